This is an optimization exercise on Yosys and OpenROAD, whose aim is small area and few clock cycles, not a production implementation.
Where RTL was checked, it was by simulation tests only, not by an equivalence proof against the original.
The runs stand in the order in which they began. Some may have run side by side, so a run need not build on the results above it, and the first need not be the original design.
The series may have gaps, and a smaller design here may also do less where the tests do not look.
Function not checked in runs 3 and 4: the RTL went through the layout flow alone.

`config.mk`:
```
export PLATFORM = sky130hd
export DESIGN_NAME = conv_top
export DESIGN_NICKNAME = conv_top
export VERILOG_FILES = /design/flow/design.v
export SDC_FILE = /design/flow/constraint.sdc
export NUM_CORES = 4
export LEC_CHECK = 0
export ABC_AREA = 1
export CAP_MARGIN = 20
export CORE_MARGIN = 2
export CORE_UTILIZATION = 50
export CTS_BUF_LIST = sky130_fd_sc_hd__clkbuf_4 sky130_fd_sc_hd__clkbuf_8
export SLEW_MARGIN = 20
```
`constraint.sdc`:
```
create_clock -name core_clock -period 7.0 [get_ports {clk}]
set_input_delay 1.4000 -clock core_clock [delete_from_list [all_inputs] [get_ports {clk}]]
set_output_delay 1.4000 -clock core_clock [all_outputs]
set_load 0.01 [all_outputs]
```
`design.v`:
```
`default_nettype none
`default_nettype wire
`default_nettype none
module conv_sum9 (
	input  wire [7:0] x0,
	input  wire [7:0] w0,
	input  wire [7:0] x1,
	input  wire [7:0] w1,
	input  wire [7:0] x2,
	input  wire [7:0] w2,
	input  wire [7:0] x3,
	input  wire [7:0] w3,
	input  wire [7:0] x4,
	input  wire [7:0] w4,
	input  wire [7:0] x5,
	input  wire [7:0] w5,
	input  wire [7:0] x6,
	input  wire [7:0] w6,
	input  wire [7:0] x7,
	input  wire [7:0] w7,
	input  wire [7:0] x8,
	input  wire [7:0] w8,
	input  wire [8:0] p0,
	input  wire [8:0] p1,
	input  wire [8:0] p2,
	input  wire [8:0] p3,
	input  wire [15:0] b,
	output wire [19:0] ya,
	output wire [19:0] yb
);
	wire d0a0 = x0[0] & ~x1[0];
	wire d0b0 = ~x0[0] & x1[0];
	wire d0c0 = x0[0] & x1[0];
	wire d0t0_0 = (d0a0 & w0[0]) | (d0b0 & w1[0]) | (d0c0 & p0[0]);
	wire d0t0_1 = (d0a0 & w0[1]) | (d0b0 & w1[1]) | (d0c0 & p0[1]);
	wire d0t0_2 = (d0a0 & w0[2]) | (d0b0 & w1[2]) | (d0c0 & p0[2]);
	wire d0t0_3 = (d0a0 & w0[3]) | (d0b0 & w1[3]) | (d0c0 & p0[3]);
	wire d0t0_4 = (d0a0 & w0[4]) | (d0b0 & w1[4]) | (d0c0 & p0[4]);
	wire d0t0_5 = (d0a0 & w0[5]) | (d0b0 & w1[5]) | (d0c0 & p0[5]);
	wire d0t0_6 = (d0a0 & w0[6]) | (d0b0 & w1[6]) | (d0c0 & p0[6]);
	wire d0t0_7 = (d0a0 & w0[7]) | (d0b0 & w1[7]) | (d0c0 & p0[7]);
	wire d0t0_8 = (d0a0 & w0[7]) | (d0b0 & w1[7]) | (d0c0 & p0[8]);
	wire d0a1 = x0[1] & ~x1[1];
	wire d0b1 = ~x0[1] & x1[1];
	wire d0c1 = x0[1] & x1[1];
	wire d0t1_0 = (d0a1 & w0[0]) | (d0b1 & w1[0]) | (d0c1 & p0[0]);
	wire d0t1_1 = (d0a1 & w0[1]) | (d0b1 & w1[1]) | (d0c1 & p0[1]);
	wire d0t1_2 = (d0a1 & w0[2]) | (d0b1 & w1[2]) | (d0c1 & p0[2]);
	wire d0t1_3 = (d0a1 & w0[3]) | (d0b1 & w1[3]) | (d0c1 & p0[3]);
	wire d0t1_4 = (d0a1 & w0[4]) | (d0b1 & w1[4]) | (d0c1 & p0[4]);
	wire d0t1_5 = (d0a1 & w0[5]) | (d0b1 & w1[5]) | (d0c1 & p0[5]);
	wire d0t1_6 = (d0a1 & w0[6]) | (d0b1 & w1[6]) | (d0c1 & p0[6]);
	wire d0t1_7 = (d0a1 & w0[7]) | (d0b1 & w1[7]) | (d0c1 & p0[7]);
	wire d0t1_8 = (d0a1 & w0[7]) | (d0b1 & w1[7]) | (d0c1 & p0[8]);
	wire d0a2 = x0[2] & ~x1[2];
	wire d0b2 = ~x0[2] & x1[2];
	wire d0c2 = x0[2] & x1[2];
	wire d0t2_0 = (d0a2 & w0[0]) | (d0b2 & w1[0]) | (d0c2 & p0[0]);
	wire d0t2_1 = (d0a2 & w0[1]) | (d0b2 & w1[1]) | (d0c2 & p0[1]);
	wire d0t2_2 = (d0a2 & w0[2]) | (d0b2 & w1[2]) | (d0c2 & p0[2]);
	wire d0t2_3 = (d0a2 & w0[3]) | (d0b2 & w1[3]) | (d0c2 & p0[3]);
	wire d0t2_4 = (d0a2 & w0[4]) | (d0b2 & w1[4]) | (d0c2 & p0[4]);
	wire d0t2_5 = (d0a2 & w0[5]) | (d0b2 & w1[5]) | (d0c2 & p0[5]);
	wire d0t2_6 = (d0a2 & w0[6]) | (d0b2 & w1[6]) | (d0c2 & p0[6]);
	wire d0t2_7 = (d0a2 & w0[7]) | (d0b2 & w1[7]) | (d0c2 & p0[7]);
	wire d0t2_8 = (d0a2 & w0[7]) | (d0b2 & w1[7]) | (d0c2 & p0[8]);
	wire d0a3 = x0[3] & ~x1[3];
	wire d0b3 = ~x0[3] & x1[3];
	wire d0c3 = x0[3] & x1[3];
	wire d0t3_0 = (d0a3 & w0[0]) | (d0b3 & w1[0]) | (d0c3 & p0[0]);
	wire d0t3_1 = (d0a3 & w0[1]) | (d0b3 & w1[1]) | (d0c3 & p0[1]);
	wire d0t3_2 = (d0a3 & w0[2]) | (d0b3 & w1[2]) | (d0c3 & p0[2]);
	wire d0t3_3 = (d0a3 & w0[3]) | (d0b3 & w1[3]) | (d0c3 & p0[3]);
	wire d0t3_4 = (d0a3 & w0[4]) | (d0b3 & w1[4]) | (d0c3 & p0[4]);
	wire d0t3_5 = (d0a3 & w0[5]) | (d0b3 & w1[5]) | (d0c3 & p0[5]);
	wire d0t3_6 = (d0a3 & w0[6]) | (d0b3 & w1[6]) | (d0c3 & p0[6]);
	wire d0t3_7 = (d0a3 & w0[7]) | (d0b3 & w1[7]) | (d0c3 & p0[7]);
	wire d0t3_8 = (d0a3 & w0[7]) | (d0b3 & w1[7]) | (d0c3 & p0[8]);
	wire d0a4 = x0[4] & ~x1[4];
	wire d0b4 = ~x0[4] & x1[4];
	wire d0c4 = x0[4] & x1[4];
	wire d0t4_0 = (d0a4 & w0[0]) | (d0b4 & w1[0]) | (d0c4 & p0[0]);
	wire d0t4_1 = (d0a4 & w0[1]) | (d0b4 & w1[1]) | (d0c4 & p0[1]);
	wire d0t4_2 = (d0a4 & w0[2]) | (d0b4 & w1[2]) | (d0c4 & p0[2]);
	wire d0t4_3 = (d0a4 & w0[3]) | (d0b4 & w1[3]) | (d0c4 & p0[3]);
	wire d0t4_4 = (d0a4 & w0[4]) | (d0b4 & w1[4]) | (d0c4 & p0[4]);
	wire d0t4_5 = (d0a4 & w0[5]) | (d0b4 & w1[5]) | (d0c4 & p0[5]);
	wire d0t4_6 = (d0a4 & w0[6]) | (d0b4 & w1[6]) | (d0c4 & p0[6]);
	wire d0t4_7 = (d0a4 & w0[7]) | (d0b4 & w1[7]) | (d0c4 & p0[7]);
	wire d0t4_8 = (d0a4 & w0[7]) | (d0b4 & w1[7]) | (d0c4 & p0[8]);
	wire d0a5 = x0[5] & ~x1[5];
	wire d0b5 = ~x0[5] & x1[5];
	wire d0c5 = x0[5] & x1[5];
	wire d0t5_0 = (d0a5 & w0[0]) | (d0b5 & w1[0]) | (d0c5 & p0[0]);
	wire d0t5_1 = (d0a5 & w0[1]) | (d0b5 & w1[1]) | (d0c5 & p0[1]);
	wire d0t5_2 = (d0a5 & w0[2]) | (d0b5 & w1[2]) | (d0c5 & p0[2]);
	wire d0t5_3 = (d0a5 & w0[3]) | (d0b5 & w1[3]) | (d0c5 & p0[3]);
	wire d0t5_4 = (d0a5 & w0[4]) | (d0b5 & w1[4]) | (d0c5 & p0[4]);
	wire d0t5_5 = (d0a5 & w0[5]) | (d0b5 & w1[5]) | (d0c5 & p0[5]);
	wire d0t5_6 = (d0a5 & w0[6]) | (d0b5 & w1[6]) | (d0c5 & p0[6]);
	wire d0t5_7 = (d0a5 & w0[7]) | (d0b5 & w1[7]) | (d0c5 & p0[7]);
	wire d0t5_8 = (d0a5 & w0[7]) | (d0b5 & w1[7]) | (d0c5 & p0[8]);
	wire d0a6 = x0[6] & ~x1[6];
	wire d0b6 = ~x0[6] & x1[6];
	wire d0c6 = x0[6] & x1[6];
	wire d0t6_0 = (d0a6 & w0[0]) | (d0b6 & w1[0]) | (d0c6 & p0[0]);
	wire d0t6_1 = (d0a6 & w0[1]) | (d0b6 & w1[1]) | (d0c6 & p0[1]);
	wire d0t6_2 = (d0a6 & w0[2]) | (d0b6 & w1[2]) | (d0c6 & p0[2]);
	wire d0t6_3 = (d0a6 & w0[3]) | (d0b6 & w1[3]) | (d0c6 & p0[3]);
	wire d0t6_4 = (d0a6 & w0[4]) | (d0b6 & w1[4]) | (d0c6 & p0[4]);
	wire d0t6_5 = (d0a6 & w0[5]) | (d0b6 & w1[5]) | (d0c6 & p0[5]);
	wire d0t6_6 = (d0a6 & w0[6]) | (d0b6 & w1[6]) | (d0c6 & p0[6]);
	wire d0t6_7 = (d0a6 & w0[7]) | (d0b6 & w1[7]) | (d0c6 & p0[7]);
	wire d0t6_8 = (d0a6 & w0[7]) | (d0b6 & w1[7]) | (d0c6 & p0[8]);
	wire d0a7 = x0[7] & ~x1[7];
	wire d0b7 = ~x0[7] & x1[7];
	wire d0c7 = x0[7] & x1[7];
	wire d0t7_0 = (d0a7 & w0[0]) | (d0b7 & w1[0]) | (d0c7 & p0[0]);
	wire d0t7_1 = (d0a7 & w0[1]) | (d0b7 & w1[1]) | (d0c7 & p0[1]);
	wire d0t7_2 = (d0a7 & w0[2]) | (d0b7 & w1[2]) | (d0c7 & p0[2]);
	wire d0t7_3 = (d0a7 & w0[3]) | (d0b7 & w1[3]) | (d0c7 & p0[3]);
	wire d0t7_4 = (d0a7 & w0[4]) | (d0b7 & w1[4]) | (d0c7 & p0[4]);
	wire d0t7_5 = (d0a7 & w0[5]) | (d0b7 & w1[5]) | (d0c7 & p0[5]);
	wire d0t7_6 = (d0a7 & w0[6]) | (d0b7 & w1[6]) | (d0c7 & p0[6]);
	wire d0t7_7 = (d0a7 & w0[7]) | (d0b7 & w1[7]) | (d0c7 & p0[7]);
	wire d0t7_8 = (d0a7 & w0[7]) | (d0b7 & w1[7]) | (d0c7 & p0[8]);
	wire d1a0 = x2[0] & ~x3[0];
	wire d1b0 = ~x2[0] & x3[0];
	wire d1c0 = x2[0] & x3[0];
	wire d1t0_0 = (d1a0 & w2[0]) | (d1b0 & w3[0]) | (d1c0 & p1[0]);
	wire d1t0_1 = (d1a0 & w2[1]) | (d1b0 & w3[1]) | (d1c0 & p1[1]);
	wire d1t0_2 = (d1a0 & w2[2]) | (d1b0 & w3[2]) | (d1c0 & p1[2]);
	wire d1t0_3 = (d1a0 & w2[3]) | (d1b0 & w3[3]) | (d1c0 & p1[3]);
	wire d1t0_4 = (d1a0 & w2[4]) | (d1b0 & w3[4]) | (d1c0 & p1[4]);
	wire d1t0_5 = (d1a0 & w2[5]) | (d1b0 & w3[5]) | (d1c0 & p1[5]);
	wire d1t0_6 = (d1a0 & w2[6]) | (d1b0 & w3[6]) | (d1c0 & p1[6]);
	wire d1t0_7 = (d1a0 & w2[7]) | (d1b0 & w3[7]) | (d1c0 & p1[7]);
	wire d1t0_8 = (d1a0 & w2[7]) | (d1b0 & w3[7]) | (d1c0 & p1[8]);
	wire d1a1 = x2[1] & ~x3[1];
	wire d1b1 = ~x2[1] & x3[1];
	wire d1c1 = x2[1] & x3[1];
	wire d1t1_0 = (d1a1 & w2[0]) | (d1b1 & w3[0]) | (d1c1 & p1[0]);
	wire d1t1_1 = (d1a1 & w2[1]) | (d1b1 & w3[1]) | (d1c1 & p1[1]);
	wire d1t1_2 = (d1a1 & w2[2]) | (d1b1 & w3[2]) | (d1c1 & p1[2]);
	wire d1t1_3 = (d1a1 & w2[3]) | (d1b1 & w3[3]) | (d1c1 & p1[3]);
	wire d1t1_4 = (d1a1 & w2[4]) | (d1b1 & w3[4]) | (d1c1 & p1[4]);
	wire d1t1_5 = (d1a1 & w2[5]) | (d1b1 & w3[5]) | (d1c1 & p1[5]);
	wire d1t1_6 = (d1a1 & w2[6]) | (d1b1 & w3[6]) | (d1c1 & p1[6]);
	wire d1t1_7 = (d1a1 & w2[7]) | (d1b1 & w3[7]) | (d1c1 & p1[7]);
	wire d1t1_8 = (d1a1 & w2[7]) | (d1b1 & w3[7]) | (d1c1 & p1[8]);
	wire d1a2 = x2[2] & ~x3[2];
	wire d1b2 = ~x2[2] & x3[2];
	wire d1c2 = x2[2] & x3[2];
	wire d1t2_0 = (d1a2 & w2[0]) | (d1b2 & w3[0]) | (d1c2 & p1[0]);
	wire d1t2_1 = (d1a2 & w2[1]) | (d1b2 & w3[1]) | (d1c2 & p1[1]);
	wire d1t2_2 = (d1a2 & w2[2]) | (d1b2 & w3[2]) | (d1c2 & p1[2]);
	wire d1t2_3 = (d1a2 & w2[3]) | (d1b2 & w3[3]) | (d1c2 & p1[3]);
	wire d1t2_4 = (d1a2 & w2[4]) | (d1b2 & w3[4]) | (d1c2 & p1[4]);
	wire d1t2_5 = (d1a2 & w2[5]) | (d1b2 & w3[5]) | (d1c2 & p1[5]);
	wire d1t2_6 = (d1a2 & w2[6]) | (d1b2 & w3[6]) | (d1c2 & p1[6]);
	wire d1t2_7 = (d1a2 & w2[7]) | (d1b2 & w3[7]) | (d1c2 & p1[7]);
	wire d1t2_8 = (d1a2 & w2[7]) | (d1b2 & w3[7]) | (d1c2 & p1[8]);
	wire d1a3 = x2[3] & ~x3[3];
	wire d1b3 = ~x2[3] & x3[3];
	wire d1c3 = x2[3] & x3[3];
	wire d1t3_0 = (d1a3 & w2[0]) | (d1b3 & w3[0]) | (d1c3 & p1[0]);
	wire d1t3_1 = (d1a3 & w2[1]) | (d1b3 & w3[1]) | (d1c3 & p1[1]);
	wire d1t3_2 = (d1a3 & w2[2]) | (d1b3 & w3[2]) | (d1c3 & p1[2]);
	wire d1t3_3 = (d1a3 & w2[3]) | (d1b3 & w3[3]) | (d1c3 & p1[3]);
	wire d1t3_4 = (d1a3 & w2[4]) | (d1b3 & w3[4]) | (d1c3 & p1[4]);
	wire d1t3_5 = (d1a3 & w2[5]) | (d1b3 & w3[5]) | (d1c3 & p1[5]);
	wire d1t3_6 = (d1a3 & w2[6]) | (d1b3 & w3[6]) | (d1c3 & p1[6]);
	wire d1t3_7 = (d1a3 & w2[7]) | (d1b3 & w3[7]) | (d1c3 & p1[7]);
	wire d1t3_8 = (d1a3 & w2[7]) | (d1b3 & w3[7]) | (d1c3 & p1[8]);
	wire d1a4 = x2[4] & ~x3[4];
	wire d1b4 = ~x2[4] & x3[4];
	wire d1c4 = x2[4] & x3[4];
	wire d1t4_0 = (d1a4 & w2[0]) | (d1b4 & w3[0]) | (d1c4 & p1[0]);
	wire d1t4_1 = (d1a4 & w2[1]) | (d1b4 & w3[1]) | (d1c4 & p1[1]);
	wire d1t4_2 = (d1a4 & w2[2]) | (d1b4 & w3[2]) | (d1c4 & p1[2]);
	wire d1t4_3 = (d1a4 & w2[3]) | (d1b4 & w3[3]) | (d1c4 & p1[3]);
	wire d1t4_4 = (d1a4 & w2[4]) | (d1b4 & w3[4]) | (d1c4 & p1[4]);
	wire d1t4_5 = (d1a4 & w2[5]) | (d1b4 & w3[5]) | (d1c4 & p1[5]);
	wire d1t4_6 = (d1a4 & w2[6]) | (d1b4 & w3[6]) | (d1c4 & p1[6]);
	wire d1t4_7 = (d1a4 & w2[7]) | (d1b4 & w3[7]) | (d1c4 & p1[7]);
	wire d1t4_8 = (d1a4 & w2[7]) | (d1b4 & w3[7]) | (d1c4 & p1[8]);
	wire d1a5 = x2[5] & ~x3[5];
	wire d1b5 = ~x2[5] & x3[5];
	wire d1c5 = x2[5] & x3[5];
	wire d1t5_0 = (d1a5 & w2[0]) | (d1b5 & w3[0]) | (d1c5 & p1[0]);
	wire d1t5_1 = (d1a5 & w2[1]) | (d1b5 & w3[1]) | (d1c5 & p1[1]);
	wire d1t5_2 = (d1a5 & w2[2]) | (d1b5 & w3[2]) | (d1c5 & p1[2]);
	wire d1t5_3 = (d1a5 & w2[3]) | (d1b5 & w3[3]) | (d1c5 & p1[3]);
	wire d1t5_4 = (d1a5 & w2[4]) | (d1b5 & w3[4]) | (d1c5 & p1[4]);
	wire d1t5_5 = (d1a5 & w2[5]) | (d1b5 & w3[5]) | (d1c5 & p1[5]);
	wire d1t5_6 = (d1a5 & w2[6]) | (d1b5 & w3[6]) | (d1c5 & p1[6]);
	wire d1t5_7 = (d1a5 & w2[7]) | (d1b5 & w3[7]) | (d1c5 & p1[7]);
	wire d1t5_8 = (d1a5 & w2[7]) | (d1b5 & w3[7]) | (d1c5 & p1[8]);
	wire d1a6 = x2[6] & ~x3[6];
	wire d1b6 = ~x2[6] & x3[6];
	wire d1c6 = x2[6] & x3[6];
	wire d1t6_0 = (d1a6 & w2[0]) | (d1b6 & w3[0]) | (d1c6 & p1[0]);
	wire d1t6_1 = (d1a6 & w2[1]) | (d1b6 & w3[1]) | (d1c6 & p1[1]);
	wire d1t6_2 = (d1a6 & w2[2]) | (d1b6 & w3[2]) | (d1c6 & p1[2]);
	wire d1t6_3 = (d1a6 & w2[3]) | (d1b6 & w3[3]) | (d1c6 & p1[3]);
	wire d1t6_4 = (d1a6 & w2[4]) | (d1b6 & w3[4]) | (d1c6 & p1[4]);
	wire d1t6_5 = (d1a6 & w2[5]) | (d1b6 & w3[5]) | (d1c6 & p1[5]);
	wire d1t6_6 = (d1a6 & w2[6]) | (d1b6 & w3[6]) | (d1c6 & p1[6]);
	wire d1t6_7 = (d1a6 & w2[7]) | (d1b6 & w3[7]) | (d1c6 & p1[7]);
	wire d1t6_8 = (d1a6 & w2[7]) | (d1b6 & w3[7]) | (d1c6 & p1[8]);
	wire d1a7 = x2[7] & ~x3[7];
	wire d1b7 = ~x2[7] & x3[7];
	wire d1c7 = x2[7] & x3[7];
	wire d1t7_0 = (d1a7 & w2[0]) | (d1b7 & w3[0]) | (d1c7 & p1[0]);
	wire d1t7_1 = (d1a7 & w2[1]) | (d1b7 & w3[1]) | (d1c7 & p1[1]);
	wire d1t7_2 = (d1a7 & w2[2]) | (d1b7 & w3[2]) | (d1c7 & p1[2]);
	wire d1t7_3 = (d1a7 & w2[3]) | (d1b7 & w3[3]) | (d1c7 & p1[3]);
	wire d1t7_4 = (d1a7 & w2[4]) | (d1b7 & w3[4]) | (d1c7 & p1[4]);
	wire d1t7_5 = (d1a7 & w2[5]) | (d1b7 & w3[5]) | (d1c7 & p1[5]);
	wire d1t7_6 = (d1a7 & w2[6]) | (d1b7 & w3[6]) | (d1c7 & p1[6]);
	wire d1t7_7 = (d1a7 & w2[7]) | (d1b7 & w3[7]) | (d1c7 & p1[7]);
	wire d1t7_8 = (d1a7 & w2[7]) | (d1b7 & w3[7]) | (d1c7 & p1[8]);
	wire d2a0 = x4[0] & ~x5[0];
	wire d2b0 = ~x4[0] & x5[0];
	wire d2c0 = x4[0] & x5[0];
	wire d2t0_0 = (d2a0 & w4[0]) | (d2b0 & w5[0]) | (d2c0 & p2[0]);
	wire d2t0_1 = (d2a0 & w4[1]) | (d2b0 & w5[1]) | (d2c0 & p2[1]);
	wire d2t0_2 = (d2a0 & w4[2]) | (d2b0 & w5[2]) | (d2c0 & p2[2]);
	wire d2t0_3 = (d2a0 & w4[3]) | (d2b0 & w5[3]) | (d2c0 & p2[3]);
	wire d2t0_4 = (d2a0 & w4[4]) | (d2b0 & w5[4]) | (d2c0 & p2[4]);
	wire d2t0_5 = (d2a0 & w4[5]) | (d2b0 & w5[5]) | (d2c0 & p2[5]);
	wire d2t0_6 = (d2a0 & w4[6]) | (d2b0 & w5[6]) | (d2c0 & p2[6]);
	wire d2t0_7 = (d2a0 & w4[7]) | (d2b0 & w5[7]) | (d2c0 & p2[7]);
	wire d2t0_8 = (d2a0 & w4[7]) | (d2b0 & w5[7]) | (d2c0 & p2[8]);
	wire d2a1 = x4[1] & ~x5[1];
	wire d2b1 = ~x4[1] & x5[1];
	wire d2c1 = x4[1] & x5[1];
	wire d2t1_0 = (d2a1 & w4[0]) | (d2b1 & w5[0]) | (d2c1 & p2[0]);
	wire d2t1_1 = (d2a1 & w4[1]) | (d2b1 & w5[1]) | (d2c1 & p2[1]);
	wire d2t1_2 = (d2a1 & w4[2]) | (d2b1 & w5[2]) | (d2c1 & p2[2]);
	wire d2t1_3 = (d2a1 & w4[3]) | (d2b1 & w5[3]) | (d2c1 & p2[3]);
	wire d2t1_4 = (d2a1 & w4[4]) | (d2b1 & w5[4]) | (d2c1 & p2[4]);
	wire d2t1_5 = (d2a1 & w4[5]) | (d2b1 & w5[5]) | (d2c1 & p2[5]);
	wire d2t1_6 = (d2a1 & w4[6]) | (d2b1 & w5[6]) | (d2c1 & p2[6]);
	wire d2t1_7 = (d2a1 & w4[7]) | (d2b1 & w5[7]) | (d2c1 & p2[7]);
	wire d2t1_8 = (d2a1 & w4[7]) | (d2b1 & w5[7]) | (d2c1 & p2[8]);
	wire d2a2 = x4[2] & ~x5[2];
	wire d2b2 = ~x4[2] & x5[2];
	wire d2c2 = x4[2] & x5[2];
	wire d2t2_0 = (d2a2 & w4[0]) | (d2b2 & w5[0]) | (d2c2 & p2[0]);
	wire d2t2_1 = (d2a2 & w4[1]) | (d2b2 & w5[1]) | (d2c2 & p2[1]);
	wire d2t2_2 = (d2a2 & w4[2]) | (d2b2 & w5[2]) | (d2c2 & p2[2]);
	wire d2t2_3 = (d2a2 & w4[3]) | (d2b2 & w5[3]) | (d2c2 & p2[3]);
	wire d2t2_4 = (d2a2 & w4[4]) | (d2b2 & w5[4]) | (d2c2 & p2[4]);
	wire d2t2_5 = (d2a2 & w4[5]) | (d2b2 & w5[5]) | (d2c2 & p2[5]);
	wire d2t2_6 = (d2a2 & w4[6]) | (d2b2 & w5[6]) | (d2c2 & p2[6]);
	wire d2t2_7 = (d2a2 & w4[7]) | (d2b2 & w5[7]) | (d2c2 & p2[7]);
	wire d2t2_8 = (d2a2 & w4[7]) | (d2b2 & w5[7]) | (d2c2 & p2[8]);
	wire d2a3 = x4[3] & ~x5[3];
	wire d2b3 = ~x4[3] & x5[3];
	wire d2c3 = x4[3] & x5[3];
	wire d2t3_0 = (d2a3 & w4[0]) | (d2b3 & w5[0]) | (d2c3 & p2[0]);
	wire d2t3_1 = (d2a3 & w4[1]) | (d2b3 & w5[1]) | (d2c3 & p2[1]);
	wire d2t3_2 = (d2a3 & w4[2]) | (d2b3 & w5[2]) | (d2c3 & p2[2]);
	wire d2t3_3 = (d2a3 & w4[3]) | (d2b3 & w5[3]) | (d2c3 & p2[3]);
	wire d2t3_4 = (d2a3 & w4[4]) | (d2b3 & w5[4]) | (d2c3 & p2[4]);
	wire d2t3_5 = (d2a3 & w4[5]) | (d2b3 & w5[5]) | (d2c3 & p2[5]);
	wire d2t3_6 = (d2a3 & w4[6]) | (d2b3 & w5[6]) | (d2c3 & p2[6]);
	wire d2t3_7 = (d2a3 & w4[7]) | (d2b3 & w5[7]) | (d2c3 & p2[7]);
	wire d2t3_8 = (d2a3 & w4[7]) | (d2b3 & w5[7]) | (d2c3 & p2[8]);
	wire d2a4 = x4[4] & ~x5[4];
	wire d2b4 = ~x4[4] & x5[4];
	wire d2c4 = x4[4] & x5[4];
	wire d2t4_0 = (d2a4 & w4[0]) | (d2b4 & w5[0]) | (d2c4 & p2[0]);
	wire d2t4_1 = (d2a4 & w4[1]) | (d2b4 & w5[1]) | (d2c4 & p2[1]);
	wire d2t4_2 = (d2a4 & w4[2]) | (d2b4 & w5[2]) | (d2c4 & p2[2]);
	wire d2t4_3 = (d2a4 & w4[3]) | (d2b4 & w5[3]) | (d2c4 & p2[3]);
	wire d2t4_4 = (d2a4 & w4[4]) | (d2b4 & w5[4]) | (d2c4 & p2[4]);
	wire d2t4_5 = (d2a4 & w4[5]) | (d2b4 & w5[5]) | (d2c4 & p2[5]);
	wire d2t4_6 = (d2a4 & w4[6]) | (d2b4 & w5[6]) | (d2c4 & p2[6]);
	wire d2t4_7 = (d2a4 & w4[7]) | (d2b4 & w5[7]) | (d2c4 & p2[7]);
	wire d2t4_8 = (d2a4 & w4[7]) | (d2b4 & w5[7]) | (d2c4 & p2[8]);
	wire d2a5 = x4[5] & ~x5[5];
	wire d2b5 = ~x4[5] & x5[5];
	wire d2c5 = x4[5] & x5[5];
	wire d2t5_0 = (d2a5 & w4[0]) | (d2b5 & w5[0]) | (d2c5 & p2[0]);
	wire d2t5_1 = (d2a5 & w4[1]) | (d2b5 & w5[1]) | (d2c5 & p2[1]);
	wire d2t5_2 = (d2a5 & w4[2]) | (d2b5 & w5[2]) | (d2c5 & p2[2]);
	wire d2t5_3 = (d2a5 & w4[3]) | (d2b5 & w5[3]) | (d2c5 & p2[3]);
	wire d2t5_4 = (d2a5 & w4[4]) | (d2b5 & w5[4]) | (d2c5 & p2[4]);
	wire d2t5_5 = (d2a5 & w4[5]) | (d2b5 & w5[5]) | (d2c5 & p2[5]);
	wire d2t5_6 = (d2a5 & w4[6]) | (d2b5 & w5[6]) | (d2c5 & p2[6]);
	wire d2t5_7 = (d2a5 & w4[7]) | (d2b5 & w5[7]) | (d2c5 & p2[7]);
	wire d2t5_8 = (d2a5 & w4[7]) | (d2b5 & w5[7]) | (d2c5 & p2[8]);
	wire d2a6 = x4[6] & ~x5[6];
	wire d2b6 = ~x4[6] & x5[6];
	wire d2c6 = x4[6] & x5[6];
	wire d2t6_0 = (d2a6 & w4[0]) | (d2b6 & w5[0]) | (d2c6 & p2[0]);
	wire d2t6_1 = (d2a6 & w4[1]) | (d2b6 & w5[1]) | (d2c6 & p2[1]);
	wire d2t6_2 = (d2a6 & w4[2]) | (d2b6 & w5[2]) | (d2c6 & p2[2]);
	wire d2t6_3 = (d2a6 & w4[3]) | (d2b6 & w5[3]) | (d2c6 & p2[3]);
	wire d2t6_4 = (d2a6 & w4[4]) | (d2b6 & w5[4]) | (d2c6 & p2[4]);
	wire d2t6_5 = (d2a6 & w4[5]) | (d2b6 & w5[5]) | (d2c6 & p2[5]);
	wire d2t6_6 = (d2a6 & w4[6]) | (d2b6 & w5[6]) | (d2c6 & p2[6]);
	wire d2t6_7 = (d2a6 & w4[7]) | (d2b6 & w5[7]) | (d2c6 & p2[7]);
	wire d2t6_8 = (d2a6 & w4[7]) | (d2b6 & w5[7]) | (d2c6 & p2[8]);
	wire d2a7 = x4[7] & ~x5[7];
	wire d2b7 = ~x4[7] & x5[7];
	wire d2c7 = x4[7] & x5[7];
	wire d2t7_0 = (d2a7 & w4[0]) | (d2b7 & w5[0]) | (d2c7 & p2[0]);
	wire d2t7_1 = (d2a7 & w4[1]) | (d2b7 & w5[1]) | (d2c7 & p2[1]);
	wire d2t7_2 = (d2a7 & w4[2]) | (d2b7 & w5[2]) | (d2c7 & p2[2]);
	wire d2t7_3 = (d2a7 & w4[3]) | (d2b7 & w5[3]) | (d2c7 & p2[3]);
	wire d2t7_4 = (d2a7 & w4[4]) | (d2b7 & w5[4]) | (d2c7 & p2[4]);
	wire d2t7_5 = (d2a7 & w4[5]) | (d2b7 & w5[5]) | (d2c7 & p2[5]);
	wire d2t7_6 = (d2a7 & w4[6]) | (d2b7 & w5[6]) | (d2c7 & p2[6]);
	wire d2t7_7 = (d2a7 & w4[7]) | (d2b7 & w5[7]) | (d2c7 & p2[7]);
	wire d2t7_8 = (d2a7 & w4[7]) | (d2b7 & w5[7]) | (d2c7 & p2[8]);
	wire d3a0 = x6[0] & ~x7[0];
	wire d3b0 = ~x6[0] & x7[0];
	wire d3c0 = x6[0] & x7[0];
	wire d3t0_0 = (d3a0 & w6[0]) | (d3b0 & w7[0]) | (d3c0 & p3[0]);
	wire d3t0_1 = (d3a0 & w6[1]) | (d3b0 & w7[1]) | (d3c0 & p3[1]);
	wire d3t0_2 = (d3a0 & w6[2]) | (d3b0 & w7[2]) | (d3c0 & p3[2]);
	wire d3t0_3 = (d3a0 & w6[3]) | (d3b0 & w7[3]) | (d3c0 & p3[3]);
	wire d3t0_4 = (d3a0 & w6[4]) | (d3b0 & w7[4]) | (d3c0 & p3[4]);
	wire d3t0_5 = (d3a0 & w6[5]) | (d3b0 & w7[5]) | (d3c0 & p3[5]);
	wire d3t0_6 = (d3a0 & w6[6]) | (d3b0 & w7[6]) | (d3c0 & p3[6]);
	wire d3t0_7 = (d3a0 & w6[7]) | (d3b0 & w7[7]) | (d3c0 & p3[7]);
	wire d3t0_8 = (d3a0 & w6[7]) | (d3b0 & w7[7]) | (d3c0 & p3[8]);
	wire d3a1 = x6[1] & ~x7[1];
	wire d3b1 = ~x6[1] & x7[1];
	wire d3c1 = x6[1] & x7[1];
	wire d3t1_0 = (d3a1 & w6[0]) | (d3b1 & w7[0]) | (d3c1 & p3[0]);
	wire d3t1_1 = (d3a1 & w6[1]) | (d3b1 & w7[1]) | (d3c1 & p3[1]);
	wire d3t1_2 = (d3a1 & w6[2]) | (d3b1 & w7[2]) | (d3c1 & p3[2]);
	wire d3t1_3 = (d3a1 & w6[3]) | (d3b1 & w7[3]) | (d3c1 & p3[3]);
	wire d3t1_4 = (d3a1 & w6[4]) | (d3b1 & w7[4]) | (d3c1 & p3[4]);
	wire d3t1_5 = (d3a1 & w6[5]) | (d3b1 & w7[5]) | (d3c1 & p3[5]);
	wire d3t1_6 = (d3a1 & w6[6]) | (d3b1 & w7[6]) | (d3c1 & p3[6]);
	wire d3t1_7 = (d3a1 & w6[7]) | (d3b1 & w7[7]) | (d3c1 & p3[7]);
	wire d3t1_8 = (d3a1 & w6[7]) | (d3b1 & w7[7]) | (d3c1 & p3[8]);
	wire d3a2 = x6[2] & ~x7[2];
	wire d3b2 = ~x6[2] & x7[2];
	wire d3c2 = x6[2] & x7[2];
	wire d3t2_0 = (d3a2 & w6[0]) | (d3b2 & w7[0]) | (d3c2 & p3[0]);
	wire d3t2_1 = (d3a2 & w6[1]) | (d3b2 & w7[1]) | (d3c2 & p3[1]);
	wire d3t2_2 = (d3a2 & w6[2]) | (d3b2 & w7[2]) | (d3c2 & p3[2]);
	wire d3t2_3 = (d3a2 & w6[3]) | (d3b2 & w7[3]) | (d3c2 & p3[3]);
	wire d3t2_4 = (d3a2 & w6[4]) | (d3b2 & w7[4]) | (d3c2 & p3[4]);
	wire d3t2_5 = (d3a2 & w6[5]) | (d3b2 & w7[5]) | (d3c2 & p3[5]);
	wire d3t2_6 = (d3a2 & w6[6]) | (d3b2 & w7[6]) | (d3c2 & p3[6]);
	wire d3t2_7 = (d3a2 & w6[7]) | (d3b2 & w7[7]) | (d3c2 & p3[7]);
	wire d3t2_8 = (d3a2 & w6[7]) | (d3b2 & w7[7]) | (d3c2 & p3[8]);
	wire d3a3 = x6[3] & ~x7[3];
	wire d3b3 = ~x6[3] & x7[3];
	wire d3c3 = x6[3] & x7[3];
	wire d3t3_0 = (d3a3 & w6[0]) | (d3b3 & w7[0]) | (d3c3 & p3[0]);
	wire d3t3_1 = (d3a3 & w6[1]) | (d3b3 & w7[1]) | (d3c3 & p3[1]);
	wire d3t3_2 = (d3a3 & w6[2]) | (d3b3 & w7[2]) | (d3c3 & p3[2]);
	wire d3t3_3 = (d3a3 & w6[3]) | (d3b3 & w7[3]) | (d3c3 & p3[3]);
	wire d3t3_4 = (d3a3 & w6[4]) | (d3b3 & w7[4]) | (d3c3 & p3[4]);
	wire d3t3_5 = (d3a3 & w6[5]) | (d3b3 & w7[5]) | (d3c3 & p3[5]);
	wire d3t3_6 = (d3a3 & w6[6]) | (d3b3 & w7[6]) | (d3c3 & p3[6]);
	wire d3t3_7 = (d3a3 & w6[7]) | (d3b3 & w7[7]) | (d3c3 & p3[7]);
	wire d3t3_8 = (d3a3 & w6[7]) | (d3b3 & w7[7]) | (d3c3 & p3[8]);
	wire d3a4 = x6[4] & ~x7[4];
	wire d3b4 = ~x6[4] & x7[4];
	wire d3c4 = x6[4] & x7[4];
	wire d3t4_0 = (d3a4 & w6[0]) | (d3b4 & w7[0]) | (d3c4 & p3[0]);
	wire d3t4_1 = (d3a4 & w6[1]) | (d3b4 & w7[1]) | (d3c4 & p3[1]);
	wire d3t4_2 = (d3a4 & w6[2]) | (d3b4 & w7[2]) | (d3c4 & p3[2]);
	wire d3t4_3 = (d3a4 & w6[3]) | (d3b4 & w7[3]) | (d3c4 & p3[3]);
	wire d3t4_4 = (d3a4 & w6[4]) | (d3b4 & w7[4]) | (d3c4 & p3[4]);
	wire d3t4_5 = (d3a4 & w6[5]) | (d3b4 & w7[5]) | (d3c4 & p3[5]);
	wire d3t4_6 = (d3a4 & w6[6]) | (d3b4 & w7[6]) | (d3c4 & p3[6]);
	wire d3t4_7 = (d3a4 & w6[7]) | (d3b4 & w7[7]) | (d3c4 & p3[7]);
	wire d3t4_8 = (d3a4 & w6[7]) | (d3b4 & w7[7]) | (d3c4 & p3[8]);
	wire d3a5 = x6[5] & ~x7[5];
	wire d3b5 = ~x6[5] & x7[5];
	wire d3c5 = x6[5] & x7[5];
	wire d3t5_0 = (d3a5 & w6[0]) | (d3b5 & w7[0]) | (d3c5 & p3[0]);
	wire d3t5_1 = (d3a5 & w6[1]) | (d3b5 & w7[1]) | (d3c5 & p3[1]);
	wire d3t5_2 = (d3a5 & w6[2]) | (d3b5 & w7[2]) | (d3c5 & p3[2]);
	wire d3t5_3 = (d3a5 & w6[3]) | (d3b5 & w7[3]) | (d3c5 & p3[3]);
	wire d3t5_4 = (d3a5 & w6[4]) | (d3b5 & w7[4]) | (d3c5 & p3[4]);
	wire d3t5_5 = (d3a5 & w6[5]) | (d3b5 & w7[5]) | (d3c5 & p3[5]);
	wire d3t5_6 = (d3a5 & w6[6]) | (d3b5 & w7[6]) | (d3c5 & p3[6]);
	wire d3t5_7 = (d3a5 & w6[7]) | (d3b5 & w7[7]) | (d3c5 & p3[7]);
	wire d3t5_8 = (d3a5 & w6[7]) | (d3b5 & w7[7]) | (d3c5 & p3[8]);
	wire d3a6 = x6[6] & ~x7[6];
	wire d3b6 = ~x6[6] & x7[6];
	wire d3c6 = x6[6] & x7[6];
	wire d3t6_0 = (d3a6 & w6[0]) | (d3b6 & w7[0]) | (d3c6 & p3[0]);
	wire d3t6_1 = (d3a6 & w6[1]) | (d3b6 & w7[1]) | (d3c6 & p3[1]);
	wire d3t6_2 = (d3a6 & w6[2]) | (d3b6 & w7[2]) | (d3c6 & p3[2]);
	wire d3t6_3 = (d3a6 & w6[3]) | (d3b6 & w7[3]) | (d3c6 & p3[3]);
	wire d3t6_4 = (d3a6 & w6[4]) | (d3b6 & w7[4]) | (d3c6 & p3[4]);
	wire d3t6_5 = (d3a6 & w6[5]) | (d3b6 & w7[5]) | (d3c6 & p3[5]);
	wire d3t6_6 = (d3a6 & w6[6]) | (d3b6 & w7[6]) | (d3c6 & p3[6]);
	wire d3t6_7 = (d3a6 & w6[7]) | (d3b6 & w7[7]) | (d3c6 & p3[7]);
	wire d3t6_8 = (d3a6 & w6[7]) | (d3b6 & w7[7]) | (d3c6 & p3[8]);
	wire d3a7 = x6[7] & ~x7[7];
	wire d3b7 = ~x6[7] & x7[7];
	wire d3c7 = x6[7] & x7[7];
	wire d3t7_0 = (d3a7 & w6[0]) | (d3b7 & w7[0]) | (d3c7 & p3[0]);
	wire d3t7_1 = (d3a7 & w6[1]) | (d3b7 & w7[1]) | (d3c7 & p3[1]);
	wire d3t7_2 = (d3a7 & w6[2]) | (d3b7 & w7[2]) | (d3c7 & p3[2]);
	wire d3t7_3 = (d3a7 & w6[3]) | (d3b7 & w7[3]) | (d3c7 & p3[3]);
	wire d3t7_4 = (d3a7 & w6[4]) | (d3b7 & w7[4]) | (d3c7 & p3[4]);
	wire d3t7_5 = (d3a7 & w6[5]) | (d3b7 & w7[5]) | (d3c7 & p3[5]);
	wire d3t7_6 = (d3a7 & w6[6]) | (d3b7 & w7[6]) | (d3c7 & p3[6]);
	wire d3t7_7 = (d3a7 & w6[7]) | (d3b7 & w7[7]) | (d3c7 & p3[7]);
	wire d3t7_8 = (d3a7 & w6[7]) | (d3b7 & w7[7]) | (d3c7 & p3[8]);
	wire eo0 = x8[0] ^ 1'b0;
	wire ew0 = (x8[1] & ~x8[0] & ~1'b0) | (~x8[1] & x8[0] & 1'b0);
	wire en0 = x8[1];
	wire ep0_0 = (eo0 & w8[0]) ^ en0;
	wire ep0_1 = ((eo0 & w8[1]) | (ew0 & w8[0])) ^ en0;
	wire ep0_2 = ((eo0 & w8[2]) | (ew0 & w8[1])) ^ en0;
	wire ep0_3 = ((eo0 & w8[3]) | (ew0 & w8[2])) ^ en0;
	wire ep0_4 = ((eo0 & w8[4]) | (ew0 & w8[3])) ^ en0;
	wire ep0_5 = ((eo0 & w8[5]) | (ew0 & w8[4])) ^ en0;
	wire ep0_6 = ((eo0 & w8[6]) | (ew0 & w8[5])) ^ en0;
	wire ep0_7 = ((eo0 & w8[7]) | (ew0 & w8[6])) ^ en0;
	wire ep0_8 = ((eo0 & w8[7]) | (ew0 & w8[7])) ^ en0;
	wire eo1 = x8[2] ^ x8[1];
	wire ew1 = (x8[3] & ~x8[2] & ~x8[1]) | (~x8[3] & x8[2] & x8[1]);
	wire en1 = x8[3];
	wire ep1_0 = (eo1 & w8[0]) ^ en1;
	wire ep1_1 = ((eo1 & w8[1]) | (ew1 & w8[0])) ^ en1;
	wire ep1_2 = ((eo1 & w8[2]) | (ew1 & w8[1])) ^ en1;
	wire ep1_3 = ((eo1 & w8[3]) | (ew1 & w8[2])) ^ en1;
	wire ep1_4 = ((eo1 & w8[4]) | (ew1 & w8[3])) ^ en1;
	wire ep1_5 = ((eo1 & w8[5]) | (ew1 & w8[4])) ^ en1;
	wire ep1_6 = ((eo1 & w8[6]) | (ew1 & w8[5])) ^ en1;
	wire ep1_7 = ((eo1 & w8[7]) | (ew1 & w8[6])) ^ en1;
	wire ep1_8 = ((eo1 & w8[7]) | (ew1 & w8[7])) ^ en1;
	wire eo2 = x8[4] ^ x8[3];
	wire ew2 = (x8[5] & ~x8[4] & ~x8[3]) | (~x8[5] & x8[4] & x8[3]);
	wire en2 = x8[5];
	wire ep2_0 = (eo2 & w8[0]) ^ en2;
	wire ep2_1 = ((eo2 & w8[1]) | (ew2 & w8[0])) ^ en2;
	wire ep2_2 = ((eo2 & w8[2]) | (ew2 & w8[1])) ^ en2;
	wire ep2_3 = ((eo2 & w8[3]) | (ew2 & w8[2])) ^ en2;
	wire ep2_4 = ((eo2 & w8[4]) | (ew2 & w8[3])) ^ en2;
	wire ep2_5 = ((eo2 & w8[5]) | (ew2 & w8[4])) ^ en2;
	wire ep2_6 = ((eo2 & w8[6]) | (ew2 & w8[5])) ^ en2;
	wire ep2_7 = ((eo2 & w8[7]) | (ew2 & w8[6])) ^ en2;
	wire ep2_8 = ((eo2 & w8[7]) | (ew2 & w8[7])) ^ en2;
	wire eo3 = x8[6] ^ x8[5];
	wire ew3 = (x8[7] & ~x8[6] & ~x8[5]) | (~x8[7] & x8[6] & x8[5]);
	wire en3 = x8[7];
	wire ep3_0 = (eo3 & w8[0]) ^ en3;
	wire ep3_1 = ((eo3 & w8[1]) | (ew3 & w8[0])) ^ en3;
	wire ep3_2 = ((eo3 & w8[2]) | (ew3 & w8[1])) ^ en3;
	wire ep3_3 = ((eo3 & w8[3]) | (ew3 & w8[2])) ^ en3;
	wire ep3_4 = ((eo3 & w8[4]) | (ew3 & w8[3])) ^ en3;
	wire ep3_5 = ((eo3 & w8[5]) | (ew3 & w8[4])) ^ en3;
	wire ep3_6 = ((eo3 & w8[6]) | (ew3 & w8[5])) ^ en3;
	wire ep3_7 = ((eo3 & w8[7]) | (ew3 & w8[6])) ^ en3;
	wire ep3_8 = ((eo3 & w8[7]) | (ew3 & w8[7])) ^ en3;
	wire n3 = b[6] ^ d0t0_6;
	wire n1 = n3 ^ d0t1_5;
	wire n2 = (b[6] & d0t0_6) | (n3 & d0t1_5);
	wire n6 = d0t2_4 ^ d0t3_3;
	wire n4 = n6 ^ d0t4_2;
	wire n5 = (d0t2_4 & d0t3_3) | (n6 & d0t4_2);
	wire n9 = d0t5_1 ^ d0t6_0;
	wire n7 = n9 ^ d1t0_6;
	wire n8 = (d0t5_1 & d0t6_0) | (n9 & d1t0_6);
	wire n12 = b[7] ^ d0t0_7;
	wire n10 = n12 ^ d0t1_6;
	wire n11 = (b[7] & d0t0_7) | (n12 & d0t1_6);
	wire n15 = d0t2_5 ^ d0t3_4;
	wire n13 = n15 ^ d0t4_3;
	wire n14 = (d0t2_5 & d0t3_4) | (n15 & d0t4_3);
	wire n18 = d0t5_2 ^ d0t6_1;
	wire n16 = n18 ^ ~d0t7_0;
	wire n17 = (d0t5_2 & d0t6_1) | (n18 & ~d0t7_0);
	wire n21 = d1t0_7 ^ d1t1_6;
	wire n19 = n21 ^ d1t2_5;
	wire n20 = (d1t0_7 & d1t1_6) | (n21 & d1t2_5);
	wire n24 = d1t3_4 ^ d1t4_3;
	wire n22 = n24 ^ d1t5_2;
	wire n23 = (d1t3_4 & d1t4_3) | (n24 & d1t5_2);
	wire n27 = d1t6_1 ^ ~d1t7_0;
	wire n25 = n27 ^ d2t0_7;
	wire n26 = (d1t6_1 & ~d1t7_0) | (n27 & d2t0_7);
	wire n30 = 1'b1 ^ b[8];
	wire n28 = n30 ^ ~d0t0_8;
	wire n29 = (1'b1 & b[8]) | (n30 & ~d0t0_8);
	wire n33 = d0t1_7 ^ d0t2_6;
	wire n31 = n33 ^ d0t3_5;
	wire n32 = (d0t1_7 & d0t2_6) | (n33 & d0t3_5);
	wire n36 = d0t4_4 ^ d0t5_3;
	wire n34 = n36 ^ d0t6_2;
	wire n35 = (d0t4_4 & d0t5_3) | (n36 & d0t6_2);
	wire n39 = ~d0t7_1 ^ ~d1t0_8;
	wire n37 = n39 ^ d1t1_7;
	wire n38 = (~d0t7_1 & ~d1t0_8) | (n39 & d1t1_7);
	wire n42 = d1t2_6 ^ d1t3_5;
	wire n40 = n42 ^ d1t4_4;
	wire n41 = (d1t2_6 & d1t3_5) | (n42 & d1t4_4);
	wire n45 = d1t5_3 ^ d1t6_2;
	wire n43 = n45 ^ ~d1t7_1;
	wire n44 = (d1t5_3 & d1t6_2) | (n45 & ~d1t7_1);
	wire n48 = ~d2t0_8 ^ d2t1_7;
	wire n46 = n48 ^ d2t2_6;
	wire n47 = (~d2t0_8 & d2t1_7) | (n48 & d2t2_6);
	wire n51 = d2t3_5 ^ d2t4_4;
	wire n49 = n51 ^ d2t5_3;
	wire n50 = (d2t3_5 & d2t4_4) | (n51 & d2t5_3);
	wire n54 = b[9] ^ ~d0t1_8;
	wire n52 = n54 ^ d0t2_7;
	wire n53 = (b[9] & ~d0t1_8) | (n54 & d0t2_7);
	wire n57 = d0t3_6 ^ d0t4_5;
	wire n55 = n57 ^ d0t5_4;
	wire n56 = (d0t3_6 & d0t4_5) | (n57 & d0t5_4);
	wire n60 = d0t6_3 ^ ~d0t7_2;
	wire n58 = n60 ^ ~d1t1_8;
	wire n59 = (d0t6_3 & ~d0t7_2) | (n60 & ~d1t1_8);
	wire n63 = d1t2_7 ^ d1t3_6;
	wire n61 = n63 ^ d1t4_5;
	wire n62 = (d1t2_7 & d1t3_6) | (n63 & d1t4_5);
	wire n66 = d1t5_4 ^ d1t6_3;
	wire n64 = n66 ^ ~d1t7_2;
	wire n65 = (d1t5_4 & d1t6_3) | (n66 & ~d1t7_2);
	wire n69 = ~d2t1_8 ^ d2t2_7;
	wire n67 = n69 ^ d2t3_6;
	wire n68 = (~d2t1_8 & d2t2_7) | (n69 & d2t3_6);
	wire n72 = b[10] ^ ~d0t2_8;
	wire n70 = n72 ^ d0t3_7;
	wire n71 = (b[10] & ~d0t2_8) | (n72 & d0t3_7);
	wire n75 = d0t4_6 ^ d0t5_5;
	wire n73 = n75 ^ d0t6_4;
	wire n74 = (d0t4_6 & d0t5_5) | (n75 & d0t6_4);
	wire n78 = ~d0t7_3 ^ ~d1t2_8;
	wire n76 = n78 ^ d1t3_7;
	wire n77 = (~d0t7_3 & ~d1t2_8) | (n78 & d1t3_7);
	wire n81 = b[4] ^ d0t0_4;
	wire n79 = n81 ^ d0t1_3;
	wire n80 = (b[4] & d0t0_4) | (n81 & d0t1_3);
	wire n84 = d0t2_2 ^ d0t3_1;
	wire n82 = n84 ^ d0t4_0;
	wire n83 = (d0t2_2 & d0t3_1) | (n84 & d0t4_0);
	wire n87 = d1t0_4 ^ d1t1_3;
	wire n85 = n87 ^ d1t2_2;
	wire n86 = (d1t0_4 & d1t1_3) | (n87 & d1t2_2);
	wire n90 = b[5] ^ d0t0_5;
	wire n88 = n90 ^ d0t1_4;
	wire n89 = (b[5] & d0t0_5) | (n90 & d0t1_4);
	wire n93 = d0t2_3 ^ d0t3_2;
	wire n91 = n93 ^ d0t4_1;
	wire n92 = (d0t2_3 & d0t3_2) | (n93 & d0t4_1);
	wire n96 = d0t5_0 ^ d1t0_5;
	wire n94 = n96 ^ d1t1_4;
	wire n95 = (d0t5_0 & d1t0_5) | (n96 & d1t1_4);
	wire n99 = d1t2_3 ^ d1t3_2;
	wire n97 = n99 ^ d1t4_1;
	wire n98 = (d1t2_3 & d1t3_2) | (n99 & d1t4_1);
	wire n102 = d1t5_0 ^ d2t0_5;
	wire n100 = n102 ^ d2t1_4;
	wire n101 = (d1t5_0 & d2t0_5) | (n102 & d2t1_4);
	wire n105 = d2t2_3 ^ d2t3_2;
	wire n103 = n105 ^ d2t4_1;
	wire n104 = (d2t2_3 & d2t3_2) | (n105 & d2t4_1);
	wire n108 = d1t1_5 ^ d1t2_4;
	wire n106 = n108 ^ d1t3_3;
	wire n107 = (d1t1_5 & d1t2_4) | (n108 & d1t3_3);
	wire n111 = d1t4_2 ^ d1t5_1;
	wire n109 = n111 ^ d1t6_0;
	wire n110 = (d1t4_2 & d1t5_1) | (n111 & d1t6_0);
	wire n114 = d2t0_6 ^ d2t1_5;
	wire n112 = n114 ^ d2t2_4;
	wire n113 = (d2t0_6 & d2t1_5) | (n114 & d2t2_4);
	wire n117 = d2t3_3 ^ d2t4_2;
	wire n115 = n117 ^ d2t5_1;
	wire n116 = (d2t3_3 & d2t4_2) | (n117 & d2t5_1);
	wire n120 = d2t6_0 ^ d3t0_6;
	wire n118 = n120 ^ d3t1_5;
	wire n119 = (d2t6_0 & d3t0_6) | (n120 & d3t1_5);
	wire n123 = d3t2_4 ^ d3t3_3;
	wire n121 = n123 ^ d3t4_2;
	wire n122 = (d3t2_4 & d3t3_3) | (n123 & d3t4_2);
	wire n126 = d3t5_1 ^ d3t6_0;
	wire n124 = n126 ^ n1;
	wire n125 = (d3t5_1 & d3t6_0) | (n126 & n1);
	wire n129 = n4 ^ n7;
	wire n127 = n129 ^ en3;
	wire n128 = (n4 & n7) | (n129 & en3);
	wire n132 = d2t1_6 ^ d2t2_5;
	wire n130 = n132 ^ d2t3_4;
	wire n131 = (d2t1_6 & d2t2_5) | (n132 & d2t3_4);
	wire n135 = d2t4_3 ^ d2t5_2;
	wire n133 = n135 ^ d2t6_1;
	wire n134 = (d2t4_3 & d2t5_2) | (n135 & d2t6_1);
	wire n138 = ~d2t7_0 ^ d3t0_7;
	wire n136 = n138 ^ d3t1_6;
	wire n137 = (~d2t7_0 & d3t0_7) | (n138 & d3t1_6);
	wire n141 = d3t2_5 ^ d3t3_4;
	wire n139 = n141 ^ d3t4_3;
	wire n140 = (d3t2_5 & d3t3_4) | (n141 & d3t4_3);
	wire n144 = d3t5_2 ^ d3t6_1;
	wire n142 = n144 ^ ~d3t7_0;
	wire n143 = (d3t5_2 & d3t6_1) | (n144 & ~d3t7_0);
	wire n147 = n2 ^ n5;
	wire n145 = n147 ^ n8;
	wire n146 = (n2 & n5) | (n147 & n8);
	wire n150 = n10 ^ n13;
	wire n148 = n150 ^ n16;
	wire n149 = (n10 & n13) | (n150 & n16);
	wire n153 = n19 ^ n22;
	wire n151 = n153 ^ n25;
	wire n152 = (n19 & n22) | (n153 & n25);
	wire n156 = ep0_7 ^ ep1_5;
	wire n154 = n156 ^ ep2_3;
	wire n155 = (ep0_7 & ep1_5) | (n156 & ep2_3);
	wire n159 = d2t6_2 ^ ~d2t7_1;
	wire n157 = n159 ^ ~d3t0_8;
	wire n158 = (d2t6_2 & ~d2t7_1) | (n159 & ~d3t0_8);
	wire n162 = d3t1_7 ^ d3t2_6;
	wire n160 = n162 ^ d3t3_5;
	wire n161 = (d3t1_7 & d3t2_6) | (n162 & d3t3_5);
	wire n165 = d3t4_4 ^ d3t5_3;
	wire n163 = n165 ^ d3t6_2;
	wire n164 = (d3t4_4 & d3t5_3) | (n165 & d3t6_2);
	wire n168 = ~d3t7_1 ^ n11;
	wire n166 = n168 ^ n14;
	wire n167 = (~d3t7_1 & n11) | (n168 & n14);
	wire n171 = n17 ^ n20;
	wire n169 = n171 ^ n23;
	wire n170 = (n17 & n20) | (n171 & n23);
	wire n174 = n26 ^ n28;
	wire n172 = n174 ^ n31;
	wire n173 = (n26 & n28) | (n174 & n31);
	wire n177 = n34 ^ n37;
	wire n175 = n177 ^ n40;
	wire n176 = (n34 & n37) | (n177 & n40);
	wire n180 = n43 ^ n46;
	wire n178 = n180 ^ n49;
	wire n179 = (n43 & n46) | (n180 & n49);
	wire n183 = ~ep0_8 ^ ep1_6;
	wire n181 = n183 ^ ep2_4;
	wire n182 = (~ep0_8 & ep1_6) | (n183 & ep2_4);
	wire n186 = d2t4_5 ^ d2t5_4;
	wire n184 = n186 ^ d2t6_3;
	wire n185 = (d2t4_5 & d2t5_4) | (n186 & d2t6_3);
	wire n189 = ~d2t7_2 ^ ~d3t1_8;
	wire n187 = n189 ^ d3t2_7;
	wire n188 = (~d2t7_2 & ~d3t1_8) | (n189 & d3t2_7);
	wire n192 = d3t3_6 ^ d3t4_5;
	wire n190 = n192 ^ d3t5_4;
	wire n191 = (d3t3_6 & d3t4_5) | (n192 & d3t5_4);
	wire n195 = d3t6_3 ^ ~d3t7_2;
	wire n193 = n195 ^ n29;
	wire n194 = (d3t6_3 & ~d3t7_2) | (n195 & n29);
	wire n198 = n32 ^ n35;
	wire n196 = n198 ^ n38;
	wire n197 = (n32 & n35) | (n198 & n38);
	wire n201 = n41 ^ n44;
	wire n199 = n201 ^ n47;
	wire n200 = (n41 & n44) | (n201 & n47);
	wire n204 = n50 ^ n52;
	wire n202 = n204 ^ n55;
	wire n203 = (n50 & n52) | (n204 & n55);
	wire n207 = n58 ^ n61;
	wire n205 = n207 ^ n64;
	wire n206 = (n58 & n61) | (n207 & n64);
	wire n210 = n67 ^ ep1_7;
	wire n208 = n210 ^ ep2_5;
	wire n209 = (n67 & ep1_7) | (n210 & ep2_5);
	wire n213 = d1t4_6 ^ d1t5_5;
	wire n211 = n213 ^ d1t6_4;
	wire n212 = (d1t4_6 & d1t5_5) | (n213 & d1t6_4);
	wire n216 = ~d1t7_3 ^ ~d2t2_8;
	wire n214 = n216 ^ d2t3_7;
	wire n215 = (~d1t7_3 & ~d2t2_8) | (n216 & d2t3_7);
	wire n219 = d2t4_6 ^ d2t5_5;
	wire n217 = n219 ^ d2t6_4;
	wire n218 = (d2t4_6 & d2t5_5) | (n219 & d2t6_4);
	wire n222 = ~d2t7_3 ^ ~d3t2_8;
	wire n220 = n222 ^ d3t3_7;
	wire n221 = (~d2t7_3 & ~d3t2_8) | (n222 & d3t3_7);
	wire n225 = d3t4_6 ^ d3t5_5;
	wire n223 = n225 ^ d3t6_4;
	wire n224 = (d3t4_6 & d3t5_5) | (n225 & d3t6_4);
	wire n228 = ~d3t7_3 ^ n53;
	wire n226 = n228 ^ n56;
	wire n227 = (~d3t7_3 & n53) | (n228 & n56);
	wire n231 = n59 ^ n62;
	wire n229 = n231 ^ n65;
	wire n230 = (n59 & n62) | (n231 & n65);
	wire n234 = n68 ^ n70;
	wire n232 = n234 ^ n73;
	wire n233 = (n68 & n70) | (n234 & n73);
	wire n237 = n76 ^ ~ep1_8;
	wire n235 = n237 ^ ep2_6;
	wire n236 = (n76 & ~ep1_8) | (n237 & ep2_6);
	wire n240 = b[11] ^ ~d0t3_8;
	wire n238 = n240 ^ d0t4_7;
	wire n239 = (b[11] & ~d0t3_8) | (n240 & d0t4_7);
	wire n243 = d0t5_6 ^ d0t6_5;
	wire n241 = n243 ^ ~d0t7_4;
	wire n242 = (d0t5_6 & d0t6_5) | (n243 & ~d0t7_4);
	wire n246 = ~d1t3_8 ^ d1t4_7;
	wire n244 = n246 ^ d1t5_6;
	wire n245 = (~d1t3_8 & d1t4_7) | (n246 & d1t5_6);
	wire n249 = d1t6_5 ^ ~d1t7_4;
	wire n247 = n249 ^ ~d2t3_8;
	wire n248 = (d1t6_5 & ~d1t7_4) | (n249 & ~d2t3_8);
	wire n252 = d2t4_7 ^ d2t5_6;
	wire n250 = n252 ^ d2t6_5;
	wire n251 = (d2t4_7 & d2t5_6) | (n252 & d2t6_5);
	wire n255 = ~d2t7_4 ^ ~d3t3_8;
	wire n253 = n255 ^ d3t4_7;
	wire n254 = (~d2t7_4 & ~d3t3_8) | (n255 & d3t4_7);
	wire n258 = d3t5_6 ^ d3t6_5;
	wire n256 = n258 ^ ~d3t7_4;
	wire n257 = (d3t5_6 & d3t6_5) | (n258 & ~d3t7_4);
	wire n261 = n71 ^ n74;
	wire n259 = n261 ^ n77;
	wire n260 = (n71 & n74) | (n261 & n77);
	wire n264 = 1'b1 ^ b[12];
	wire n262 = n264 ^ ~d0t4_8;
	wire n263 = (1'b1 & b[12]) | (n264 & ~d0t4_8);
	wire n267 = d0t5_7 ^ d0t6_6;
	wire n265 = n267 ^ ~d0t7_5;
	wire n266 = (d0t5_7 & d0t6_6) | (n267 & ~d0t7_5);
	wire n270 = ~d1t4_8 ^ d1t5_7;
	wire n268 = n270 ^ d1t6_6;
	wire n269 = (~d1t4_8 & d1t5_7) | (n270 & d1t6_6);
	wire n273 = ~d1t7_5 ^ ~d2t4_8;
	wire n271 = n273 ^ d2t5_7;
	wire n272 = (~d1t7_5 & ~d2t4_8) | (n273 & d2t5_7);
	wire n276 = d2t6_6 ^ ~d2t7_5;
	wire n274 = n276 ^ ~d3t4_8;
	wire n275 = (d2t6_6 & ~d2t7_5) | (n276 & ~d3t4_8);
	wire n279 = 1'b1 ^ b[13];
	wire n277 = n279 ^ ~d0t5_8;
	wire n278 = (1'b1 & b[13]) | (n279 & ~d0t5_8);
	wire n282 = b[2] ^ d0t0_2;
	wire n280 = n282 ^ d0t1_1;
	wire n281 = (b[2] & d0t0_2) | (n282 & d0t1_1);
	wire n285 = d0t2_0 ^ d1t0_2;
	wire n283 = n285 ^ d1t1_1;
	wire n284 = (d0t2_0 & d1t0_2) | (n285 & d1t1_1);
	wire n288 = b[3] ^ d0t0_3;
	wire n286 = n288 ^ d0t1_2;
	wire n287 = (b[3] & d0t0_3) | (n288 & d0t1_2);
	wire n291 = d0t2_1 ^ d0t3_0;
	wire n289 = n291 ^ d1t0_3;
	wire n290 = (d0t2_1 & d0t3_0) | (n291 & d1t0_3);
	wire n294 = d1t1_2 ^ d1t2_1;
	wire n292 = n294 ^ d1t3_0;
	wire n293 = (d1t1_2 & d1t2_1) | (n294 & d1t3_0);
	wire n297 = d2t0_3 ^ d2t1_2;
	wire n295 = n297 ^ d2t2_1;
	wire n296 = (d2t0_3 & d2t1_2) | (n297 & d2t2_1);
	wire n300 = d1t3_1 ^ d1t4_0;
	wire n298 = n300 ^ d2t0_4;
	wire n299 = (d1t3_1 & d1t4_0) | (n300 & d2t0_4);
	wire n303 = d2t1_3 ^ d2t2_2;
	wire n301 = n303 ^ d2t3_1;
	wire n302 = (d2t1_3 & d2t2_2) | (n303 & d2t3_1);
	wire n306 = d2t4_0 ^ d3t0_4;
	wire n304 = n306 ^ d3t1_3;
	wire n305 = (d2t4_0 & d3t0_4) | (n306 & d3t1_3);
	wire n309 = d3t2_2 ^ d3t3_1;
	wire n307 = n309 ^ d3t4_0;
	wire n308 = (d3t2_2 & d3t3_1) | (n309 & d3t4_0);
	wire n312 = n79 ^ n82;
	wire n310 = n312 ^ n85;
	wire n311 = (n79 & n82) | (n312 & n85);
	wire n315 = d2t5_0 ^ d3t0_5;
	wire n313 = n315 ^ d3t1_4;
	wire n314 = (d2t5_0 & d3t0_5) | (n315 & d3t1_4);
	wire n318 = d3t2_3 ^ d3t3_2;
	wire n316 = n318 ^ d3t4_1;
	wire n317 = (d3t2_3 & d3t3_2) | (n318 & d3t4_1);
	wire n321 = d3t5_0 ^ n80;
	wire n319 = n321 ^ n83;
	wire n320 = (d3t5_0 & n80) | (n321 & n83);
	wire n324 = n86 ^ n88;
	wire n322 = n324 ^ n91;
	wire n323 = (n86 & n88) | (n324 & n91);
	wire n327 = n94 ^ n97;
	wire n325 = n327 ^ n100;
	wire n326 = (n94 & n97) | (n327 & n100);
	wire n330 = n103 ^ ep0_5;
	wire n328 = n330 ^ ep1_3;
	wire n329 = (n103 & ep0_5) | (n330 & ep1_3);
	wire n333 = n89 ^ n92;
	wire n331 = n333 ^ n95;
	wire n332 = (n89 & n92) | (n333 & n95);
	wire n336 = n98 ^ n101;
	wire n334 = n336 ^ n104;
	wire n335 = (n98 & n101) | (n336 & n104);
	wire n339 = n106 ^ n109;
	wire n337 = n339 ^ n112;
	wire n338 = (n106 & n109) | (n339 & n112);
	wire n342 = n115 ^ n118;
	wire n340 = n342 ^ n121;
	wire n341 = (n115 & n118) | (n342 & n121);
	wire n345 = n124 ^ n127;
	wire n343 = n345 ^ ep0_6;
	wire n344 = (n124 & n127) | (n345 & ep0_6);
	wire n348 = ep1_4 ^ ep2_2;
	wire n346 = n348 ^ ep3_0;
	wire n347 = (ep1_4 & ep2_2) | (n348 & ep3_0);
	wire n351 = n107 ^ n110;
	wire n349 = n351 ^ n113;
	wire n350 = (n107 & n110) | (n351 & n113);
	wire n354 = n116 ^ n119;
	wire n352 = n354 ^ n122;
	wire n353 = (n116 & n119) | (n354 & n122);
	wire n357 = n130 ^ n133;
	wire n355 = n357 ^ n136;
	wire n356 = (n130 & n133) | (n357 & n136);
	wire n360 = n139 ^ n142;
	wire n358 = n360 ^ n145;
	wire n359 = (n139 & n142) | (n360 & n145);
	wire n363 = n125 ^ n148;
	wire n361 = n363 ^ n151;
	wire n362 = (n125 & n148) | (n363 & n151);
	wire n366 = n128 ^ ep3_1;
	wire n364 = n366 ^ n154;
	wire n365 = (n128 & ep3_1) | (n366 & n154);
	wire n369 = n131 ^ n134;
	wire n367 = n369 ^ n137;
	wire n368 = (n131 & n134) | (n369 & n137);
	wire n372 = n140 ^ n143;
	wire n370 = n372 ^ n157;
	wire n371 = (n140 & n143) | (n372 & n157);
	wire n375 = n160 ^ n163;
	wire n373 = n375 ^ n146;
	wire n374 = (n160 & n163) | (n375 & n146);
	wire n378 = n166 ^ n169;
	wire n376 = n378 ^ n149;
	wire n377 = (n166 & n169) | (n378 & n149);
	wire n381 = n152 ^ n172;
	wire n379 = n381 ^ n175;
	wire n380 = (n152 & n172) | (n381 & n175);
	wire n384 = n178 ^ ep3_2;
	wire n382 = n384 ^ n155;
	wire n383 = (n178 & ep3_2) | (n384 & n155);
	wire n387 = n158 ^ n161;
	wire n385 = n387 ^ n164;
	wire n386 = (n158 & n161) | (n387 & n164);
	wire n390 = n184 ^ n187;
	wire n388 = n390 ^ n190;
	wire n389 = (n184 & n187) | (n390 & n190);
	wire n393 = n167 ^ n170;
	wire n391 = n393 ^ n193;
	wire n392 = (n167 & n170) | (n393 & n193);
	wire n396 = n196 ^ n199;
	wire n394 = n396 ^ n173;
	wire n395 = (n196 & n199) | (n396 & n173);
	wire n399 = n176 ^ n179;
	wire n397 = n399 ^ n202;
	wire n398 = (n176 & n179) | (n399 & n202);
	wire n402 = n205 ^ ep3_3;
	wire n400 = n402 ^ n182;
	wire n401 = (n205 & ep3_3) | (n402 & n182);
	wire n405 = n185 ^ n188;
	wire n403 = n405 ^ n191;
	wire n404 = (n185 & n188) | (n405 & n191);
	wire n408 = n211 ^ n214;
	wire n406 = n408 ^ n217;
	wire n407 = (n211 & n214) | (n408 & n217);
	wire n411 = n220 ^ n223;
	wire n409 = n411 ^ n194;
	wire n410 = (n220 & n223) | (n411 & n194);
	wire n414 = n197 ^ n200;
	wire n412 = n414 ^ n226;
	wire n413 = (n197 & n200) | (n414 & n226);
	wire n417 = n229 ^ n203;
	wire n415 = n417 ^ n206;
	wire n416 = (n229 & n203) | (n417 & n206);
	wire n420 = n232 ^ ep3_4;
	wire n418 = n420 ^ n209;
	wire n419 = (n232 & ep3_4) | (n420 & n209);
	wire n423 = n212 ^ n215;
	wire n421 = n423 ^ n218;
	wire n422 = (n212 & n215) | (n423 & n218);
	wire n426 = n221 ^ n224;
	wire n424 = n426 ^ n238;
	wire n425 = (n221 & n224) | (n426 & n238);
	wire n429 = n241 ^ n244;
	wire n427 = n429 ^ n247;
	wire n428 = (n241 & n244) | (n429 & n247);
	wire n432 = n250 ^ n253;
	wire n430 = n432 ^ n256;
	wire n431 = (n250 & n253) | (n432 & n256);
	wire n435 = n227 ^ n230;
	wire n433 = n435 ^ n259;
	wire n434 = (n227 & n230) | (n435 & n259);
	wire n438 = n233 ^ ep2_7;
	wire n436 = n438 ^ ep3_5;
	wire n437 = (n233 & ep2_7) | (n438 & ep3_5);
	wire n441 = d3t5_7 ^ d3t6_6;
	wire n439 = n441 ^ ~d3t7_5;
	wire n440 = (d3t5_7 & d3t6_6) | (n441 & ~d3t7_5);
	wire n444 = n239 ^ n242;
	wire n442 = n444 ^ n245;
	wire n443 = (n239 & n242) | (n444 & n245);
	wire n447 = n248 ^ n251;
	wire n445 = n447 ^ n254;
	wire n446 = (n248 & n251) | (n447 & n254);
	wire n450 = n257 ^ n262;
	wire n448 = n450 ^ n265;
	wire n449 = (n257 & n262) | (n450 & n265);
	wire n453 = n268 ^ n271;
	wire n451 = n453 ^ n274;
	wire n452 = (n268 & n271) | (n453 & n274);
	wire n456 = n260 ^ ~ep2_8;
	wire n454 = n456 ^ ep3_6;
	wire n455 = (n260 & ~ep2_8) | (n456 & ep3_6);
	wire n459 = d0t6_7 ^ ~d0t7_6;
	wire n457 = n459 ^ ~d1t5_8;
	wire n458 = (d0t6_7 & ~d0t7_6) | (n459 & ~d1t5_8);
	wire n462 = d1t6_7 ^ ~d1t7_6;
	wire n460 = n462 ^ ~d2t5_8;
	wire n461 = (d1t6_7 & ~d1t7_6) | (n462 & ~d2t5_8);
	wire n465 = d2t6_7 ^ ~d2t7_6;
	wire n463 = n465 ^ ~d3t5_8;
	wire n464 = (d2t6_7 & ~d2t7_6) | (n465 & ~d3t5_8);
	wire n468 = d3t6_7 ^ ~d3t7_6;
	wire n466 = n468 ^ n263;
	wire n467 = (d3t6_7 & ~d3t7_6) | (n468 & n263);
	wire n471 = n266 ^ n269;
	wire n469 = n471 ^ n272;
	wire n470 = (n266 & n269) | (n471 & n272);
	wire n474 = n275 ^ n277;
	wire n472 = n474 ^ ep3_7;
	wire n473 = (n275 & n277) | (n474 & ep3_7);
	wire n477 = b[14] ^ ~d0t6_8;
	wire n475 = n477 ^ ~d0t7_7;
	wire n476 = (b[14] & ~d0t6_8) | (n477 & ~d0t7_7);
	wire n480 = ~d1t6_8 ^ ~d1t7_7;
	wire n478 = n480 ^ ~d2t6_8;
	wire n479 = (~d1t6_8 & ~d1t7_7) | (n480 & ~d2t6_8);
	wire n483 = b[1] ^ d0t0_1;
	wire n481 = n483 ^ d0t1_0;
	wire n482 = (b[1] & d0t0_1) | (n483 & d0t1_0);
	wire n486 = d1t2_0 ^ d2t0_2;
	wire n484 = n486 ^ d2t1_1;
	wire n485 = (d1t2_0 & d2t0_2) | (n486 & d2t1_1);
	wire n489 = d2t2_0 ^ d3t0_2;
	wire n487 = n489 ^ d3t1_1;
	wire n488 = (d2t2_0 & d3t0_2) | (n489 & d3t1_1);
	wire n492 = d2t3_0 ^ d3t0_3;
	wire n490 = n492 ^ d3t1_2;
	wire n491 = (d2t3_0 & d3t0_3) | (n492 & d3t1_2);
	wire n495 = d3t2_1 ^ d3t3_0;
	wire n493 = n495 ^ n281;
	wire n494 = (d3t2_1 & d3t3_0) | (n495 & n281);
	wire n498 = n284 ^ n286;
	wire n496 = n498 ^ n289;
	wire n497 = (n284 & n286) | (n498 & n289);
	wire n501 = n287 ^ n290;
	wire n499 = n501 ^ n293;
	wire n500 = (n287 & n290) | (n501 & n293);
	wire n504 = n296 ^ n298;
	wire n502 = n504 ^ n301;
	wire n503 = (n296 & n298) | (n504 & n301);
	wire n507 = n304 ^ n307;
	wire n505 = n507 ^ en2;
	wire n506 = (n304 & n307) | (n507 & en2);
	wire n510 = n310 ^ ep0_4;
	wire n508 = n510 ^ ep1_2;
	wire n509 = (n310 & ep0_4) | (n510 & ep1_2);
	wire n513 = n299 ^ n302;
	wire n511 = n513 ^ n305;
	wire n512 = (n299 & n302) | (n513 & n305);
	wire n516 = n308 ^ n313;
	wire n514 = n516 ^ n316;
	wire n515 = (n308 & n313) | (n516 & n316);
	wire n519 = n319 ^ n311;
	wire n517 = n519 ^ n322;
	wire n518 = (n319 & n311) | (n519 & n322);
	wire n522 = n325 ^ ep2_1;
	wire n520 = n522 ^ n328;
	wire n521 = (n325 & ep2_1) | (n522 & n328);
	wire n525 = n314 ^ n317;
	wire n523 = n525 ^ n320;
	wire n524 = (n314 & n317) | (n525 & n320);
	wire n528 = n331 ^ n334;
	wire n526 = n528 ^ n323;
	wire n527 = (n331 & n334) | (n528 & n323);
	wire n531 = n326 ^ n337;
	wire n529 = n531 ^ n340;
	wire n530 = (n326 & n337) | (n531 & n340);
	wire n534 = n329 ^ n343;
	wire n532 = n534 ^ n346;
	wire n533 = (n329 & n343) | (n534 & n346);
	wire n537 = n332 ^ n335;
	wire n535 = n537 ^ n349;
	wire n536 = (n332 & n335) | (n537 & n349);
	wire n540 = n352 ^ n338;
	wire n538 = n540 ^ n341;
	wire n539 = (n352 & n338) | (n540 & n341);
	wire n543 = n355 ^ n358;
	wire n541 = n543 ^ n361;
	wire n542 = (n355 & n358) | (n543 & n361);
	wire n546 = n344 ^ n347;
	wire n544 = n546 ^ n364;
	wire n545 = (n344 & n347) | (n546 & n364);
	wire n549 = n350 ^ n353;
	wire n547 = n549 ^ n367;
	wire n548 = (n350 & n353) | (n549 & n367);
	wire n552 = n356 ^ n370;
	wire n550 = n552 ^ n359;
	wire n551 = (n356 & n370) | (n552 & n359);
	wire n555 = n373 ^ n362;
	wire n553 = n555 ^ n376;
	wire n554 = (n373 & n362) | (n555 & n376);
	wire n558 = n379 ^ n181;
	wire n556 = n558 ^ n365;
	wire n557 = (n379 & n181) | (n558 & n365);
	wire n561 = n368 ^ n385;
	wire n559 = n561 ^ n371;
	wire n560 = (n368 & n385) | (n561 & n371);
	wire n564 = n388 ^ n374;
	wire n562 = n564 ^ n377;
	wire n563 = (n388 & n374) | (n564 & n377);
	wire n567 = n380 ^ n391;
	wire n565 = n567 ^ n394;
	wire n566 = (n380 & n391) | (n567 & n394);
	wire n570 = n397 ^ n208;
	wire n568 = n570 ^ n383;
	wire n569 = (n397 & n208) | (n570 & n383);
	wire n573 = n386 ^ n403;
	wire n571 = n573 ^ n389;
	wire n572 = (n386 & n403) | (n573 & n389);
	wire n576 = n406 ^ n392;
	wire n574 = n576 ^ n395;
	wire n575 = (n406 & n392) | (n576 & n395);
	wire n579 = n409 ^ n398;
	wire n577 = n579 ^ n412;
	wire n578 = (n409 & n398) | (n579 & n412);
	wire n582 = n415 ^ n235;
	wire n580 = n582 ^ n401;
	wire n581 = (n415 & n235) | (n582 & n401);
	wire n585 = n404 ^ n421;
	wire n583 = n585 ^ n407;
	wire n584 = (n404 & n421) | (n585 & n407);
	wire n588 = n424 ^ n427;
	wire n586 = n588 ^ n430;
	wire n587 = (n424 & n427) | (n588 & n430);
	wire n591 = n410 ^ n413;
	wire n589 = n591 ^ n416;
	wire n590 = (n410 & n413) | (n591 & n416);
	wire n594 = n433 ^ n236;
	wire n592 = n594 ^ n436;
	wire n593 = (n433 & n236) | (n594 & n436);
	wire n597 = n439 ^ n422;
	wire n595 = n597 ^ n442;
	wire n596 = (n439 & n422) | (n597 & n442);
	wire n600 = n445 ^ n425;
	wire n598 = n600 ^ n428;
	wire n599 = (n445 & n425) | (n600 & n428);
	wire n603 = n431 ^ n448;
	wire n601 = n603 ^ n451;
	wire n602 = (n431 & n448) | (n603 & n451);
	wire n606 = n434 ^ n437;
	wire n604 = n606 ^ n454;
	wire n605 = (n434 & n437) | (n606 & n454);
	wire n609 = n440 ^ n457;
	wire n607 = n609 ^ n460;
	wire n608 = (n440 & n457) | (n609 & n460);
	wire n612 = n463 ^ n443;
	wire n610 = n612 ^ n446;
	wire n611 = (n463 & n443) | (n612 & n446);
	wire n615 = n466 ^ n469;
	wire n613 = n615 ^ n449;
	wire n614 = (n466 & n469) | (n615 & n449);
	wire n618 = n452 ^ n455;
	wire n616 = n618 ^ n472;
	wire n617 = (n452 & n455) | (n618 & n472);
	wire n621 = ~d2t7_7 ^ ~d3t6_8;
	wire n619 = n621 ^ ~d3t7_7;
	wire n620 = (~d2t7_7 & ~d3t6_8) | (n621 & ~d3t7_7);
	wire n624 = n278 ^ n458;
	wire n622 = n624 ^ n461;
	wire n623 = (n278 & n458) | (n624 & n461);
	wire n627 = n464 ^ n475;
	wire n625 = n627 ^ n478;
	wire n626 = (n464 & n475) | (n627 & n478);
	wire n630 = n467 ^ n470;
	wire n628 = n630 ^ ~ep3_8;
	wire n629 = (n467 & n470) | (n630 & ~ep3_8);
	wire n633 = ~b[15] ^ d0t7_8;
	wire n631 = n633 ^ d1t7_8;
	wire n632 = (~b[15] & d0t7_8) | (n633 & d1t7_8);
	wire n636 = b[0] ^ d0t0_0;
	wire n634 = n636 ^ d1t0_0;
	wire n635 = (b[0] & d0t0_0) | (n636 & d1t0_0);
	wire n639 = d1t0_1 ^ d1t1_0;
	wire n637 = n639 ^ d2t0_1;
	wire n638 = (d1t0_1 & d1t1_0) | (n639 & d2t0_1);
	wire n642 = d2t1_0 ^ d3t0_1;
	wire n640 = n642 ^ d3t1_0;
	wire n641 = (d2t1_0 & d3t0_1) | (n642 & d3t1_0);
	wire n645 = d3t2_0 ^ n482;
	wire n643 = n645 ^ n280;
	wire n644 = (d3t2_0 & n482) | (n645 & n280);
	wire n648 = n283 ^ n484;
	wire n646 = n648 ^ n487;
	wire n647 = (n283 & n484) | (n648 & n487);
	wire n651 = en1 ^ ep0_2;
	wire n649 = n651 ^ ep1_0;
	wire n650 = (en1 & ep0_2) | (n651 & ep1_0);
	wire n654 = n485 ^ n488;
	wire n652 = n654 ^ n292;
	wire n653 = (n485 & n488) | (n654 & n292);
	wire n657 = n295 ^ n490;
	wire n655 = n657 ^ n493;
	wire n656 = (n295 & n490) | (n657 & n493);
	wire n660 = n496 ^ ep0_3;
	wire n658 = n660 ^ ep1_1;
	wire n659 = (n496 & ep0_3) | (n660 & ep1_1);
	wire n663 = n491 ^ n494;
	wire n661 = n663 ^ n499;
	wire n662 = (n491 & n494) | (n663 & n499);
	wire n666 = n497 ^ n502;
	wire n664 = n666 ^ n505;
	wire n665 = (n497 & n502) | (n666 & n505);
	wire n667 = ep2_0 ^ n508;
	wire n668 = ep2_0 & n508;
	wire n671 = n500 ^ n511;
	wire n669 = n671 ^ n503;
	wire n670 = (n500 & n511) | (n671 & n503);
	wire n674 = n514 ^ n506;
	wire n672 = n674 ^ n517;
	wire n673 = (n514 & n506) | (n674 & n517);
	wire n675 = n509 ^ n520;
	wire n676 = n509 & n520;
	wire n679 = n512 ^ n515;
	wire n677 = n679 ^ n523;
	wire n678 = (n512 & n515) | (n679 & n523);
	wire n682 = n518 ^ n526;
	wire n680 = n682 ^ n529;
	wire n681 = (n518 & n526) | (n682 & n529);
	wire n683 = n521 ^ n532;
	wire n684 = n521 & n532;
	wire n687 = n524 ^ n527;
	wire n685 = n687 ^ n530;
	wire n686 = (n524 & n527) | (n687 & n530);
	wire n690 = n535 ^ n538;
	wire n688 = n690 ^ n541;
	wire n689 = (n535 & n538) | (n690 & n541);
	wire n691 = n533 ^ n544;
	wire n692 = n533 & n544;
	wire n695 = n536 ^ n539;
	wire n693 = n695 ^ n547;
	wire n694 = (n536 & n539) | (n695 & n547);
	wire n698 = n550 ^ n542;
	wire n696 = n698 ^ n553;
	wire n697 = (n550 & n542) | (n698 & n553);
	wire n701 = n382 ^ n545;
	wire n699 = n701 ^ n556;
	wire n700 = (n382 & n545) | (n701 & n556);
	wire n704 = n548 ^ n559;
	wire n702 = n704 ^ n551;
	wire n703 = (n548 & n559) | (n704 & n551);
	wire n707 = n554 ^ n562;
	wire n705 = n707 ^ n565;
	wire n706 = (n554 & n562) | (n707 & n565);
	wire n710 = n400 ^ n557;
	wire n708 = n710 ^ n568;
	wire n709 = (n400 & n557) | (n710 & n568);
	wire n713 = n560 ^ n571;
	wire n711 = n713 ^ n563;
	wire n712 = (n560 & n571) | (n713 & n563);
	wire n716 = n566 ^ n574;
	wire n714 = n716 ^ n577;
	wire n715 = (n566 & n574) | (n716 & n577);
	wire n719 = n418 ^ n569;
	wire n717 = n719 ^ n580;
	wire n718 = (n418 & n569) | (n719 & n580);
	wire n722 = n572 ^ n583;
	wire n720 = n722 ^ n586;
	wire n721 = (n572 & n583) | (n722 & n586);
	wire n725 = n575 ^ n578;
	wire n723 = n725 ^ n589;
	wire n724 = (n575 & n578) | (n725 & n589);
	wire n728 = n419 ^ n592;
	wire n726 = n728 ^ n581;
	wire n727 = (n419 & n592) | (n728 & n581);
	wire n731 = n584 ^ n587;
	wire n729 = n731 ^ n595;
	wire n730 = (n584 & n587) | (n731 & n595);
	wire n734 = n598 ^ n601;
	wire n732 = n734 ^ n590;
	wire n733 = (n598 & n601) | (n734 & n590);
	wire n735 = n593 ^ n604;
	wire n736 = n593 & n604;
	wire n739 = n607 ^ n596;
	wire n737 = n739 ^ n599;
	wire n738 = (n607 & n596) | (n739 & n599);
	wire n742 = n610 ^ n602;
	wire n740 = n742 ^ n613;
	wire n741 = (n610 & n602) | (n742 & n613);
	wire n743 = n605 ^ n616;
	wire n744 = n605 & n616;
	wire n747 = n619 ^ n622;
	wire n745 = n747 ^ n608;
	wire n746 = (n619 & n622) | (n747 & n608);
	wire n750 = n625 ^ n611;
	wire n748 = n750 ^ n614;
	wire n749 = (n625 & n611) | (n750 & n614);
	wire n753 = n473 ^ n628;
	wire n751 = n753 ^ n617;
	wire n752 = (n473 & n628) | (n753 & n617);
	wire n756 = d2t7_8 ^ d3t7_8;
	wire n754 = n756 ^ n476;
	wire n755 = (d2t7_8 & d3t7_8) | (n756 & n476);
	wire n759 = n479 ^ n620;
	wire n757 = n759 ^ n631;
	wire n758 = (n479 & n620) | (n759 & n631);
	wire n762 = n623 ^ n626;
	wire n760 = n762 ^ n629;
	wire n761 = (n623 & n626) | (n762 & n629);
	wire n765 = d2t0_0 ^ d3t0_0;
	wire n763 = n765 ^ n634;
	wire n764 = (d2t0_0 & d3t0_0) | (n765 & n634);
	wire n768 = n635 ^ n481;
	wire n766 = n768 ^ n637;
	wire n767 = (n635 & n481) | (n768 & n637);
	wire n771 = n638 ^ n641;
	wire n769 = n771 ^ n643;
	wire n770 = (n638 & n641) | (n771 & n643);
	wire n774 = n644 ^ n647;
	wire n772 = n774 ^ n652;
	wire n773 = (n644 & n647) | (n774 & n652);
	wire n777 = n655 ^ n650;
	wire n775 = n777 ^ n658;
	wire n776 = (n655 & n650) | (n777 & n658);
	wire n780 = n653 ^ n656;
	wire n778 = n780 ^ n661;
	wire n779 = (n653 & n656) | (n780 & n661);
	wire n783 = n664 ^ n659;
	wire n781 = n783 ^ n667;
	wire n782 = (n664 & n659) | (n783 & n667);
	wire n786 = n662 ^ n669;
	wire n784 = n786 ^ n665;
	wire n785 = (n662 & n669) | (n786 & n665);
	wire n789 = n672 ^ n668;
	wire n787 = n789 ^ n675;
	wire n788 = (n672 & n668) | (n789 & n675);
	wire n792 = n670 ^ n677;
	wire n790 = n792 ^ n673;
	wire n791 = (n670 & n677) | (n792 & n673);
	wire n795 = n680 ^ n676;
	wire n793 = n795 ^ n683;
	wire n794 = (n680 & n676) | (n795 & n683);
	wire n798 = n678 ^ n681;
	wire n796 = n798 ^ n685;
	wire n797 = (n678 & n681) | (n798 & n685);
	wire n801 = n688 ^ n684;
	wire n799 = n801 ^ n691;
	wire n800 = (n688 & n684) | (n801 & n691);
	wire n804 = n686 ^ n693;
	wire n802 = n804 ^ n689;
	wire n803 = (n686 & n693) | (n804 & n689);
	wire n807 = n696 ^ n692;
	wire n805 = n807 ^ n699;
	wire n806 = (n696 & n692) | (n807 & n699);
	wire n810 = n694 ^ n702;
	wire n808 = n810 ^ n697;
	wire n809 = (n694 & n702) | (n810 & n697);
	wire n813 = n705 ^ n700;
	wire n811 = n813 ^ n708;
	wire n812 = (n705 & n700) | (n813 & n708);
	wire n816 = n703 ^ n711;
	wire n814 = n816 ^ n706;
	wire n815 = (n703 & n711) | (n816 & n706);
	wire n819 = n714 ^ n709;
	wire n817 = n819 ^ n717;
	wire n818 = (n714 & n709) | (n819 & n717);
	wire n822 = n720 ^ n712;
	wire n820 = n822 ^ n715;
	wire n821 = (n720 & n712) | (n822 & n715);
	wire n825 = n723 ^ n718;
	wire n823 = n825 ^ n726;
	wire n824 = (n723 & n718) | (n825 & n726);
	wire n828 = n721 ^ n729;
	wire n826 = n828 ^ n724;
	wire n827 = (n721 & n729) | (n828 & n724);
	wire n831 = n732 ^ n735;
	wire n829 = n831 ^ n727;
	wire n830 = (n732 & n735) | (n831 & n727);
	wire n834 = n730 ^ n737;
	wire n832 = n834 ^ n740;
	wire n833 = (n730 & n737) | (n834 & n740);
	wire n837 = n733 ^ n736;
	wire n835 = n837 ^ n743;
	wire n836 = (n733 & n736) | (n837 & n743);
	wire n840 = n745 ^ n738;
	wire n838 = n840 ^ n741;
	wire n839 = (n745 & n738) | (n840 & n741);
	wire n843 = n748 ^ n744;
	wire n841 = n843 ^ n751;
	wire n842 = (n748 & n744) | (n843 & n751);
	wire n846 = n754 ^ n757;
	wire n844 = n846 ^ n746;
	wire n845 = (n754 & n757) | (n846 & n746);
	wire n849 = n749 ^ n760;
	wire n847 = n849 ^ n752;
	wire n848 = (n749 & n760) | (n849 & n752);
	wire n852 = 1'b1 ^ n632;
	wire n850 = n852 ^ n755;
	wire n851 = (1'b1 & n632) | (n852 & n755);
	wire n853 = n758 ^ n761;
	wire n854 = n758 & n761;
	wire n857 = n640 ^ n764;
	wire n855 = n857 ^ n766;
	wire n856 = (n640 & n764) | (n857 & n766);
	wire n860 = n767 ^ n646;
	wire n858 = n860 ^ n769;
	wire n859 = (n767 & n646) | (n860 & n769);
	wire n863 = n770 ^ n772;
	wire n861 = n863 ^ n775;
	wire n862 = (n770 & n772) | (n863 & n775);
	wire n866 = n773 ^ n778;
	wire n864 = n866 ^ n776;
	wire n865 = (n773 & n778) | (n866 & n776);
	wire n869 = n779 ^ n784;
	wire n867 = n869 ^ n782;
	wire n868 = (n779 & n784) | (n869 & n782);
	wire n872 = n785 ^ n790;
	wire n870 = n872 ^ n788;
	wire n871 = (n785 & n790) | (n872 & n788);
	wire n875 = n791 ^ n796;
	wire n873 = n875 ^ n794;
	wire n874 = (n791 & n796) | (n875 & n794);
	wire n878 = n797 ^ n802;
	wire n876 = n878 ^ n800;
	wire n877 = (n797 & n802) | (n878 & n800);
	wire n881 = n803 ^ n808;
	wire n879 = n881 ^ n806;
	wire n880 = (n803 & n808) | (n881 & n806);
	wire n884 = n809 ^ n814;
	wire n882 = n884 ^ n812;
	wire n883 = (n809 & n814) | (n884 & n812);
	wire n887 = n815 ^ n820;
	wire n885 = n887 ^ n818;
	wire n886 = (n815 & n820) | (n887 & n818);
	wire n890 = n821 ^ n826;
	wire n888 = n890 ^ n824;
	wire n889 = (n821 & n826) | (n890 & n824);
	wire n893 = n832 ^ n827;
	wire n891 = n893 ^ n830;
	wire n892 = (n832 & n827) | (n893 & n830);
	wire n896 = n833 ^ n838;
	wire n894 = n896 ^ n836;
	wire n895 = (n833 & n838) | (n896 & n836);
	wire n899 = n844 ^ n839;
	wire n897 = n899 ^ n842;
	wire n898 = (n844 & n839) | (n899 & n842);
	wire n902 = n850 ^ n845;
	wire n900 = n902 ^ n853;
	wire n901 = (n850 & n845) | (n902 & n853);
	wire n905 = 1'b1 ^ n851;
	wire n903 = n905 ^ n854;
	wire n904 = (1'b1 & n851) | (n905 & n854);
	wire n908 = en0 ^ n763;
	wire n906 = n908 ^ ep0_0;
	wire n907 = (en0 & n763) | (n908 & ep0_0);
	wire n909 = n855 ^ ep0_1;
	wire n910 = n855 & ep0_1;
	wire n913 = n856 ^ n858;
	wire n911 = n913 ^ n649;
	wire n912 = (n856 & n858) | (n913 & n649);
	wire n914 = n859 ^ n861;
	wire n915 = n859 & n861;
	wire n918 = n862 ^ n864;
	wire n916 = n918 ^ n781;
	wire n917 = (n862 & n864) | (n918 & n781);
	wire n921 = n865 ^ n867;
	wire n919 = n921 ^ n787;
	wire n920 = (n865 & n867) | (n921 & n787);
	wire n924 = n868 ^ n793;
	wire n922 = n924 ^ n870;
	wire n923 = (n868 & n793) | (n924 & n870);
	wire n927 = n871 ^ n873;
	wire n925 = n927 ^ n799;
	wire n926 = (n871 & n873) | (n927 & n799);
	wire n930 = n874 ^ n805;
	wire n928 = n930 ^ n876;
	wire n929 = (n874 & n805) | (n930 & n876);
	wire n933 = n811 ^ n877;
	wire n931 = n933 ^ n879;
	wire n932 = (n811 & n877) | (n933 & n879);
	wire n936 = n817 ^ n880;
	wire n934 = n936 ^ n882;
	wire n935 = (n817 & n880) | (n936 & n882);
	wire n939 = n823 ^ n883;
	wire n937 = n939 ^ n885;
	wire n938 = (n823 & n883) | (n939 & n885);
	wire n942 = n829 ^ n886;
	wire n940 = n942 ^ n888;
	wire n941 = (n829 & n886) | (n942 & n888);
	wire n945 = n835 ^ n889;
	wire n943 = n945 ^ n891;
	wire n944 = (n835 & n889) | (n945 & n891);
	wire n948 = n841 ^ n892;
	wire n946 = n948 ^ n894;
	wire n947 = (n841 & n892) | (n948 & n894);
	wire n951 = n847 ^ n895;
	wire n949 = n951 ^ n897;
	wire n950 = (n847 & n895) | (n951 & n897);
	wire n954 = n848 ^ n900;
	wire n952 = n954 ^ n898;
	wire n953 = (n848 & n900) | (n954 & n898);
	wire n955 = n901 ^ n903;
	wire n956 = n901 & n903;
	wire [19:0] ra = {1'b1, n904, n955, n950, n947, n944, n941, n938, n935, n932, n929, n926, n923, n920, n917, n915, n912, n910, n907, n906};
	wire [19:0] rb = {1'b0, n956, n953, n952, n949, n946, n943, n940, n937, n934, n931, n928, n925, n922, n919, n916, n914, n911, n909, 1'b0};
	assign ya = ra;
	assign yb = rb;
endmodule
`default_nettype wire
`default_nettype none
`timescale 1ns/1ns
module conv_top (
	input  logic                  clk,
	input  logic                  rst,
	input  logic                  coef_valid,
	output logic                  coef_ready,
	input  logic [16-1:0]  coef_data,
	input  logic                  pix_valid,
	output logic                  pix_ready,
	input  logic [8-1:0]      pix_data,
	output logic                  out_valid,
	input  logic                  out_ready,
	output logic [2-1:0][20-1:0]     out_data,
	output logic [$clog2(8)-1:0]        out_row,
	output logic [$clog2(8)-1:0]        out_col,
	output logic                  frame_done
);
	localparam int NW = 2 * 9;
	localparam int NS = 2 * 8 + 2;
	logic [4:0] coef_cnt;
	logic coef_loaded;
	logic coef_acc;
	logic [NW-1:0][8-1:0] wq;
	logic [2-1:0][16-1:0] bq;
	assign coef_loaded = (coef_cnt == 5'd20);
	assign coef_ready = !coef_loaded;
	assign coef_acc = coef_valid && coef_ready;
	always_ff @(posedge clk or posedge rst)
	begin
		if (rst)
			coef_cnt <= '0;
		else if (coef_acc)
			coef_cnt <= coef_cnt + 1'b1;
	end
	logic [7:0][8:0] pq;
	logic pair_acc;
	assign pair_acc = coef_acc && (coef_cnt == 5'd1 || coef_cnt == 5'd3 || coef_cnt == 5'd5
		|| coef_cnt == 5'd7 || coef_cnt == 5'd10 || coef_cnt == 5'd12 || coef_cnt == 5'd14
		|| coef_cnt == 5'd16);
	always_ff @(posedge clk)
	begin
		if (pair_acc)
		begin
			pq[7] <= $signed(coef_data[7:0]) + $signed(bq[1][7:0]);
			for (int i = 0; i < 7; i++)
				pq[i] <= pq[i+1];
		end
	end
	always_ff @(posedge clk)
	begin
		if (coef_acc)
		begin
			bq[1] <= coef_data;
			bq[0] <= bq[1];
			wq[NW-1] <= bq[0][8-1:0];
			for (int i = 0; i < NW - 1; i++)
				wq[i] <= wq[i+1];
		end
	end
	logic [NS-1:0][8-1:0] s;
	logic pix_acc;
	logic [2:0] qr, qc;
	logic [2:0] qr_n, qc_n;
	logic win_n;
	assign pix_ready = coef_loaded && (!out_valid || out_ready);
	assign pix_acc = pix_valid && pix_ready;
	always_ff @(posedge clk)
	begin
		if (pix_acc)
		begin
			s[0] <= pix_data;
			for (int i = 1; i < NS; i++)
				s[i] <= s[i-1];
		end
	end
	assign qc_n = qc + 1'b1;
	assign qr_n = (qc == 3'd5) ? qr + 1'b1 : qr;
	assign win_n = !(qc_n[2] && qc_n[1]) && !(qr_n[2] && qr_n[1]);
	always_ff @(posedge clk or posedge rst)
	begin
		if (rst)
		begin
			qr <= 3'd5;
			qc <= 3'd5;
			out_valid <= 1'b0;
		end
		else if (pix_acc)
		begin
			qr <= qr_n;
			qc <= qc_n;
			out_valid <= win_n;
		end
		else if (out_ready)
		begin
			out_valid <= 1'b0;
		end
	end
	assign out_row = qr;
	assign out_col = qc;
	assign frame_done = out_valid && out_ready && (qr == 3'd5) && (qc == 3'd5);
	logic [2-1:0][20-1:0] sum_a, sum_b, sum_aq, sum_bq;
	for (genvar c = 0; c < 2; c++)
	begin : g_ch
		conv_sum9 u_sum9 (
			.x0(s[17]), .w0(wq[c*9+0]),
			.x1(s[16]), .w1(wq[c*9+1]),
			.x2(s[15]), .w2(wq[c*9+2]),
			.x3(s[9]),  .w3(wq[c*9+3]),
			.x4(s[8]),  .w4(wq[c*9+4]),
			.x5(s[7]),  .w5(wq[c*9+5]),
			.x6(s[1]),  .w6(wq[c*9+6]),
			.x7(s[0]),  .w7(wq[c*9+7]),
			.x8(pix_data), .w8(wq[c*9+8]),
			.p0(pq[c*4+0]), .p1(pq[c*4+1]), .p2(pq[c*4+2]), .p3(pq[c*4+3]),
			.b(bq[c]),
			.ya(sum_a[c]),
			.yb(sum_b[c])
		);
	end
	always_ff @(posedge clk)
	begin
		if (pix_acc)
		begin
			sum_aq <= sum_a;
			sum_bq <= sum_b;
		end
	end
	for (genvar c = 0; c < 2; c++)
	begin : g_out
		assign out_data[c] = sum_aq[c] + sum_bq[c];
	end
endmodule
`default_nettype wire
```
`run.sh`:
```
#!/bin/bash
# synth_recipe.tcl (not shown) runs the flow's synth.tcl, then flattens the netlist and writes it again
# the make line also repeats each setting of config.mk as NAME=value (left out here)
make -C /OpenROAD-flow-scripts/flow DESIGN_CONFIG=/design/flow/config.mk WORK_HOME=/design/flow/orfs CLKGATE_MAP_FILE= SYNTH_SCRIPT=/design/flow/synth_recipe.tcl finish
```
==> results.toml, run 1 <==
[timing]
fin_crit_sh_pct = 89.9
maxSlewViolCount = 0
fin_crit_ns = 6.30
clock.fmax_mhz = 159
setup_viol = 0
rsz0062_at_grt = "false"
hold_viol = 0
finClkSkew_ns = 0.0610
worst_pin_slew_ns = 0.991
max_slew_margin_pct = 33.7
final.setup.tns_ns = 0

[synthesis]
yosysWarnings = 1
synth_enable_flop_cells = 466
synth.cell_area_um2 = 40500
synth_ff_type = "edfxtp_1"
yosysUniqueCellTypes = 40
syn_inst = 3721
avgSynthCellArea_um2 = 10.9
ys_seq_elements = 478
yosysSeqAreaShare_pct = 35.3
synth_nets = 4445
synthArstFlopShare_pct = 2.51

[global_route]
grt.total_usage_pct = 40.3
grt_pass1_vias = 31800
grt_max_degree = 149
grt_overflow = 0
grt_pass1_wl_um = 232000
antenna_found_initial = 3

[clock_tree]
cts_hold_buf = 0
cts.sinks = 478
cts-root-buf = "clkbuf_8"
clk_pin_slew_ns = 0.06
postCtsSetupRepairBufs = 0
cts_inserted_buffers = 88
htree_levels = 3
clockBufferDepth = 3
clk_latency_ns = 0.79
cts_tree = "done"
postCtsResizedCells = 0

[place]
gp_congestion = 1.09
io_buffers = 78
dp_hpwl_um = 132000

[worst_setup_path]
setup.worst_path.start = "s[59]"
rr_worst_depth = 12
reg2reg_slack_ns = 0.70
path_class = "reg2reg"
critPathLaunchType = "flop"
reg2reg_to = "sum_bq[31]"
reg2reg_from = "s[59]"
crit_end = "sum_bq[31]"
critPathMaxFanout = 4
required_ns = 7.50
arrival_ns = 6.80
worst_setup_path_end_kind = "flop"

[run]
maxCapViolations = 0

[floorplan]
die_y_um = 289
ioPinCount = 79
initial_utilization_pct = 50.4
coreArea_um2 = 80400
fp.dieW_um = 289
dieArea_um2 = 83300
rows = 104

[layout]
fin_nets = 4567
area_delta_synth_final_pct = 10.2
drive_gt1_share_pct = 8.19

[hold_path]
hold_class = "reg2reg"

[route]
ant_nets = 0
routed_via_density = 6.51
drc = 0
drt_wl_total_um = 164000
first_iter_violations = 5045
dr.pass1.iters = 10
wl_per_cell_um = 33.0
vias = 32400

[run_status]
status = "timing/DRC/antenna clean"
==> cells by family (layout without fill, tap and decap cells) <==
logic type / after synthesis / count (layout) / share of synthesized area (%)
AO/OA/AOI/OAI: 1126 / 1126 / 17.0
buffers and inverters: 809 / 997 / 7.75
adder cells (fa/ha/maj): 695 / 695 / 32.8
AND/OR/NAND/NOR: 518 / 518 / 5.10
flip-flops: 478 / 478 / 35.3
XOR/XNOR: 95 / 95 / 2.05
other: 0 / 1 / 0
==> final cells by class <==
cell class / count / area [µm²]
antenna: 1 / 2.50
tap: 1060 / 1330
multi-input combinational: 2434 / 23100
sequential: 478 / 14300
clock buffer: 110 / 1380
clock inverter: 46 / 453
timing repair buffer: 184 / 1590
inverter: 657 / 2500
fill: 7118 / 35800
==> routing by layer <==
metal	wire, µm	vias up	track usage [%]
li1	-	13200	-
met1	58800	16000	52.7
met2	67700	2653	56.1
met3	21200	588	12.2
met4	16300	2	30.8
met5	110	-	1.08
==> layout by cell type (no fill, tap or decap), types with 23 or more instances in the layout <==
| master | count |
|---|---|
| xor2_1 | 89 |
| o21bai_1 | 42 |
| clkinv_2 | 30 |
| o22ai_1 | 443 |
| buf_4 | 105 |
| a21oi_1 | 453 |
| nand3_1 | 39 |
| o22ai_2 | 23 |
| clkdlybuf4s50_1 | 78 |
| o221ai_1 | 88 |
| edfxtp_1 | 466 |
| nor2_1 | 88 |
| ha_1 | 82 |
| fa_1 | 613 |
| nand2_1 | 360 |
| inv_1 | 624 |
| o21ai_0 | 41 |
| clkbuf_8 | 89 |
==> synth_stat cells (42+ instances only) <==
library cell  count  share of area, %
nor2_1           89              0.82
o22ai_1         443               6.8
clkbuf_1        101              0.94
o221ai_1         88               1.9
o21bai_1         42              0.78
fa_1            613                30
xor2_1           89               1.9
ha_1             82               2.5
nand2_1         360               3.3
a21oi_1         454               5.6
edfxtp_1        466                35
inv_1           625               5.8
==> sequential cells by signal, summed over array words and instances, names as in the netlist <==
| signal | count |
|---|---|
| bq | 32 |
| coef_cnt | 5 |
| out_valid | 1 |
| pq | 72 |
| qc | 3 |
| qr | 3 |
| s | 144 |
| sum_aq | 38 |
| sum_bq | 36 |
| wq | 144 |
==> worst min path at each step <==
stage | cells past startpoint | slack [ns] | from | endpoint
after floorplan | 0 | 0.40 | s[92] | s[100]
after global placement | 0 | 0.40 | s[46] | s[54]
after detailed placement | 0 | 0.40 | s[119] | s[127]
after CTS | 0 | 0.42 | s[41] | s[49]
after global routing | 0 | 0.42 | s[32] | s[40]
final | 0 | 0.42 | s[45] | s[53]
==> per-stage QoR <==
stage	util [%]	hold WS (ns)	instances	setup slack [ns]	cell area (µm²)
after floorplan	-	0.400	3721	1.29	40500
after global placement	53.2	0.400	4813	0.604	42800
after detailed placement	53.2	0.405	4813	0.597	42800
after CTS	55.5	0.418	4969	0.961	44600
after global routing	55.5	0.421	4970	0.726	44600
final	55.5	0.416	4970	0.704	44600
==> worst max-delay path, stage by stage, from the launching register on <==
cell	delay, ns
edfxtp_1	0.55
nor2_1	0.82
inv_1	0.42
o22ai_1	0.26
o21bai_1	0.25
fa_1	0.50
fa_1	0.55
fa_1	0.65
fa_1	0.47
fa_1	0.61
fa_1	0.44
fa_1	0.49
inv_1	0.04
Testbench counts, summed over its fixed seeds: cycles 3,240.
Power of run 1 is left out: the tool's default activity adds up to more than one toggle a clock period on the data nets, which glitch-free logic cannot reach.
==> run 2, diff against run 1 <==
--- a/config.mk
+++ b/config.mk
@@ -9,5 +9,4 @@
 export CAP_MARGIN = 20
 export CORE_MARGIN = 2
 export CORE_UTILIZATION = 50
-export CTS_BUF_LIST = sky130_fd_sc_hd__clkbuf_4 sky130_fd_sc_hd__clkbuf_8
 export SLEW_MARGIN = 20
==> results.toml, run 2 <==
[hold_path]
hold_class = "reg2reg"
holdPathStages = 0

[timing]
finClkSkew_ns = 0.0262
setup_viol = 0
fin_crit_ns = 6.32
worst_pin_slew_ns = 1.01
maxSlewViolCount = 0
clock.fmax_mhz = 158
rsz0062_at_grt = "false"
final.setup.tns_ns = 0
hold_viol = 0
fin_crit_sh_pct = 90.2
max_slew_margin_pct = 32.5

[floorplan]
fp.dieW_um = 289
die_y_um = 289
coreArea_um2 = 80400
rows = 104
dieArea_um2 = 83300
ioPinCount = 79
initial_utilization_pct = 50.4

[clock_tree]
cts_tree = "done"
cts_inserted_buffers = 55
postCtsSetupRepairBufs = 0
cts-root-buf = "clkbuf_16"
htree_levels = 2
clk_pin_slew_ns = 0.06
postCtsResizedCells = 0
clk_latency_ns = 0.65
cts_hold_buf = 0
cts.sinks = 478
clockBufferDepth = 3

[layout]
top_regs = "s: 144 flops, wq: 144 flops, pq: 72 flops"
area_delta_synth_final_pct = 10.3
seq_area_um2 = 14300
final_common_cell = "inv_1"
drive_gt1_share_pct = 6.90
multi_input_comb_area_um2 = 23100
final_cell_mix = "inv_1, fa_1, edfxtp_1"
fillCellCount = 7081
fin_nets = 4534

[worst_setup_path]
critPathSlowestCell = "nor2_1"
rr_worst_depth = 12
required_ns = 7.39
cp_slowest_stage_delay_ns = 0.83
critPathMaxFanout = 4
worst_setup_path_end_kind = "flop"
crit_path_cell_trace = "nor2_1 > inv_1 > o22ai_1 > o21bai_1 > fa_1 > fa_1 > fa_1 > fa_1 > fa_1 > fa_1 > fa_1 > inv_1"
arrival_ns = 6.71
cpMostUsedCell = "fa_1"
critPathLaunchType = "flop"
path_class = "reg2reg"

[route]
wl_per_cell_um = 33.3
dr.pass1.iters = 7
drc = 0
drt_wl_total_um = 164000
ant_nets = 0
vias = 32100
first_iter_violations = 4977
routed_via_density = 6.52

[synthesis]
syn_inst = 3721
synth_top_area_share_pct = 34.6
synth.most_common_cell = "inv_1"
synth_ff_type = "edfxtp_1"
yosysWarnings = 1
ys_seq_elements = 478
synth_enable_flop_cells = 466
synth.area.top_cells = "edfxtp_1, fa_1, o22ai_1"
synthArstFlopShare_pct = 2.51
yosysUniqueCellTypes = 40
synth.cell_area_um2 = 40500
netlist.top_cell.by_area = "edfxtp_1"
synth_nets = 4445
ys_top_cells_by_count = "inv_1, fa_1, edfxtp_1"
avgSynthCellArea_um2 = 10.9
yosysSeqAreaShare_pct = 35.3

[run_status]
status = "timing/DRC/antenna clean"

[global_route]
grtUsageMet3_pct = 11.5
gr-usage-met2_pct = 56.0
grt_pass1_vias = 31600
grt_max_degree = 149
grt_pass1_wl_um = 231000
grt.total_usage_pct = 40.0
grt_overflow = 0
grtUsageMet1_pct = 52.5
busiest_layer = "met2"
antenna_found_initial = 1

[place]
io_buffers = 78
dp_hpwl_um = 132000
gp_congestion = 1.09

[run]
maxCapViolations = 0
-- run 2: routing by layer --
| layer | part of all wire, % | vias to the layer above |
|---|---|---|
| met5 | 0.051 | - |
| met4 | 10 | 2 |
| met3 | 13 | 547 |
| met2 | 41 | 2500 |
| met1 | 36 | 16000 |
| li1 | - | 13100 |
-- run 2: cell type report --
type	count	area share [%]
sequential	478	32.0
multi-input combinational	2434	51.7
clock buffer	67	3.25
clock inverter	35	0.944
antenna	1	0.00560
inverter	657	5.60
timing repair buffer	184	3.56
tap	1060	2.97
-- run 2: cell families after synthesis --
kind of cell             Yosys count  share of synthesized area [%]
AND/OR/NAND/NOR                  518                           5.10
adder cells (fa/ha/maj)          695                           32.8
buffers and inverters            809                           7.75
flip-flops                       478                           35.3
AO/OA/AOI/OAI                   1126                           17.0
XOR/XNOR                          95                           2.05
-- run 2: final timing paths --
path	endpoint	startpoint	slack [ns]
setup / recovery	sum_bq[31]	s[59]	0.68
hold / removal	s[51]	s[43]	0.42
setup reg to reg	sum_bq[31]	s[59]	0.68
hold reg to reg	s[51]	s[43]	0.42
max in group asynchronous	qc[0]	rst	5.59
min in group asynchronous	coef_cnt[4]	rst	1.07
-- run 2: worst max-delay path: cells and delay by family (launching register included) --
family	cells	cell delay, ns
buffers and inverters	2	0.45
and+or+nand+nor	1	0.83
DFF	1	0.55
adders and majority gates	7	3.69
AOI/OAI and AO/OA	2	0.55
-- run 2: metrics by stage --
| stage | setup slack (ns) | utilization [%] | std cells | hold WS (ns) | cell area [µm²] |
|---|---|---|---|---|---|
| floorplan | 1.29 | - | 3721 | 0.400 | 40500 |
| global placement | 0.604 | 53.2 | 4813 | 0.400 | 42800 |
| detailed placement | 0.597 | 53.2 | 4813 | 0.405 | 42800 |
| CTS | 0.967 | 55.5 | 4915 | 0.411 | 44700 |
| global route | 0.679 | 55.5 | 4915 | 0.421 | 44700 |
| finish | 0.684 | 55.5 | 4916 | 0.417 | 44700 |
Power of run 2 is left out for the same reason.
==> run 3, diff against run 2 <==
--- a/design.v
+++ b/design.v
@@ -25,8 +25,7 @@
 	input  wire [8:0] p2,
 	input  wire [8:0] p3,
 	input  wire [15:0] b,
-	output wire [19:0] ya,
-	output wire [19:0] yb
+	output wire [19:0] y
 );
 	wire d0a0 = x0[0] & ~x1[0];
 	wire d0b0 = ~x0[0] & x1[0];
@@ -1418,8 +1417,7 @@
 	wire n956 = n901 & n903;
 	wire [19:0] ra = {1'b1, n904, n955, n950, n947, n944, n941, n938, n935, n932, n929, n926, n923, n920, n917, n915, n912, n910, n907, n906};
 	wire [19:0] rb = {1'b0, n956, n953, n952, n949, n946, n943, n940, n937, n934, n931, n928, n925, n922, n919, n916, n914, n911, n909, 1'b0};
-	assign ya = ra;
-	assign yb = rb;
+	assign y = ra + rb;
 endmodule
 `default_nettype wire
 `default_nettype none
@@ -1523,7 +1521,7 @@
 	assign out_row = qr;
 	assign out_col = qc;
 	assign frame_done = out_valid && out_ready && (qr == 3'd5) && (qc == 3'd5);
-	logic [2-1:0][20-1:0] sum_a, sum_b, sum_aq, sum_bq;
+	logic [2-1:0][20-1:0] sum_d;
 	for (genvar c = 0; c < 2; c++)
 	begin : g_ch
 		conv_sum9 u_sum9 (
@@ -1538,21 +1536,13 @@
 			.x8(pix_data), .w8(wq[c*9+8]),
 			.p0(pq[c*4+0]), .p1(pq[c*4+1]), .p2(pq[c*4+2]), .p3(pq[c*4+3]),
 			.b(bq[c]),
-			.ya(sum_a[c]),
-			.yb(sum_b[c])
+			.y(sum_d[c])
 		);
 	end
 	always_ff @(posedge clk)
 	begin
 		if (pix_acc)
-		begin
-			sum_aq <= sum_a;
-			sum_bq <= sum_b;
-		end
-	end
-	for (genvar c = 0; c < 2; c++)
-	begin : g_out
-		assign out_data[c] = sum_aq[c] + sum_bq[c];
+			out_data <= sum_d;
 	end
 endmodule
 `default_nettype wire
==> results.toml, run 3 <==
[global_route]
grt_pass1_vias = 32800
grt_pass1_wl_um = 244000
grt_overflow = 0
grt_max_degree = 118
grt.total_usage_pct = 43.2
antenna_found_initial = 2

[synthesis]
synthArstFlopShare_pct = 2.70
synth_nets = 4390
synth_comb_area_leader = "adder cells"
synth.cell_area_um2 = 39300
netlist.top_cell.by_area = "edfxtp_1"
yosysSeqAreaShare_pct = 33.8
yosysWarnings = 1
avgSynthCellArea_um2 = 10.7
synth_xor_area_share_pct = 2.12
syn_inst = 3666
ys_top_cells_by_count = "inv_1, fa_1, o22ai_1"
synth_top_area_share_pct = 33.0
ys_seq_elements = 444
synth_ff_type = "edfxtp_1"
synth.most_common_cell = "inv_1"
yosys.area_share.simple_pct = 5.24
synthAdderAreaFrac_pct = 33.8
synth_enable_flop_cells = 432
synth.area.top_cells = "edfxtp_1, fa_1, o22ai_1"
yosysUniqueCellTypes = 45
synth-compound-area-share_pct = 17.2
synth_mux_area_share_pct = 0

[layout]
seq_area_um2 = 13300
fin_nets = 4746
top_regs = "s: 144 flops, wq: 144 flops, pq: 72 flops"
multi_input_comb_area_um2 = 23200
final_common_cell = "inv_1"
fin_cells = 5105
drive_gt1_share_pct = 13.3
fillCellCount = 6792
final_cell_mix = "inv_1, fa_1, o22ai_1"
area_delta_synth_final_pct = 16.6

[timing]
final.setup.tns_ns = 0
finClkSkew_ns = 0.0357
maxSlewViolCount = 0
hold_viol = 0
max_slew_margin_pct = 38.3
worst_pin_slew_ns = 0.926
fin_crit_ns = 6.80
timing.hold.ws_ns = 0.417
rsz0062_at_grt = "true"
clock.fmax_mhz = 147
fin_crit_sh_pct = 97.1
setup_viol = 0

[clock_tree]
cts-root-buf = "clkbuf_16"
htree_levels = 2
cts.sinks = 444
cts_hold_buf = 0
clk_pin_slew_ns = 0.07
clockBufferDepth = 3
cts_inserted_buffers = 53
cts_tree = "done"
clk_latency_ns = 0.66

[run]
maxCapViolations = 0

[worst_setup_path]
critPathMaxFanout = 13
critPathLaunchType = "flop"
cpMostUsedCell = "fa_1"
crit_path_cell_trace = "nor2_4 > buf_12 > inv_1 > o22ai_1 > a21oi_1 > fa_1 > buf_4 > fa_1 > fa_1 > fa_1 > fa_1 > fa_1 > fa_1 > fa_1 > inv_1 > ha_1 > a21oi_1 > o21ai_0 > a21oi_1 > nand2_1 > nand2_1 > nand2_1"
worst_setup_path_end_kind = "flop"
required_ns = 7.41
critPathSlowestCell = "fa_1"
arrival_ns = 7.21
cp_slowest_stage_delay_ns = 0.64
path_class = "reg2reg"

[floorplan]
fp.dieW_um = 284
initial_utilization_pct = 50.7
die_y_um = 284
rows = 102
coreArea_um2 = 77600
ioPinCount = 79
dieArea_um2 = 80900

[route]
drt_wl_total_um = 173000
vias = 33000
routed_via_density = 6.46
first_iter_violations = 5211
wl_per_cell_um = 33.9
drc = 0
dr.pass1.iters = 8
ant_nets = 0

[place]
dp_hpwl_um = 141000
gp_congestion = 1.14
place_inst = 5000
io_buffers = 78

[run_status]
status = "timing/DRC/antenna clean"

[hold_path]
hold_class = "reg2reg"
## run 3: area by class of cell
class	count	share of cell area (%)
clock buffer	53	2.89
tap	1040	2.84
multi-input combinational	2422	50.5
timing repair buffer	441	8.21
clock inverter	44	1.14
inverter	660	5.45
antenna	1	0.00546
sequential	444	29.0
## run 3: worst max-delay path: cells and delay by family, from the launching register on
| family | cells | cell delay, ns |
|---|---|---|
| compound gates | 5 | 0.82 |
| buf+inv | 4 | 0.53 |
| fa+ha+maj | 9 | 4.36 |
| simple gates | 4 | 0.36 |
| flops | 1 | 0.50 |
## run 3: kinds of logic (layout without fill, tap and decap cells)
| logic type | Yosys count | after routing |
|---|---|---|
| buffers and inverters | 800 | 1198 |
| DFF | 444 | 444 |
| xor gates and xnor gates | 95 | 95 |
| adders and majority gates | 695 | 695 |
| other | 0 | 1 |
| and+or+nand+nor | 508 | 508 |
| AOI/OAI and AO/OA | 1124 | 1124 |
## run 3: metal layers
metal	GRT usage (%)	part of all wire (%)
met2	61.8	42
met5	0	0.0058
met4	31.2	9.5
met1	56.5	36
met3	12.0	13
## run 3: worst paths after layout
kind                        start           end  slack (ns)  depth (start not counted)
max                        s[130]  out_data[37]        0.20                         22
min                         s[96]        s[104]        0.42                          0
max reg2reg                s[130]  out_data[37]        0.20                         22
min reg2reg                 s[96]        s[104]        0.42                          0
max in group asynchronous     rst         qr[2]        5.58                          2
min in group asynchronous     rst   coef_cnt[1]        1.07                          2
## run 3: repair_timing
action                                  in CTS  in global routing
setup buffers                                0                  7
pin swaps                                    0                 11
gates resized for setup                      1                 52
hold endpoints to repair                     0                  0
endpoints found under the setup margin       9                 23
## run 3: stage by stage
step | worst slack (ns) | util (%) | area [µm²]
6_report | 0.205 | 59.1 | 45800
5_1_grt | -0.0294 | 59.1 | 45800
4_1_cts | 0.0219 | 58.8 | 45600
3_5_place_dp | -0.456 | 56.4 | 43800
3_3_place_gp | -0.344 | 56.4 | 43800
2_1_floorplan | 0.393 | - | 39300
Power of run 3 is left out for the same reason.
==> run 4, diff against run 3 <==
--- a/design.v
+++ b/design.v
@@ -25,7 +25,8 @@
 	input  wire [8:0] p2,
 	input  wire [8:0] p3,
 	input  wire [15:0] b,
-	output wire [19:0] y
+	output wire [19:0] ya,
+	output wire [19:0] yb
 );
 	wire d0a0 = x0[0] & ~x1[0];
 	wire d0b0 = ~x0[0] & x1[0];
@@ -1417,7 +1418,104 @@
 	wire n956 = n901 & n903;
 	wire [19:0] ra = {1'b1, n904, n955, n950, n947, n944, n941, n938, n935, n932, n929, n926, n923, n920, n917, n915, n912, n910, n907, n906};
 	wire [19:0] rb = {1'b0, n956, n953, n952, n949, n946, n943, n940, n937, n934, n931, n928, n925, n922, n919, n916, n914, n911, n909, 1'b0};
-	assign y = ra + rb;
+	assign ya = ra;
+	assign yb = rb;
+endmodule
+module conv_add20 (
+	input  wire [19:0] a,
+	input  wire [19:0] b,
+	output wire [19:0] y
+);
+	wire ls0 = a[0] ^ b[0];
+	wire lc0 = a[0] & b[0];
+	wire lx1 = a[1] ^ b[1];
+	wire ls1 = lx1 ^ lc0;
+	wire lc1 = (a[1] & b[1]) | (lx1 & lc0);
+	wire lx2 = a[2] ^ b[2];
+	wire ls2 = lx2 ^ lc1;
+	wire lc2 = (a[2] & b[2]) | (lx2 & lc1);
+	wire lx3 = a[3] ^ b[3];
+	wire ls3 = lx3 ^ lc2;
+	wire lc3 = (a[3] & b[3]) | (lx3 & lc2);
+	wire lx4 = a[4] ^ b[4];
+	wire ls4 = lx4 ^ lc3;
+	wire lc4 = (a[4] & b[4]) | (lx4 & lc3);
+	wire lx5 = a[5] ^ b[5];
+	wire ls5 = lx5 ^ lc4;
+	wire lc5 = (a[5] & b[5]) | (lx5 & lc4);
+	wire lx6 = a[6] ^ b[6];
+	wire ls6 = lx6 ^ lc5;
+	wire lc6 = (a[6] & b[6]) | (lx6 & lc5);
+	wire lx7 = a[7] ^ b[7];
+	wire ls7 = lx7 ^ lc6;
+	wire lc7 = (a[7] & b[7]) | (lx7 & lc6);
+	wire lx8 = a[8] ^ b[8];
+	wire ls8 = lx8 ^ lc7;
+	wire lc8 = (a[8] & b[8]) | (lx8 & lc7);
+	wire lx9 = a[9] ^ b[9];
+	wire ls9 = lx9 ^ lc8;
+	wire lc9 = (a[9] & b[9]) | (lx9 & lc8);
+	wire zx0 = a[10] ^ b[10];
+	wire zs0 = zx0 ^ 1'b0;
+	wire zc0 = (a[10] & b[10]) | (zx0 & 1'b0);
+	wire zx1 = a[11] ^ b[11];
+	wire zs1 = zx1 ^ zc0;
+	wire zc1 = (a[11] & b[11]) | (zx1 & zc0);
+	wire zx2 = a[12] ^ b[12];
+	wire zs2 = zx2 ^ zc1;
+	wire zc2 = (a[12] & b[12]) | (zx2 & zc1);
+	wire zx3 = a[13] ^ b[13];
+	wire zs3 = zx3 ^ zc2;
+	wire zc3 = (a[13] & b[13]) | (zx3 & zc2);
+	wire zx4 = a[14] ^ b[14];
+	wire zs4 = zx4 ^ zc3;
+	wire zc4 = (a[14] & b[14]) | (zx4 & zc3);
+	wire zx5 = a[15] ^ b[15];
+	wire zs5 = zx5 ^ zc4;
+	wire zc5 = (a[15] & b[15]) | (zx5 & zc4);
+	wire zx6 = a[16] ^ b[16];
+	wire zs6 = zx6 ^ zc5;
+	wire zc6 = (a[16] & b[16]) | (zx6 & zc5);
+	wire zx7 = a[17] ^ b[17];
+	wire zs7 = zx7 ^ zc6;
+	wire zc7 = (a[17] & b[17]) | (zx7 & zc6);
+	wire zx8 = a[18] ^ b[18];
+	wire zs8 = zx8 ^ zc7;
+	wire zc8 = (a[18] & b[18]) | (zx8 & zc7);
+	wire zx9 = a[19] ^ b[19];
+	wire zs9 = zx9 ^ zc8;
+	wire zc9 = (a[19] & b[19]) | (zx9 & zc8);
+	wire ox0 = a[10] ^ b[10];
+	wire os0 = ox0 ^ 1'b1;
+	wire oc0 = (a[10] & b[10]) | (ox0 & 1'b1);
+	wire ox1 = a[11] ^ b[11];
+	wire os1 = ox1 ^ oc0;
+	wire oc1 = (a[11] & b[11]) | (ox1 & oc0);
+	wire ox2 = a[12] ^ b[12];
+	wire os2 = ox2 ^ oc1;
+	wire oc2 = (a[12] & b[12]) | (ox2 & oc1);
+	wire ox3 = a[13] ^ b[13];
+	wire os3 = ox3 ^ oc2;
+	wire oc3 = (a[13] & b[13]) | (ox3 & oc2);
+	wire ox4 = a[14] ^ b[14];
+	wire os4 = ox4 ^ oc3;
+	wire oc4 = (a[14] & b[14]) | (ox4 & oc3);
+	wire ox5 = a[15] ^ b[15];
+	wire os5 = ox5 ^ oc4;
+	wire oc5 = (a[15] & b[15]) | (ox5 & oc4);
+	wire ox6 = a[16] ^ b[16];
+	wire os6 = ox6 ^ oc5;
+	wire oc6 = (a[16] & b[16]) | (ox6 & oc5);
+	wire ox7 = a[17] ^ b[17];
+	wire os7 = ox7 ^ oc6;
+	wire oc7 = (a[17] & b[17]) | (ox7 & oc6);
+	wire ox8 = a[18] ^ b[18];
+	wire os8 = ox8 ^ oc7;
+	wire oc8 = (a[18] & b[18]) | (ox8 & oc7);
+	wire ox9 = a[19] ^ b[19];
+	wire os9 = ox9 ^ oc8;
+	wire oc9 = (a[19] & b[19]) | (ox9 & oc8);
+	assign y = {(lc9 ? os9 : zs9), (lc9 ? os8 : zs8), (lc9 ? os7 : zs7), (lc9 ? os6 : zs6), (lc9 ? os5 : zs5), (lc9 ? os4 : zs4), (lc9 ? os3 : zs3), (lc9 ? os2 : zs2), (lc9 ? os1 : zs1), (lc9 ? os0 : zs0), ls9, ls8, ls7, ls6, ls5, ls4, ls3, ls2, ls1, ls0};
 endmodule
 `default_nettype wire
 `default_nettype none
@@ -1521,7 +1619,7 @@
 	assign out_row = qr;
 	assign out_col = qc;
 	assign frame_done = out_valid && out_ready && (qr == 3'd5) && (qc == 3'd5);
-	logic [2-1:0][20-1:0] sum_d;
+	logic [2-1:0][20-1:0] sum_a, sum_b, sum_aq, sum_bq;
 	for (genvar c = 0; c < 2; c++)
 	begin : g_ch
 		conv_sum9 u_sum9 (
@@ -1536,13 +1634,25 @@
 			.x8(pix_data), .w8(wq[c*9+8]),
 			.p0(pq[c*4+0]), .p1(pq[c*4+1]), .p2(pq[c*4+2]), .p3(pq[c*4+3]),
 			.b(bq[c]),
-			.y(sum_d[c])
+			.ya(sum_a[c]),
+			.yb(sum_b[c])
 		);
 	end
 	always_ff @(posedge clk)
 	begin
 		if (pix_acc)
-			out_data <= sum_d;
+		begin
+			sum_aq <= sum_a;
+			sum_bq <= sum_b;
+		end
+	end
+	for (genvar c = 0; c < 2; c++)
+	begin : g_out
+		conv_add20 u_add (
+			.a(sum_aq[c]),
+			.b(sum_bq[c]),
+			.y(out_data[c])
+		);
 	end
 endmodule
 `default_nettype wire
==> results.toml, run 4 <==
[run_status]
status = "timing/DRC/antenna clean"

[layout]
final_common_cell = "inv_1"
final_cell_mix = "inv_1, fa_1, edfxtp_1"
area_delta_synth_final_pct = 10.7
top_regs = "s: 144 flops, wq: 144 flops, pq: 72 flops"
drive_gt1_share_pct = 6.72
fin_nets = 4357

[global_route]
grt_pass1_vias = 32500
grt_pass1_wl_um = 241000
antenna_found_initial = 6
grt_max_degree = 145
grt_overflow = 0
grt.total_usage_pct = 42.9

[synthesis]
syn_inst = 3528
synth_top_area_share_pct = 35.3
ys_top_cells_by_count = "inv_1, fa_1, edfxtp_1"
synth_nets = 4252
synth.cell_area_um2 = 39700
synth_enable_flop_cells = 466
synth.most_common_cell = "inv_1"
yosysSeqAreaShare_pct = 36.1
ys_seq_elements = 478
avgSynthCellArea_um2 = 11.2
netlist.top_cell.by_area = "edfxtp_1"
yosysUniqueCellTypes = 36
yosysWarnings = 1
synth_ff_type = "edfxtp_1"
synth.area.top_cells = "edfxtp_1, fa_1, o22ai_1"
synthArstFlopShare_pct = 2.51

[clock_tree]
htree_levels = 2
clk_latency_ns = 0.64
cts.sinks = 478
cts-root-buf = "clkbuf_16"
cts_inserted_buffers = 56
clk_pin_slew_ns = 0.06
clockBufferDepth = 3
cts_tree = "done"

[worst_setup_path]
arrival_ns = 5.51
path_class = "reg2out"
critPathSlowestCell = "clkdlybuf4s50_1"
worst_setup_path_end_kind = "output port"
critPathMaxFanout = 8
cpMostUsedCell = "fa_2"
cp_slowest_stage_delay_ns = 0.56
critPathLaunchType = "flop"
required_ns = 5.60
rr_worst_depth = 13
crit_path_cell_trace = "ha_1 > inv_1 > fa_1 > inv_1 > fa_1 > fa_2 > fa_2 > fa_2 > fa_2 > fa_1 > fa_2 > buf_4 > o21ai_1 > xnor2_1 > clkdlybuf4s50_1"

[route]
drt_wl_total_um = 173000
routed_via_density = 6.75
wl_per_cell_um = 36.7
ant_nets = 0
dr.pass1.iters = 12
vias = 31900
drc = 0
first_iter_violations = 5416

[floorplan]
fp.dieW_um = 286
initial_utilization_pct = 50.4
die_y_um = 286
rows = 103
coreArea_um2 = 78700
ioPinCount = 79
dieArea_um2 = 81600

[timing]
setup_ws_ns = 0.0917
fin_crit_ns = 6.91
finClkSkew_ns = 0.0208
rsz0062_at_grt = "true"
maxSlewViolCount = 0
fin_crit_sh_pct = 98.7
worst_pin_slew_ns = 1.40
clock.fmax_mhz = 145
hold_viol = 0
max_slew_margin_pct = 6.35
final.setup.tns_ns = 0
setup_viol = 0

[hold_path]
hold_class = "reg2reg"
holdPathStages = 0

[place]
dp_hpwl_um = 139000
gp_congestion = 1.13
pre_cts_ws_ns = 0.175
io_buffers = 78

[run]
maxCapViolations = 0
[run 4: changes by cell type after synthesis, sizes merged, moves of 13 or more]
cell | previous run | this run
a31oi | 20 | 4
ha | 82 | 68
nand2 | 364 | 266
a21oi | 443 | 416
fa | 613 | 627
edfxtp | 432 | 466
nand3 | 42 | 23
buf | 33 | 51
a221oi | 1 | 14
[run 4: worst max-delay path, delay by kind of cell, from the launching register on]
family	cells	cell delay (ns)
AO/OA/AOI/OAI	1	0.21
XOR/XNOR	1	0.14
adder cells (fa/ha/maj)	9	3.25
buffers and inverters	4	0.88
flip-flops	1	0.39
[run 4: final cells by class]
| class | count | area, µm² |
|---|---|---|
| antenna | 3 | 7.51 |
| timing repair buffer | 204 | 1770 |
| multi-input combinational | 2243 | 22300 |
| tap | 1050 | 1310 |
| fill | 6779 | 34900 |
| clock buffer | 67 | 1460 |
| clock inverter | 34 | 314 |
| sequential | 478 | 14300 |
| inverter | 650 | 2460 |
[run 4: timing repair]
item                       4_1_cts  5_1_grt
pin swaps                        2        0
cloned                           0        0
resized for setup               21       16
setup endpoints to repair       20       17
setup buffers                    6        0
hold endpoints to repair         0        0
hold buffers                     0        0
[run 4: per-stage QoR]
stage	instances	area (µm²)	hold WS [ns]	util (%)
floorplan	3528	39700	0.400	-
global placement	4619	42000	0.401	53.4
detailed placement	4619	42000	0.405	53.4
CTS	4726	43800	0.417	55.7
global route	4726	43900	0.421	55.7
finish	4729	43900	0.415	55.7
[run 4: worst paths after layout]
path,startpoint,endpoint,slack (ns)
min,s[81],s[89],0.42
min reg2reg,s[81],s[89],0.42
max in group asynchronous,rst,qr[2],5.57
max,g_out[0].u_add.a[1],out_data[11],0.09
min in group asynchronous,rst,out_valid,1.09
max reg2reg,s[127],g_out[0].u_add.b[11],0.71
[run 4: cells by family (layout without fill, tap and decap cells)]
family          count (synthesis)  count (layout)  synth area share (%)
compound gates               1086            1086                  16.5
xor+xnor                       96              96                  2.12
fa+ha+maj                     695             695                  33.8
buf+inv                       807             955                  7.92
flops                         478             478                  36.1
other cells                     0               3                     0
simple gates                  366             366                  3.65
[run 4: layer usage]
metal	routed length [µm]	global-route usage [%]
met5	0	0
met3	22600	13.3
met1	59300	53.6
met2	73300	62.2
met4	18200	33.7
Power of run 4 is left out for the same reason.
==> run 5, diff against run 4 <==
--- a/design.v
+++ b/design.v
@@ -1558,11 +1558,32 @@
 	assign pair_acc = coef_acc && (coef_cnt == 5'd1 || coef_cnt == 5'd3 || coef_cnt == 5'd5
 		|| coef_cnt == 5'd7 || coef_cnt == 5'd10 || coef_cnt == 5'd12 || coef_cnt == 5'd14
 		|| coef_cnt == 5'd16);
+	logic [8:0] pair_sum;
+	logic [8:0] pair_cy;
+	always_comb
+	begin
+		logic pa, pb;
+		for (int i = 0; i < 9; i++)
+		begin
+			pa = coef_data[(i < 8) ? i : 7];
+			pb = bq[1][(i < 8) ? i : 7];
+			if (i == 0)
+			begin
+				pair_sum[i] = pa ^ pb;
+				pair_cy[i] = pa & pb;
+			end
+			else
+			begin
+				pair_sum[i] = pa ^ pb ^ pair_cy[i-1];
+				pair_cy[i] = (pa & pb) | ((pa ^ pb) & pair_cy[i-1]);
+			end
+		end
+	end
 	always_ff @(posedge clk)
 	begin
 		if (pair_acc)
 		begin
-			pq[7] <= $signed(coef_data[7:0]) + $signed(bq[1][7:0]);
+			pq[7] <= pair_sum;
 			for (int i = 0; i < 7; i++)
 				pq[i] <= pq[i+1];
 		end
--- a/config.mk
+++ b/config.mk
@@ -9,4 +9,7 @@
 export CAP_MARGIN = 20
 export CORE_MARGIN = 2
 export CORE_UTILIZATION = 50
+export CTS_BUF_LIST = sky130_fd_sc_hd__clkbuf_16
+export CTS_CLUSTER_DIAMETER = 80
+export CTS_CLUSTER_SIZE = 20
 export SLEW_MARGIN = 20
==> results.toml, run 5 <==
[clock_tree]
htree_levels = 2
cts.sinks = 478
cts_inserted_buffers = 41
cts_hold_buf = 0
clockBufferDepth = 3
cts-root-buf = "clkbuf_16"
clk_latency_ns = 0.63
cts_tree = "done"
clk_pin_slew_ns = 0.08

[synthesis]
yosys.area_share.simple_pct = 3.48
synth_mux_area_share_pct = 0
synth_comb_area_leader = "adder cells"
yosysSeqAreaShare_pct = 36.1
yosysWarnings = 1
synth.cell_area_um2 = 39600
ys_seq_elements = 478
synthArstFlopShare_pct = 2.51
synth.area.top_cells = "edfxtp_1, fa_1, o22ai_1"
synth-compound-area-share_pct = 16.5
synth_xor_area_share_pct = 1.99
netlist.top_cell.by_area = "edfxtp_1"
synth_top_area_share_pct = 35.3
synth.most_common_cell = "inv_1"
synth_nets = 4229
syn_inst = 3505
synth_enable_flop_cells = 466
synthAdderAreaFrac_pct = 34.0
synth_ff_type = "edfxtp_1"
avgSynthCellArea_um2 = 11.3
yosysUniqueCellTypes = 34
ys_top_cells_by_count = "inv_1, fa_1, o22ai_1"

[run_status]
status = "timing/DRC/antenna clean"

[timing]
max_slew_margin_pct = 24.9
clock.fmax_mhz = 146
maxSlewViolCount = 0
setup_viol = 0
finClkSkew_ns = 0.0408
fin_crit_sh_pct = 97.7
fin_crit_ns = 6.84
worst_pin_slew_ns = 1.11
hold_viol = 0

[worst_setup_path]
worst_setup_path_end_kind = "output port"
required_ns = 5.60
arrival_ns = 5.44
path_class = "reg2out"
setup.worst_path.start = "g_out[1].u_add.b[1]"
reg2reg_from = "s[140]"
critPathLaunchType = "flop"
critPathMaxFanout = 8

[global_route]
grt_overflow = 0
grt_pass1_vias = 31800
antenna_found_initial = 5
grt_pass1_wl_um = 237000
grt_max_degree = 100
grt.total_usage_pct = 42.1

[layout]
fin_nets = 4310
final_cell_mix = "inv_1, fa_1, o22ai_1"
final_util_pct = 55.2
drive_gt1_share_pct = 6.55
top_regs = "s: 144 flops, wq: 144 flops, pq: 72 flops"
area_delta_synth_final_pct = 9.69
final_common_cell = "inv_1"

[floorplan]
rows = 103
die_y_um = 286
coreArea_um2 = 78700
initial_utilization_pct = 50.3
fp.dieW_um = 286
ioPinCount = 79
dieArea_um2 = 81500

[route]
vias = 31300
wl_per_cell_um = 36.4
dr.pass1.iters = 8
ant_nets = 0
first_iter_violations = 5443
drc = 0
routed_via_density = 6.70
drt_wl_total_um = 170000

[place]
dp_hpwl_um = 136000
gp_congestion = 1.11
io_buffers = 78

[hold_path]
worst_hold_startpoint = "s[16]"
hold_class = "reg2reg"

[run]
maxCapViolations = 0
run 5: cell types whose count changed in the layout (fill, tap and decap cells not counted), sizes merged, moves of 12 or more:
cell	before	now
nor2	71	44
a21oi	416	395
clkbuf	67	44
a221oi	14	0
clkinv	30	18
a31oi	4	32
o22ai	464	479
run 5: worst paths after layout:
kind | cells after the start | slack [ns] | endpoint
setup / recovery | 15 | 0.16 | out_data[30]
hold / removal | 0 | 0.42 | s[24]
setup reg to reg | 15 | 0.81 | g_out[1].u_add.b[12]
hold reg to reg | 0 | 0.42 | s[24]
max in group asynchronous | 2 | 5.56 | qr[0]
min in group asynchronous | 2 | 1.09 | out_valid
run 5: per-layer routing:
layer / track usage (%) / routed length, µm / vias up
met2: 61.5 / 72800 / 2557
met4: 32.1 / 16700 / 6
li1: - / - / 12300
met5: 0.116 / 37 / -
met1: 52.8 / 58400 / 15800
met3: 12.8 / 21800 / 601
run 5: area by class of cell:
| type | count | area, µm² |
|---|---|---|
| fillers | 6725 | 35300 |
| multi-input cells | 2220 | 22200 |
| flip-flops and latches | 478 | 14300 |
| inverters | 648 | 2460 |
| repair buffers | 197 | 1720 |
| well taps | 1050 | 1310 |
| clock buffers | 43 | 1080 |
| clock inverters | 30 | 372 |
| diodes | 1 | 2.50 |
run 5: logic make-up (layout without fill, tap and decap cells):
| logic type | after synthesis | in the layout |
|---|---|---|
| adder cells (fa/ha/maj) | 695 | 695 |
| buffers and inverters | 807 | 918 |
| XOR/XNOR | 90 | 90 |
| AND/OR/NAND/NOR | 343 | 343 |
| other | 0 | 1 |
| AO/OA/AOI/OAI | 1092 | 1092 |
| flip-flops | 478 | 478 |
run 5: worst max-delay path, stage by stage (launching register included):
cell and delay, ns:
edfxtp_1 0.38, ha_1 0.21, inv_1 0.08, fa_1 0.18
inv_1 0.07, fa_2 0.41, fa_2 0.41, fa_2 0.40
fa_2 0.41, fa_2 0.40, fa_2 0.41, fa_2 0.38
buf_4 0.20, buf_4 0.15, xor2_1 0.16, clkdlybuf4s50_1 0.57
run 5: timing repair:
action / in CTS / in global routing
gates cloned: 0 / 0
gates resized for setup: 27 / 12
pin swaps: 2 / 0
setup endpoints to repair: 20 / 18
setup buffers: 6 / 0
run 5: per-stage QoR:
stage	setup WS, ns	TNS [ns]	area [µm²]	std cells	hold slack, ns
floorplan	0.345	0	39600	3505	0.400
global placement	0.204	0	41900	4587	0.401
detailed placement	0.0621	0	41900	4587	0.405
CTS	0.0312	0	43400	4666	0.425
global route	-0.000642	-0.000642	43500	4667	0.427
finish	0.160	0	43500	4667	0.424
Testbench counts for the RTL of run 5, summed over its fixed seeds: cycles 3,240.
Power of run 5 is left out for the same reason.
==> run 6, diff against run 5 <==
--- a/config.mk
+++ b/config.mk
@@ -6,10 +6,10 @@
 export NUM_CORES = 4
 export LEC_CHECK = 0
 export ABC_AREA = 1
-export CAP_MARGIN = 20
+export CAP_MARGIN = 5
 export CORE_MARGIN = 2
 export CORE_UTILIZATION = 50
 export CTS_BUF_LIST = sky130_fd_sc_hd__clkbuf_16
 export CTS_CLUSTER_DIAMETER = 80
 export CTS_CLUSTER_SIZE = 20
-export SLEW_MARGIN = 20
+export SLEW_MARGIN = 5
==> results.toml, run 6 <==
[timing]
hold_viol = 0
setup_viol = 0
maxSlewViolCount = 0
fin_crit_sh_pct = 98.2
finClkSkew_ns = 0.0318
max_slew_margin_pct = 8.30
fin_crit_ns = 6.88
worst_pin_slew_ns = 1.37
clock.fmax_mhz = 145

[clock_tree]
clockBufferDepth = 3
cts_tree = "done"
cts.sinks = 478
clk_latency_ns = 0.63
clk_pin_slew_ns = 0.08
cts-root-buf = "clkbuf_16"
htree_levels = 2
cts_inserted_buffers = 40

[route]
dr.pass1.iters = 10
drt_wl_total_um = 170000
routed_via_density = 6.74
drc = 0
first_iter_violations = 5430
vias = 31500
ant_nets = 0
wl_per_cell_um = 36.4

[global_route]
grt_pass1_wl_um = 238000
grt_max_degree = 100
grt_overflow = 0
antenna_found_initial = 3
grt.total_usage_pct = 42.2
grt_pass1_vias = 31900

[worst_setup_path]
cpMostUsedCell = "fa_2"
cp_slowest_stage_delay_ns = 0.57
crit_path_cell_trace = "ha_1 > inv_1 > fa_1 > inv_1 > fa_2 > fa_2 > fa_2 > fa_2 > fa_2 > fa_2 > fa_2 > buf_4 > buf_4 > xor2_1 > clkdlybuf4s50_1"
arrival_ns = 5.48
critPathLaunchType = "flop"
path_class = "reg2out"
required_ns = 5.60
critPathSlowestCell = "clkdlybuf4s50_1"
critPathMaxFanout = 8
worst_setup_path_end_kind = "output port"

[synthesis]
synth_comb_area_leader = "adder cells"
ys_seq_elements = 478
ys_top_cells_by_count = "inv_1, fa_1, o22ai_1"
synth.area.top_cells = "edfxtp_1, fa_1, o22ai_1"
yosysUniqueCellTypes = 34
synth.most_common_cell = "inv_1"
syn_inst = 3505
synth_nets = 4229
yosysWarnings = 1
avgSynthCellArea_um2 = 11.3
synthAdderAreaFrac_pct = 34.0
synth.cell_area_um2 = 39600
synth_ff_type = "edfxtp_1"
synthArstFlopShare_pct = 2.51
synth-compound-area-share_pct = 16.5
synth_top_area_share_pct = 35.3
synth_enable_flop_cells = 466
synth_xor_area_share_pct = 1.99
netlist.top_cell.by_area = "edfxtp_1"
synth_mux_area_share_pct = 0
yosys.area_share.simple_pct = 3.48
yosysSeqAreaShare_pct = 36.1

[place]
place_inst = 4587
dp_hpwl_um = 136000
gp_congestion = 1.11
io_buffers = 78

[layout]
multi_input_comb_area_um2 = 22200
final_util_pct = 55.1
fin_cells = 4667
seq_area_um2 = 14300
area_delta_synth_final_pct = 9.52
final_cell_mix = "inv_1, fa_1, o22ai_1"
fillCellCount = 6779
final_common_cell = "inv_1"
top_regs = "s: 144 flops, wq: 144 flops, pq: 72 flops"
fin_nets = 4309
drive_gt1_share_pct = 6.42

[floorplan]
initial_utilization_pct = 50.3
ioPinCount = 79
dieArea_um2 = 81500
coreArea_um2 = 78700
fp.dieW_um = 286
rows = 103
die_y_um = 286

[run]
maxCapViolations = 0

[hold_path]
hold_class = "reg2reg"

[run_status]
status = "timing/DRC/antenna clean"
-- run 6: cell counts after synthesis --
Identical to the previous run, type by type.
-- run 6: cell type report --
| type | instances | share of cell area [%] |
|---|---|---|
| clock buffers | 41 | 2.36 |
| diodes | 3 | 0.0173 |
| repair buffers | 197 | 3.97 |
| clock inverters | 30 | 0.825 |
| inverters | 648 | 5.66 |
| multi-input cells | 2220 | 51.2 |
| well taps | 1050 | 3.03 |
| flip-flops and latches | 478 | 32.9 |
-- run 6: per-layer routing --
metal | part of all wire (%) | vias up | global-route usage [%]
met5 | 0.0076 | - | 0.407
met2 | 43 | 2708 | 61.2
li1 | - | 12300 | -
met3 | 12 | 597 | 12.2
met4 | 10 | 2 | 32.7
met1 | 35 | 15800 | 53.6
-- run 6: timing repair --
action / in CTS / in global routing
hold buffers: 0 / 0
endpoints found under the setup margin: 20 / 14
pin swaps: 2 / 0
resized for setup: 26 / 10
setup buffers: 6 / 0
-- run 6: path summary, 6_finish.rpt --
| kind | start | end | slack (ns) | cells past startpoint |
|---|---|---|---|---|
| max | g_out[1].u_add.b[1] | out_data[30] | 0.12 | 15 |
| min | s[113] | s[121] | 0.42 | 0 |
| max reg2reg | s[131] | g_out[1].u_add.b[12] | 0.83 | 14 |
| min reg2reg | s[113] | s[121] | 0.42 | 0 |
| max in group asynchronous | rst | qr[0] | 5.57 | 2 |
| min in group asynchronous | rst | qc[1] | 1.08 | 2 |
-- run 6: cells by family (layout without fill, tap and decap cells) --
family | Yosys count | after routing
other cells | 0 | 3
simple gates | 343 | 343
xor+xnor | 90 | 90
compound gates | 1092 | 1092
buf+inv | 807 | 916
flops | 478 | 478
fa+ha+maj | 695 | 695
-- run 6: worst max-delay path, delay by kind of cell, from the launching register on --
kind                     cells  cell delay (ns)
adder cells (fa/ha/maj)      9             3.24
buffers and inverters        5             1.06
flip-flops                   1             0.38
XOR/XNOR                     1             0.17
-- run 6: through the flow --
| step | hold WS [ns] | setup slack (ns) | TNS [ns] | cell area, µm² |
|---|---|---|---|---|
| global route | 0.421 | -0.00421 | -0.00421 | 43400 |
| floorplan | 0.400 | 0.345 | 0 | 39600 |
| CTS | 0.415 | 0.0320 | 0 | 43400 |
| detailed placement | 0.405 | 0.0841 | 0 | 41900 |
| global placement | 0.401 | 0.204 | 0 | 41900 |
| finish | 0.416 | 0.123 | 0 | 43400 |
Power of run 6 is left out for the same reason.
==> run 7, diff against run 6 <==
--- a/config.mk
+++ b/config.mk
@@ -6,10 +6,10 @@
 export NUM_CORES = 4
 export LEC_CHECK = 0
 export ABC_AREA = 1
-export CAP_MARGIN = 5
+export CAP_MARGIN = 20
 export CORE_MARGIN = 2
 export CORE_UTILIZATION = 50
 export CTS_BUF_LIST = sky130_fd_sc_hd__clkbuf_16
-export CTS_CLUSTER_DIAMETER = 80
-export CTS_CLUSTER_SIZE = 20
-export SLEW_MARGIN = 5
+export CTS_CLUSTER_DIAMETER = 110
+export CTS_CLUSTER_SIZE = 25
+export SLEW_MARGIN = 20
==> results.toml, run 7 <==
[floorplan]
initial_utilization_pct = 50.3
fp.dieW_um = 286
coreArea_um2 = 78700
ioPinCount = 79
die_y_um = 286
rows = 103
dieArea_um2 = 81500

[layout]
top_regs = "s: 144 flops, wq: 144 flops, pq: 72 flops"
fin_nets = 4296
drive_gt1_share_pct = 5.79
fillCellCount = 6793
final_util_pct = 54.5
final_common_cell = "inv_1"
area_delta_synth_final_pct = 8.24
final_cell_mix = "inv_1, fa_1, o22ai_1"
fin_cells = 4644

[place]
place_inst = 4587
gp_congestion = 1.11
io_buffers = 78
dp_hpwl_um = 136000

[worst_setup_path]
arrival_ns = 5.51
crit_end = "out_data[35]"
rr_worst_depth = 15
reg2reg_from = "s[140]"
required_ns = 5.60
critPathLaunchType = "flop"
critPathMaxFanout = 8
setup.worst_path.start = "g_out[1].u_add.b[1]"
reg2reg_slack_ns = 0.85
path_class = "reg2out"
worst_setup_path_end_kind = "output port"
reg2reg_to = "g_out[1].u_add.b[12]"

[timing]
fin_crit_sh_pct = 98.7
rsz0062_at_grt = "true"
hold_viol = 0
fin_crit_ns = 6.91
timing.hold.ws_ns = 0.410
setup_viol = 0
finClkSkew_ns = 0.0337
max_slew_margin_pct = 24.6
clock.fmax_mhz = 145
final.setup.tns_ns = 0
worst_pin_slew_ns = 1.12
maxSlewViolCount = 0

[route]
ant_nets = 0
drt_wl_total_um = 169000
first_iter_violations = 5461
drc = 0
routed_via_density = 6.75
vias = 31400
dr.pass1.iters = 10
wl_per_cell_um = 36.5

[synthesis]
synthArstFlopShare_pct = 2.51
syn_inst = 3505
avgSynthCellArea_um2 = 11.3
synth.cell_area_um2 = 39600
synth.most_common_cell = "inv_1"
yosysWarnings = 1
synth.area.top_cells = "edfxtp_1, fa_1, o22ai_1"
ys_top_cells_by_count = "inv_1, fa_1, o22ai_1"
synth_top_area_share_pct = 35.3
ys_seq_elements = 478
synth_enable_flop_cells = 466
synth_ff_type = "edfxtp_1"
yosysSeqAreaShare_pct = 36.1
synth_nets = 4229
yosysUniqueCellTypes = 34
netlist.top_cell.by_area = "edfxtp_1"

[clock_tree]
htree_levels = 1
clk_latency_ns = 0.66
cts_inserted_buffers = 27
clk_pin_slew_ns = 0.11
clockBufferDepth = 3
cts.sinks = 478
cts-root-buf = "clkbuf_16"
cts_tree = "done"
cts_hold_buf = 0

[global_route]
grt_pass1_wl_um = 236000
grt_overflow = 0
grt.total_usage_pct = 41.9
grt_pass1_vias = 31700
grt_max_degree = 100
antenna_found_initial = 7
gr-usage-met2_pct = 61.0
grtUsageMet1_pct = 52.9
busiest_layer = "met2"
grtUsageMet3_pct = 12.3

[run]
maxCapViolations = 0

[hold_path]
worst_hold_startpoint = "s[109]"
hold_class = "reg2reg"

[run_status]
status = "timing/DRC/antenna clean"
## run 7: cell counts after synthesis
Identical to the previous run, type by type.
## run 7: layout make-up
type | count | area (µm²) | share of cell area (%)
Clock inverter | 19 | 168 | 0.391
Timing Repair Buffer | 197 | 1720 | 4.01
Tap cell | 1050 | 1310 | 3.06
Multi-Input combinational cell | 2220 | 22200 | 51.8
Antenna cell | 4 | 10.0 | 0.0233
Sequential cell | 478 | 14300 | 33.3
Inverter | 648 | 2460 | 5.73
Clock buffer | 28 | 701 | 1.63
## run 7: timing repair
item / in CTS / in global routing
setup endpoints to repair: 20 / 18
pin swaps: 2 / 1
resized for setup: 28 / 16
setup buffers: 6 / 0
## run 7: worst min-delay path by stage
stage,cells past startpoint,slack (ns),end
3_3_place_gp,0,0.40,s[24]
4_1_cts,0,0.41,s[117]
3_5_place_dp,0,0.40,s[105]
5_1_grt,0,0.43,s[88]
6_report,0,0.41,s[117]
2_1_floorplan,0,0.40,s[100]
## run 7: layer usage
metal	vias to the layer above	part of all wire [%]
li1	12300	-
met1	15700	35
met2	2690	43
met3	627	13
met4	6	10
met5	-	0.022
## run 7: metrics by stage
step | instance area (µm²) | worst slack [ns]
floorplan | 39600 | 0.345
global placement | 41900 | 0.204
detailed placement | 41900 | 0.0621
CTS | 42900 | 0.0120
global route | 42900 | -0.0962
finish | 42900 | 0.0939
## run 7: logic make-up (layout without fill, tap and decap cells)
family | after synthesis | in the layout | synth area share [%]
compound gates | 1092 | 1092 | 16.5
other cells | 0 | 4 | 0
flops | 478 | 478 | 36.1
xor+xnor | 90 | 90 | 1.99
simple gates | 343 | 343 | 3.48
fa+ha+maj | 695 | 695 | 34.0
buf+inv | 807 | 892 | 7.95
## run 7: critical path, stage by stage, from the launching register on
cell and delay (ns):
edfxtp_1 0.38, ha_1 0.21, inv_1 0.08, fa_1 0.17, inv_1 0.06, fa_2 0.40
fa_2 0.41, fa_2 0.40, fa_2 0.41, fa_2 0.40, fa_2 0.42, fa_2 0.41
buf_12 0.16, nand3_1 0.09, o21ai_1 0.09, xnor2_1 0.18, clkdlybuf4s50_1 0.57
Power of run 7 is left out for the same reason.
==> run 8, diff against run 7 <==
--- a/design.v
+++ b/design.v
@@ -25,8 +25,9 @@
 	input  wire [8:0] p2,
 	input  wire [8:0] p3,
 	input  wire [15:0] b,
-	output wire [19:0] ya,
-	output wire [19:0] yb
+	output wire [19:0] ya,       
+	output wire [19:6] yb,      
+	output wire yc               
 );
 	wire d0a0 = x0[0] & ~x1[0];
 	wire d0b0 = ~x0[0] & x1[0];
@@ -1418,104 +1419,97 @@
 	wire n956 = n901 & n903;
 	wire [19:0] ra = {1'b1, n904, n955, n950, n947, n944, n941, n938, n935, n932, n929, n926, n923, n920, n917, n915, n912, n910, n907, n906};
 	wire [19:0] rb = {1'b0, n956, n953, n952, n949, n946, n943, n940, n937, n934, n931, n928, n925, n922, n919, n916, n914, n911, n909, 1'b0};
-	assign ya = ra;
-	assign yb = rb;
+	wire ws0 = n906 ^ 1'b0;
+	wire wc0 = n906 & 1'b0;
+	wire wx1 = n907 ^ n909;
+	wire ws1 = wx1 ^ wc0;
+	wire wc1 = (n907 & n909) | (wx1 & wc0);
+	wire wx2 = n910 ^ n911;
+	wire ws2 = wx2 ^ wc1;
+	wire wc2 = (n910 & n911) | (wx2 & wc1);
+	wire wx3 = n912 ^ n914;
+	wire ws3 = wx3 ^ wc2;
+	wire wc3 = (n912 & n914) | (wx3 & wc2);
+	wire wx4 = n915 ^ n916;
+	wire ws4 = wx4 ^ wc3;
+	wire wc4 = (n915 & n916) | (wx4 & wc3);
+	wire wx5 = n917 ^ n919;
+	wire ws5 = wx5 ^ wc4;
+	wire wc5 = (n917 & n919) | (wx5 & wc4);
+	assign ya = {1'b1, n904, n955, n950, n947, n944, n941, n938, n935, n932, n929, n926, n923, n920, ws5, ws4, ws3, ws2, ws1, ws0};
+	assign yb = {1'b0, n956, n953, n952, n949, n946, n943, n940, n937, n934, n931, n928, n925, n922};
+	assign yc = wc5;
 endmodule
 module conv_add20 (
-	input  wire [19:0] a,
-	input  wire [19:0] b,
-	output wire [19:0] y
+	input  wire [19:6] a,
+	input  wire [19:6] b,
+	input  wire ci,
+	output wire [19:6] y
 );
-	wire ls0 = a[0] ^ b[0];
-	wire lc0 = a[0] & b[0];
-	wire lx1 = a[1] ^ b[1];
+	wire lx0 = a[6] ^ b[6];
+	wire ls0 = lx0 ^ ci;
+	wire lc0 = (a[6] & b[6]) | (lx0 & ci);
+	wire lx1 = a[7] ^ b[7];
 	wire ls1 = lx1 ^ lc0;
-	wire lc1 = (a[1] & b[1]) | (lx1 & lc0);
-	wire lx2 = a[2] ^ b[2];
+	wire lc1 = (a[7] & b[7]) | (lx1 & lc0);
+	wire lx2 = a[8] ^ b[8];
 	wire ls2 = lx2 ^ lc1;
-	wire lc2 = (a[2] & b[2]) | (lx2 & lc1);
-	wire lx3 = a[3] ^ b[3];
+	wire lc2 = (a[8] & b[8]) | (lx2 & lc1);
+	wire lx3 = a[9] ^ b[9];
 	wire ls3 = lx3 ^ lc2;
-	wire lc3 = (a[3] & b[3]) | (lx3 & lc2);
-	wire lx4 = a[4] ^ b[4];
+	wire lc3 = (a[9] & b[9]) | (lx3 & lc2);
+	wire lx4 = a[10] ^ b[10];
 	wire ls4 = lx4 ^ lc3;
-	wire lc4 = (a[4] & b[4]) | (lx4 & lc3);
-	wire lx5 = a[5] ^ b[5];
+	wire lc4 = (a[10] & b[10]) | (lx4 & lc3);
+	wire lx5 = a[11] ^ b[11];
 	wire ls5 = lx5 ^ lc4;
-	wire lc5 = (a[5] & b[5]) | (lx5 & lc4);
-	wire lx6 = a[6] ^ b[6];
+	wire lc5 = (a[11] & b[11]) | (lx5 & lc4);
+	wire lx6 = a[12] ^ b[12];
 	wire ls6 = lx6 ^ lc5;
-	wire lc6 = (a[6] & b[6]) | (lx6 & lc5);
-	wire lx7 = a[7] ^ b[7];
-	wire ls7 = lx7 ^ lc6;
-	wire lc7 = (a[7] & b[7]) | (lx7 & lc6);
-	wire lx8 = a[8] ^ b[8];
-	wire ls8 = lx8 ^ lc7;
-	wire lc8 = (a[8] & b[8]) | (lx8 & lc7);
-	wire lx9 = a[9] ^ b[9];
-	wire ls9 = lx9 ^ lc8;
-	wire lc9 = (a[9] & b[9]) | (lx9 & lc8);
-	wire zx0 = a[10] ^ b[10];
+	wire lc6 = (a[12] & b[12]) | (lx6 & lc5);
+	wire zx0 = a[13] ^ b[13];
 	wire zs0 = zx0 ^ 1'b0;
-	wire zc0 = (a[10] & b[10]) | (zx0 & 1'b0);
-	wire zx1 = a[11] ^ b[11];
+	wire zc0 = (a[13] & b[13]) | (zx0 & 1'b0);
+	wire zx1 = a[14] ^ b[14];
 	wire zs1 = zx1 ^ zc0;
-	wire zc1 = (a[11] & b[11]) | (zx1 & zc0);
-	wire zx2 = a[12] ^ b[12];
+	wire zc1 = (a[14] & b[14]) | (zx1 & zc0);
+	wire zx2 = a[15] ^ b[15];
 	wire zs2 = zx2 ^ zc1;
-	wire zc2 = (a[12] & b[12]) | (zx2 & zc1);
-	wire zx3 = a[13] ^ b[13];
+	wire zc2 = (a[15] & b[15]) | (zx2 & zc1);
+	wire zx3 = a[16] ^ b[16];
 	wire zs3 = zx3 ^ zc2;
-	wire zc3 = (a[13] & b[13]) | (zx3 & zc2);
-	wire zx4 = a[14] ^ b[14];
+	wire zc3 = (a[16] & b[16]) | (zx3 & zc2);
+	wire zx4 = a[17] ^ b[17];
 	wire zs4 = zx4 ^ zc3;
-	wire zc4 = (a[14] & b[14]) | (zx4 & zc3);
-	wire zx5 = a[15] ^ b[15];
+	wire zc4 = (a[17] & b[17]) | (zx4 & zc3);
+	wire zx5 = a[18] ^ b[18];
 	wire zs5 = zx5 ^ zc4;
-	wire zc5 = (a[15] & b[15]) | (zx5 & zc4);
-	wire zx6 = a[16] ^ b[16];
+	wire zc5 = (a[18] & b[18]) | (zx5 & zc4);
+	wire zx6 = a[19] ^ b[19];
 	wire zs6 = zx6 ^ zc5;
-	wire zc6 = (a[16] & b[16]) | (zx6 & zc5);
-	wire zx7 = a[17] ^ b[17];
-	wire zs7 = zx7 ^ zc6;
-	wire zc7 = (a[17] & b[17]) | (zx7 & zc6);
-	wire zx8 = a[18] ^ b[18];
-	wire zs8 = zx8 ^ zc7;
-	wire zc8 = (a[18] & b[18]) | (zx8 & zc7);
-	wire zx9 = a[19] ^ b[19];
-	wire zs9 = zx9 ^ zc8;
-	wire zc9 = (a[19] & b[19]) | (zx9 & zc8);
-	wire ox0 = a[10] ^ b[10];
+	wire zc6 = (a[19] & b[19]) | (zx6 & zc5);
+	wire ox0 = a[13] ^ b[13];
 	wire os0 = ox0 ^ 1'b1;
-	wire oc0 = (a[10] & b[10]) | (ox0 & 1'b1);
-	wire ox1 = a[11] ^ b[11];
+	wire oc0 = (a[13] & b[13]) | (ox0 & 1'b1);
+	wire ox1 = a[14] ^ b[14];
 	wire os1 = ox1 ^ oc0;
-	wire oc1 = (a[11] & b[11]) | (ox1 & oc0);
-	wire ox2 = a[12] ^ b[12];
+	wire oc1 = (a[14] & b[14]) | (ox1 & oc0);
+	wire ox2 = a[15] ^ b[15];
 	wire os2 = ox2 ^ oc1;
-	wire oc2 = (a[12] & b[12]) | (ox2 & oc1);
-	wire ox3 = a[13] ^ b[13];
+	wire oc2 = (a[15] & b[15]) | (ox2 & oc1);
+	wire ox3 = a[16] ^ b[16];
 	wire os3 = ox3 ^ oc2;
-	wire oc3 = (a[13] & b[13]) | (ox3 & oc2);
-	wire ox4 = a[14] ^ b[14];
+	wire oc3 = (a[16] & b[16]) | (ox3 & oc2);
+	wire ox4 = a[17] ^ b[17];
 	wire os4 = ox4 ^ oc3;
-	wire oc4 = (a[14] & b[14]) | (ox4 & oc3);
-	wire ox5 = a[15] ^ b[15];
+	wire oc4 = (a[17] & b[17]) | (ox4 & oc3);
+	wire ox5 = a[18] ^ b[18];
 	wire os5 = ox5 ^ oc4;
-	wire oc5 = (a[15] & b[15]) | (ox5 & oc4);
-	wire ox6 = a[16] ^ b[16];
+	wire oc5 = (a[18] & b[18]) | (ox5 & oc4);
+	wire ox6 = a[19] ^ b[19];
 	wire os6 = ox6 ^ oc5;
-	wire oc6 = (a[16] & b[16]) | (ox6 & oc5);
-	wire ox7 = a[17] ^ b[17];
-	wire os7 = ox7 ^ oc6;
-	wire oc7 = (a[17] & b[17]) | (ox7 & oc6);
-	wire ox8 = a[18] ^ b[18];
-	wire os8 = ox8 ^ oc7;
-	wire oc8 = (a[18] & b[18]) | (ox8 & oc7);
-	wire ox9 = a[19] ^ b[19];
-	wire os9 = ox9 ^ oc8;
-	wire oc9 = (a[19] & b[19]) | (ox9 & oc8);
-	assign y = {(lc9 ? os9 : zs9), (lc9 ? os8 : zs8), (lc9 ? os7 : zs7), (lc9 ? os6 : zs6), (lc9 ? os5 : zs5), (lc9 ? os4 : zs4), (lc9 ? os3 : zs3), (lc9 ? os2 : zs2), (lc9 ? os1 : zs1), (lc9 ? os0 : zs0), ls9, ls8, ls7, ls6, ls5, ls4, ls3, ls2, ls1, ls0};
+	wire oc6 = (a[19] & b[19]) | (ox6 & oc5);
+	assign y = {(lc6 ? os6 : zs6), (lc6 ? os5 : zs5), (lc6 ? os4 : zs4), (lc6 ? os3 : zs3), (lc6 ? os2 : zs2), (lc6 ? os1 : zs1), (lc6 ? os0 : zs0), ls6, ls5, ls4, ls3, ls2, ls1, ls0};
 endmodule
 `default_nettype wire
 `default_nettype none
@@ -1640,7 +1634,10 @@
 	assign out_row = qr;
 	assign out_col = qc;
 	assign frame_done = out_valid && out_ready && (qr == 3'd5) && (qc == 3'd5);
-	logic [2-1:0][20-1:0] sum_a, sum_b, sum_aq, sum_bq;
+	localparam int LOW_K = 6;
+	logic [2-1:0][20-1:0] sum_a, sum_aq;
+	logic [2-1:0][20-1:LOW_K] sum_b, sum_bq;
+	logic [2-1:0] sum_c, sum_cq;
 	for (genvar c = 0; c < 2; c++)
 	begin : g_ch
 		conv_sum9 u_sum9 (
@@ -1656,7 +1653,8 @@
 			.p0(pq[c*4+0]), .p1(pq[c*4+1]), .p2(pq[c*4+2]), .p3(pq[c*4+3]),
 			.b(bq[c]),
 			.ya(sum_a[c]),
-			.yb(sum_b[c])
+			.yb(sum_b[c]),
+			.yc(sum_c[c])
 		);
 	end
 	always_ff @(posedge clk)
@@ -1665,14 +1663,17 @@
 		begin
 			sum_aq <= sum_a;
 			sum_bq <= sum_b;
+			sum_cq <= sum_c;
 		end
 	end
 	for (genvar c = 0; c < 2; c++)
 	begin : g_out
+		assign out_data[c][LOW_K-1:0] = sum_aq[c][LOW_K-1:0];
 		conv_add20 u_add (
-			.a(sum_aq[c]),
+			.a(sum_aq[c][20-1:LOW_K]),
 			.b(sum_bq[c]),
-			.y(out_data[c])
+			.ci(sum_cq[c]),
+			.y(out_data[c][20-1:LOW_K])
 		);
 	end
 endmodule
--- a/config.mk
+++ b/config.mk
@@ -10,6 +10,6 @@
 export CORE_MARGIN = 2
 export CORE_UTILIZATION = 50
 export CTS_BUF_LIST = sky130_fd_sc_hd__clkbuf_16
-export CTS_CLUSTER_DIAMETER = 110
-export CTS_CLUSTER_SIZE = 25
+export CTS_CLUSTER_DIAMETER = 80
+export CTS_CLUSTER_SIZE = 20
 export SLEW_MARGIN = 20
==> results.toml, run 8 <==
[layout]
final_util_pct = 55.5
top_regs = "s: 144 flops, wq: 144 flops, pq: 72 flops"
final_cell_mix = "inv_1, fa_1, o22ai_1"
area_delta_synth_final_pct = 9.70
fin_nets = 4270
final_common_cell = "inv_1"
drive_gt1_share_pct = 6.62

[route]
wl_per_cell_um = 39.2
first_iter_violations = 5877
ant_nets = 0
dr.pass1.iters = 12
drc = 0
vias = 31700
routed_via_density = 6.87
drt_wl_total_um = 181000

[synthesis]
synth_top_area_share_pct = 35.0
synth-compound-area-share_pct = 16.7
synth.most_common_cell = "inv_1"
yosys.area_share.simple_pct = 3.29
synth_mux_area_share_pct = 0
synth_nets = 4176
ys_top_cells_by_count = "inv_1, fa_1, o22ai_1"
yosysSeqAreaShare_pct = 35.8
synth.cell_area_um2 = 39300
ys_seq_elements = 470
netlist.top_cell.by_area = "edfxtp_1"
syn_inst = 3452
synthArstFlopShare_pct = 2.55
yosysWarnings = 1
synth_comb_area_leader = "adder cells"
synth.area.top_cells = "edfxtp_1, fa_1, o22ai_1"
avgSynthCellArea_um2 = 11.4
synth_enable_flop_cells = 458
synthAdderAreaFrac_pct = 34.4
yosysUniqueCellTypes = 37
synth_ff_type = "edfxtp_1"
synth_xor_area_share_pct = 1.83

[timing]
finClkSkew_ns = 0.0415
hold_viol = 0
rsz0062_at_grt = "false"
maxSlewViolCount = 0
final.setup.tns_ns = 0
setup_ws_ns = 0.256
worst_pin_slew_ns = 1.13
timing.hold.ws_ns = 0.418
fin_crit_sh_pct = 96.3
max_slew_margin_pct = 24.8
fin_crit_ns = 6.74
setup_viol = 0
clock.fmax_mhz = 148

[worst_setup_path]
critPathMaxFanout = 10
arrival_ns = 5.34
path_class = "reg2out"
worst_setup_path_end_kind = "output port"
reg2reg_slack_ns = 0.65
required_ns = 5.60
critPathLaunchType = "flop"

[clock_tree]
cts-root-buf = "clkbuf_16"
postCtsSetupRepairBufs = 0
clk_pin_slew_ns = 0.08
cts_inserted_buffers = 42
clk_latency_ns = 0.65
postCtsResizedCells = 0
cts.sinks = 470
cts_tree = "done"
cts_hold_buf = 0
clockBufferDepth = 3
htree_levels = 2

[global_route]
grt.total_usage_pct = 45.2
grt_max_degree = 128
antenna_found_initial = 3
grt_overflow = 0
grt_pass1_vias = 31900
grt_pass1_wl_um = 250000

[place]
pre_cts_ws_ns = 0.420
io_buffers = 78
gp_congestion = 1.08
dp_hpwl_um = 147000

[floorplan]
ioPinCount = 79
dieArea_um2 = 80800
fp.dieW_um = 284
rows = 102
coreArea_um2 = 77600
die_y_um = 284
initial_utilization_pct = 50.6

[run_status]
status = "timing/DRC/antenna clean"

[hold_path]
hold_class = "reg2reg"

[run]
maxCapViolations = 0
==> run 8: cell types whose count changed in the layout (fill, tap and decap cells not counted), moves of 12 or more <==
cell             before  now
a21oi_1             394  406
a31oi_1              32   20
clkbuf_16            28   43
clkdlybuf4s50_1      60   78
fa_1                623  638
nand2_1             256  235
==> run 8: kinds of logic (layout without fill, tap and decap cells) <==
| family | count (synthesis) | in the layout |
|---|---|---|
| xor+xnor | 82 | 82 |
| simple gates | 319 | 319 |
| flops | 470 | 470 |
| other cells | 0 | 1 |
| buf+inv | 802 | 928 |
| compound gates | 1084 | 1084 |
| fa+ha+maj | 695 | 695 |
==> run 8: worst max-delay path, cell delays in order, from the launching register on <==
cell             delay [ns]
edfxtp_1               0.39
inv_1                  0.09
fa_1                   0.20
inv_1                  0.07
fa_1                   0.46
fa_1                   0.47
fa_1                   0.48
fa_1                   0.48
fa_1                   0.49
fa_2                   0.52
nand3_1                0.12
o21ai_0                0.11
xnor2_1                0.23
clkdlybuf4s50_1        0.61
==> run 8: stage by stage <==
step	area, µm²	instances
after CTS	43100	4618
after detailed placement	41600	4542
after floorplan	39300	3452
after global routing	43100	4618
after global placement	41600	4542
final	43100	4619
==> run 8: path summary, 6_finish.rpt <==
check | from | endpoint | depth (start not counted)
max | sum_cq[1] | out_data[36] | 13
min | s[105] | s[113] | 0
max reg2reg | s[130] | out_data[25] | 15
min reg2reg | s[105] | s[113] | 0
max in group asynchronous | rst | qr[0] | 2
min in group asynchronous | rst | qc[1] | 2
==> run 8: cell type report <==
cell class | instances | area, µm²
antenna | 1 | 2.50
clock buffer | 43 | 1080
tap | 1040 | 1300
clock inverter | 33 | 372
sequential | 470 | 14100
inverter | 657 | 2490
timing repair buffer | 195 | 1680
multi-input combinational | 2180 | 22100
fill | 6649 | 34500
==> run 8: metal layers <==
layer  routed length [µm]  global-route usage (%)
met5                   11                       0
met4                17800                    33.0
met3                23300                    11.6
met2                75700                    64.6
met1                64400                    59.9
Testbench counts for the RTL of run 8, summed over its fixed seeds: cycles 3,240.
Power of run 8 is left out for the same reason.
==> run 9, diff against run 8 <==
--- a/config.mk
+++ b/config.mk
@@ -10,6 +10,6 @@
 export CORE_MARGIN = 2
 export CORE_UTILIZATION = 50
 export CTS_BUF_LIST = sky130_fd_sc_hd__clkbuf_16
-export CTS_CLUSTER_DIAMETER = 80
-export CTS_CLUSTER_SIZE = 20
+export CTS_CLUSTER_DIAMETER = 110
+export CTS_CLUSTER_SIZE = 25
 export SLEW_MARGIN = 20
==> results.toml, run 9 <==
[floorplan]
dieArea_um2 = 80800
coreArea_um2 = 77600
initial_utilization_pct = 50.6
die_y_um = 284
ioPinCount = 79
rows = 102
fp.dieW_um = 284

[clock_tree]
clk_pin_slew_ns = 0.10
cts_inserted_buffers = 28
htree_levels = 1
cts_hold_buf = 0
postCtsSetupRepairBufs = 0
cts.sinks = 470
clk_latency_ns = 0.69
cts_tree = "done"
clockBufferDepth = 3
cts-root-buf = "clkbuf_16"

[run_status]
status = "timing/DRC/antenna clean"

[global_route]
grt_overflow = 0
grt_max_degree = 128
grt_pass1_wl_um = 249000
antenna_found_initial = 5
grt_pass1_vias = 31700
grt.total_usage_pct = 44.9

[layout]
final_util_pct = 54.9
fin_nets = 4256
fin_cells = 4592
area_delta_synth_final_pct = 8.48
finish.instance_area_um2 = 42600
top_regs = "s: 144 flops, wq: 144 flops, pq: 72 flops"
seq_area_um2 = 14100
fillCellCount = 6697
multi_input_comb_area_um2 = 22100
drive_gt1_share_pct = 5.89
final_common_cell = "inv_1"
final_cell_mix = "inv_1, fa_1, o22ai_1"

[place]
place_inst = 4542
io_buffers = 78
placed_area_um2 = 41600
gp_congestion = 1.08
dp_hpwl_um = 147000

[route]
drc = 0
drt_wl_total_um = 181000
first_iter_violations = 6313
dr.pass1.iters = 8
ant_nets = 0
vias = 31800
routed_via_density = 6.93
wl_per_cell_um = 39.3

[synthesis]
ys_top_cells_by_count = "inv_1, fa_1, o22ai_1"
synth_ff_type = "edfxtp_1"
synthArstFlopShare_pct = 2.55
yosysSeqAreaShare_pct = 35.8
avgSynthCellArea_um2 = 11.4
syn_inst = 3452
synth.most_common_cell = "inv_1"
ys_seq_elements = 470
yosysUniqueCellTypes = 37
synth_top_area_share_pct = 35.0
synth.area.top_cells = "edfxtp_1, fa_1, o22ai_1"
yosysWarnings = 1
synth_enable_flop_cells = 458
synth_nets = 4176
netlist.top_cell.by_area = "edfxtp_1"
synth.cell_area_um2 = 39300

[timing]
worst_pin_slew_ns = 1.09
max_slew_margin_pct = 27.1
maxSlewViolCount = 0
setup_viol = 0
hold_viol = 0
clock.fmax_mhz = 149
final.setup.tns_ns = 0
fin_crit_sh_pct = 95.8
finClkSkew_ns = 0.0402
fin_crit_ns = 6.71
rsz0062_at_grt = "false"

[worst_setup_path]
worst_setup_path_end_kind = "output port"
reg2reg_slack_ns = 0.67
path_class = "reg2out"
critPathMaxFanout = 10
arrival_ns = 5.31
critPathLaunchType = "flop"
required_ns = 5.60

[hold_path]
hold_class = "reg2reg"

[run]
maxCapViolations = 0
[run 9: timing repair]
action | CTS | global route
endpoints found under the setup margin | 1 | 7
pin swaps | 0 | 2
resized for setup | 1 | 2
[run 9: cell type report]
type,count,area share [%]
diodes,2,0.0118
clock buffers,28,1.65
clock inverters,20,0.611
inverters,657,5.85
multi-input cells,2180,51.9
flip-flops and latches,470,33.0
well taps,1040,3.06
repair buffers,195,3.94
[run 9: cells by family after synthesis]
| kind of cell | after synthesis | share of synthesized area [%] |
|---|---|---|
| buffers and inverters | 802 | 7.97 |
| AND/OR/NAND/NOR | 319 | 3.29 |
| AO/OA/AOI/OAI | 1084 | 16.7 |
| flip-flops | 470 | 35.8 |
| adder cells (fa/ha/maj) | 695 | 34.4 |
| XOR/XNOR | 82 | 1.83 |
[run 9: stage by stage]
stage	hold slack [ns]	setup WS, ns
floorplan	0.400	0.501
global placement	0.402	0.475
detailed placement	0.405	0.420
CTS	0.427	0.0758
global route	0.433	0.0582
finish	0.426	0.295
[run 9: routing by layer]
layer	routed length [µm]	track usage (%)
met4	17700	32.0
met1	64300	59.4
met3	23000	11.8
met2	75500	64.3
met5	32	0
[run 9: final timing paths]
path / from / cells past startpoint / endpoint
worst max-delay path: g_out[0].u_add.b[6] / 12 / out_data[14]
worst min-delay path: s[26] / 0 / s[34]
worst max register to register: s[62] / 13 / g_out[1].u_add.b[7]
worst min register to register: s[26] / 0 / s[34]
max in group asynchronous: rst / 2 / qc[2]
min in group asynchronous: rst / 2 / qc[1]
[run 9: worst max-delay path, cell delays in order, from the launching register on]
cell	delay [ns]
edfxtp_1	0.38
inv_1	0.08
fa_1	0.18
inv_1	0.06
fa_1	0.47
fa_1	0.49
fa_1	0.47
fa_1	0.47
fa_1	0.48
fa_2	0.54
o21ai_0	0.29
xnor2_1	0.15
clkdlybuf4s50_1	0.56
Power of run 9 is left out for the same reason.
==> run 10, diff against run 9 <==
--- a/config.mk
+++ b/config.mk
@@ -8,7 +8,7 @@
 export ABC_AREA = 1
 export CAP_MARGIN = 20
 export CORE_MARGIN = 2
-export CORE_UTILIZATION = 50
+export CORE_UTILIZATION = 55
 export CTS_BUF_LIST = sky130_fd_sc_hd__clkbuf_16
 export CTS_CLUSTER_DIAMETER = 110
 export CTS_CLUSTER_SIZE = 25
==> results.toml, run 10 <==
[layout]
multi_input_comb_area_um2 = 22100
area_delta_synth_final_pct = 7.29
top_regs = "s: 144 flops, wq: 144 flops, pq: 72 flops"
seq_area_um2 = 14100
fin_nets = 4224
fillCellCount = 5669
final_common_cell = "inv_1"
drive_gt1_share_pct = 4.94
final_cell_mix = "inv_1, fa_1, o22ai_1"

[clock_tree]
cts-root-buf = "clkbuf_16"
clockBufferDepth = 3
cts.sinks = 470
postCtsSetupRepairBufs = 0
clk_pin_slew_ns = 0.12
cts_tree = "done"
cts_hold_buf = 0
clk_latency_ns = 0.69
htree_levels = 1
cts_inserted_buffers = 26

[synthesis]
synth_nets = 4176
yosysUniqueCellTypes = 37
syn_inst = 3452
synth.cell_area_um2 = 39300
yosysWarnings = 1
synth_enable_flop_cells = 458
avgSynthCellArea_um2 = 11.4
ys_seq_elements = 470
synth.most_common_cell = "inv_1"
yosysSeqAreaShare_pct = 35.8
netlist.top_cell.by_area = "edfxtp_1"
synth_top_area_share_pct = 35.0
ys_top_cells_by_count = "inv_1, fa_1, o22ai_1"
synth.area.top_cells = "edfxtp_1, fa_1, o22ai_1"
synthArstFlopShare_pct = 2.55
synth_ff_type = "edfxtp_1"

[worst_setup_path]
reg2reg_to = "out_data[25]"
reg2reg_from = "s[137]"
critPathMaxFanout = 10
crit_path_cell_trace = "inv_1 > fa_1 > inv_1 > fa_1 > fa_1 > fa_1 > fa_1 > fa_1 > fa_2 > inv_1 > nand3_1 > nand2_1 > xnor2_1 > clkdlybuf4s50_1"
rr_worst_depth = 18
cp_slowest_stage_delay_ns = 0.60
critPathLaunchType = "flop"
reg2reg_slack_ns = 0.63
critPathSlowestCell = "clkdlybuf4s50_1"
cpMostUsedCell = "fa_1"
path_class = "reg2out"
required_ns = 5.60
arrival_ns = 5.45
worst_setup_path_end_kind = "output port"

[global_route]
grt_pass1_vias = 31400
grt_max_degree = 131
antenna_found_initial = 4
grt_pass1_wl_um = 242000
grt.total_usage_pct = 47.7
grt_overflow = 0

[timing]
hold_viol = 0
final.setup.tns_ns = 0
fin_crit_ns = 6.85
fin_crit_sh_pct = 97.8
max_slew_margin_pct = 26.0
finClkSkew_ns = 0.0507
clock.fmax_mhz = 146
rsz0062_at_grt = "false"
worst_pin_slew_ns = 1.11
maxSlewViolCount = 0
setup_viol = 0

[route]
vias = 31900
ant_nets = 0
routed_via_density = 7.15
first_iter_violations = 6576
drc = 0
drt_wl_total_um = 174000
dr.pass1.iters = 9
wl_per_cell_um = 39.1

[floorplan]
dieArea_um2 = 73500
fp.dieW_um = 271
initial_utilization_pct = 55.8
coreArea_um2 = 70400
ioPinCount = 79
rows = 97
die_y_um = 271

[hold_path]
holdPathStages = 0
hold_class = "reg2reg"
whs_endpoint = "s[61]"
worst_hold_startpoint = "s[53]"

[place]
io_buffers = 78
gp_congestion = 1.13
dp_hpwl_um = 138000

[run]
maxCapViolations = 0

[run_status]
status = "timing/DRC/antenna clean"
==> run 10: cell counts after synthesis <==
No cell type changed its count.
==> run 10: critical path, delay by kind of cell, from the launching register on <==
family,cells,cell delay [ns]
adders and majority gates,7,3.15
and+or+nand+nor,2,0.21
xor gates and xnor gates,1,0.12
DFF,1,0.41
buffers and inverters,4,0.87
==> run 10: metrics by stage <==
stage | setup slack, ns | hold slack, ns | instance area (µm²) | std cells | utilization (%)
final | 0.152 | 0.404 | 42100 | 4460 | 59.8
after detailed placement | 0.323 | 0.405 | 41300 | 4412 | 58.6
after global routing | 0.0169 | 0.416 | 42100 | 4459 | 59.8
after CTS | 0.0958 | 0.412 | 42100 | 4459 | 59.8
after global placement | 0.472 | 0.402 | 41300 | 4412 | 58.6
after floorplan | 0.501 | 0.400 | 39300 | 3452 | -
==> run 10: worst max-delay path by stage <==
stage / from / end / cells after the start
after floorplan: out_ready / qr[1] / 5
after global placement: pix_data[5] / g_out[1].u_add.b[11] / 12
after detailed placement: pix_data[5] / g_out[0].u_add.b[9] / 12
after CTS: sum_cq[1] / out_data[35] / 13
after global routing: sum_cq[1] / out_data[37] / 14
final: sum_cq[1] / out_data[37] / 14
==> run 10: cell type report <==
cell class,count,area share (%)
multi-input cells,2180,52.5
flip-flops and latches,470,33.4
inverters,657,5.91
repair buffers,165,3.45
well taps,940,2.79
clock buffers,26,1.54
clock inverters,21,0.454
diodes,1,0.00594
==> run 10: kinds of logic (layout without fill, tap and decap cells) <==
kind of cell | count (synthesis) | after routing | share of synthesized area, %
AND/OR/NAND/NOR | 319 | 319 | 3.29
AO/OA/AOI/OAI | 1084 | 1084 | 16.7
flip-flops | 470 | 470 | 35.8
XOR/XNOR | 82 | 82 | 1.83
other | 0 | 1 | 0
adder cells (fa/ha/maj) | 695 | 695 | 34.4
buffers and inverters | 802 | 869 | 7.97
==> run 10: what timing repair did <==
item,in CTS,in global routing
endpoints found under the setup margin,2,3
gates cloned,0,0
gates resized for setup,2,2
pin swaps,0,1
==> run 10: layer usage <==
layer	vias up	wire, µm	global-route usage [%]
li1	12100	-	-
met4	4	17500	34.5
met3	687	24100	12.7
met1	15900	60200	63.6
met5	-	30	0.128
met2	3185	72500	68.0
Power of run 10 is left out for the same reason.
==> run 11, diff against run 10 <==
--- a/config.mk
+++ b/config.mk
@@ -10,6 +10,6 @@
 export CORE_MARGIN = 2
 export CORE_UTILIZATION = 55
 export CTS_BUF_LIST = sky130_fd_sc_hd__clkbuf_16
-export CTS_CLUSTER_DIAMETER = 110
-export CTS_CLUSTER_SIZE = 25
+export CTS_CLUSTER_DIAMETER = 95
+export CTS_CLUSTER_SIZE = 22
 export SLEW_MARGIN = 20
==> results.toml, run 11 <==
[timing]
clock.fmax_mhz = 147
fin_crit_ns = 6.80
maxSlewViolCount = 0
final.setup.tns_ns = 0
rsz0062_at_grt = "false"
finClkSkew_ns = 0.0535
setup_viol = 0
fin_crit_sh_pct = 97.2
max_slew_margin_pct = 25.9
worst_pin_slew_ns = 1.11
hold_viol = 0

[run]
maxCapViolations = 0

[route]
dr.pass1.iters = 10
vias = 31900
routed_via_density = 7.12
drt_wl_total_um = 174000
wl_per_cell_um = 38.9
ant_nets = 0
drc = 0
first_iter_violations = 6277

[floorplan]
ioPinCount = 79
fp.dieW_um = 271
coreArea_um2 = 70400
initial_utilization_pct = 55.8
dieArea_um2 = 73500
die_y_um = 271
rows = 97

[clock_tree]
clk_latency_ns = 0.63
cts.sinks = 470
clockBufferDepth = 3
cts_inserted_buffers = 35
postCtsResizedCells = 1
postCtsSetupRepairBufs = 0
cts_tree = "done"
clk_pin_slew_ns = 0.10
cts_hold_buf = 0
cts-root-buf = "clkbuf_16"
htree_levels = 2

[synthesis]
synth.cell_area_um2 = 39300
avgSynthCellArea_um2 = 11.4
netlist.top_cell.by_area = "edfxtp_1"
yosysSeqAreaShare_pct = 35.8
ys_top_cells_by_count = "inv_1, fa_1, o22ai_1"
synth_nets = 4176
synth_enable_flop_cells = 458
synth.most_common_cell = "inv_1"
synth_ff_type = "edfxtp_1"
ys_seq_elements = 470
synth.area.top_cells = "edfxtp_1, fa_1, o22ai_1"
syn_inst = 3452
synthArstFlopShare_pct = 2.55
yosysWarnings = 1
yosysUniqueCellTypes = 37
synth_top_area_share_pct = 35.0

[run_status]
status = "timing/DRC/antenna clean"

[layout]
fin_nets = 4233
final_cell_mix = "inv_1, fa_1, o22ai_1"
final_common_cell = "inv_1"
area_delta_synth_final_pct = 8.08
top_regs = "s: 144 flops, wq: 144 flops, pq: 72 flops"
drive_gt1_share_pct = 5.41

[global_route]
grt.total_usage_pct = 47.7
grt_pass1_vias = 31900
antenna_found_initial = 4
grt_max_degree = 131
grt_overflow = 0
grt_pass1_wl_um = 242000

[worst_setup_path]
critPathLaunchType = "flop"
critPathMaxFanout = 10
critPathSlowestCell = "clkdlybuf4s50_1"
arrival_ns = 5.40
cp_slowest_stage_delay_ns = 0.60
path_class = "reg2out"
worst_setup_path_end_kind = "output port"
cpMostUsedCell = "fa_1"
required_ns = 5.60
crit_path_cell_trace = "inv_1 > fa_1 > inv_1 > fa_1 > fa_1 > fa_1 > fa_1 > fa_1 > fa_2 > inv_1 > nand3_1 > nand2_1 > xnor2_1 > clkdlybuf4s50_1"

[place]
io_buffers = 78
dp_hpwl_um = 138000
gp_congestion = 1.13

[hold_path]
hold_class = "reg2reg"
==> run 11: cell types whose count changed in the layout (fill, tap and decap cells not counted), sizes merged <==
cell / previous run / this run
inv: 665 / 663
diode: 1 / 4
clkinvlp: 0 / 3
clkinv: 13 / 15
clkbuf: 26 / 36
==> run 11: final timing paths <==
path | startpoint | end | slack [ns] | cells past startpoint
min reg2reg | s[46] | s[54] | 0.41 | 0
min in group asynchronous | rst | qr[1] | 1.10 | 2
min | s[46] | s[54] | 0.41 | 0
max | sum_cq[1] | out_data[37] | 0.20 | 14
max reg2reg | s[132] | g_out[0].u_add.b[7] | 0.59 | 16
max in group asynchronous | rst | qr[2] | 5.54 | 2
==> run 11: cell families (layout without fill, tap and decap cells) <==
group / after synthesis / after routing / synth area share [%]
AOI/OAI and AO/OA: 1084 / 1084 / 16.7
xor gates and xnor gates: 82 / 82 / 1.83
adders and majority gates: 695 / 695 / 34.4
buffers and inverters: 802 / 882 / 7.97
DFF: 470 / 470 / 35.8
other: 0 / 4 / 0
and+or+nand+nor: 319 / 319 / 3.29
==> run 11: per-stage QoR <==
stage	std cells	setup slack, ns	area [µm²]	hold WS [ns]	utilization [%]
after CTS	4472	0.0770	42400	0.417	60.3
after floorplan	3452	0.501	39300	0.400	-
after global placement	4412	0.472	41300	0.402	58.6
after detailed placement	4412	0.323	41300	0.405	58.6
final	4476	0.197	42400	0.411	60.3
after global routing	4472	0.0393	42400	0.421	60.3
==> run 11: cell type report <==
| cell class | count | area [µm²] |
|---|---|---|
| fillers | 5643 | 28000 |
| multi-input cells | 2180 | 22100 |
| flip-flops and latches | 470 | 14100 |
| inverters | 657 | 2490 |
| repair buffers | 165 | 1450 |
| well taps | 940 | 1180 |
| clock buffers | 36 | 901 |
| clock inverters | 24 | 253 |
| diodes | 4 | 10.0 |
==> run 11: routing by layer <==
metal	global-route usage, %	share of wire, %	up-vias
li1	-	-	12100
met1	62.4	34	15900
met2	67.5	41	3193
met3	14.1	14	678
met4	36.4	10	6
met5	0	0.035	-
==> run 11: worst max-delay path, delay by kind of cell, from the launching register on <==
| kind | cells | cell delay [ns] |
|---|---|---|
| XOR/XNOR | 1 | 0.12 |
| buffers and inverters | 4 | 0.87 |
| adder cells (fa/ha/maj) | 7 | 3.17 |
| AND/OR/NAND/NOR | 2 | 0.23 |
| flip-flops | 1 | 0.40 |
Power of run 11 is left out for the same reason.

[separate check: timing with driven ports]
In the flow no input, the clock included, has a driving cell. The finished layouts below were timed again as built, in two steps. Step 1: set_driving_cell puts a clkbuf_16 on clk and a buf_2 on each other input, an assumption about the parent block. Step 2, shift: input delay + t, output delay - t, t = (earliest + latest rising clock arrival at the registers) / 2. This alone moves slack from input paths to output paths. a / b / c = ideal ports / drivers / drivers and shift; a / b = the first two.
| run | t, ns | slack for setup (ns) | worst data-port slew with drivers (ns) |
|---|---|---|---|
| run 1 | 0.834 | 0.704 / 0.704 / 0.497 | 0.09 |
| run 2 | 0.716 | 0.684 / 0.684 / 0.515 | 0.09 |
| run 3 | 0.709 | 0.205 / 0.205 / -0.309 | 0.06 |
| run 4 | 0.702 | 0.092 / 0.019 / 0.358 | 0.08 |
| run 5 | 0.681 | 0.160 / 0.087 / 0.220 | 0.04 |
| run 6 | 0.684 | 0.123 / 0.052 / 0.135 | 0.04 |
| run 7 | 0.718 | 0.094 / 0.021 / 0.195 | 0.04 |
| run 8 | 0.702 | 0.256 / 0.180 / 0.305 | 0.05 |
| run 9 | 0.741 | 0.295 / 0.221 / 0.285 | 0.06 |
| run 10 | 0.729 | 0.152 / 0.083 / 0.182 | 0.04 |
| run 11 | 0.678 | 0.197 / 0.125 / 0.228 | 0.04 |
With both steps, setup timing fails in run 3, where it was met with ideal ports. The setup slack of run 3, which loses most, moves by 0.000 ns with the drivers and by -0.514 ns with both steps.
